Background: an optimization exercise with open tools, aiming at small area, a short achievable clock period and few clock cycles per item. Do not read the settings as production practice. The RTL was checked by simulation tests, not by an equivalence proof against the original design. Runs are listed by start time; runs that overlapped did not see each other's results, and the first one shown may already differ from the original design. The series may have gaps, and a smaller design here may also do less where the tests do not look. No activity file was given, so power comes from the tool's default toggle rates.

<file path="flow/design.v">
package pps_pkg;
  localparam int LEVEL_COUNT = 5;
  localparam int QUEUE_DEPTH = 16;
  localparam int PID_BITS    = 16;
  localparam int PID_W    = 16;
  localparam int LVL_W    = 3;
  localparam int STATUS_W = 2;
  localparam int KEEP_W    = (PID_BITS < PID_W) ? PID_BITS : PID_W;
  localparam int LVL_IDX_W = (LEVEL_COUNT > 1) ? $clog2(LEVEL_COUNT) : 1;
  localparam int PTR_W     = (QUEUE_DEPTH > 1) ? $clog2(QUEUE_DEPTH) : 1;
  localparam int CNT_W     = $clog2(QUEUE_DEPTH + 1);
  localparam int ADDR_W    = LVL_IDX_W + PTR_W;
  localparam int RAM_DEPTH = LEVEL_COUNT << PTR_W;
  localparam logic CMD_READY   = 1'b0;
  localparam logic CMD_RELEASE = 1'b1;
  localparam logic [STATUS_W-1:0] STAT_OK       = 2'd0;
  localparam logic [STATUS_W-1:0] STAT_FULL     = 2'd1;
  localparam logic [STATUS_W-1:0] STAT_IDLE_REL = 2'd2;
  typedef struct packed {
    logic capture;
    logic exec;
    logic load_slot;
    logic publish;
  } pps_cmd_t;
  typedef struct packed {
    logic need_read;
  } pps_stat_t;
endpackage
module pps_ram #(
  parameter int WIDTH = 16,
  parameter int DEPTH = 80
) (
  input  logic                     clk,
  input  logic                     we,
  input  logic [$clog2(DEPTH)-1:0] waddr,
  input  logic [WIDTH-1:0]         wdata,
  input  logic [$clog2(DEPTH)-1:0] raddr,
  output logic [WIDTH-1:0]         rdata
);
  logic [WIDTH-1:0] mem [DEPTH];
  always_ff @(posedge clk) begin
    if (we) begin
      mem[waddr] <= wdata;
    end
    rdata <= mem[raddr];
  end
endmodule
import pps_pkg::*;
module pps_ctrl (
  input  logic               clk,
  input  logic               rst_n,
  input  logic               in_valid,
  output logic               in_ready,
  output logic               out_valid,
  input  logic               out_ready,
  input  pps_pkg::pps_stat_t stat,
  output pps_pkg::pps_cmd_t  cmd
);
  typedef enum logic [3:0] {
    S_IDLE = 4'b0001,
    S_EXEC = 4'b0010,
    S_READ = 4'b0100,
    S_OUT  = 4'b1000
  } state_t;
  state_t state_r, state_nxt;
  logic   out_valid_r, out_valid_nxt;
  always_comb begin
    state_nxt = state_r;
    cmd       = '0;
    unique case (state_r)
      S_IDLE: begin
        if (in_valid) begin
          cmd.capture = 1'b1;
          state_nxt   = S_EXEC;
        end
      end
      S_EXEC: begin
        cmd.exec  = 1'b1;
        state_nxt = stat.need_read ? S_READ : S_OUT;
      end
      S_READ: begin
        cmd.load_slot = 1'b1;
        state_nxt     = S_OUT;
      end
      S_OUT: begin
        if (!out_valid_r || out_ready) begin
          cmd.publish = 1'b1;
          state_nxt   = S_IDLE;
        end
      end
      default: begin
        state_nxt = S_IDLE;
      end
    endcase
  end
  always_comb begin
    if (cmd.publish) begin
      out_valid_nxt = 1'b1;
    end else if (out_ready) begin
      out_valid_nxt = 1'b0;
    end else begin
      out_valid_nxt = out_valid_r;
    end
  end
  always_ff @(posedge clk) begin
    if (!rst_n) begin
      state_r     <= S_IDLE;
      out_valid_r <= 1'b0;
    end else begin
      state_r     <= state_nxt;
      out_valid_r <= out_valid_nxt;
    end
  end
  assign in_ready  = (state_r == S_IDLE);
  assign out_valid = out_valid_r;
endmodule
import pps_pkg::*;
module pps_dpath (
  input  logic                                clk,
  input  logic                                rst_n,
  input  pps_pkg::pps_cmd_t                   cmd,
  output pps_pkg::pps_stat_t                  stat,
  input  logic                                in_cmd,
  input  logic [pps_pkg::PID_W-1:0]           in_process_id,
  input  logic [pps_pkg::LVL_W-1:0]           in_priority_level,
  output logic                                out_running_valid,
  output logic [pps_pkg::PID_W-1:0]           out_running_pid,
  output logic [pps_pkg::LVL_W-1:0]           out_running_level,
  output logic                                out_preempt_flag,
  output logic [pps_pkg::PID_W-1:0]           out_preempted_pid,
  output logic [pps_pkg::STATUS_W-1:0]        out_status
);
  logic                 cmd_r;
  logic [KEEP_W-1:0]    pid_r;
  logic [LVL_IDX_W-1:0] lvl_r;
  logic [LVL_IDX_W-1:0] sat_lvl;
  logic                 slot_busy_r, slot_busy_nxt;
  logic [KEEP_W-1:0]    slot_pid_r, slot_pid_nxt;
  logic [LVL_IDX_W-1:0] slot_level_r, slot_level_nxt;
  logic [PTR_W-1:0] head_r  [LEVEL_COUNT];
  logic [PTR_W-1:0] head_nxt[LEVEL_COUNT];
  logic [PTR_W-1:0] tail_r  [LEVEL_COUNT];
  logic [PTR_W-1:0] tail_nxt[LEVEL_COUNT];
  logic [CNT_W-1:0] count_r  [LEVEL_COUNT];
  logic [CNT_W-1:0] count_nxt[LEVEL_COUNT];
  logic                 res_pflag_r;
  logic [KEEP_W-1:0]    res_ppid_r;
  logic [STATUS_W-1:0]  res_status_r;
  logic [LVL_IDX_W-1:0] disp_lvl_r;
  logic                 is_ready, is_release;
  logic                 preempt;
  logic [LVL_IDX_W-1:0] push_lvl;
  logic [KEEP_W-1:0]    push_pid;
  logic                 push_full;
  logic                 do_push, do_pop;
  logic                 any_ne;
  logic [LVL_IDX_W-1:0] top_lvl;
  logic [KEEP_W-1:0]    ram_rdata;
  assign sat_lvl = (int'(in_priority_level) >= LEVEL_COUNT) ?
                   LVL_IDX_W'(LEVEL_COUNT - 1) : LVL_IDX_W'(in_priority_level);
  assign is_ready   = (cmd_r == CMD_READY);
  assign is_release = (cmd_r == CMD_RELEASE);
  assign preempt    = slot_busy_r && (slot_level_r < lvl_r);
  assign push_lvl   = preempt ? slot_level_r : lvl_r;
  assign push_pid   = preempt ? slot_pid_r : pid_r;
  assign push_full  = (count_r[push_lvl] == CNT_W'(QUEUE_DEPTH));
  always_comb begin
    any_ne  = 1'b0;
    top_lvl = '0;
    for (int l = 0; l < LEVEL_COUNT; l++) begin
      if (count_r[l] != '0) begin
        any_ne  = 1'b1;
        top_lvl = LVL_IDX_W'(l);
      end
    end
  end
  assign stat.need_read = is_release && slot_busy_r && any_ne;
  assign do_push = cmd.exec && is_ready && slot_busy_r && !push_full;
  assign do_pop  = cmd.exec && stat.need_read;
  always_comb begin
    for (int l = 0; l < LEVEL_COUNT; l++) begin
      head_nxt[l]  = head_r[l];
      tail_nxt[l]  = tail_r[l];
      count_nxt[l] = count_r[l];
    end
    if (do_push) begin
      tail_nxt[push_lvl]  = (tail_r[push_lvl] == PTR_W'(QUEUE_DEPTH - 1)) ?
                            '0 : tail_r[push_lvl] + 1'b1;
      count_nxt[push_lvl] = count_r[push_lvl] + 1'b1;
    end
    if (do_pop) begin
      head_nxt[top_lvl]  = (head_r[top_lvl] == PTR_W'(QUEUE_DEPTH - 1)) ?
                           '0 : head_r[top_lvl] + 1'b1;
      count_nxt[top_lvl] = count_r[top_lvl] - 1'b1;
    end
  end
  always_comb begin
    slot_busy_nxt  = slot_busy_r;
    slot_pid_nxt   = slot_pid_r;
    slot_level_nxt = slot_level_r;
    if (cmd.exec) begin
      if (is_release) begin
        if (slot_busy_r) begin
          slot_busy_nxt  = 1'b0;
          slot_pid_nxt   = '0;
          slot_level_nxt = '0;
        end
      end else if (!slot_busy_r || preempt) begin
        slot_busy_nxt  = 1'b1;
        slot_pid_nxt   = pid_r;
        slot_level_nxt = lvl_r;
      end
    end else if (cmd.load_slot) begin
      slot_busy_nxt  = 1'b1;
      slot_pid_nxt   = ram_rdata;
      slot_level_nxt = disp_lvl_r;
    end
  end
  always_ff @(posedge clk) begin
    if (!rst_n) begin
      slot_busy_r  <= 1'b0;
      slot_pid_r   <= '0;
      slot_level_r <= '0;
      for (int l = 0; l < LEVEL_COUNT; l++) begin
        head_r[l]  <= '0;
        tail_r[l]  <= '0;
        count_r[l] <= '0;
      end
    end else begin
      slot_busy_r  <= slot_busy_nxt;
      slot_pid_r   <= slot_pid_nxt;
      slot_level_r <= slot_level_nxt;
      for (int l = 0; l < LEVEL_COUNT; l++) begin
        head_r[l]  <= head_nxt[l];
        tail_r[l]  <= tail_nxt[l];
        count_r[l] <= count_nxt[l];
      end
    end
  end
  always_ff @(posedge clk) begin
    if (cmd.capture) begin
      cmd_r <= in_cmd;
      pid_r <= in_process_id[KEEP_W-1:0];
      lvl_r <= sat_lvl;
    end
    if (cmd.exec) begin
      disp_lvl_r  <= top_lvl;
      res_pflag_r <= is_ready && preempt;
      res_ppid_r  <= (is_ready && preempt) ? slot_pid_r : '0;
      if (is_release && !slot_busy_r) begin
        res_status_r <= STAT_IDLE_REL;
      end else if (is_ready && slot_busy_r && push_full) begin
        res_status_r <= STAT_FULL;
      end else begin
        res_status_r <= STAT_OK;
      end
    end
    if (cmd.publish) begin
      out_running_valid <= slot_busy_r;
      out_running_pid   <= slot_busy_r ? PID_W'(slot_pid_r) : '0;
      out_running_level <= slot_busy_r ? LVL_W'(slot_level_r) : '0;
      out_preempt_flag  <= res_pflag_r;
      out_preempted_pid <= PID_W'(res_ppid_r);
      out_status        <= res_status_r;
    end
  end
  pps_ram #(
    .WIDTH (KEEP_W),
    .DEPTH (RAM_DEPTH)
  ) u_queue_ram (
    .clk   (clk),
    .we    (do_push),
    .waddr ({push_lvl, tail_r[push_lvl]}),
    .wdata (push_pid),
    .raddr ({top_lvl, head_r[top_lvl]}),
    .rdata (ram_rdata)
  );
endmodule
import pps_pkg::*;
module preemptive_priority_scheduler (
  input  logic                          clk,
  input  logic                          rst_n,
  input  logic                          in_valid,
  output logic                          in_ready,
  input  logic                          in_cmd,
  input  logic [pps_pkg::PID_W-1:0]     in_process_id,
  input  logic [pps_pkg::LVL_W-1:0]     in_priority_level,
  output logic                          out_valid,
  input  logic                          out_ready,
  output logic                          out_running_valid,
  output logic [pps_pkg::PID_W-1:0]     out_running_pid,
  output logic [pps_pkg::LVL_W-1:0]     out_running_level,
  output logic                          out_preempt_flag,
  output logic [pps_pkg::PID_W-1:0]     out_preempted_pid,
  output logic [pps_pkg::STATUS_W-1:0]  out_status
);
  pps_pkg::pps_cmd_t  cmd;
  pps_pkg::pps_stat_t stat;
  pps_ctrl u_ctrl (
    .clk       (clk),
    .rst_n     (rst_n),
    .in_valid  (in_valid),
    .in_ready  (in_ready),
    .out_valid (out_valid),
    .out_ready (out_ready),
    .stat      (stat),
    .cmd       (cmd)
  );
  pps_dpath u_dpath (
    .clk               (clk),
    .rst_n             (rst_n),
    .cmd               (cmd),
    .stat              (stat),
    .in_cmd            (in_cmd),
    .in_process_id     (in_process_id),
    .in_priority_level (in_priority_level),
    .out_running_valid (out_running_valid),
    .out_running_pid   (out_running_pid),
    .out_running_level (out_running_level),
    .out_preempt_flag  (out_preempt_flag),
    .out_preempted_pid (out_preempted_pid),
    .out_status        (out_status)
  );
endmodule
</file>
<file path="flow/run.sh">
#!/bin/bash
# synth_recipe.tcl (not shown) runs the flow's synth.tcl, then flattens the netlist and writes it again
# the make line also repeats each setting of config.mk as NAME=value (left out here)
make -C /OpenROAD-flow-scripts/flow DESIGN_CONFIG=/design/flow/config.mk WORK_HOME=/design/flow/orfs CLKGATE_MAP_FILE= SYNTH_SCRIPT=/design/flow/synth_recipe.tcl finish
</file>
<file path="flow/config.mk">
export PLATFORM = sky130hd
export DESIGN_NAME = preemptive_priority_scheduler
export DESIGN_NICKNAME = preemptive_priority_scheduler
export VERILOG_FILES = /design/flow/design.v
export SDC_FILE = /design/flow/constraint.sdc
export NUM_CORES = 4
export LEC_CHECK = 0
export CAP_MARGIN = 20
export CORE_MARGIN = 2
export CORE_UTILIZATION = 40
export SLEW_MARGIN = 20
</file>
<file path="flow/constraint.sdc">
create_clock -name core_clock -period 6.0 [get_ports {clk}]
set_input_delay 1.2000 -clock core_clock [delete_from_list [all_inputs] [get_ports {clk}]]
set_output_delay 1.2000 -clock core_clock [all_outputs]
set_load 0.01 [all_outputs]
</file>
==> results by group, run 1 <==
CTS
  – Clock transition at the registers of the reported paths: 0.06 ns
  – Clock tree buffer depth: 3
  – Cts-stage hold buffer count: 0
  – Cts repair resizes: 0
  – CTS Root Buffer Type: clkbuf_16
  – # H-tree levels: 4
  – Clk Latency, worst-skew pair: 0.78 ns
  – Setup repair bufs after CTS: 0
  – TritonCTS clock tree: built
  – Total CTS buffers: 153
  – TritonCTS Sinks: 1467

Synth
  – Synth top area cells: edfxtp_1, nand2_1, mux4_2
  – Register area share after synthesis: 73.6%
  – Cell Area, Synth: 58400 um2
  – Synth cell types: 82
  – Commonest cells in the netlist: edfxtp_1, nand2_1, nand3_1, nor2_1, mux2i_1
  – Top cell type by total area after synthesis: edfxtp_1
  – Leading register cell type out of synthesis: edfxtp_1
  – Most frequent cell after synthesis: edfxtp_1
  – Yosys warns: 9
  – Syn nets: 3913
  – Async SR Flop Fraction: 0%
  – Share of the synthesized area in the top cell type: 70.0%
  – Post-synth EDFFs: 1361
  – Syn Area/Cell: 15.0 um2
  – Syn Inst Count: 3882
  – Seq cells post-synth: 1467

Global route
  – GRT overflow: 0
  – GRT Resource Usage Total: 23.2%
  – Vias in the first global route: 33700
  – Initial antenna violation count: 9
  – Largest net degree at the start of global routing: 128
  – First-pass GRT wire length: 248000 um

Outcome
  – Status: finished clean

Placement
  – DP HPWL: 112000 um
  – Buffers on Ports: 64
  – Routability Congestion: 0.932
  – DP Area: 62200 um2

Timing
  – Headroom to the max-slew limit: 20.7%
  – Clock Skews: 0.0297 ns
  – Min Hold Slack: 0.416 ns
  – Post-layout min period: 5.56 ns
  – # setup viols final: 0
  – RSZ-0062 raised after global routing: false
  – Final slew viol count: 0
  – Fmax: 180 MHz
  – Final hold vios: 0
  – Period utilisation layout: 92.6%
  – Setup TNS: 0 ns
  – Worst-Margin Slew: 1.18 ns

Floorplanning
  – Chip height: 386 um
  – Core ar.: 145000 um2
  – Top Ports: 65
  – Die W: 386 um
  – Die footprint: 149000 um2
  – Initial Util: 40.2%
  – # rows: 140

Routing
  – Vias per cell: 5.83
  – # DRC: 0
  – Drt pass-1 iters: 5
  – Detailed Route Iter0 Violations: 4924
  – Drt wl/cell: 28.4 um
  – Routed Antenna Nets: 0
  – Via Count: 35800
  – Routed WL: 174000 um

Worst hold path
  – Hold Path Class: reg -> reg

Worst setup path
  – Delay-heaviest family, CP: simple AND/OR/NAND/NOR gates
  – Cell Chain, Critical Path: nor3_4 > and2_1 > buf_4 > a31oi_1 > a21o_4 > inv_6 > nor2_4 > buf_4 > a31oi_1 > o211ai_1 > nand3_1 > nor3_1 > a22oi_1
  – CP startpoint kind: flop
  – CP max FO: 41
  – Crit path kind: reg -> reg
  – Crit path required time: 6.62 ns
  – Buf/Inv on CP: 3
  – Slowest cell delay on critical path: 0.86 ns
  – Worst endpoint data arrival time: 6.17 ns
  – Crit-path slowest cell: nor2_4
  – Crit. End Element: flop

Cells and area
  – Synth-to-layout area growth: 15.0%
  – Fin area: 67100 um2
  – Layout cell share with drive strength beyond 1: 14.6%
  – NumNets Final: 4118

Power
  – Power density cells: 322 nW/um2
  – Cell leakage power: 0.0225 uW
  – Maximum vdd ir drop: 0.271 mV

Run
  – Max_cap viols: 0
## cell type report
| type | instances | area, um2 |
|---|---|---|
| clock buffer | 184 | 4030 |
| timing repair buffer | 263 | 2280 |
| clock inverter | 99 | 900 |
| tap | 1917 | 2400 |
| antenna | 2 | 5.00 |
| inverter | 25 | 104 |
| multi-input combinational | 2177 | 14400 |
| sequential | 1467 | 43000 |
| fill | 12500 | 78100 |
## metrics by stage
step,utilization (%),setup slack (ns),total power [uW],instances
2_1_floorplan,-,1.25,12000,3882
3_3_place_gp,42.8,0.714,12400,5848
3_5_place_dp,42.8,0.672,12400,5848
4_1_cts,46.2,0.672,21700,6131
5_1_grt,46.2,0.450,22200,6132
6_report,46.2,0.443,21600,6134
## cells by family after synthesis
family                     Yosys count  synth area share [%]
buffers and inverters              238                  1.96
xor gates and xnor gates             9                 0.135
muxes                              268                  7.10
and+or+nand+nor                   1342                  10.2
DFF                               1467                  73.6
adders and majority gates            7                 0.150
AOI/OAI and AO/OA                  551                  6.79
## metal layers
layer / vias up / GRT usage, % / routed length [um]
met5: - / 0 / 21
met4: 4 / 9.10 / 7070
met3: 314 / 4.88 / 16900
met2: 1879 / 35.5 / 79700
met1: 18200 / 32.4 / 70600
li1: 15400 / - / -
## placed cells by master (no fill, tap or decap), types with 35 or more instances in the layout
master,count
and2_1,42
nand3_1,218
clkdlybuf4s50_1,63
nor2_1,123
buf_4,187
dfxtp_1,106
o21ai_0,35
and3_1,54
a21oi_1,108
clkbuf_16,157
mux2i_1,132
mux4_2,115
edfxtp_1,1361
nand2_1,765
a22oi_1,42
clkinv_1,44
a31oi_1,64
## registers in the layout (all words and copies together), names as in the netlist
name	cells
u_dpath.u_queue_ram.rdata	16
u_dpath.res_pflag_r	1
u_ctrl.state_r	4
u_dpath.tail_r	20
u_dpath.cmd_r	1
u_dpath.count_r	25
u_dpath.out_preempted_pid	16
u_dpath.res_ppid_r	16
u_dpath.head_r	20
u_dpath.slot_level_r	3
u_dpath.out_running_pid	16
u_dpath.slot_pid_r	16
u_dpath.u_queue_ram.mem	1280
u_dpath.out_preempt_flag	1
u_ctrl.out_valid_r	1
u_dpath.slot_busy_r	1
u_dpath.res_status_r	2
u_dpath.out_running_valid	1
u_dpath.disp_lvl_r	3
u_dpath.out_status	2
u_dpath.pid_r	16
u_dpath.lvl_r	3
u_dpath.out_running_level	3
## power breakdown
| part | switching (uW) | internal [uW] | leakage (uW) | total, uW |
|---|---|---|---|---|
| Combinational | 651 | 152 | 0.00696 | 803 |
| Sequential | 24.4 | 11400 | 0.0131 | 11400 |
| Clock | 3930 | 5470 | 0.00242 | 9410 |
## worst paths after layout
kind | cells past startpoint | slack (ns) | startpoint | end
hold / removal | 0 | 0.42 | u_dpath.res_ppid_r[15] | u_dpath.out_preempted_pid[15]
setup reg to reg | 13 | 0.44 | u_dpath.count_r[4][4] | u_dpath.u_queue_ram.rdata[13]
hold reg to reg | 0 | 0.42 | u_dpath.res_ppid_r[15] | u_dpath.out_preempted_pid[15]
setup / recovery | 13 | 0.44 | u_dpath.count_r[4][4] | u_dpath.u_queue_ram.rdata[13]
Testbench counts, summed over its fixed seeds: cycles 108,673, items 32,000.
==> run 2: changes to the inputs <==
==> flow/design.v (replaced) <==
package pps_pkg;
  localparam int LEVEL_COUNT = 5;
  localparam int QUEUE_DEPTH = 16;
  localparam int PID_BITS    = 16;
  localparam int PID_W    = 16;
  localparam int LVL_W    = 3;
  localparam int STATUS_W = 2;
  localparam int KEEP_W    = (PID_BITS < PID_W) ? PID_BITS : PID_W;
  localparam int LVL_IDX_W = (LEVEL_COUNT > 1) ? $clog2(LEVEL_COUNT) : 1;
  localparam int PTR_W     = (QUEUE_DEPTH > 1) ? $clog2(QUEUE_DEPTH) : 1;
  localparam int CNT_W     = $clog2(QUEUE_DEPTH + 1);
  localparam int ADDR_W    = LVL_IDX_W + PTR_W;
  localparam int RAM_DEPTH = LEVEL_COUNT << PTR_W;
  localparam logic CMD_READY   = 1'b0;
  localparam logic CMD_RELEASE = 1'b1;
  localparam logic [STATUS_W-1:0] STAT_OK       = 2'd0;
  localparam logic [STATUS_W-1:0] STAT_FULL     = 2'd1;
  localparam logic [STATUS_W-1:0] STAT_IDLE_REL = 2'd2;
  typedef struct packed {
    logic capture;
    logic exec;
    logic load_slot;
    logic publish;
  } pps_cmd_t;
  typedef struct packed {
    logic need_read;
  } pps_stat_t;
endpackage
import pps_pkg::*;
module preemptive_priority_scheduler (
  input  logic                          clk,
  input  logic                          rst_n,
  input  logic                          in_valid,
  output logic                          in_ready,
  input  logic                          in_cmd,
  input  logic [pps_pkg::PID_W-1:0]     in_process_id,
  input  logic [pps_pkg::LVL_W-1:0]     in_priority_level,
  output logic                          out_valid,
  input  logic                          out_ready,
  output logic                          out_running_valid,
  output logic [pps_pkg::PID_W-1:0]     out_running_pid,
  output logic [pps_pkg::LVL_W-1:0]     out_running_level,
  output logic                          out_preempt_flag,
  output logic [pps_pkg::PID_W-1:0]     out_preempted_pid,
  output logic [pps_pkg::STATUS_W-1:0]  out_status
);
  localparam int L = 5;
  localparam int D = 16;
  localparam int W = 16;
  logic         c0v, c1v;
  logic         c0_cmd, c1_cmd;
  logic [W-1:0] c0_pid, c1_pid;
  logic [2:0]   c0_lvl, c1_lvl;
  logic [2:0]   in_lvl_sat;
  logic         accept, proc;
  logic         ov;
  assign in_lvl_sat = (in_priority_level > 3'd4) ? 3'd4 : in_priority_level;
  assign in_ready   = !c1v;
  assign accept     = in_valid && !c1v;
  assign proc       = c0v && (!ov || out_ready);
  assign out_valid  = ov;
  always_ff @(posedge clk) begin
    if (!rst_n) begin
      c0v <= 1'b0;
      c1v <= 1'b0;
      ov  <= 1'b0;
    end else begin
      ov <= proc || (ov && !out_ready);
      if (proc) begin
        c0v <= c1v || accept;
        c1v <= 1'b0;
      end else if (!c0v) begin
        c0v <= accept;
      end else begin
        c1v <= c1v || accept;
      end
    end
  end
  always_ff @(posedge clk) begin
    if (proc && c1v) begin
      c0_cmd <= c1_cmd;
      c0_pid <= c1_pid;
      c0_lvl <= c1_lvl;
    end else if ((proc || !c0v) && accept) begin
      c0_cmd <= in_cmd;
      c0_pid <= in_process_id;
      c0_lvl <= in_lvl_sat;
    end
    if (accept) begin
      c1_cmd <= in_cmd;
      c1_pid <= in_process_id;
      c1_lvl <= in_lvl_sat;
    end
  end
  logic         busy;
  logic [W-1:0] slot_pid;
  logic [2:0]   slot_lvl;
  logic [4:0]   cnt  [L];
  logic [3:0]   head [L];
  logic [3:0]   tail [L];
  logic [D*W-1:0] mem [L];
  logic         pflag_r;
  logic [W-1:0] ppid_r;
  logic [1:0]   status_r;
  assign out_running_valid = busy;
  assign out_running_pid   = slot_pid;
  assign out_running_level = slot_lvl;
  assign out_preempt_flag  = pflag_r;
  assign out_preempted_pid = ppid_r;
  assign out_status        = status_r;
  logic         is_rel;
  logic         preempt;
  logic [2:0]   push_lvl;
  logic [W-1:0] wdata;
  logic [L-1:0] full, ne, top_oh, push_oh;
  logic         any_ne, push_full;
  logic [2:0]   top_lvl;
  logic [W-1:0] rd;
  assign is_rel  = c0_cmd;
  assign preempt = busy && (c0_lvl > slot_lvl);
  assign push_lvl = preempt ? slot_lvl : c0_lvl;
  assign wdata    = preempt ? slot_pid : c0_pid;
  always_comb begin
    for (int l = 0; l < L; l++) begin
      full[l]    = cnt[l][4];
      ne[l]      = (cnt[l] != 5'd0);
      push_oh[l] = (push_lvl == 3'(l));
    end
    for (int l = 0; l < L; l++) begin
      top_oh[l] = ne[l];
      for (int k = l + 1; k < L; k++) top_oh[l] = top_oh[l] && !ne[k];
    end
    any_ne  = |ne;
    top_lvl = 3'd0;
    for (int l = 0; l < L; l++) if (top_oh[l]) top_lvl = top_lvl | 3'(l);
  end
  assign push_full = |(push_oh & full);
  always_comb begin
    rd = '0;
    for (int l = 0; l < L; l++)
      for (int i = 0; i < D; i++)
        if (top_oh[l] && head[l] == 4'(i)) rd = rd | mem[l][i*W +: W];
  end
  logic do_push, do_pop;
  assign do_push = proc && !is_rel && busy && !push_full;
  assign do_pop  = proc && is_rel && busy && any_ne;
  always_ff @(posedge clk) begin
    if (!rst_n) begin
      busy     <= 1'b0;
      slot_pid <= '0;
      slot_lvl <= '0;
      for (int l = 0; l < L; l++) begin
        cnt[l]  <= '0;
        head[l] <= '0;
        tail[l] <= '0;
      end
    end else begin
      if (proc) begin
        if (is_rel) begin
          if (busy) begin
            busy     <= any_ne;
            slot_pid <= rd;
            slot_lvl <= top_lvl;
          end
        end else if (!busy || preempt) begin
          busy     <= 1'b1;
          slot_pid <= c0_pid;
          slot_lvl <= c0_lvl;
        end
      end
      for (int l = 0; l < L; l++) begin
        if (do_push && push_oh[l]) begin
          cnt[l]  <= cnt[l] + 5'd1;
          tail[l] <= tail[l] + 4'd1;
        end else if (do_pop && top_oh[l]) begin
          cnt[l]  <= cnt[l] - 5'd1;
          head[l] <= head[l] + 4'd1;
        end
      end
    end
  end
  always_ff @(posedge clk) begin
    if (proc) begin
      pflag_r <= !is_rel && preempt;
      ppid_r  <= (!is_rel && preempt) ? slot_pid : '0;
      if (is_rel && !busy)                  status_r <= 2'd2;
      else if (!is_rel && busy && push_full) status_r <= 2'd1;
      else                                   status_r <= 2'd0;
    end
  end
  always_ff @(posedge clk) begin
    for (int l = 0; l < L; l++)
      for (int i = 0; i < D; i++)
        if (!full[l] && tail[l] == 4'(i)) mem[l][i*W +: W] <= wdata;
  end
endmodule
==> results by group, run 2 <==
Worst setup path
  – Cell Chain, Critical Path: or3_1 > o211a_1 > a22oi_1 > nand4_1 > nor4bb_1 > nand4_1 > nor4_1 > o21ai_1
  – Slowest cell delay on critical path: 0.84 ns (-0.02 ns)
  – Crit-path slowest cell: nor4_1
  – Path depth of the worst reg2reg path: 8 (-5)
  – Crit path kind: reg -> reg
  – Worst endpoint data arrival time: 5.58 ns (-0.59 ns)
  – Crit path required time: 6.64 ns (+0.02 ns)
  – Crit. End Element: flop
  – RR Startpoint: cnt[4][4]
  – Most frequent CP cell: nand4_1
  – CP startpoint kind: flop
  – CP max FO: 20 (-51%)
  – RR Endpoint: slot_pid[11]
  – Flop-to-flop setup slack: 1.07 ns (+0.62 ns)

Floorplanning
  – # rows: 138 (-1.4%)
  – Chip height: 382 um (-1.1%)
  – Die footprint: 146000 um2 (-2.2%)
  – Core ar.: 142000 um2 (-2.5%)
  – Top Ports: 65 (unchanged)
  – Initial Util: 40.3% (+0.099 points)
  – Die W: 382 um (-1.1%)

Power
  – Maximum vdd ir drop: 0.227 mV (-16%)
  – Cell leakage power: 0.0214 uW (-5.0%)
  – Power density cells: 316 nW/um2 (-1.9%)

Cells and area
  – Commonest non-fill, non-tap cell in the layout: edfxtp_1
  – FF+latch area: 42000 um2 (-2.4%)
  – Max reg flops: 1280 (unchanged)
  – Multi-input logic area: 14300 um2 (-0.59%)
  – Most frequent cells in the layout: edfxtp_1, a22oi_1, buf_4, nand2_1, clkbuf_16
  – Synth-to-layout area growth: 15.4%
  – Largest regs: mem: 1280 flops, cnt: 25 flops
  – Fill cell count: 12100 (-3.0%)
  – Layout cell share with drive strength beyond 1: 13.7% (-0.84 points)
  – NumNets Final: 3985 (-3.2%)
  – Layout Cells excl Fill: 5914 (-3.6%)
  – Biggest register: mem

Timing
  – # setup viols final: 0 (unchanged)
  – RSZ-0062 raised after global routing: false
  – Fmax: 203 MHz (+13%)
  – Period utilisation layout: 82.2% (-10 points)
  – Post-layout min period: 4.93 ns (-0.623 ns)
  – Final slew viol count: 0 (unchanged)
  – Setup TNS: 0 ns (unchanged)
  – Headroom to the max-slew limit: 14.3% (-6.4 points)
  – Final hold vios: 0 (unchanged)
  – Worst-Margin Slew: 1.29 ns (+0.105 ns)
  – Clock Skews: 0.0271 ns (-0.00256 ns)

Synth
  – Syn nets: 3782 (-3.3%)
  – Cell Area, Synth: 57100 um2 (-2.3%)
  – Share of the synthesized area in the top cell type: 70.5% (+0.46 points)
  – Top cell type by total area after synthesis: edfxtp_1
  – Async SR Flop Fraction: 0% (unchanged)
  – Syn Area/Cell: 15.4 um2 (+2.7%)
  – Synth top area cells: edfxtp_1, dfxtp_1, a22oi_1
  – Most frequent cell after synthesis: edfxtp_1
  – Commonest cells in the netlist: edfxtp_1, a22oi_1, clkbuf_1, nand2_1, nor2_1
  – Seq cells post-synth: 1427 (-2.7%)
  – Post-synth EDFFs: 1339 (-1.6%)
  – Leading register cell type out of synthesis: edfxtp_1
  – Register area share after synthesis: 73.5% (-0.088 points)
  – Syn Inst Count: 3695 (-4.8%)
  – Yosys warns: 5 (-4)
  – Synth cell types: 84 (+2.4%)

CTS
  – Clock tree buffer depth: 3 (unchanged)
  – TritonCTS Sinks: 1427 (-2.7%)
  – CTS Root Buffer Type: clkbuf_16
  – Clk Latency, worst-skew pair: 0.79 ns (about the same)
  – Setup repair bufs after CTS: 0 (unchanged)
  – # H-tree levels: 4 (unchanged)
  – TritonCTS clock tree: built
  – Clock transition at the registers of the reported paths: 0.06 ns (about the same)
  – Cts-stage hold buffer count: 0 (unchanged)
  – Total CTS buffers: 145 (-5.2%)
  – Cts repair resizes: 0 (unchanged)

Routing
  – Drt wl/cell: 37.9 um (+33%)
  – Routed Antenna Nets: 0 (unchanged)
  – Via Count: 39300 (+9.8%)
  – Routed WL: 224000 um (+29%)
  – Detailed Route Iter0 Violations: 7574 (+54%)
  – # DRC: 0 (unchanged)
  – Vias per cell: 6.64 (+14%)
  – Drt pass-1 iters: 9 (+4)

Placement
  – Buffers on Ports: 64 (unchanged)
  – Routability Congestion: 0.969 (+4.1%)
  – DP HPWL: 148000 um (+33%)
  – Placed cells: 5639 (-3.6%)

Global route
  – GRT Resource Usage Total: 30.1% (+6.9 points)
  – Vias in the first global route: 35900 (+6.4%)
  – Initial antenna violation count: 13 (+4)
  – GRT overflow: 0 (unchanged)
  – Largest net degree at the start of global routing: 81 (-37%)
  – First-pass GRT wire length: 303000 um (+22%)

Outcome
  – Status: finished clean

Run
  – Max_cap viols: 0 (unchanged)

Worst hold path
  – Hold_sp: cnt[1][3]
  – Hold depth: 2 (+2)
  – Hold Path Class: reg -> reg
  – WHS Endpoint: cnt[1][3]
run 2: cell count changes after synthesis, sizes merged, moves of 65 or more:
cell	before	now
buf	138	44
mux2i	132	50
clkbuf	75	178
nor3	22	89
nand4	13	107
nand2	765	170
a22oi	42	219
nand3	218	129
nor4	13	78
mux4	115	0
run 2: worst max path at each step:
stage                start  slack (ns)  cells after the start      endpoint
2_1_floorplan  slot_lvl[1]        0.28                      8   mem[0][103]
3_3_place_gp     cnt[4][4]        1.33                      8  slot_pid[11]
3_5_place_dp     cnt[4][4]        1.25                      8  slot_pid[11]
4_1_cts          cnt[4][4]        1.23                      8  slot_pid[11]
5_1_grt          cnt[4][4]        1.10                      8  slot_pid[11]
6_report         cnt[4][4]        1.07                      8  slot_pid[11]
run 2: cells by family (layout without fill, tap and decap cells):
kind of cell	count (synthesis)	count (layout)	share of synthesized area, %
AOI/OAI and AO/OA	783	783	10.8
other	0	4	0
adders and majority gates	63	63	1.45
buffers and inverters	284	609	1.94
and+or+nand+nor	985	985	9.54
xor gates and xnor gates	47	47	0.721
muxes	106	106	1.98
DFF	1427	1427	73.5
run 2: layout make-up:
cell class,instances,share of cell area [%]
antenna,4,0.0152
clock buffer,188,6.01
clock inverter,81,1.07
inverter,62,0.353
multi-input combinational,1984,21.8
sequential,1427,63.7
tap,1890,3.59
timing repair buffer,278,3.46
run 2: where the power goes:
| part | switching [uW] | internal, uW | total (uW) | leakage, uW |
|---|---|---|---|---|
| clock | 3920 | 5100 | 9020 | 0.00227 |
| sequential | 47.2 | 11100 | 11100 | 0.0129 |
| combinational | 546 | 124 | 670 | 0.00616 |
run 2: metrics by stage:
step	cell area [um2]	power, uW	util [%]	setup slack, ns	hold slack, ns
final	65900	20800	46.5	1.07	0.499
after CTS	65800	20800	46.5	1.23	0.497
after floorplan	57100	11600	-	0.284	0.458
after detailed placement	61100	12000	43.2	1.25	0.491
after global placement	61100	12000	43.2	1.33	0.474
after global routing	65900	21200	46.5	1.10	0.515
run 2: routing by layer:
metal  GRT usage, %  share of wire [%]
met3           9.10                 15
met5              0              0.048
met4           15.6                6.1
met2           43.2                 42
met1           41.1                 37
run 2: critical path, delay by kind of cell, from the launching register on:
kind | cells | cell delay, ns
AO/OA/AOI/OAI | 3 | 1.16
flip-flops | 1 | 0.55
AND/OR/NAND/NOR | 5 | 3.07
Testbench counts for the RTL of run 2, summed over its fixed seeds: cycles 32,016, items 32,000.
==> run 3: changes to the inputs <==
--- a/flow/design.v
+++ b/flow/design.v
@@ -97,5 +97,5 @@
   logic [2:0]   slot_lvl;
-  logic [4:0]   cnt  [L];
   logic [3:0]   head [L];
   logic [3:0]   tail [L];
+  logic [L-1:0] ne, full;
   logic [D*W-1:0] mem [L];
@@ -114,3 +114,3 @@
   logic [W-1:0] wdata;
-  logic [L-1:0] full, ne, top_oh, push_oh;
+  logic [L-1:0] top_oh, push_oh;
   logic         any_ne, push_full;
@@ -118,4 +118,5 @@
   logic [W-1:0] rd;
-  assign is_rel  = c0_cmd;
-  assign preempt = busy && (c0_lvl > slot_lvl);
+  logic [W-1:0] rdl [L];
+  assign is_rel   = c0_cmd;
+  assign preempt  = busy && (c0_lvl > slot_lvl);
   assign push_lvl = preempt ? slot_lvl : c0_lvl;
@@ -124,8 +125,4 @@
     for (int l = 0; l < L; l++) begin
-      full[l]    = cnt[l][4];
-      ne[l]      = (cnt[l] != 5'd0);
       push_oh[l] = (push_lvl == 3'(l));
-    end
-    for (int l = 0; l < L; l++) begin
-      top_oh[l] = ne[l];
+      top_oh[l]  = ne[l];
       for (int k = l + 1; k < L; k++) top_oh[l] = top_oh[l] && !ne[k];
@@ -133,4 +130,3 @@
     any_ne  = |ne;
-    top_lvl = 3'd0;
-    for (int l = 0; l < L; l++) if (top_oh[l]) top_lvl = top_lvl | 3'(l);
+    top_lvl = {ne[4], !ne[4] && (ne[3] || ne[2]), !ne[4] && (ne[3] || (!ne[2] && ne[1]))};
   end
@@ -139,16 +135,21 @@
     rd = '0;
-    for (int l = 0; l < L; l++)
+    for (int l = 0; l < L; l++) begin
+      rdl[l] = '0;
       for (int i = 0; i < D; i++)
-        if (top_oh[l] && head[l] == 4'(i)) rd = rd | mem[l][i*W +: W];
-  end
-  logic do_push, do_pop;
-  assign do_push = proc && !is_rel && busy && !push_full;
-  assign do_pop  = proc && is_rel && busy && any_ne;
+        if (head[l] == 4'(i)) rdl[l] = rdl[l] | mem[l][i*W +: W];
+      if (top_oh[l]) rd = rd | rdl[l];
+    end
+  end
+  logic         do_push, do_pop;
+  logic [L-1:0] push_l, pop_l;
+  assign do_push = proc && !is_rel && busy;
+  assign do_pop  = proc && is_rel && busy;
+  assign push_l  = {L{do_push}} & push_oh & ~full;
+  assign pop_l   = {L{do_pop}} & top_oh;
   always_ff @(posedge clk) begin
     if (!rst_n) begin
-      busy     <= 1'b0;
-      slot_pid <= '0;
-      slot_lvl <= '0;
+      busy <= 1'b0;
+      ne   <= '0;
+      full <= '0;
       for (int l = 0; l < L; l++) begin
-        cnt[l]  <= '0;
         head[l] <= '0;
@@ -158,22 +159,26 @@
       if (proc) begin
-        if (is_rel) begin
-          if (busy) begin
-            busy     <= any_ne;
-            slot_pid <= rd;
-            slot_lvl <= top_lvl;
-          end
-        end else if (!busy || preempt) begin
-          busy     <= 1'b1;
-          slot_pid <= c0_pid;
-          slot_lvl <= c0_lvl;
+        if (is_rel) busy <= any_ne && busy;
+        else        busy <= 1'b1;
+      end
+      for (int l = 0; l < L; l++) begin
+        if (push_l[l]) begin
+          tail[l] <= tail[l] + 4'd1;
+          ne[l]   <= 1'b1;
+          full[l] <= (tail[l] + 4'd1 == head[l]);
+        end else if (pop_l[l]) begin
+          head[l] <= head[l] + 4'd1;
+          ne[l]   <= (head[l] + 4'd1 != tail[l]);
+          full[l] <= 1'b0;
         end
       end
-      for (int l = 0; l < L; l++) begin
-        if (do_push && push_oh[l]) begin
-          cnt[l]  <= cnt[l] + 5'd1;
-          tail[l] <= tail[l] + 4'd1;
-        end else if (do_pop && top_oh[l]) begin
-          cnt[l]  <= cnt[l] - 5'd1;
-          head[l] <= head[l] + 4'd1;
-        end
+    end
+  end
+  always_ff @(posedge clk) begin
+    if (proc) begin
+      if (is_rel) begin
+        slot_pid <= rd;
+        slot_lvl <= top_lvl;
+      end else if (!busy || preempt) begin
+        slot_pid <= c0_pid;
+        slot_lvl <= c0_lvl;
       end
@@ -185,3 +190,3 @@
       ppid_r  <= (!is_rel && preempt) ? slot_pid : '0;
-      if (is_rel && !busy)                  status_r <= 2'd2;
+      if (is_rel && !busy)                   status_r <= 2'd2;
       else if (!is_rel && busy && push_full) status_r <= 2'd1;
--- a/flow/config.mk
+++ b/flow/config.mk
@@ -10,2 +10,3 @@
 export CORE_UTILIZATION = 40
+export SETUP_SLACK_MARGIN = 3.3
 export SLEW_MARGIN = 20
==> results by group, run 3 <==
Synth
  – Cell Area, Synth: 55600 um2 (-2.6%)
  – Largest family of logic cells by synthesized area: compound AO/OA/AOI/OAI gates
  – Async SR Flop Fraction: 0% (unchanged)
  – Compound-Gate Fraction of Synth Area: 11.9% (+1.1 points)
  – Synth top area cells: edfxtp_1, a22oi_1, dfxtp_1
  – Syn nets: 3496 (-7.6%)
  – Area share of and/or/nand/nor cells after synthesis: 5.65% (-3.9 points)
  – Commonest cells in the netlist: edfxtp_1, a22oi_1, nand2_1, a21oi_1, nand3_1
  – Leading register cell type out of synthesis: edfxtp_1
  – Most frequent cell after synthesis: edfxtp_1
  – Share of the synthesized area in the top cell type: 73.4% (+2.9 points)
  – Synth cell types: 75 (-11%)
  – Syn Inst Count: 3429 (-7.2%)
  – Post-synthesis mux area share: 3.14% (+1.2 points)
  – Xor/xnor share of the synthesized area: 0.898% (+0.18 points)
  – Register area share after synthesis: 75.3% (+1.8 points)
  – Syn Area/Cell: 16.2 um2 (+4.9%)
  – Top cell type by total area after synthesis: edfxtp_1
  – Fraction of the mapped netlist area in adder cells: 0.968% (-0.48 points)
  – Yosys warns: 5 (unchanged)
  – Seq cells post-synth: 1412 (-1.1%)
  – Post-synth EDFFs: 1358 (+1.4%)

Routing
  – Routed Antenna Nets: 0 (unchanged)
  – # DRC: 0 (unchanged)
  – Wire length on met3: 15500 um (-52%)
  – Routed WL: 162000 um (-28%)
  – Via Count: 33600 (-14%)
  – Drt pass-1 iters: 7 (-2)
  – Vias per cell: 6.11 (-8.0%)
  – Met2 WL post-DR: 74900 um (-21%)
  – Detailed Route Iter0 Violations: 4981 (-34%)
  – Highest metal used: met4
  – Drt wl/cell: 29.4 um (-22%)
  – Metal-1 WL: 66800 um (-20%)

Timing
  – Fmax: 360 MHz (+77%)
  – # setup viols final: 0 (unchanged)
  – Period utilisation layout: 46.4% (-36 points)
  – Worst-Margin Slew: 1.17 ns (-0.115 ns)
  – RSZ-0062 raised after global routing: true
  – Min Hold Slack: 0.521 ns (+0.0225 ns)
  – Clock Skews: 0.0314 ns (+0.00428 ns)
  – Final hold vios: 0 (unchanged)
  – Post-layout min period: 2.78 ns (-2.15 ns)
  – Headroom to the max-slew limit: 21.9% (+7.7 points)
  – Final slew viol count: 0 (unchanged)
  – Setup TNS: 0 ns (unchanged)

Run
  – Max_cap viols: 0 (unchanged)

CTS
  – Clock tree buffer depth: 3 (unchanged)
  – Clock transition at the registers of the reported paths: 0.06 ns (about the same)
  – # H-tree levels: 4 (unchanged)
  – TritonCTS Sinks: 1412 (-1.1%)
  – TritonCTS clock tree: built
  – Cts-stage hold buffer count: 0 (unchanged)
  – CTS Root Buffer Type: clkbuf_16
  – Clk Latency, worst-skew pair: 0.77 ns (-0.02 ns)
  – Total CTS buffers: 147 (+1.4%)

Global route
  – GRT Resource Usage Total: 22.3% (-7.7 points)
  – GRT overflow: 0 (unchanged)
  – Largest net degree at the start of global routing: 81 (unchanged)
  – First-pass GRT wire length: 231000 um (-24%)
  – Vias in the first global route: 32400 (-9.7%)
  – Initial antenna violation count: 10 (-3)

Power
  – Maximum vdd ir drop: 0.290 mV (+28%)
  – Total power draw: 20500 uW (-1.4%)
  – Cell leakage power: 0.0208 uW (-2.5%)
  – Power density cells: 315 nW/um2 (-0.30%)

Worst setup path
  – Path depth of the worst reg2reg path: 9 (+1)
  – Crit-path slowest cell: edfxtp_1
  – Cell Chain, Critical Path: buf_2
  – Crit path required time: 4.80 ns (-1.84 ns)
  – Buf/Inv on CP: 1 (+1)
  – Crit path kind: reg -> out
  – WP depth: 1 (-7)
  – Slowest cell delay on critical path: 0.60 ns (-0.24 ns)
  – Crit. End Element: output pin
  – CP startpoint kind: flop
  – CP max FO: 3 (-85%)
  – Delay-heaviest family, CP: flip-flops
  – Worst endpoint data arrival time: 1.58 ns (-4.00 ns)

Cells and area
  – Layout Cells excl Fill: 5508 (-6.9%)
  – Largest regs: mem: 1280 flops, head: 20 flops, tail: 20 flops
  – NumNets Final: 3674 (-7.8%)
  – Commonest non-fill, non-tap cell in the layout: edfxtp_1
  – Most frequent cells in the layout: edfxtp_1, a22oi_1, nand2_1, clkbuf_16, a21oi_1
  – Max reg flops: 1280 (unchanged)
  – Layout cell share with drive strength beyond 1: 18.5% (+4.8 points)
  – Biggest register: mem
  – Synth-to-layout area growth: 17.3%
  – Multi-input logic area: 13500 um2 (-5.9%)
  – FF+latch area: 41900 um2 (-0.10%)
  – Fill cell count: 11500 (-5.3%)

Floorplanning
  – # rows: 136 (-1.4%)
  – Die W: 377 um (-1.3%)
  – Top Ports: 65 (unchanged)
  – Die footprint: 142000 um2 (-2.6%)
  – Initial Util: 40.4% (+0.058 points)
  – Chip height: 377 um (-1.3%)
  – Core ar.: 138000 um2 (-2.8%)

Worst hold path
  – Hold depth: 2 (unchanged)
  – Hold Path Class: reg -> reg

Outcome
  – Status: finished clean

Placement
  – Placed cells: 5137 (-8.9%)
  – Buffers on Ports: 64 (unchanged)
  – DP HPWL: 88300 um (-40%)
  – Routability Congestion: 0.869 (-10%)
run 3: cell count changes after synthesis, moves of 35 or more:
cell,delta
clkbuf_1,-77
a21oi_1,+91
nor3_1,-64
a221oi_1,+63
o21ai_0,+35
nor2_1,-60
buf_2,+61
and4_1,-46
nand4_1,-100
nor4_1,-63
a222oi_1,+42
buf_1,+35
run 3: path summary, 6_finish.rpt:
check | startpoint | endpoint | slack, ns
setup / recovery | slot_pid[4] | out_running_pid[4] | 3.22
hold / removal | head[0][1] | head[0][1] | 0.52
setup reg to reg | head[4][1] | slot_pid[14] | 3.29
hold reg to reg | head[0][1] | head[0][1] | 0.52
run 3: layer usage:
layer	up-vias	track usage, %
met3	252	4.64
met1	17400	31.7
met2	1696	34.6
li1	14300	-
met4	0	6.89
met5	-	0
run 3: area by class of cell:
type | count | share of cell area (%)
Multi-Input combinational cell | 1737 | 20.7
Clock buffer | 182 | 5.96
Sequential cell | 1412 | 64.3
Inverter | 43 | 0.277
Clock inverter | 70 | 1.11
Timing Repair Buffer | 265 | 4.12
Timing Repair inverter | 1 | 0.00768
Tap cell | 1794 | 3.44
Antenna cell | 4 | 0.0154
run 3: power by group:
group,switching (uW),internal (uW)
Combinational,495,194
Clock,3800,5010
Sequential,48.5,11000
Total,4340,16200
run 3: kinds of logic (layout without fill, tap and decap cells):
family                   after synthesis  count (layout)
AND/OR/NAND/NOR                      615             616
flip-flops                          1412            1412
buffers and inverters                282             561
AO/OA/AOI/OAI                        885             886
multiplexers                         135             135
other                                  0               4
adder cells (fa/ha/maj)               43              43
XOR/XNOR                              57              57
run 3: worst register-to-register path: stages, from the launching register on:
cell and delay (ns):
dfxtp_4 0.35, buf_4 0.14, ha_4 0.22, buf_4 0.22, a22oi_1 0.25, o22ai_1 0.15
a221oi_2 0.23, o211ai_1 0.40, a22oi_1 0.31, a41oi_1 0.14
run 3: repair_timing:
action                                   CTS  global route
gates resized for setup                  306            73
pin swaps                                 34            39
endpoints found under the setup margin  1388           335
cloned                                     2             4
setup buffers                             59            47
run 3: per-stage QoR:
stage | util [%] | setup slack (ns) | area (um2)
floorplan | - | 3.21 | 55700
global placement | 42.3 | 2.22 | 58300
detailed placement | 42.4 | 2.21 | 58300
CTS | 46.7 | 3.24 | 64300
global route | 47.3 | 3.23 | 65200
finish | 47.3 | 3.22 | 65200
Testbench counts for the RTL of run 3, summed over its fixed seeds: cycles 32,016, items 32,000.
==> run 4: changes to the inputs <==
--- a/flow/config.mk
+++ b/flow/config.mk
@@ -9,3 +9,6 @@
 export CORE_MARGIN = 2
-export CORE_UTILIZATION = 40
+export CORE_UTILIZATION = 60
+export CTS_BUF_LIST = sky130_fd_sc_hd__clkbuf_4 sky130_fd_sc_hd__clkbuf_8 sky130_fd_sc_hd__clkbuf_16
+export CTS_CLUSTER_DIAMETER = 40
+export CTS_CLUSTER_SIZE = 12
 export SETUP_SLACK_MARGIN = 3.3
==> results by group, run 4 <==
Global route
  – Vias in the first global route: 32600 (+0.65%)
  – GRT Resource Usage Total: 34.2% (+12 points)
  – Initial antenna violation count: 13 (+3)
  – Largest net degree at the start of global routing: 81 (unchanged)
  – First-pass GRT wire length: 231000 um (-0.20%)
  – GRT overflow: 0 (unchanged)

Timing
  – Worst-Margin Slew: 1.17 ns (-0.00571 ns)
  – Headroom to the max-slew limit: 22.3% (+0.38 points)
  – Final hold vios: 0 (unchanged)
  – Period utilisation layout: 45.5% (-0.88 points)
  – Post-layout min period: 2.73 ns (-0.0526 ns)
  – Setup TNS: 0 ns (unchanged)
  – Clock Skews: 0.0191 ns (-0.0123 ns)
  – # setup viols final: 0 (unchanged)
  – Fmax: 366 MHz (+1.9%)
  – RSZ-0062 raised after global routing: true
  – Final slew viol count: 0 (unchanged)

Power
  – Sw power: 4420 uW (+1.8%)
  – Sw Ratio: 20.2% (-0.96 points)
  – Power density cells: 333 nW/um2 (+5.9%)
  – Clock share of power: 46.4% (+3.5 points)
  – Cell leakage power: 0.0214 uW (+2.9%)
  – Flop pwr share: 50.4% (-3.3 points)
  – Internal power: 17500 uW (+7.9%)
  – Combinational Power Share: 3.2% (-0.2 points)
  – Maximum vdd ir drop: 0.315 mV (+8.5%)

Routing
  – Drt pass-1 iters: 7 (unchanged)
  – # DRC: 0 (unchanged)
  – Detailed Route Iter0 Violations: 5061 (+1.6%)
  – Vias per cell: 6.95 (+14%)
  – Routed WL: 166000 um (+2.4%)
  – Drt wl/cell: 33.4 um (+14%)
  – Via Count: 34500 (+2.6%)
  – Routed Antenna Nets: 0 (unchanged)

Cells and area
  – Commonest non-fill, non-tap cell in the layout: edfxtp_1
  – NumNets Final: 3736 (+1.7%)
  – Layout cell share with drive strength beyond 1: 21.0% (+2.4 points)
  – Most frequent cells in the layout: edfxtp_1, a22oi_1, nand2_1, clkbuf_16, buf_4
  – Layout Cells excl Fill: 4967 (-9.8%)
  – Largest regs: mem: 1280 flops, head: 20 flops, tail: 20 flops
  – Max reg flops: 1280 (unchanged)
  – Synth-to-layout area growth: 18.1%
  – Biggest register: mem

Synth
  – Syn nets: 3496 (unchanged)
  – Seq cells post-synth: 1412 (unchanged)
  – Post-synth EDFFs: 1358 (unchanged)
  – Register area share after synthesis: 75.3% (unchanged)
  – Synth cell types: 75 (unchanged)
  – Synth top area cells: edfxtp_1, a22oi_1, dfxtp_1
  – Fraction of the mapped netlist area in adder cells: 0.968% (unchanged)
  – Xor/xnor share of the synthesized area: 0.898% (unchanged)
  – Syn Area/Cell: 16.2 um2 (unchanged)
  – Commonest cells in the netlist: edfxtp_1, a22oi_1, nand2_1, a21oi_1, nand3_1
  – Compound-Gate Fraction of Synth Area: 11.9% (unchanged)
  – Yosys warns: 5 (unchanged)
  – Post-synthesis mux area share: 3.14% (unchanged)
  – Area share of and/or/nand/nor cells after synthesis: 5.65% (unchanged)
  – Most frequent cell after synthesis: edfxtp_1
  – Syn Inst Count: 3429 (unchanged)
  – Leading register cell type out of synthesis: edfxtp_1
  – Share of the synthesized area in the top cell type: 73.4% (unchanged)
  – Largest family of logic cells by synthesized area: compound AO/OA/AOI/OAI gates
  – Async SR Flop Fraction: 0% (unchanged)
  – Cell Area, Synth: 55600 um2 (unchanged)
  – Top cell type by total area after synthesis: edfxtp_1

Floorplanning
  – Die footprint: 95100 um2 (-33%)
  – Core ar.: 91700 um2 (-33%)
  – Chip height: 308 um (-18%)
  – # rows: 111 (-18%)
  – Top Ports: 65 (unchanged)
  – Die W: 308 um (-18%)
  – Initial Util: 60.6% (+20 points)

Worst setup path
  – Slowest cell delay on critical path: 0.43 ns (-0.17 ns)
  – Path depth of the worst reg2reg path: 9 (unchanged)
  – WP depth: 2 (+1)
  – CP max FO: 3 (unchanged)
  – Worst endpoint data arrival time: 1.53 ns (-0.05 ns)
  – Crit-path slowest cell: edfxtp_1
  – CP startpoint kind: flop
  – Cell Chain, Critical Path: buf_4 > buf_2
  – Crit path required time: 4.80 ns (about the same)
  – Buf/Inv on CP: 2 (+1)
  – Crit path kind: reg -> out
  – Delay-heaviest family, CP: flip-flops
  – Crit. End Element: output pin

CTS
  – Clock tree buffer depth: 3 (unchanged)
  – CTS Root Buffer Type: clkbuf_16
  – Clk Latency, worst-skew pair: 0.76 ns (about the same)
  – Total CTS buffers: 165 (+12%)
  – # H-tree levels: 4 (unchanged)
  – TritonCTS clock tree: built
  – TritonCTS Sinks: 1412 (unchanged)
  – Clock transition at the registers of the reported paths: 0.06 ns (about the same)

Worst hold path
  – Hold depth: 2 (unchanged)
  – Hold Path Class: reg -> reg

Run
  – Max_cap viols: 0 (unchanged)

Placement
  – Routability Congestion: 0.891 (+2.5%)
  – Buffers on Ports: 64 (unchanged)
  – Placed cells: 4541 (-12%)
  – DP HPWL: 89600 um (+1.4%)

Outcome
  – Status: finished clean
[run 4: cell counts after synthesis]
Identical to the previous run, type by type.
[run 4: layout make-up]
cell class	instances	area, um2
sequential	1412	41900
fill	5792	26000
multi-input combinational	1744	13500
clock buffer	192	4510
timing repair buffer	303	2950
tap	1186	1480
clock inverter	85	1040
inverter	43	183
antenna	2	5.00
[run 4: tightest hold or removal path, delay by kind of cell, from the launching register on]
family           cells  cell delay [ns]
AND/OR/NAND/NOR      1             0.06
AO/OA/AOI/OAI        1             0.05
flip-flops           1             0.38
[run 4: kinds of logic after synthesis]
kind of cell / Yosys count
DFF: 1412
AOI/OAI and AO/OA: 885
and+or+nand+nor: 615
buffers and inverters: 282
muxes: 135
xor gates and xnor gates: 57
adders and majority gates: 43
[run 4: path summary, 6_finish.rpt]
path / slack (ns) / start / end
setup / recovery: 3.27 / slot_lvl[2] / out_running_level[2]
hold / removal: 0.53 / head[0][1] / head[0][1]
setup reg to reg: 3.28 / head[4][1] / slot_pid[10]
hold reg to reg: 0.53 / head[0][1] / head[0][1]
[run 4: power groups by stage]
stage	clock network (uW)	registers [uW]	logic (uW)
floorplan	0	11200	290
global placement	0	11200	578
detailed placement	0	11200	598
CTS	10200	11000	640
global route	10600	11000	731
finish	10200	11000	701
[run 4: metrics by stage]
stage	hold WS (ns)	total power (uW)	cell area (um2)	util [%]	setup WS, ns
finish	0.530	21900	65600	71.6	3.27
floorplan	0.494	11500	55700	-	3.21
global placement	0.527	11800	57600	62.8	2.22
detailed placement	0.534	11800	57600	62.8	2.23
global route	0.544	22400	65600	71.6	3.23
CTS	0.533	21900	64600	70.5	3.19
[run 4: metal layers]
| layer | vias up | GRT usage, % | wire length [um] |
|---|---|---|---|
| met3 | 357 | 7.13 | 17800 |
| li1 | 14400 | - | - |
| met5 | - | 0 | 75 |
| met4 | 12 | 12.9 | 6330 |
| met2 | 2119 | 54.0 | 78600 |
| met1 | 17600 | 47.3 | 62900 |
[run 4: timing repair]
item | in CTS | in global routing
cloned | 4 | 7
pin swaps | 30 | 44
hold buffers | 0 | 0
endpoints found under the setup margin | 1382 | 926
resized for setup | 296 | 90
setup buffers | 83 | 52
==> run 5: changes to the inputs <==
--- a/flow/design.v
+++ b/flow/design.v
@@ -78,11 +78,9 @@
   end
-  always_ff @(posedge clk) begin
-    if (proc && c1v) begin
-      c0_cmd <= c1_cmd;
-      c0_pid <= c1_pid;
-      c0_lvl <= c1_lvl;
-    end else if ((proc || !c0v) && accept) begin
-      c0_cmd <= in_cmd;
-      c0_pid <= in_process_id;
-      c0_lvl <= in_lvl_sat;
+  logic c0_en;
+  assign c0_en = (proc || !c0v) && (c1v || in_valid);
+  always_ff @(posedge clk) begin
+    if (c0_en) begin
+      c0_cmd <= c1v ? c1_cmd : in_cmd;
+      c0_pid <= c1v ? c1_pid : in_process_id;
+      c0_lvl <= c1v ? c1_lvl : in_lvl_sat;
     end
@@ -97,15 +95,8 @@
   logic [2:0]   slot_lvl;
-  logic [3:0]   head [L];
-  logic [3:0]   tail [L];
+  logic [3:0]   h_lo [L];
+  logic [3:0]   h_hi [L];
+  logic [3:0]   t_lo [L];
+  logic [3:0]   t_hi [L];
   logic [L-1:0] ne, full;
   logic [D*W-1:0] mem [L];
-  logic         pflag_r;
-  logic [W-1:0] ppid_r;
-  logic [1:0]   status_r;
-  assign out_running_valid = busy;
-  assign out_running_pid   = slot_pid;
-  assign out_running_level = slot_lvl;
-  assign out_preempt_flag  = pflag_r;
-  assign out_preempted_pid = ppid_r;
-  assign out_status        = status_r;
   logic         is_rel;
@@ -138,3 +129,3 @@
       for (int i = 0; i < D; i++)
-        if (head[l] == 4'(i)) rdl[l] = rdl[l] | mem[l][i*W +: W];
+        if (h_hi[l][i/4] && h_lo[l][i%4]) rdl[l] = rdl[l] | mem[l][i*W +: W];
       if (top_oh[l]) rd = rd | rdl[l];
@@ -148,2 +139,17 @@
   assign pop_l   = {L{do_pop}} & top_oh;
+  logic [3:0] t_lo_n [L];
+  logic [3:0] t_hi_n [L];
+  logic [3:0] h_lo_n [L];
+  logic [3:0] h_hi_n [L];
+  logic [L-1:0] tn_eq_h, hn_eq_t;
+  always_comb begin
+    for (int l = 0; l < L; l++) begin
+      t_lo_n[l] = {t_lo[l][2:0], t_lo[l][3]};
+      t_hi_n[l] = t_lo[l][3] ? {t_hi[l][2:0], t_hi[l][3]} : t_hi[l];
+      h_lo_n[l] = {h_lo[l][2:0], h_lo[l][3]};
+      h_hi_n[l] = h_lo[l][3] ? {h_hi[l][2:0], h_hi[l][3]} : h_hi[l];
+      tn_eq_h[l] = |(t_lo_n[l] & h_lo[l]) && |(t_hi_n[l] & h_hi[l]);
+      hn_eq_t[l] = |(h_lo_n[l] & t_lo[l]) && |(h_hi_n[l] & t_hi[l]);
+    end
+  end
   always_ff @(posedge clk) begin
@@ -154,4 +160,6 @@
       for (int l = 0; l < L; l++) begin
-        head[l] <= '0;
-        tail[l] <= '0;
+        h_lo[l] <= 4'b0001;
+        h_hi[l] <= 4'b0001;
+        t_lo[l] <= 4'b0001;
+        t_hi[l] <= 4'b0001;
       end
@@ -164,8 +172,10 @@
         if (push_l[l]) begin
-          tail[l] <= tail[l] + 4'd1;
+          t_lo[l] <= t_lo_n[l];
+          t_hi[l] <= t_hi_n[l];
           ne[l]   <= 1'b1;
-          full[l] <= (tail[l] + 4'd1 == head[l]);
+          full[l] <= tn_eq_h[l];
         end else if (pop_l[l]) begin
-          head[l] <= head[l] + 4'd1;
-          ne[l]   <= (head[l] + 4'd1 != tail[l]);
+          h_lo[l] <= h_lo_n[l];
+          h_hi[l] <= h_hi_n[l];
+          ne[l]   <= !hn_eq_t[l];
           full[l] <= 1'b0;
@@ -175,22 +185,53 @@
   end
-  always_ff @(posedge clk) begin
-    if (proc) begin
-      if (is_rel) begin
-        slot_pid <= rd;
-        slot_lvl <= top_lvl;
-      end else if (!busy || preempt) begin
-        slot_pid <= c0_pid;
-        slot_lvl <= c0_lvl;
-      end
-    end
-  end
-  always_ff @(posedge clk) begin
-    if (proc) begin
-      pflag_r <= !is_rel && preempt;
-      ppid_r  <= (!is_rel && preempt) ? slot_pid : '0;
-      if (is_rel && !busy)                   status_r <= 2'd2;
-      else if (!is_rel && busy && push_full) status_r <= 2'd1;
-      else                                   status_r <= 2'd0;
-    end
-  end
+  logic         slot_en, res_en;
+  logic [W-1:0] slot_pid_d;
+  logic [2:0]   slot_lvl_d;
+  logic         pflag_d;
+  logic [W-1:0] ppid_d;
+  logic [1:0]   status_d;
+  assign slot_en    = proc && (is_rel || !busy || preempt);
+  assign slot_pid_d = is_rel ? rd : c0_pid;
+  assign slot_lvl_d = is_rel ? top_lvl : c0_lvl;
+  assign res_en     = proc;
+  assign pflag_d    = !is_rel && preempt;
+  assign ppid_d     = pflag_d ? slot_pid : '0;
+  assign status_d   = (is_rel && !busy)              ? 2'd2 :
+                      (!is_rel && busy && push_full) ? 2'd1 : 2'd0;
+  always_ff @(posedge clk) begin
+    if (slot_en) begin
+      slot_pid <= slot_pid_d;
+      slot_lvl <= slot_lvl_d;
+    end
+  end
+  logic [W-1:0] o_pid;
+  logic [2:0]   o_lvl;
+  logic         o_pflag;
+  logic [W-1:0] o_ppid;
+  logic [1:0]   o_status;
+  always_ff @(posedge clk) begin
+    if (!rst_n) begin
+      o_pid <= '0;
+      o_lvl <= '0;
+    end else begin
+      o_pid <= slot_en ? slot_pid_d : slot_pid;
+      o_lvl <= slot_en ? slot_lvl_d : slot_lvl;
+    end
+  end
+  always_ff @(posedge clk) begin
+    if (!rst_n) begin
+      o_pflag  <= 1'b0;
+      o_ppid   <= '0;
+      o_status <= '0;
+    end else if (res_en) begin
+      o_pflag  <= pflag_d;
+      o_ppid   <= ppid_d;
+      o_status <= status_d;
+    end
+  end
+  assign out_running_valid = busy;
+  assign out_running_pid   = o_pid;
+  assign out_running_level = o_lvl;
+  assign out_preempt_flag  = o_pflag;
+  assign out_preempted_pid = o_ppid;
+  assign out_status        = o_status;
   always_ff @(posedge clk) begin
@@ -198,3 +239,3 @@
       for (int i = 0; i < D; i++)
-        if (!full[l] && tail[l] == 4'(i)) mem[l][i*W +: W] <= wdata;
+        if (!full[l] && t_hi[l][i/4] && t_lo[l][i%4]) mem[l][i*W +: W] <= wdata;
   end
--- a/flow/config.mk
+++ b/flow/config.mk
@@ -10,6 +10,6 @@
 export CORE_UTILIZATION = 60
-export CTS_BUF_LIST = sky130_fd_sc_hd__clkbuf_4 sky130_fd_sc_hd__clkbuf_8 sky130_fd_sc_hd__clkbuf_16
-export CTS_CLUSTER_DIAMETER = 40
-export CTS_CLUSTER_SIZE = 12
-export SETUP_SLACK_MARGIN = 3.3
+export CTS_BUF_LIST = sky130_fd_sc_hd__clkbuf_8
+export CTS_CLUSTER_DIAMETER = 45
+export CTS_CLUSTER_SIZE = 16
+export SETUP_SLACK_MARGIN = 3.6
 export SLEW_MARGIN = 20
==> results by group, run 5 <==
Cells and area
  – Biggest register: mem
  – Commonest non-fill, non-tap cell in the layout: edfxtp_1
  – Fill cell count: 5747 (-0.78%)
  – Most frequent cells in the layout: edfxtp_1, a22oi_1, a222oi_1, buf_4, clkbuf_8
  – Layout Cells excl Fill: 5130 (+3.3%)
  – NumNets Final: 3790 (+1.4%)
  – Max reg flops: 1280 (unchanged)
  – Layout cell share with drive strength beyond 1: 24.6% (+3.6 points)
  – Synth-to-layout area growth: 18.6%
  – Layout Utilization: 72.0% (+0.37 points)

Placement
  – DP HPWL: 92800 um (+3.6%)
  – Buffers on Ports: 64 (unchanged)
  – Routability Congestion: 0.921 (+3.3%)
  – Placed cells: 4595 (+1.2%)

Synth
  – Post-synth EDFFs: 1320 (-2.8%)
  – Syn Area/Cell: 16.1 um2 (-0.94%)
  – Top cell type by total area after synthesis: edfxtp_1
  – Synth cell types: 77 (+2.7%)
  – Syn nets: 3496 (unchanged)
  – Yosys warns: 11 (+6)
  – Synth top area cells: edfxtp_1, dfxtp_1, a22oi_1
  – Compound-Gate Fraction of Synth Area: 14.1% (+2.2 points)
  – Fraction of the mapped netlist area in adder cells: 0.0674% (-0.90 points)
  – Seq cells post-synth: 1471 (+4.2%)
  – Syn Inst Count: 3469 (+1.2%)
  – Leading register cell type out of synthesis: edfxtp_1
  – Cell Area, Synth: 55700 um2 (+0.21%)
  – Post-synthesis mux area share: 1.51% (-1.6 points)
  – Largest family of logic cells by synthesized area: compound AO/OA/AOI/OAI gates
  – Most frequent cell after synthesis: edfxtp_1
  – Commonest cells in the netlist: edfxtp_1, a22oi_1, a222oi_1, a21oi_1, nand2_1
  – Xor/xnor share of the synthesized area: 0% (-0.90 points)
  – Area share of and/or/nand/nor cells after synthesis: 5.26% (-0.39 points)
  – Register area share after synthesis: 76.6% (+1.3 points)
  – Share of the synthesized area in the top cell type: 71.2% (-2.2 points)
  – Async SR Flop Fraction: 0% (unchanged)

Global route
  – Vias in the first global route: 35100 (+7.7%)
  – First-pass GRT wire length: 262000 um (+14%)
  – Largest net degree at the start of global routing: 81 (unchanged)
  – GRT Resource Usage Total: 39.5% (+5.3 points)
  – GRT overflow: 0 (unchanged)
  – Initial antenna violation count: 15 (+2)

CTS
  – Cts-stage hold buffer count: 0 (unchanged)
  – Total CTS buffers: 144 (-13%)
  – CTS Root Buffer Type: clkbuf_8
  – Clock transition at the registers of the reported paths: 0.09 ns (+0.03 ns)
  – Clk Latency, worst-skew pair: 0.89 ns (+0.13 ns)
  – TritonCTS Sinks: 1471 (+4.2%)
  – # H-tree levels: 4 (unchanged)
  – TritonCTS clock tree: built
  – Clock tree buffer depth: 3 (unchanged)

Outcome
  – Violated Checks: max-capacitance violations, max-slew violations
  – Status: complete, but fails checks

Routing
  – Drt wl/cell: 39.2 um (+18%)
  – Via Count: 38100 (+10%)
  – # DRC: 0 (unchanged)
  – Vias per cell: 7.42 (+6.7%)
  – Detailed Route Iter0 Violations: 7473 (+48%)
  – Drt pass-1 iters: 10 (+3)
  – Routed WL: 201000 um (+21%)
  – Routed Antenna Nets: 0 (unchanged)

Timing
  – Clock Skews: 0.0392 ns (+0.0201 ns)
  – RSZ-0062 raised after global routing: true
  – Worst-Margin Slew: 1.52 ns (+0.350 ns)
  – Final hold vios: 0 (unchanged)
  – Final slew viol count: 14 (+14)
  – Period utilisation layout: 46.2% (+0.76 points)
  – Post-layout min period: 2.77 ns (+0.0459 ns)
  – Fmax: 360 MHz (-1.7%)
  – # setup viols final: 0 (unchanged)
  – Headroom to the max-slew limit: -1.15% (-23 points)
  – Setup TNS: 0 ns (unchanged)

Worst setup path
  – CP startpoint kind: flop
  – Crit path kind: reg -> reg
  – Crit. End Element: flop
  – CP max FO: 5 (+2)
  – Crit path required time: 6.73 ns (+1.93 ns)
  – Worst endpoint data arrival time: 3.51 ns (+1.98 ns)

Floorplanning
  – Die W: 309 um (+0.10%)
  – # rows: 111 (unchanged)
  – Die footprint: 95300 um2 (+0.21%)
  – Top Ports: 65 (unchanged)
  – Initial Util: 60.7% (about the same)
  – Core ar.: 91800 um2 (+0.15%)
  – Chip height: 309 um (+0.10%)

Power
  – Maximum vdd ir drop: 0.235 mV (-25%)
  – Cell leakage power: 0.0212 uW (-0.95%)
  – Power density cells: 296 nW/um2 (-11%)
  – Total power draw: 19600 uW (-11%)

Run
  – Max_cap viols: 1 (+1)

Worst hold path
  – Hold Path Class: reg -> reg
run 5: cell types whose count changed in the layout (fill, tap and decap cells not counted), moves of 39 or more:
cell	previous run	this run
clkbuf_8	0	158
dfxtp_4	19	64
nand2_1	185	132
a222oi_1	92	184
o22ai_1	11	81
a22oi_1	191	305
dfxtp_1	32	81
clkbuf_16	177	12
mux2_2	63	24
a221oi_1	89	15
run 5: layout make-up:
class / instances / area (um2) / area share, %
antenna: 10 / 25.0 / 0.0379
clock inverter: 104 / 876 / 1.33
timing repair buffer: 327 / 3740 / 5.67
timing repair inverter: 2 / 10.0 / 0.0152
multi-input combinational: 1763 / 14500 / 21.9
tap: 1243 / 1560 / 2.35
clock buffer: 156 / 2150 / 3.25
inverter: 54 / 299 / 0.453
sequential: 1471 / 42900 / 64.9
run 5: routing by layer:
layer	GRT usage [%]	wire (um)
met3	11.8	30800
met4	20.1	13700
met2	58.7	88300
met1	53.3	68200
met5	0	190
run 5: final timing paths:
check / slack [ns] / start / depth (start not counted) / endpoint
max: 3.23 / h_hi[0][1] / 8 / o_pid[2]
min: 0.52 / o_pflag / 1 / o_pflag
max reg2reg: 3.23 / h_hi[0][1] / 8 / o_pid[2]
min reg2reg: 0.52 / o_pflag / 1 / o_pflag
run 5: kinds of logic (layout without fill, tap and decap cells):
logic type,after synthesis,count (layout)
AOI/OAI and AO/OA,1038,1040
adders and majority gates,3,3
buffers and inverters,302,643
DFF,1471,1471
muxes,79,132
other,0,10
and+or+nand+nor,576,588
run 5: stage by stage:
stage	instance area [um2]	hold WS, ns	setup WS [ns]
after floorplan	56000	0.459	3.41
after global placement	57600	0.482	2.08
after detailed placement	57600	0.507	2.00
after CTS	64200	0.511	3.31
after global routing	66000	0.527	3.31
final	66100	0.516	3.23
run 5: critical path, cell delays in order (launching register included):
cell and delay [ns]:
dfxtp_4 0.38, buf_12 0.14, buf_6 0.11, a22o_1 0.20, a222oi_1 0.84, a31oi_2 0.31, nor3_4 0.34, o211a_1 0.22
nor4_1 0.05
run 5: what timing repair did:
item,in CTS,in global routing
setup buffers,103,66
gates resized for setup,604,132
pin swaps,79,97
endpoints found under the setup margin,1464,1202
cloned,54,41
run 5: power by group:
group	total [uW]	switching (uW)	leakage (uW)	internal, uW
Clock	6570	3700	0.00160	2870
Sequential	11600	227	0.0133	11400
Combinational	1360	951	0.00634	411
Testbench counts for the RTL of run 5, summed over its fixed seeds: cycles 32,016, items 32,000.
==> run 6: changes to the inputs <==
--- a/flow/design.v
+++ b/flow/design.v
@@ -104,3 +104,2 @@
   logic [2:0]   push_lvl;
-  logic [W-1:0] wdata;
   logic [L-1:0] top_oh, push_oh;
@@ -113,3 +112,5 @@
   assign push_lvl = preempt ? slot_lvl : c0_lvl;
-  assign wdata    = preempt ? slot_pid : c0_pid;
+  logic [W-1:0] wdata [L];
+  always_comb
+    for (int l = 0; l < L; l++) wdata[l] = (c0_lvl == 3'(l)) ? c0_pid : slot_pid;
   always_comb begin
@@ -200,5 +201,7 @@
   always_ff @(posedge clk) begin
-    if (slot_en) begin
-      slot_pid <= slot_pid_d;
-      slot_lvl <= slot_lvl_d;
+    if (proc) begin
+      if (is_rel || !busy || preempt) begin
+        slot_pid <= slot_pid_d;
+        slot_lvl <= slot_lvl_d;
+      end
     end
@@ -211,9 +214,4 @@
   always_ff @(posedge clk) begin
-    if (!rst_n) begin
-      o_pid <= '0;
-      o_lvl <= '0;
-    end else begin
-      o_pid <= slot_en ? slot_pid_d : slot_pid;
-      o_lvl <= slot_en ? slot_lvl_d : slot_lvl;
-    end
+    o_pid <= slot_en ? slot_pid_d : slot_pid;
+    o_lvl <= slot_en ? slot_lvl_d : slot_lvl;
   end
@@ -239,3 +237,3 @@
       for (int i = 0; i < D; i++)
-        if (!full[l] && t_hi[l][i/4] && t_lo[l][i%4]) mem[l][i*W +: W] <= wdata;
+        if (!full[l] && t_hi[l][i/4] && t_lo[l][i%4]) mem[l][i*W +: W] <= wdata[l];
   end
--- a/flow/config.mk
+++ b/flow/config.mk
@@ -9,3 +9,3 @@
 export CORE_MARGIN = 2
-export CORE_UTILIZATION = 60
+export CORE_UTILIZATION = 50
 export CTS_BUF_LIST = sky130_fd_sc_hd__clkbuf_8
@@ -13,3 +13,3 @@
 export CTS_CLUSTER_SIZE = 16
-export SETUP_SLACK_MARGIN = 3.6
+export SETUP_SLACK_MARGIN = 3.4
 export SLEW_MARGIN = 20
==> results by group, run 6 <==
Worst setup path
  – Cell Chain, Critical Path: buf_12 > inv_8 > buf_6
  – RR Startpoint: h_hi[2][0]
  – Crit path required time: 4.80 ns (-1.93 ns)
  – Slowest cell delay on critical path: 0.36 ns (-0.48 ns)
  – CP startpoint kind: flop
  – Crit. End Element: output pin
  – WP depth: 3 (-5)
  – Path depth of the worst reg2reg path: 8 (unchanged)
  – Worst endpoint data arrival time: 1.51 ns (-2.00 ns)
  – Critical Path Sink: in_ready
  – Flop-to-flop setup slack: 3.38 ns (+0.15 ns)
  – CP max FO: 2 (-3)
  – Crit-path slowest cell: dfxtp_4
  – Delay-heaviest family, CP: flip-flops
  – Crit path kind: reg -> out
  – RR Endpoint: slot_pid[12]
  – Buf/Inv on CP: 3 (+1)
  – Crit. Startpoint: c1v

Routing
  – Drt pass-1 iters: 10 (unchanged)
  – Detailed Route Iter0 Violations: 5917 (-21%)
  – Routed WL: 177000 um (-12%)
  – Vias per cell: 6.76 (-8.8%)
  – Routed Antenna Nets: 0 (unchanged)
  – Drt wl/cell: 33.5 um (-15%)
  – Via Count: 35800 (-5.8%)
  – # DRC: 0 (unchanged)

Power
  – Combinational Power Share: 3.7% (-3.3 points)
  – Maximum vdd ir drop: 0.200 mV (-15%)
  – Cell leakage power: 0.0205 uW (-3.6%)
  – Internal power: 14500 uW (-0.91%)
  – Power density cells: 295 nW/um2 (-0.39%)
  – Clock share of power: 35.3% (+1.7 points)
  – Sw Ratio: 23.2% (-1.8 points)
  – Sw power: 4390 uW (-10%)
  – Flop pwr share: 61.0% (+1.5 points)

Cells and area
  – Layout cell share with drive strength beyond 1: 22.1% (-2.5 points)
  – Biggest register: mem
  – Most frequent cells in the layout: edfxtp_1, a22oi_1, a222oi_1, clkbuf_8, buf_4
  – Synth-to-layout area growth: 14.0%
  – NumNets Final: 3701 (-2.3%)
  – Max reg flops: 1280 (unchanged)
  – Commonest non-fill, non-tap cell in the layout: edfxtp_1
  – Fill cell count: 8481 (+48%)
  – Layout Cells excl Fill: 5298 (+3.3%)

Timing
  – Clock Skews: 0.0484 ns (+0.00924 ns)
  – Headroom to the max-slew limit: 23.0% (+24 points)
  – Final hold vios: 0 (unchanged)
  – Period utilisation layout: 45.2% (-1.0 points)
  – RSZ-0062 raised after global routing: true
  – Final slew viol count: 0 (-14)
  – # setup viols final: 0 (unchanged)
  – Fmax: 369 MHz (+2.3%)
  – Worst-Margin Slew: 1.15 ns (-0.363 ns)
  – Setup TNS: 0 ns (unchanged)
  – Post-layout min period: 2.71 ns (-0.0621 ns)

Outcome
  – Status: finished clean

CTS
  – Clk Latency, worst-skew pair: 0.88 ns (about the same)
  – CTS Root Buffer Type: clkbuf_8
  – Clock transition at the registers of the reported paths: 0.09 ns (about the same)
  – Clock tree buffer depth: 3 (unchanged)
  – TritonCTS clock tree: built
  – # H-tree levels: 4 (unchanged)
  – Cts-stage hold buffer count: 0 (unchanged)
  – Total CTS buffers: 146 (+1.4%)
  – TritonCTS Sinks: 1471 (unchanged)

Synth
  – Register area share after synthesis: 76.1% (-0.54 points)
  – Most frequent cell after synthesis: edfxtp_1
  – Synth cell types: 75 (-2.6%)
  – Commonest cells in the netlist: edfxtp_1, a22oi_1, a222oi_1, clkbuf_1, a21oi_1
  – Seq cells post-synth: 1471 (unchanged)
  – Async SR Flop Fraction: 0% (unchanged)
  – Synth top area cells: edfxtp_1, dfxtp_1, a22oi_1
  – Share of the synthesized area in the top cell type: 71.4% (+0.20 points)
  – Leading register cell type out of synthesis: edfxtp_1
  – Syn nets: 3527 (+0.89%)
  – Top cell type by total area after synthesis: edfxtp_1
  – Yosys warns: 12 (+1)
  – Syn Inst Count: 3500 (+0.89%)
  – Post-synth EDFFs: 1339 (+1.4%)
  – Syn Area/Cell: 16.1 um2 (+0.26%)
  – Cell Area, Synth: 56300 um2 (+1.2%)

Global route
  – Initial antenna violation count: 13 (-2)
  – GRT Resource Usage Total: 29.9% (-9.6 points)
  – Vias in the first global route: 33800 (-3.9%)
  – GRT overflow: 0 (unchanged)
  – Largest net degree at the start of global routing: 57 (-30%)
  – First-pass GRT wire length: 247000 um (-5.7%)

Floorplanning
  – # rows: 123 (+11%)
  – Top Ports: 65 (unchanged)
  – Chip height: 340 um (+10%)
  – Die footprint: 115000 um2 (+21%)
  – Core ar.: 112000 um2 (+22%)
  – Die W: 340 um (+10%)
  – Initial Util: 50.2% (-10 points)

Worst hold path
  – Hold Path Class: reg -> reg

Run
  – Max_cap viols: 0 (-1)

Placement
  – Buffers on Ports: 64 (unchanged)
  – DP HPWL: 99700 um (+7.4%)
  – Placed cells: 4925 (+7.2%)
  – Routability Congestion: 0.886 (-3.8%)
-- run 6: changes by cell type after synthesis, moves of 19 or more --
cell and change:
o22ai_1 -23, a22o_1 +35, nor3_1 -32, buf_1 +21, edfxtp_1 +19, mux2_2 +84, clkbuf_1 +69, dfxtp_1 -19
buf_2 -75
-- run 6: final cells by class --
class                      instances  area [um2]  area share, %
timing repair buffer             274        2710           4.21
clock buffer                     153        2110           3.28
multi-input combinational       1726       13200           20.5
sequential                      1471       43000           67.0
clock inverter                   111        1020           1.60
tap                             1500        1880           2.92
antenna                            8        20.0         0.0312
inverter                          53         272          0.423
timing repair inverter             2        16.3         0.0253
-- run 6: cells by family (layout without fill, tap and decap cells) --
group | after synthesis | count (layout) | synth area share [%]
compound gates | 1056 | 1056 | 14.2
fa+ha+maj | 3 | 3 | 0.0666
flops | 1471 | 1471 | 76.1
buf+inv | 303 | 593 | 2.06
simple gates | 511 | 511 | 4.54
other cells | 0 | 8 | 0
mux | 156 | 156 | 3.04
-- run 6: through the flow --
step                      setup WS, ns  total power (uW)  utilization (%)  cell area [um2]  hold WS (ns)
after floorplan                   3.25             12000                -            56400         0.464
after global placement            1.83             12400             52.4            58800         0.436
after detailed placement          1.72             12400             52.4            58800         0.457
after CTS                         3.24             19000             56.5            63400         0.463
after global routing              3.23             19400             57.2            64200         0.480
final                             3.29             18900             57.2            64200         0.461
-- run 6: how the worst min path moves through the flow --
stage          startpoint         end  cells after the start
3_5_place_dp   o_ppid[13]  o_ppid[13]                      1
2_1_floorplan  t_lo[1][0]  t_lo[1][1]                      2
6_report          o_pflag     o_pflag                      1
4_1_cts           o_pflag     o_pflag                      1
5_1_grt         o_ppid[7]   o_ppid[7]                      1
3_3_place_gp      o_pflag     o_pflag                      1
-- run 6: power by group through the flow --
stage	logic, uW	clock network, uW	registers (uW)
final	705	6690	11600
after global routing	749	7140	11500
after floorplan	381	0	11700
after detailed placement	611	0	11800
after global placement	581	0	11800
after CTS	662	6750	11500
-- run 6: metal layers --
metal  GRT usage [%]  share of wire [%]  vias to the layer above
met5               0              0.045                        -
met4            10.9                3.6                       12
met3            7.33                 12                      343
met2            45.3                 45                     2515
met1            42.1                 39                    18200
li1                -                  -                    14700
-- run 6: timing repair --
item                                    CTS  global route
gates cloned                              2             6
endpoints found under the setup margin  201            97
pin swaps                                20            41
resized for setup                       446            80
setup buffers                            56            35
Testbench counts for the RTL of run 6, summed over its fixed seeds: cycles 32,016, items 32,000.
==> run 7: changes to the inputs <==
--- a/flow/config.mk
+++ b/flow/config.mk
@@ -10,5 +10,2 @@
 export CORE_UTILIZATION = 50
-export CTS_BUF_LIST = sky130_fd_sc_hd__clkbuf_8
-export CTS_CLUSTER_DIAMETER = 45
-export CTS_CLUSTER_SIZE = 16
 export SETUP_SLACK_MARGIN = 3.4
==> results by group, run 7 <==
Worst setup path
  – Crit. End Element: flop
  – CP max FO: 10 (+8)
  – Crit path required time: 6.51 ns (+1.71 ns)
  – CP startpoint kind: flop
  – Crit. Startpoint: h_lo[2][3]
  – Worst endpoint data arrival time: 3.19 ns (+1.68 ns)
  – Crit path kind: reg -> reg
  – RR Startpoint: h_lo[2][3]

CTS
  – Clock transition at the registers of the reported paths: 0.07 ns (-0.02 ns)
  – # H-tree levels: 4 (unchanged)
  – Clk Latency, worst-skew pair: 0.77 ns (-0.11 ns)
  – TritonCTS clock tree: built
  – Clock tree buffer depth: 3 (unchanged)
  – Total CTS buffers: 149 (+2.1%)
  – TritonCTS Sinks: 1471 (unchanged)
  – CTS Root Buffer Type: clkbuf_16
  – Cts-stage hold buffer count: 0 (unchanged)

Power
  – Maximum vdd ir drop: 0.241 mV (+20%)
  – Clock share of power: 42.3% (+7.0 points)
  – Combinational Power Share: 3.2% (-0.5 points)
  – Sw Ratio: 21.0% (-2.2 points)
  – Power density cells: 323 nW/um2 (+9.4%)
  – Cell leakage power: 0.0211 uW (+3.0%)
  – Sw power: 4460 uW (+1.6%)
  – Flop pwr share: 54.5% (-6.5 points)
  – Internal power: 16800 uW (+15%)

Synth
  – Synth top area cells: edfxtp_1, dfxtp_1, a22oi_1
  – Register area share after synthesis: 76.1% (unchanged)
  – Syn Inst Count: 3500 (unchanged)
  – Post-synth EDFFs: 1339 (unchanged)
  – Synth cell types: 75 (unchanged)
  – Yosys warns: 12 (unchanged)
  – Share of the synthesized area in the top cell type: 71.4% (unchanged)
  – Seq cells post-synth: 1471 (unchanged)
  – Top cell type by total area after synthesis: edfxtp_1
  – Commonest cells in the netlist: edfxtp_1, a22oi_1, a222oi_1, clkbuf_1, a21oi_1
  – Async SR Flop Fraction: 0% (unchanged)
  – Cell Area, Synth: 56300 um2 (unchanged)
  – Syn Area/Cell: 16.1 um2 (unchanged)
  – Syn nets: 3527 (unchanged)
  – Most frequent cell after synthesis: edfxtp_1
  – Leading register cell type out of synthesis: edfxtp_1

Timing
  – Final slew viol count: 0 (unchanged)
  – # setup viols final: 0 (unchanged)
  – Fmax: 373 MHz (+1.2%)
  – RSZ-0062 raised after global routing: true
  – Period utilisation layout: 44.7% (-0.54 points)
  – Worst-Margin Slew: 1.18 ns (+0.0232 ns)
  – Final hold vios: 0 (unchanged)
  – Clock Skews: 0.0293 ns (-0.0191 ns)
  – Headroom to the max-slew limit: 21.6% (-1.4 points)
  – Min Hold Slack: 0.470 ns (+0.00931 ns)
  – Post-layout min period: 2.68 ns (-0.0323 ns)
  – Setup TNS: 0 ns (unchanged)

Routing
  – Vias per cell: 6.78 (+0.26%)
  – Via Count: 36000 (+0.43%)
  – Drt pass-1 iters: 7 (-3)
  – Detailed Route Iter0 Violations: 6034 (+2.0%)
  – Drt wl/cell: 33.6 um (+0.38%)
  – # DRC: 0 (unchanged)
  – Routed Antenna Nets: 0 (unchanged)
  – Routed WL: 178000 um (+0.55%)

Floorplanning
  – Core ar.: 112000 um2 (unchanged)
  – Initial Util: 50.2% (unchanged)
  – Die footprint: 115000 um2 (unchanged)
  – Chip height: 340 um (unchanged)
  – Top Ports: 65 (unchanged)
  – Die W: 340 um (unchanged)
  – # rows: 123 (unchanged)

Cells and area
  – Synth-to-layout area growth: 16.7%
  – Commonest non-fill, non-tap cell in the layout: edfxtp_1
  – Fill cell count: 8304 (-2.1%)
  – Biggest register: mem
  – Most frequent cells in the layout: edfxtp_1, a22oi_1, a222oi_1, clkbuf_16, buf_4
  – Max reg flops: 1280 (unchanged)
  – NumNets Final: 3703 (+0.054%)
  – Layout cell share with drive strength beyond 1: 20.5% (-1.6 points)

Global route
  – GRT Resource Usage Total: 30.0% (+0.14 points)
  – Initial antenna violation count: 16 (+3)
  – Largest net degree at the start of global routing: 57 (unchanged)
  – GRT overflow: 0 (unchanged)
  – Vias in the first global route: 34000 (+0.56%)
  – First-pass GRT wire length: 248000 um (+0.42%)

Outcome
  – Status: finished clean

Placement
  – Routability Congestion: 0.886 (unchanged)
  – Buffers on Ports: 64 (unchanged)
  – DP HPWL: 99700 um (unchanged)

Run
  – Max_cap viols: 0 (unchanged)

Worst hold path
  – Hold Path Class: reg -> reg
  – Hold_sp: o_ppid[13]
## run 7: cell count changes in the layout (fill, tap and decap cells not counted), sizes merged
cell           previous run  this run
buf                     243       220
inv                      79        35
dlymetal6s2s              0         1
clkbuf                  161       212
clkinvlp                 25        14
clkdlybuf4s15             0        18
bufbuf                    1         2
bufinv                    9        10
clkdlybuf4s50            22        21
diode                     8        10
clkinv                   53        67
## run 7: routing by layer
metal	global-route usage (%)	vias up	wire length [um]
li1	-	14800	-
met1	41.5	18300	68100
met2	45.1	2446	80100
met3	8.37	403	22800
met4	12.1	20	7350
met5	0	-	111
## run 7: what timing repair did
action | CTS | global route
setup buffers | 45 | 44
cloned | 2 | 8
setup endpoints to repair | 203 | 91
pin swaps | 18 | 39
resized for setup | 363 | 97
## run 7: cells by family (layout without fill, tap and decap cells)
kind of cell / after synthesis / after routing / synth area share (%)
fa+ha+maj: 3 / 3 / 0.0666
mux: 156 / 156 / 3.04
compound gates: 1056 / 1056 / 14.2
other cells: 0 / 10 / 0
buf+inv: 303 / 600 / 2.06
flops: 1471 / 1471 / 76.1
simple gates: 511 / 511 / 4.54
## run 7: cell type report
type | count | area [um2] | share of cell area [%]
diodes | 10 | 25.0 | 0.0381
clock buffers | 200 | 4020 | 6.12
clock inverters | 72 | 671 | 1.02
inverters | 53 | 273 | 0.415
multi-input cells | 1726 | 13200 | 20.1
flip-flops and latches | 1471 | 43000 | 65.4
well taps | 1500 | 1880 | 2.85
repair buffers | 274 | 2670 | 4.05
repair inverters | 1 | 8.76 | 0.0133
## run 7: critical path, stage by stage, from the launching register on
cell and delay (ns):
dfxtp_4 0.39, buf_12 0.17, clkinvlp_4 0.17, buf_12 0.13, buf_4 0.10, o22ai_1 0.08
or4_4 0.62, a2111oi_4 0.44, and3_4 0.27, nor2_2 0.04
## run 7: path summary, 6_finish.rpt
kind                 end  slack [ns]  cells after the start
min           o_ppid[13]        0.47                      1
min reg2reg   o_ppid[13]        0.47                      1
max          slot_pid[6]        3.32                      9
max reg2reg  slot_pid[6]        3.32                      9
## run 7: power by group through the flow
| stage | logic, uW | clock network [uW] | registers [uW] |
|---|---|---|---|
| global placement | 581 | 0 | 11800 |
| floorplan | 381 | 0 | 11700 |
| CTS | 648 | 9040 | 11600 |
| global route | 728 | 9450 | 11600 |
| finish | 685 | 8970 | 11600 |
| detailed placement | 611 | 0 | 11800 |
## run 7: per-stage QoR
| stage | power, uW | area [um2] | utilization (%) | std cells | worst slack (ns) |
|---|---|---|---|---|---|
| finish | 21200 | 65800 | 58.6 | 5307 | 3.32 |
| detailed placement | 12400 | 58800 | 52.4 | 4925 | 1.72 |
| CTS | 21200 | 64800 | 57.8 | 5244 | 3.33 |
| global placement | 12400 | 58800 | 52.4 | 4924 | 1.83 |
| floorplan | 12000 | 56400 | - | 3500 | 3.25 |
| global route | 21700 | 65700 | 58.6 | 5298 | 3.30 |
==> run 8: changes to the inputs <==
--- a/flow/config.mk
+++ b/flow/config.mk
@@ -10,3 +10,6 @@
 export CORE_UTILIZATION = 50
-export SETUP_SLACK_MARGIN = 3.4
+export CTS_BUF_LIST = sky130_fd_sc_hd__clkbuf_8
+export CTS_CLUSTER_DIAMETER = 45
+export CTS_CLUSTER_SIZE = 16
+export SETUP_SLACK_MARGIN = 3.2
 export SLEW_MARGIN = 20
==> results by group, run 8 <==
Outcome
  – Status: finished clean

Synth
  – Syn nets: 3527 (unchanged)
  – Syn Inst Count: 3500 (unchanged)
  – Top cell type by total area after synthesis: edfxtp_1
  – Synth top area cells: edfxtp_1, dfxtp_1, a22oi_1
  – Async SR Flop Fraction: 0% (unchanged)
  – Syn Area/Cell: 16.1 um2 (unchanged)
  – Yosys warns: 12 (unchanged)
  – Commonest cells in the netlist: edfxtp_1, a22oi_1, a222oi_1, clkbuf_1, a21oi_1
  – Cell Area, Synth: 56300 um2 (unchanged)
  – Share of the synthesized area in the top cell type: 71.4% (unchanged)
  – Register area share after synthesis: 76.1% (unchanged)
  – Post-synth EDFFs: 1339 (unchanged)
  – Seq cells post-synth: 1471 (unchanged)
  – Leading register cell type out of synthesis: edfxtp_1
  – Synth cell types: 75 (unchanged)
  – Most frequent cell after synthesis: edfxtp_1

Worst setup path
  – Crit path required time: 6.77 ns (+0.26 ns)
  – Crit path kind: reg -> reg
  – Crit-path slowest cell: o22ai_1
  – CP startpoint kind: flop
  – CP max FO: 35 (+25)
  – Crit. End Element: flop
  – Cell Chain, Critical Path: buf_4 > a22oi_1 > o22ai_1 > nor3b_1 > o22ai_1 > nor4_1 > a221oi_1
  – Slowest cell delay on critical path: 0.68 ns (+0.06 ns)
  – Most frequent CP cell: o22ai_1
  – Worst endpoint data arrival time: 3.63 ns (+0.44 ns)

Timing
  – Setup TNS: 0 ns (unchanged)
  – Fmax: 350 MHz (-6.3%)
  – Final slew viol count: 0 (unchanged)
  – Headroom to the max-slew limit: 21.7% (+0.090 points)
  – Final hold vios: 0 (unchanged)
  – # setup viols final: 0 (unchanged)
  – Worst-Margin Slew: 1.17 ns (-0.00135 ns)
  – Post-layout min period: 2.86 ns (+0.181 ns)
  – RSZ-0062 raised after global routing: true
  – Period utilisation layout: 47.7% (+3.0 points)
  – Clock Skews: 0.0500 ns (+0.0207 ns)

Routing
  – Drt pass-1 iters: 9 (+2)
  – Via Count: 35000 (-2.7%)
  – Drt wl/cell: 33.0 um (-1.7%)
  – # DRC: 0 (unchanged)
  – Routed WL: 173000 um (-3.0%)
  – Detailed Route Iter0 Violations: 5981 (-0.88%)
  – Routed Antenna Nets: 0 (unchanged)
  – Vias per cell: 6.69 (-1.4%)

Floorplanning
  – Initial Util: 50.2% (unchanged)
  – Die footprint: 115000 um2 (unchanged)
  – Die W: 340 um (unchanged)
  – # rows: 123 (unchanged)
  – Chip height: 340 um (unchanged)
  – Core ar.: 112000 um2 (unchanged)
  – Top Ports: 65 (unchanged)

Cells and area
  – Fill cell count: 8635 (+4.0%)
  – Layout cell share with drive strength beyond 1: 19.3% (-1.3 points)
  – Commonest non-fill, non-tap cell in the layout: edfxtp_1
  – Max reg flops: 1280 (unchanged)
  – Most frequent cells in the layout: edfxtp_1, a22oi_1, a222oi_1, clkbuf_8, a21oi_1
  – Biggest register: mem
  – NumNets Final: 3643 (-1.6%)
  – Synth-to-layout area growth: 12.3%
  – Fin area: 63300 um2 (-3.8%)

Global route
  – GRT overflow: 0 (unchanged)
  – Largest net degree at the start of global routing: 57 (unchanged)
  – Met1 Usage GRT: 40.9% (-0.67 points)
  – GRT Resource Usage Total: 29.5% (-0.49 points)
  – GR peak layer: met2
  – Vias in the first global route: 33900 (-0.13%)
  – Met3 Resource Use GR: 7.43% (-0.94 points)
  – Initial antenna violation count: 10 (-6)
  – First-pass GRT wire length: 244000 um (-1.4%)
  – Met2 Usage GRT: 44.4% (-0.62 points)

CTS
  – Clk Latency, worst-skew pair: 0.87 ns (+0.10 ns)
  – Total CTS buffers: 146 (-2.0%)
  – CTS Root Buffer Type: clkbuf_8
  – TritonCTS clock tree: built
  – TritonCTS Sinks: 1471 (unchanged)
  – Clock transition at the registers of the reported paths: 0.09 ns (+0.02 ns)
  – # H-tree levels: 4 (unchanged)
  – Clock tree buffer depth: 3 (unchanged)

Placement
  – DP Area: 58800 um2 (about the same)
  – Buffers on Ports: 64 (unchanged)
  – Routability Congestion: 0.895 (+1.1%)
  – DP HPWL: 102000 um (+1.8%)

Power
  – Power density cells: 303 nW/um2 (-6.1%)
  – Combinational Power Share: 3.5% (+0.3 points)
  – Maximum vdd ir drop: 0.213 mV (-12%)
  – Cell leakage power: 0.0200 uW (-5.1%)
  – Sw Ratio: 22.4% (+1.4 points)
  – Internal power: 14900 uW (-11%)
  – Clock share of power: 36.3% (-6.0 points)
  – Sw power: 4300 uW (-3.6%)
  – Flop pwr share: 60.2% (+5.7 points)

Run
  – Max_cap viols: 0 (unchanged)

Worst hold path
  – Hold Path Class: reg -> reg
run 8: power by group through the flow:
stage	clock, uW	sequential, uW	combinational, uW
floorplan	0	11700	377
global placement	0	11800	587
detailed placement	0	11800	618
CTS	7060	11500	639
global route	7440	11500	709
finish	6970	11500	668
run 8: final cells by class:
cell class	count	area (um2)	area share, %
antenna	5	12.5	0.0198
clock buffer	156	2150	3.39
clock inverter	108	1150	1.82
inverter	53	267	0.421
multi-input combinational	1726	12900	20.3
sequential	1471	43000	68.0
tap	1500	1880	2.97
timing repair buffer	218	1960	3.09
run 8: cell families after synthesis:
logic type,Yosys count,share of synthesized area (%)
adder cells (fa/ha/maj),3,0.0666
multiplexers,156,3.04
AND/OR/NAND/NOR,511,4.54
flip-flops,1471,76.1
buffers and inverters,303,2.06
AO/OA/AOI/OAI,1056,14.2
run 8: worst paths after layout:
kind                    from          to  slack [ns]  depth (start not counted)
setup reg to reg  h_hi[4][1]    o_pid[7]        3.14                          7
hold / removal    h_hi[0][3]  h_hi[0][3]        0.48                          2
setup / recovery  h_hi[4][1]    o_pid[7]        3.14                          7
hold reg to reg   h_hi[0][3]  h_hi[0][3]        0.48                          2
run 8: routing by layer:
metal  wire length, um  up-vias
met1             67400    17900
met3             19900      360
li1                  -    14600
met4              7760       10
met2             77900     2197
met5                81        -
run 8: metrics by stage:
| stage | util (%) | worst slack, ns | std cells | hold WS [ns] | total power [uW] |
|---|---|---|---|---|---|
| floorplan | - | 3.20 | 3500 | 0.464 | 12000 |
| global placement | 52.4 | 1.82 | 4923 | 0.459 | 12400 |
| detailed placement | 52.4 | 1.68 | 4925 | 0.471 | 12400 |
| CTS | 56.1 | 3.18 | 5211 | 0.484 | 19200 |
| global route | 56.4 | 3.15 | 5233 | 0.511 | 19700 |
| finish | 56.4 | 3.14 | 5237 | 0.484 | 19200 |
run 8: what timing repair did:
| item | 4_1_cts | 5_1_grt |
|---|---|---|
| resized for setup | 247 | 47 |
| gates cloned | 1 | 0 |
| setup endpoints to repair | 174 | 87 |
| setup buffers | 21 | 21 |
| endpoints found under the hold margin | 0 | 0 |
| hold buffers | 0 | 0 |
| pin swaps | 7 | 16 |
run 8: worst max-delay path, delay by kind of cell (launching register included):
family | cells | cell delay (ns)
and+or+nand+nor | 2 | 0.28
AOI/OAI and AO/OA | 4 | 1.35
DFF | 1 | 0.61
buffers and inverters | 1 | 0.50
==> run 9: changes to the inputs <==
--- a/flow/design.v
+++ b/flow/design.v
@@ -57,3 +57,3 @@
   assign in_lvl_sat = (in_priority_level > 3'd4) ? 3'd4 : in_priority_level;
-  assign in_ready   = !c1v;
+  assign in_ready   = rdy_r;
   assign accept     = in_valid && !c1v;
@@ -61,2 +61,12 @@
   assign out_valid  = ov;
+  logic rdy_r, c1v_d;
+  always_comb begin
+    c1v_d = c1v;
+    if (proc)      c1v_d = 1'b0;
+    else if (c0v)  c1v_d = c1v || accept;
+  end
+  always_ff @(posedge clk) begin
+    if (!rst_n) rdy_r <= 1'b1;
+    else        rdy_r <= !c1v_d;
+  end
   always_ff @(posedge clk) begin
@@ -217,2 +227,5 @@
   end
+  logic o_busy;
+  always_ff @(posedge clk)
+    o_busy <= proc ? (is_rel ? (any_ne && busy) : 1'b1) : busy;
   always_ff @(posedge clk) begin
@@ -228,3 +241,3 @@
   end
-  assign out_running_valid = busy;
+  assign out_running_valid = o_busy;
   assign out_running_pid   = o_pid;
--- a/flow/config.mk
+++ b/flow/config.mk
@@ -13,3 +13,3 @@
 export CTS_CLUSTER_SIZE = 16
-export SETUP_SLACK_MARGIN = 3.2
+export SETUP_SLACK_MARGIN = 3.4
 export SLEW_MARGIN = 20
==> results by group, run 9 <==
Synth
  – Yosys warns: 12 (unchanged)
  – Largest family of logic cells by synthesized area: compound AO/OA/AOI/OAI gates
  – Compound-Gate Fraction of Synth Area: 13.7% (-0.49 points)
  – Syn nets: 3533 (+0.17%)
  – Commonest cells in the netlist: edfxtp_1, a22oi_1, a21oi_1, clkbuf_1, a222oi_1
  – Fraction of the mapped netlist area in adder cells: 0.0668% (+0.00022 points)
  – Register area share after synthesis: 76.4% (+0.32 points)
  – Most frequent cell after synthesis: edfxtp_1
  – Top cell type by total area after synthesis: edfxtp_1
  – Synth cell types: 63 (-16%)
  – Leading register cell type out of synthesis: edfxtp_1
  – Cell Area, Synth: 56200 um2 (-0.32%)
  – Post-synthesis mux area share: 2.95% (-0.084 points)
  – Share of the synthesized area in the top cell type: 71.6% (+0.23 points)
  – Async SR Flop Fraction: 0% (unchanged)
  – Seq cells post-synth: 1473 (+0.14%)
  – Area share of and/or/nand/nor cells after synthesis: 4.82% (+0.28 points)
  – Syn Area/Cell: 16.0 um2 (-0.49%)
  – Xor/xnor share of the synthesized area: 0% (unchanged)
  – Post-synth EDFFs: 1339 (unchanged)
  – Syn Inst Count: 3506 (+0.17%)
  – Synth top area cells: edfxtp_1, dfxtp_1, a22oi_1

Cells and area
  – Biggest register: mem
  – Fill cell count: 8458 (-2.0%)
  – Max reg flops: 1280 (unchanged)
  – FF+latch area: 43100 um2 (+0.17%)
  – Synth-to-layout area growth: 14.0%
  – Multi-input logic area: 13100 um2 (+1.9%)
  – Layout cell share with drive strength beyond 1: 21.9% (+2.6 points)
  – Most frequent cells in the layout: edfxtp_1, a22oi_1, a21oi_1, a222oi_1, clkbuf_8
  – Commonest non-fill, non-tap cell in the layout: edfxtp_1
  – NumNets Final: 3689 (+1.3%)

Worst hold path
  – Hold_sp: o_pflag
  – WHS Endpoint: o_pflag
  – Hold Path Class: reg -> reg
  – Hold depth: 1 (-1)

Timing
  – Fmax: 374 MHz (+7.1%)
  – Final slew viol count: 0 (unchanged)
  – Clock Skews: 0.0571 ns (+0.00701 ns)
  – Worst Slack Setup Final: 3.33 ns (+0.190 ns)
  – Period utilisation layout: 44.5% (-3.2 points)
  – # setup viols final: 0 (unchanged)
  – Setup TNS: 0 ns (unchanged)
  – RSZ-0062 raised after global routing: true
  – Post-layout min period: 2.67 ns (-0.190 ns)
  – Worst-Margin Slew: 1.17 ns (-0.000959 ns)
  – Headroom to the max-slew limit: 21.8% (+0.064 points)
  – Final hold vios: 0 (unchanged)

Floorplanning
  – Core ar.: 111000 um2 (-1.1%)
  – Chip height: 339 um (-0.16%)
  – Top Ports: 65 (unchanged)
  – Die footprint: 115000 um2 (-0.32%)
  – Initial Util: 50.6% (+0.39 points)
  – Die W: 339 um (-0.16%)
  – # rows: 122 (-0.81%)

CTS
  – TritonCTS clock tree: built
  – CTS Root Buffer Type: clkbuf_8
  – Clk Latency, worst-skew pair: 0.88 ns (about the same)
  – # H-tree levels: 4 (unchanged)
  – Total CTS buffers: 144 (-1.4%)
  – Clock tree buffer depth: 3 (unchanged)
  – TritonCTS Sinks: 1473 (+0.14%)
  – Clock transition at the registers of the reported paths: 0.09 ns (about the same)

Global route
  – First-pass GRT wire length: 240000 um (-1.9%)
  – GRT overflow: 0 (unchanged)
  – GRT Resource Usage Total: 28.8% (-0.68 points)
  – Largest net degree at the start of global routing: 60 (+5.3%)
  – Vias in the first global route: 33900 (-0.077%)
  – Initial antenna violation count: 4 (-6)

Power
  – Power density cells: 297 nW/um2 (-1.9%)
  – Cell leakage power: 0.0202 uW (+0.63%)
  – Maximum vdd ir drop: 0.181 mV (-15%)

Routing
  – Metal-1 WL: 66200 um (-1.7%)
  – Drt pass-1 iters: 8 (-1)
  – Wire length on met3: 19500 um (-2.3%)
  – Routed WL: 170000 um (-1.5%)
  – Routed Antenna Nets: 0 (unchanged)
  – Via Count: 35200 (+0.51%)
  – Highest metal used: met5
  – Met2 WL post-DR: 79400 um (+1.9%)
  – Vias per cell: 6.68 (about the same)
  – Detailed Route Iter0 Violations: 5433 (-9.2%)
  – Drt wl/cell: 32.4 um (-2.1%)
  – # DRC: 0 (unchanged)

Worst setup path
  – Path depth of the worst reg2reg path: 7 (unchanged)
  – Flop-to-flop setup slack: 3.33 ns (+0.19 ns)
  – Cell Chain, Critical Path: buf_12 > a222oi_1 > o22ai_1 > or3_4 > a221oi_4 > a41oi_2 > mux2_2
  – Crit path required time: 6.76 ns (about the same)
  – Worst endpoint data arrival time: 3.43 ns (-0.20 ns)
  – CP startpoint kind: flop
  – Crit path kind: reg -> reg
  – RR Endpoint: o_pid[9]
  – Buf/Inv on CP: 1 (unchanged)
  – Crit-path slowest cell: a221oi_4
  – CP max FO: 39 (+11%)
  – Crit. Startpoint: h_lo[3][1]
  – RR Startpoint: h_lo[3][1]
  – Slowest cell delay on critical path: 0.47 ns (-0.21 ns)
  – Crit. End Element: flop
  – Delay-heaviest family, CP: compound AO/OA/AOI/OAI gates

Placement
  – Pre-CTS WS: 1.79 ns (+0.115 ns)
  – Buffers on Ports: 64 (unchanged)
  – DP HPWL: 98400 um (-3.1%)
  – Routability Congestion: 0.876 (-2.2%)

Outcome
  – Status: finished clean

Run
  – Max_cap viols: 0 (unchanged)
run 9: power breakdown:
group,switching (uW),leakage [uW],internal (uW)
logic,493,0.00520,255
registers,140,0.0133,11400
clock network,3700,0.00162,3060
total,4330,0.0202,14700
run 9: timing repair:
action | in CTS | in global routing
pin swaps | 18 | 46
setup buffers | 54 | 37
hold buffers | 0 | 0
gates resized for setup | 455 | 76
endpoints found under the hold margin | 0 | 0
cloned | 1 | 2
setup endpoints to repair | 183 | 112
run 9: logic make-up after synthesis:
kind of cell	count (synthesis)
flip-flops	1473
multiplexers	151
buffers and inverters	297
AO/OA/AOI/OAI	1041
adder cells (fa/ha/maj)	3
AND/OR/NAND/NOR	541
run 9: routing by layer:
layer,track usage (%),up-vias
met5,0.123,-
met3,7.03,321
met2,44.9,2235
li1,-,14700
met1,40.0,18000
met4,9.68,2
run 9: area by class of cell:
type,count,area share [%]
multi-input combinational,1737,20.5
timing repair buffer,257,3.93
inverter,49,0.446
sequential,1473,67.3
tap,1488,2.91
antenna,3,0.0117
clock inverter,113,1.77
clock buffer,148,3.18
run 9: worst max path at each step:
| stage | to | slack [ns] | depth (start not counted) |
|---|---|---|---|
| after floorplan | t_hi[0][0] | 3.34 | 7 |
| after global placement | h_hi[1][2] | 1.90 | 7 |
| after detailed placement | h_hi[0][0] | 1.79 | 8 |
| after CTS | o_pid[1] | 3.31 | 8 |
| after global routing | o_pid[3] | 3.28 | 7 |
| final | o_pid[9] | 3.33 | 7 |
run 9: worst register-to-register path: cells and delay by family (launching register included):
kind            cells  cell delay [ns]
buf+inv             1             0.20
simple gates        1             0.46
mux                 1             0.30
flops               1             0.39
compound gates      4             1.23
run 9: metrics by stage:
stage          area (um2)  instances  total power [uW]  hold slack (ns)  util, %
6_report            64000       5268             19000            0.486     57.7
5_1_grt             64000       5266             19500            0.508     57.7
4_1_cts             63300       5225             19000            0.465     57.0
3_5_place_dp        58600       4909             12400            0.449     52.8
3_3_place_gp        58500       4903             12400            0.443     52.7
2_1_floorplan       56200       3506             12000            0.456        -
Testbench counts for the RTL of run 9, summed over its fixed seeds: cycles 32,016, items 32,000.
==> run 10: changes to the inputs <==
==> flow/flow/run.sh (new file) <==
#!/bin/bash
set -euo pipefail
CTS="-sink_clustering_enable -repair_clock_nets -sink_clustering_size 16 -sink_clustering_max_diameter 45 -buf_list sky130_fd_sc_hd__clkbuf_8 -dont_use_dummy_load"
bash standard.sh finish "CTS_ARGS=$CTS" > standard_flow.log 2>&1
==> flow/standard.sh (new file) <==
#!/bin/bash
# synth_recipe.tcl (not shown) runs the flow's synth.tcl, then flattens the netlist and writes it again
# the make line also repeats each setting of config.mk as NAME=value (left out here)
make -C /OpenROAD-flow-scripts/flow DESIGN_CONFIG=/design/flow/config.mk WORK_HOME=/design/flow/orfs CLKGATE_MAP_FILE= SYNTH_SCRIPT=/design/flow/synth_recipe.tcl "${@:-finish}"
removed: flow/run.sh
==> results by group, run 10 <==
Synth
  – Share of the synthesized area in the top cell type: 71.6% (unchanged)
  – Cell Area, Synth: 56200 um2 (unchanged)
  – Commonest cells in the netlist: edfxtp_1, a22oi_1, a21oi_1, clkbuf_1, a222oi_1
  – Synth top area cells: edfxtp_1, dfxtp_1, a22oi_1
  – Syn Area/Cell: 16.0 um2 (unchanged)
  – Seq cells post-synth: 1473 (unchanged)
  – Yosys warns: 12 (unchanged)
  – Register area share after synthesis: 76.4% (unchanged)
  – Async SR Flop Fraction: 0% (unchanged)
  – Leading register cell type out of synthesis: edfxtp_1
  – Syn Inst Count: 3506 (unchanged)
  – Syn nets: 3533 (unchanged)
  – Synth cell types: 63 (unchanged)
  – Post-synth EDFFs: 1339 (unchanged)
  – Most frequent cell after synthesis: edfxtp_1
  – Top cell type by total area after synthesis: edfxtp_1

Timing
  – Post-layout min period: 2.69 ns (+0.0192 ns)
  – # setup viols final: 0 (unchanged)
  – Period utilisation layout: 44.8% (+0.32 points)
  – Final slew viol count: 0 (unchanged)
  – Worst-Margin Slew: 1.18 ns (+0.00686 ns)
  – Clock Skews: 0.118 ns (+0.0606 ns)
  – Final hold vios: 0 (unchanged)
  – Headroom to the max-slew limit: 21.3% (-0.46 points)
  – RSZ-0062 raised after global routing: true
  – Setup TNS: 0 ns (unchanged)
  – Fmax: 372 MHz (-0.71%)

Power
  – Cell leakage power: 0.0197 uW (-2.4%)
  – Power density cells: 278 nW/um2 (-6.4%)
  – Maximum vdd ir drop: 0.176 mV (-2.5%)
  – Total power draw: 17500 uW (-7.9%)

Routing
  – Highest metal used: met5
  – Met2 WL post-DR: 79000 um (-0.51%)
  – Drt pass-1 iters: 8 (unchanged)
  – Detailed Route Iter0 Violations: 5254 (-3.3%)
  – Routed WL: 171000 um (+0.12%)
  – Routed Antenna Nets: 0 (unchanged)
  – Wire length on met3: 19100 um (-1.8%)
  – Vias per cell: 6.77 (+1.3%)
  – Metal-1 WL: 66600 um (+0.57%)
  – # DRC: 0 (unchanged)
  – Drt wl/cell: 33.0 um (+2.1%)
  – Via Count: 35000 (-0.67%)

Cells and area
  – Max reg flops: 1280 (unchanged)
  – Layout Cells excl Fill: 5165 (-2.0%)
  – Biggest register: mem
  – FF+latch area: 43100 um2 (about the same)
  – NumNets Final: 3703 (+0.38%)
  – Multi-input logic area: 13100 um2 (-0.16%)
  – Synth-to-layout area growth: 12.1%
  – Most frequent cells in the layout: edfxtp_1, a22oi_1, a21oi_1, a222oi_1, buf_4
  – Commonest non-fill, non-tap cell in the layout: edfxtp_1
  – Layout Utilization: 56.7% (-0.95 points)
  – Fill cell count: 8497 (+0.46%)
  – Layout cell share with drive strength beyond 1: 20.5% (-1.4 points)

Global route
  – Largest net degree at the start of global routing: 60 (unchanged)
  – GRT Resource Usage Total: 28.7% (-0.15 points)
  – GRT overflow: 0 (unchanged)
  – Vias in the first global route: 33700 (-0.69%)
  – Initial antenna violation count: 5 (+1)
  – First-pass GRT wire length: 239000 um (-0.49%)

Worst setup path
  – Cell Chain, Critical Path: buf_12 > a222oi_1 > o22ai_1 > or3_4 > a221oi_4 > a41oi_2 > mux2_4
  – Crit. End Element: flop
  – Crit-path slowest cell: a221oi_4
  – CP max FO: 14 (-64%)
  – Crit path required time: 6.74 ns (-0.02 ns)
  – CP startpoint kind: flop
  – Buf/Inv on CP: 1 (unchanged)
  – Flop-to-flop setup slack: 3.31 ns (-0.02 ns)
  – Crit path kind: reg -> reg
  – Delay-heaviest family, CP: compound AO/OA/AOI/OAI gates
  – Worst endpoint data arrival time: 3.43 ns (about the same)
  – Slowest cell delay on critical path: 0.50 ns (+0.03 ns)

Floorplanning
  – Top Ports: 65 (unchanged)
  – Chip height: 339 um (unchanged)
  – Die W: 339 um (unchanged)
  – Die footprint: 115000 um2 (unchanged)
  – # rows: 122 (unchanged)
  – Initial Util: 50.6% (unchanged)
  – Core ar.: 111000 um2 (unchanged)

CTS
  – Cts-stage hold buffer count: 0 (unchanged)
  – TritonCTS Sinks: 1473 (unchanged)
  – Total CTS buffers: 144 (unchanged)
  – CTS Root Buffer Type: clkbuf_8
  – Clk Latency, worst-skew pair: 0.87 ns (about the same)
  – TritonCTS clock tree: built
  – Clock tree buffer depth: 3 (unchanged)
  – # H-tree levels: 4 (unchanged)
  – Clock transition at the registers of the reported paths: 0.09 ns (about the same)

Placement
  – Buffers on Ports: 64 (unchanged)
  – DP HPWL: 98400 um (unchanged)
  – Routability Congestion: 0.876 (unchanged)
  – Placed cells: 4909 (unchanged)

Worst hold path
  – Hold Path Class: reg -> reg

Outcome
  – Status: finished clean

Run
  – Max_cap viols: 0 (unchanged)
-- run 10: layer usage --
metal	vias to the layer above	track usage (%)
met4	2	10.2
li1	14600	-
met1	17800	39.8
met2	2215	44.6
met5	-	0
met3	332	6.85
-- run 10: power by group --
group | switching (uW) | internal (uW)
logic | 489 | 248
clock network | 3120 | 2130
registers | 139 | 11400
-- run 10: cell type report --
type	count	share of cell area (%)
Tap cell	1488	2.96
Antenna cell	3	0.0119
Inverter	49	0.443
Clock buffer	144	3.15
Timing Repair inverter	1	0.00795
Sequential cell	1473	68.4
Multi-Input combinational cell	1737	20.8
Timing Repair Buffer	270	4.25
-- run 10: per-stage QoR --
stage	hold WS, ns	setup WS, ns	instance area [um2]
after CTS	0.459	3.33	62100
after global routing	0.487	3.26	62900
final	0.460	3.31	63000
after detailed placement	0.449	1.79	58600
after floorplan	0.456	3.34	56200
after global placement	0.443	1.90	58500
-- run 10: path summary, 6_finish.rpt --
path | from | endpoint | cells after the start
worst min register to register | o_status[1] | o_status[1] | 2
worst max register to register | h_lo[3][0] | o_pid[9] | 7
worst max-delay path | h_lo[3][0] | o_pid[9] | 7
worst min-delay path | o_status[1] | o_status[1] | 2
-- run 10: worst register-to-register path, stage by stage, from the launching register on --
cell and delay [ns]:
dfxtp_4 0.38, buf_12 0.16, a222oi_1 0.45, o22ai_1 0.13
or3_4 0.47, a221oi_4 0.50, a41oi_2 0.21, mux2_4 0.29
-- run 10: kinds of logic (layout without fill, tap and decap cells) --
group	count (synthesis)	count (layout)	synth area share (%)
muxes	151	151	2.95
AOI/OAI and AO/OA	1041	1041	13.7
adders and majority gates	3	3	0.0669
other	0	3	0
and+or+nand+nor	541	542	4.82
buffers and inverters	297	464	2.04
DFF	1473	1473	76.4
-- run 10: what timing repair did --
item	in CTS	in global routing
endpoints found under the setup margin	184	71
setup buffers	54	46
gates cloned	1	7
pin swaps	22	39
resized for setup	448	74
==> run 11: changes to the inputs <==
==> flow/run.sh (new file) <==
#!/bin/bash
# synth_recipe.tcl (not shown) runs the flow's synth.tcl, then flattens the netlist and writes it again
# the make line also repeats each setting of config.mk as NAME=value (left out here)
make -C /OpenROAD-flow-scripts/flow DESIGN_CONFIG=/design/flow/config.mk WORK_HOME=/design/flow/orfs CLKGATE_MAP_FILE= SYNTH_SCRIPT=/design/flow/synth_recipe.tcl finish
--- a/flow/config.mk
+++ b/flow/config.mk
@@ -13,3 +13,4 @@
 export CTS_CLUSTER_SIZE = 16
-export SETUP_SLACK_MARGIN = 3.4
+export SETUP_SLACK_MARGIN = 3.6
 export SLEW_MARGIN = 20
+export TNS_END_PERCENT = 10
removed: flow/flow/run.sh
removed: flow/standard.sh
==> results by group, run 11 <==
Placement
  – Buffers on Ports: 64 (unchanged)
  – Routability Congestion: 0.861 (-1.7%)
  – DP HPWL: 98100 um (-0.27%)
  – Placed cells: 4921 (+0.24%)

Timing
  – Final hold vios: 0 (unchanged)
  – Final slew viol count: 0 (unchanged)
  – Setup TNS: 0 ns (unchanged)
  – Headroom to the max-slew limit: 23.8% (+2.4 points)
  – Min Hold Slack: 0.452 ns (-0.00797 ns)
  – # setup viols final: 0 (unchanged)
  – RSZ-0062 raised after global routing: true
  – Clock Skews: 0.0252 ns (-0.0925 ns)
  – Worst-Margin Slew: 1.14 ns (-0.0366 ns)
  – Period utilisation layout: 44.1% (-0.72 points)
  – Fmax: 378 MHz (+1.6%)
  – Post-layout min period: 2.65 ns (-0.0434 ns)

Synth
  – Syn Inst Count: 3506 (unchanged)
  – Cell Area, Synth: 56200 um2 (unchanged)
  – Share of the synthesized area in the top cell type: 71.6% (unchanged)
  – Syn Area/Cell: 16.0 um2 (unchanged)
  – Most frequent cell after synthesis: edfxtp_1
  – Synth top area cells: edfxtp_1, dfxtp_1, a22oi_1
  – Post-synth EDFFs: 1339 (unchanged)
  – Leading register cell type out of synthesis: edfxtp_1
  – Commonest cells in the netlist: edfxtp_1, a22oi_1, a21oi_1, clkbuf_1, a222oi_1
  – Syn nets: 3533 (unchanged)
  – Async SR Flop Fraction: 0% (unchanged)
  – Top cell type by total area after synthesis: edfxtp_1
  – Yosys warns: 12 (unchanged)
  – Synth cell types: 63 (unchanged)
  – Register area share after synthesis: 76.4% (unchanged)
  – Seq cells post-synth: 1473 (unchanged)

Cells and area
  – Layout Utilization: 59.3% (+2.5 points)
  – Biggest register: mem
  – Max reg flops: 1280 (unchanged)
  – Layout Cells excl Fill: 5362 (+3.8%)
  – Commonest non-fill, non-tap cell in the layout: edfxtp_1
  – Layout cell share with drive strength beyond 1: 25.0% (+4.5 points)
  – NumNets Final: 3778 (+2.0%)
  – Synth-to-layout area growth: 17.1%
  – Most frequent cells in the layout: edfxtp_1, a22oi_1, buf_4, a21oi_1, a222oi_1

Worst setup path
  – Crit path kind: reg -> reg
  – Flop-to-flop setup slack: 3.35 ns (+0.04 ns)
  – Cell Chain, Critical Path: inv_1 > ha_1 > nand3_1 > nand2_1 > a21oi_4 > buf_12 > mux2i_4 > nor4b_4 > buf_6 > buf_12 > mux2i_1 > nor2_1
  – RR Startpoint: slot_lvl[2]
  – CP startpoint kind: flop
  – Crit path required time: 6.69 ns (-0.05 ns)
  – Slowest cell delay on critical path: 0.42 ns (-0.08 ns)
  – Most frequent CP cell: buf_12
  – Path depth of the worst reg2reg path: 12 (+5)
  – RR Endpoint: t_lo[3][3]
  – Worst endpoint data arrival time: 3.34 ns (-0.09 ns)
  – Crit-path slowest cell: edfxtp_1
  – CP max FO: 5 (-9)
  – Crit. End Element: flop

Routing
  – Drt pass-1 iters: 8 (unchanged)
  – Via Count: 35800 (+2.5%)
  – Drt wl/cell: 33.1 um (about the same)
  – Routed WL: 177000 um (+3.9%)
  – Routed Antenna Nets: 0 (unchanged)
  – # DRC: 0 (unchanged)
  – Vias per cell: 6.68 (-1.3%)
  – Detailed Route Iter0 Violations: 5672 (+8.0%)

Power
  – Clock share of power: 36.4% (+6.4 points)
  – Maximum vdd ir drop: 0.241 mV (+37%)
  – Total power draw: 19300 uW (+10%)
  – Cell leakage power: 0.0209 uW (+6.5%)
  – Internal power: 15000 uW (+8.6%)
  – Sw power: 4370 uW (+17%)
  – Power density cells: 294 nW/um2 (+5.6%)
  – Sw Ratio: 22.6% (+1.2 points)
  – Combinational Power Share: 3.9% (-0.3 points)
  – Flop pwr share: 59.7% (-6.1 points)

Global route
  – GRT Resource Usage Total: 29.9% (+1.2 points)
  – First-pass GRT wire length: 247000 um (+3.5%)
  – GRT overflow: 0 (unchanged)
  – Largest net degree at the start of global routing: 59 (-1.7%)
  – Initial antenna violation count: 7 (+2)
  – Vias in the first global route: 34200 (+1.6%)

CTS
  – Clock tree buffer depth: 3 (unchanged)
  – TritonCTS clock tree: built
  – # H-tree levels: 4 (unchanged)
  – Clk Latency, worst-skew pair: 0.84 ns (-0.03 ns)
  – CTS Root Buffer Type: clkbuf_8
  – Cts-stage hold buffer count: 0 (unchanged)
  – Clock transition at the registers of the reported paths: 0.09 ns (about the same)
  – Total CTS buffers: 147 (+2.1%)
  – TritonCTS Sinks: 1473 (unchanged)

Floorplanning
  – Initial Util: 50.6% (unchanged)
  – Die W: 339 um (unchanged)
  – Core ar.: 111000 um2 (unchanged)
  – # rows: 122 (unchanged)
  – Top Ports: 65 (unchanged)
  – Die footprint: 115000 um2 (unchanged)
  – Chip height: 339 um (unchanged)

Worst hold path
  – WHS Endpoint: o_pflag
  – Hold depth: 1 (-1)
  – Hold Path Class: reg -> reg
  – Hold_sp: o_pflag

Outcome
  – Status: finished clean

Run
  – Max_cap viols: 0 (unchanged)
## run 11: cells by family (layout without fill, tap and decap cells)
kind of cell | Yosys count | after routing | synth area share, %
adders and majority gates | 3 | 3 | 0.0669
and+or+nand+nor | 541 | 543 | 4.82
other | 0 | 5 | 0
muxes | 151 | 151 | 2.95
DFF | 1473 | 1473 | 76.4
buffers and inverters | 297 | 658 | 2.04
AOI/OAI and AO/OA | 1041 | 1041 | 13.7
## run 11: what timing repair did
action | CTS | global route
endpoints found under the setup margin | 755 | 750
resized for setup | 552 | 124
pin swaps | 78 | 77
setup buffers | 109 | 42
cloned | 13 | 5
## run 11: final cells by class
class                           count  area, um2
Multi-Input combinational cell   1738      13500
Tap cell                         1488       1860
Clock buffer                      155       2130
Inverter                           49        293
Timing Repair Buffer              342       3690
Fill cell                        8284      45200
Sequential cell                  1473      43100
Clock inverter                    112       1220
Antenna cell                        5       12.5
## run 11: power by group through the flow
stage	Combinational [uW]	Clock, uW	Sequential (uW)
after detailed placement	647	0	11800
after CTS	705	7110	11500
after global placement	621	0	11800
final	754	7040	11500
after floorplan	377	0	11700
after global routing	791	7500	11500
## run 11: worst max-delay path, delay by kind of cell (launching register included)
family	cells	cell delay [ns]
fa+ha+maj	1	0.28
buf+inv	4	0.58
flops	1	0.42
simple gates	4	0.53
compound gates	1	0.19
mux	2	0.50
## run 11: worst max-delay path by stage
stage,from,depth (start not counted),endpoint
after floorplan,out_ready,2,c0_cmd
after global placement,out_ready,8,h_hi[0][0]
after detailed placement,out_ready,8,h_hi[0][0]
after CTS,o_pid[15],1,out_running_pid[15]
after global routing,slot_lvl[2],12,t_lo[3][1]
final,slot_lvl[2],12,t_lo[3][3]
## run 11: layer usage
layer / global-route usage [%] / vias up / wire length [um]
met2: 46.7 / 2357 / 82800
met3: 7.60 / 401 / 19900
met4: 12.6 / 2 / 7390
li1: - / 14900 / -
met5: 0 / - / 13
met1: 40.0 / 18200 / 67300
## run 11: metrics by stage
step | setup WS [ns] | instance area, um2
after floorplan | 3.28 | 56200
after global placement | 1.94 | 58600
after detailed placement | 1.85 | 58600
after CTS | 3.38 | 64700
after global routing | 3.29 | 65800
final | 3.35 | 65800
==> run 12: changes to the inputs <==
==> flow/flow/run.sh (new file) <==
#!/bin/bash
# The standard layout, except that clock tree synthesis inserts no dummy
# loads and the root and trunk use the larger clock buffer (the other
# arguments are the ones the standard flow derives from config.mk). Each
# goes to standard_flow.log here.
set -euo pipefail
CTS="-sink_clustering_enable -repair_clock_nets -sink_clustering_size 16 -sink_clustering_max_diameter 45 -buf_list sky130_fd_sc_hd__clkbuf_8 -root_buf sky130_fd_sc_hd__clkbuf_16 -tree_buf sky130_fd_sc_hd__clkbuf_16 -sink_clustering_buffer sky130_fd_sc_hd__clkbuf_8 -dont_use_dummy_load"
bash standard.sh finish "CTS_ARGS=$CTS" > standard_flow.log 2>&1
==> flow/standard.sh (new file) <==
#!/bin/bash
# synth_recipe.tcl (not shown) runs the flow's synth.tcl, then flattens the netlist and writes it again
# the make line also repeats each setting of config.mk as NAME=value (left out here)
make -C /OpenROAD-flow-scripts/flow DESIGN_CONFIG=/design/flow/config.mk WORK_HOME=/design/flow/orfs CLKGATE_MAP_FILE= SYNTH_SCRIPT=/design/flow/synth_recipe.tcl "${@:-finish}"
--- a/flow/config.mk
+++ b/flow/config.mk
@@ -13,4 +13,3 @@
 export CTS_CLUSTER_SIZE = 16
-export SETUP_SLACK_MARGIN = 3.6
+export SETUP_SLACK_MARGIN = 3.4
 export SLEW_MARGIN = 20
-export TNS_END_PERCENT = 10
removed: flow/run.sh
==> results by group, run 12 <==
Outcome
  – Status: finished clean

Global route
  – GRT overflow: 0 (unchanged)
  – GR peak layer: met2
  – First-pass GRT wire length: 240000 um (-3.0%)
  – Largest net degree at the start of global routing: 60 (+1.7%)
  – Vias in the first global route: 33700 (-1.3%)
  – Met1 Usage GRT: 40.2% (+0.12 points)
  – Met2 Usage GRT: 44.7% (-2.0 points)
  – GRT Resource Usage Total: 28.8% (-1.1 points)
  – Met3 Resource Use GR: 6.82% (-0.79 points)
  – Initial antenna violation count: 6 (-1)

Floorplanning
  – Top Ports: 65 (unchanged)
  – Die W: 339 um (unchanged)
  – Die footprint: 115000 um2 (unchanged)
  – # rows: 122 (unchanged)
  – Chip height: 339 um (unchanged)
  – Initial Util: 50.6% (unchanged)
  – Core ar.: 111000 um2 (unchanged)

Synth
  – Leading register cell type out of synthesis: edfxtp_1
  – Syn Area/Cell: 16.0 um2 (unchanged)
  – Area share of and/or/nand/nor cells after synthesis: 4.82% (unchanged)
  – Post-synth EDFFs: 1339 (unchanged)
  – Register area share after synthesis: 76.4% (unchanged)
  – Top cell type by total area after synthesis: edfxtp_1
  – Syn Inst Count: 3506 (unchanged)
  – Fraction of the mapped netlist area in adder cells: 0.0668% (unchanged)
  – Cell Area, Synth: 56200 um2 (unchanged)
  – Seq cells post-synth: 1473 (unchanged)
  – Largest family of logic cells by synthesized area: compound AO/OA/AOI/OAI gates
  – Most frequent cell after synthesis: edfxtp_1
  – Commonest cells in the netlist: edfxtp_1, a22oi_1, a21oi_1, clkbuf_1, a222oi_1
  – Yosys warns: 12 (unchanged)
  – Async SR Flop Fraction: 0% (unchanged)
  – Post-synthesis mux area share: 2.95% (unchanged)
  – Syn nets: 3533 (unchanged)
  – Share of the synthesized area in the top cell type: 71.6% (unchanged)
  – Synth cell types: 63 (unchanged)
  – Synth top area cells: edfxtp_1, dfxtp_1, a22oi_1
  – Compound-Gate Fraction of Synth Area: 13.7% (unchanged)
  – Xor/xnor share of the synthesized area: 0% (unchanged)

CTS
  – TritonCTS clock tree: built
  – TritonCTS Sinks: 1473 (unchanged)
  – CTS Root Buffer Type: clkbuf_16
  – Total CTS buffers: 144 (-2.0%)
  – Clk Latency, worst-skew pair: 0.75 ns (-0.09 ns)
  – Clock tree buffer depth: 3 (unchanged)
  – # H-tree levels: 4 (unchanged)
  – Clock transition at the registers of the reported paths: 0.08 ns (about the same)

Timing
  – Period utilisation layout: 45.3% (+1.2 points)
  – Fmax: 368 MHz (-2.6%)
  – Final slew viol count: 0 (unchanged)
  – Headroom to the max-slew limit: 22.8% (-0.97 points)
  – Clock Skews: 0.0982 ns (+0.0731 ns)
  – Worst-Margin Slew: 1.16 ns (+0.0146 ns)
  – Post-layout min period: 2.72 ns (+0.0711 ns)
  – RSZ-0062 raised after global routing: true
  – # setup viols final: 0 (unchanged)
  – Final hold vios: 0 (unchanged)
  – Setup TNS: 0 ns (unchanged)

Routing
  – Vias per cell: 6.81 (+1.9%)
  – Detailed Route Iter0 Violations: 5318 (-6.2%)
  – Drt pass-1 iters: 8 (unchanged)
  – Drt wl/cell: 33.2 um (+0.30%)
  – Via Count: 35200 (-1.9%)
  – Routed WL: 171000 um (-3.4%)
  – Routed Antenna Nets: 0 (unchanged)
  – # DRC: 0 (unchanged)

Run
  – Max_cap viols: 0 (unchanged)

Power
  – Combinational Power Share: 4.1% (+0.2 points)
  – Cell leakage power: 0.0197 uW (-5.7%)
  – Sw Ratio: 21.2% (-1.4 points)
  – Flop pwr share: 64.8% (+5.1 points)
  – Total power draw: 17800 uW (-7.9%)
  – Clock share of power: 31.1% (-5.3 points)
  – Power density cells: 282 nW/um2 (-4.2%)
  – Maximum vdd ir drop: 0.242 mV (+0.62%)
  – Internal power: 14000 uW (-6.3%)
  – Sw power: 3770 uW (-14%)

Worst setup path
  – CP max FO: 37 (+32)
  – Crit path kind: reg -> reg
  – Crit. End Element: flop
  – RR Endpoint: o_pid[1]
  – Flop-to-flop setup slack: 3.28 ns (-0.07 ns)
  – RR Startpoint: h_lo[3][3]
  – CP startpoint kind: flop
  – Crit path required time: 6.60 ns (-0.09 ns)
  – Worst endpoint data arrival time: 3.31 ns (-0.03 ns)
  – Path depth of the worst reg2reg path: 9 (-3)

Cells and area
  – FF+latch area: 43000 um2 (-0.13%)
  – Biggest register: mem
  – Layout cell share with drive strength beyond 1: 19.8% (-5.2 points)
  – Fill cell count: 8468 (+2.2%)
  – Synth-to-layout area growth: 12.6%
  – Max reg flops: 1280 (unchanged)
  – Most frequent cells in the layout: edfxtp_1, a22oi_1, a21oi_1, a222oi_1, buf_4
  – Multi-input logic area: 13100 um2 (-2.7%)
  – NumNets Final: 3702 (-2.0%)
  – Commonest non-fill, non-tap cell in the layout: edfxtp_1

Worst hold path
  – WHS Endpoint: o_status[1]
  – Hold Path Class: reg -> reg
  – Hold_sp: o_status[1]
  – Hold depth: 2 (+1)

Placement
  – DP HPWL: 98400 um (+0.27%)
  – Buffers on Ports: 64 (unchanged)
  – Routability Congestion: 0.876 (+1.7%)
-- run 12: cell count changes in the layout (fill, tap and decap cells not counted), sizes merged, moves of 4 or more --
cell           delta
bufinv           -18
dlygate4sd2       +8
inv              -32
clkinvlp         -17
bufbuf            -6
clkinv           -44
diode             -4
clkbuf            -4
clkdlybuf4s15    +27
buf             -109
-- run 12: per-stage QoR --
stage | hold WS [ns] | util [%] | setup slack [ns] | instances | instance area (um2)
after CTS | 0.458 | 56.1 | 3.32 | 5107 | 62300
after global placement | 0.443 | 52.7 | 1.90 | 4903 | 58500
after floorplan | 0.456 | - | 3.34 | 3506 | 56200
final | 0.457 | 57.0 | 3.28 | 5162 | 63200
after global routing | 0.491 | 57.0 | 3.26 | 5161 | 63200
after detailed placement | 0.449 | 52.8 | 1.79 | 4909 | 58600
-- run 12: critical path: stages, from the launching register on --
cell,delay (ns)
dfxtp_1,0.31
buf_6,0.22
clkinvlp_4,0.14
buf_6,0.20
o22ai_1,0.15
o41ai_2,0.48
a21oi_4,0.18
a2111oi_4,0.51
a21oi_2,0.14
mux2_4,0.28
-- run 12: cells by family after synthesis --
family          Yosys count
buf+inv                 297
flops                  1473
compound gates         1041
mux                     151
simple gates            541
fa+ha+maj                 3
-- run 12: area by class of cell --
class                      instances  area share (%)
tap                             1488            2.95
antenna                            1         0.00396
clock buffer                     144            3.44
timing repair buffer             269            4.33
timing repair inverter             1         0.00792
sequential                      1473            68.1
inverter                          49           0.453
multi-input combinational       1737            20.8
-- run 12: per-layer routing --
layer,part of all wire [%],vias up
met1,39,18000
met3,11,316
met5,0.0076,-
met4,3.4,2
met2,46,2235
li1,-,14600
-- run 12: power by group through the flow --
stage	logic [uW]	registers (uW)	clock network, uW
4_1_cts	694	11500	5600
3_5_place_dp	648	11800	0
3_3_place_gp	620	11800	0
6_report	730	11500	5540
5_1_grt	774	11500	5950
2_1_floorplan	377	11700	0
-- run 12: how the worst max path moves through the flow --
| stage | end | start | cells past startpoint | slack [ns] |
|---|---|---|---|---|
| after floorplan | t_hi[0][0] | out_ready | 7 | 3.34 |
| after global placement | h_hi[1][2] | out_ready | 7 | 1.90 |
| after detailed placement | h_hi[0][0] | out_ready | 8 | 1.79 |
| after CTS | o_pid[1] | ne[3] | 6 | 3.32 |
| after global routing | o_pid[1] | h_lo[3][3] | 9 | 3.26 |
| final | o_pid[1] | h_lo[3][3] | 9 | 3.28 |
-- run 12: what timing repair did --
action | in CTS | in global routing
pin swaps | 24 | 53
endpoints found under the setup margin | 201 | 82
setup buffers | 51 | 46
hold buffers | 0 | 0
resized for setup | 322 | 97
cloned | 3 | 7
==> run 13: changes to the inputs <==
==> flow/flow/run.sh (replaced) <==
#!/bin/bash
# The standard layout, except for the clock tree synthesis arguments below:
# no dummy loads are inserted (the other arguments are the ones the
# standard flow derives from config.mk). Each tool's output goes to its log
# under orfs/logs; make's own output goes to standard_flow.log here.
set -euo pipefail
CTS="-sink_clustering_enable -repair_clock_nets -sink_clustering_size 30 -sink_clustering_max_diameter 60 -buf_list sky130_fd_sc_hd__clkbuf_16 -dont_use_dummy_load"
bash standard.sh finish "CTS_ARGS=$CTS" > standard_flow.log 2>&1
--- a/flow/config.mk
+++ b/flow/config.mk
@@ -10,5 +10,5 @@
 export CORE_UTILIZATION = 50
-export CTS_BUF_LIST = sky130_fd_sc_hd__clkbuf_8
-export CTS_CLUSTER_DIAMETER = 45
-export CTS_CLUSTER_SIZE = 16
+export CTS_BUF_LIST = sky130_fd_sc_hd__clkbuf_16
+export CTS_CLUSTER_DIAMETER = 60
+export CTS_CLUSTER_SIZE = 30
 export SETUP_SLACK_MARGIN = 3.4
==> results by group, run 13 <==
Worst setup path
  – Slowest cell delay on critical path: 0.48 ns (-0.03 ns)
  – Crit path kind: reg -> reg
  – RR Startpoint: h_lo[3][1]
  – Flop-to-flop setup slack: 3.31 ns (+0.03 ns)
  – Cell Chain, Critical Path: buf_12 > a222oi_1 > o22ai_1 > or3_4 > a221oi_4 > a41oi_2 > mux2_2
  – RR Endpoint: o_pid[9]
  – CP max FO: 39 (+5.4%)
  – Delay-heaviest family, CP: compound AO/OA/AOI/OAI gates
  – CP startpoint kind: flop
  – Crit path required time: 6.57 ns (-0.03 ns)
  – Path depth of the worst reg2reg path: 7 (-2)
  – Worst endpoint data arrival time: 3.26 ns (-0.05 ns)
  – Crit. End Element: flop
  – Crit-path slowest cell: a221oi_4
  – Buf/Inv on CP: 1 (-2)

Power
  – Internal power: 14700 uW (+5.0%)
  – Cell leakage power: 0.0199 uW (+0.58%)
  – Combinational Power Share: 3.9% (-0.2 points)
  – Power density cells: 292 nW/um2 (+3.9%)
  – Maximum vdd ir drop: 0.214 mV (-12%)
  – Sw power: 3820 uW (+1.3%)
  – Sw Ratio: 20.6% (-0.60 points)
  – Clock share of power: 33.9% (+2.8 points)
  – Flop pwr share: 62.2% (-2.6 points)

Worst hold path
  – WHS Endpoint: o_status[1]
  – Hold Path Class: reg -> reg
  – Hold depth: 2 (unchanged)
  – Hold_sp: o_status[1]

Timing
  – Setup TNS: 0 ns (unchanged)
  – Worst Slack Setup Final: 3.31 ns (+0.0326 ns)
  – Clock Skews: 0.0559 ns (-0.0424 ns)
  – RSZ-0062 raised after global routing: true
  – Final hold vios: 0 (unchanged)
  – Post-layout min period: 2.69 ns (-0.0326 ns)
  – Fmax: 372 MHz (+1.2%)
  – Period utilisation layout: 44.8% (-0.54 points)
  – Final slew viol count: 0 (unchanged)
  – # setup viols final: 0 (unchanged)
  – Worst-Margin Slew: 1.20 ns (+0.0372 ns)
  – Headroom to the max-slew limit: 20.3% (-2.5 points)

Synth
  – Yosys warns: 12 (unchanged)
  – Synth cell types: 63 (unchanged)
  – Share of the synthesized area in the top cell type: 71.6% (unchanged)
  – Syn nets: 3533 (unchanged)
  – Cell Area, Synth: 56200 um2 (unchanged)
  – Synth top area cells: edfxtp_1, dfxtp_1, a22oi_1
  – Top cell type by total area after synthesis: edfxtp_1
  – Post-synth EDFFs: 1339 (unchanged)
  – Commonest cells in the netlist: edfxtp_1, a22oi_1, a21oi_1, clkbuf_1, a222oi_1
  – Most frequent cell after synthesis: edfxtp_1
  – Syn Inst Count: 3506 (unchanged)
  – Syn Area/Cell: 16.0 um2 (unchanged)
  – Async SR Flop Fraction: 0% (unchanged)
  – Register area share after synthesis: 76.4% (unchanged)
  – Seq cells post-synth: 1473 (unchanged)
  – Leading register cell type out of synthesis: edfxtp_1

Global route
  – Initial antenna violation count: 9 (+3)
  – GRT Resource Usage Total: 28.6% (-0.26 points)
  – First-pass GRT wire length: 238000 um (-0.61%)
  – GRT overflow: 0 (unchanged)
  – Vias in the first global route: 33500 (-0.72%)
  – Largest net degree at the start of global routing: 60 (unchanged)

Routing
  – Routed Antenna Nets: 0 (unchanged)
  – Routed WL: 169000 um (-1.0%)
  – Vias per cell: 6.81 (about the same)
  – Drt wl/cell: 33.2 um (about the same)
  – Via Count: 34800 (-1.1%)
  – Detailed Route Iter0 Violations: 5252 (-1.2%)
  – Drt pass-1 iters: 9 (+1)
  – # DRC: 0 (unchanged)

CTS
  – Cts-stage hold buffer count: 0 (unchanged)
  – # H-tree levels: 3 (-1)
  – Clock transition at the registers of the reported paths: 0.05 ns (-0.03 ns)
  – TritonCTS Sinks: 1473 (unchanged)
  – Clk Latency, worst-skew pair: 0.72 ns (-0.03 ns)
  – Total CTS buffers: 106 (-26%)
  – Clock tree buffer depth: 3 (unchanged)
  – CTS Root Buffer Type: clkbuf_16
  – TritonCTS clock tree: built

Floorplanning
  – Chip height: 339 um (unchanged)
  – Die W: 339 um (unchanged)
  – Die footprint: 115000 um2 (unchanged)
  – Initial Util: 50.6% (unchanged)
  – # rows: 122 (unchanged)
  – Core ar.: 111000 um2 (unchanged)
  – Top Ports: 65 (unchanged)

Placement
  – DP HPWL: 98400 um (unchanged)
  – Placed cells: 4909 (unchanged)
  – Pre-CTS WS: 1.79 ns (unchanged)
  – Buffers on Ports: 64 (unchanged)
  – Routability Congestion: 0.876 (unchanged)

Cells and area
  – NumNets Final: 3649 (-1.4%)
  – Synth-to-layout area growth: 13.0%
  – Most frequent cells in the layout: edfxtp_1, a22oi_1, a21oi_1, a222oi_1, buf_4
  – Fill cell count: 8420 (-0.57%)
  – Commonest non-fill, non-tap cell in the layout: edfxtp_1
  – Layout Cells excl Fill: 5109 (-1.0%)
  – Max reg flops: 1280 (unchanged)
  – Layout cell share with drive strength beyond 1: 17.9% (-1.9 points)
  – Biggest register: mem

Run
  – Max_cap viols: 0 (unchanged)

Outcome
  – Status: finished clean
run 13: cell types whose count changed in the layout (fill, tap and decap cells not counted), sizes merged:
| cell | before | now |
|---|---|---|
| clkbuf | 155 | 109 |
| dlygate4sd2 | 8 | 24 |
| buf | 199 | 188 |
| clkdlybuf4s15 | 27 | 17 |
| bufbuf | 2 | 1 |
| clkinv | 9 | 8 |
run 13: worst max path at each step:
stage | startpoint | end | slack [ns] | cells after the start
detailed placement | out_ready | h_hi[0][0] | 1.79 | 8
global route | c0_lvl[0] | t_lo[0][2] | 3.28 | 10
global placement | out_ready | h_hi[1][2] | 1.90 | 7
floorplan | out_ready | t_hi[0][0] | 3.34 | 7
finish | h_lo[3][1] | o_pid[9] | 3.31 | 7
CTS | h_hi[2][3] | o_pid[1] | 3.31 | 8
run 13: timing repair:
action	4_1_cts	5_1_grt
pin swaps	21	45
cloned	2	3
setup buffers	58	28
gates resized for setup	288	83
setup endpoints to repair	201	81
run 13: area by class of cell:
| type | count | area, um2 | share of cell area (%) |
|---|---|---|---|
| Sequential cell | 1473 | 43000 | 67.8 |
| Inverter | 49 | 289 | 0.455 |
| Antenna cell | 1 | 2.50 | 0.00394 |
| Multi-Input combinational cell | 1737 | 13100 | 20.6 |
| Timing Repair Buffer | 255 | 2580 | 4.06 |
| Tap cell | 1488 | 1860 | 2.93 |
| Clock buffer | 106 | 2650 | 4.18 |
run 13: cells by family (layout without fill, tap and decap cells):
kind of cell | count (synthesis) | in the layout | share of synthesized area [%]
flip-flops | 1473 | 1473 | 76.4
AO/OA/AOI/OAI | 1041 | 1041 | 13.7
AND/OR/NAND/NOR | 541 | 542 | 4.82
buffers and inverters | 297 | 410 | 2.04
multiplexers | 151 | 151 | 2.95
adder cells (fa/ha/maj) | 3 | 3 | 0.0669
other | 0 | 1 | 0
run 13: power by group through the flow:
stage                     Sequential [uW]  Clock [uW]  Combinational (uW)
after detailed placement            11800           0                 648
after global routing                11500        6700                 768
final                               11500        6300                 726
after CTS                           11500        6340                 692
after global placement              11800           0                 620
after floorplan                     11700           0                 377
run 13: per-stage QoR:
stage	util (%)	power, uW	hold WS, ns	cell area [um2]
2_1_floorplan	-	12000	0.456	56200
3_3_place_gp	52.7	12400	0.443	58500
3_5_place_dp	52.8	12400	0.449	58600
4_1_cts	56.5	18600	0.456	62700
5_1_grt	57.2	19000	0.491	63500
6_report	57.2	18600	0.464	63500
run 13: tightest hold or removal path: cells and delay by family, from the launching register on:
family          cells  cell delay, ns
simple gates        1            0.05
compound gates      1            0.06
flops               1            0.30
run 13: layer usage:
layer	track usage, %	part of all wire [%]
met4	9.76	3.6
met1	40.4	39
met5	0.776	0.071
met2	44.5	46
met3	5.57	11
==> run 14: changes to the inputs <==
--- a/flow/design.v
+++ b/flow/design.v
@@ -53,2 +53,3 @@
   logic [2:0]   c0_lvl, c1_lvl;
+  logic [4:0]   c0_oh, c1_oh, in_oh;
   logic [2:0]   in_lvl_sat;
@@ -57,2 +58,4 @@
   assign in_lvl_sat = (in_priority_level > 3'd4) ? 3'd4 : in_priority_level;
+  always_comb
+    for (int l = 0; l < 5; l++) in_oh[l] = (in_lvl_sat == 3'(l));
   assign in_ready   = rdy_r;
@@ -95,2 +98,3 @@
       c0_lvl <= c1v ? c1_lvl : in_lvl_sat;
+      c0_oh  <= c1v ? c1_oh : in_oh;
     end
@@ -100,2 +104,3 @@
       c1_lvl <= in_lvl_sat;
+      c1_oh  <= in_oh;
     end
@@ -105,2 +110,3 @@
   logic [2:0]   slot_lvl;
+  logic [L-1:0] slot_oh, slot_gt;    
   logic [3:0]   h_lo [L];
@@ -113,3 +119,2 @@
   logic         preempt;
-  logic [2:0]   push_lvl;
   logic [L-1:0] top_oh, push_oh;
@@ -120,10 +125,9 @@
   assign is_rel   = c0_cmd;
-  assign preempt  = busy && (c0_lvl > slot_lvl);
-  assign push_lvl = preempt ? slot_lvl : c0_lvl;
+  assign preempt  = busy && |(c0_oh & slot_gt);
   logic [W-1:0] wdata [L];
   always_comb
-    for (int l = 0; l < L; l++) wdata[l] = (c0_lvl == 3'(l)) ? c0_pid : slot_pid;
+    for (int l = 0; l < L; l++) wdata[l] = c0_oh[l] ? c0_pid : slot_pid;
   always_comb begin
     for (int l = 0; l < L; l++) begin
-      push_oh[l] = (push_lvl == 3'(l));
+      push_oh[l] = preempt ? slot_oh[l] : c0_oh[l];
       top_oh[l]  = ne[l];
@@ -210,2 +214,8 @@
                       (!is_rel && busy && push_full) ? 2'd1 : 2'd0;
+  logic [L-1:0] slot_oh_d, slot_gt_d;
+  always_comb begin
+    slot_oh_d = is_rel ? top_oh : c0_oh;
+    slot_gt_d[0] = 1'b0;
+    for (int l = 1; l < L; l++) slot_gt_d[l] = slot_gt_d[l-1] || slot_oh_d[l-1];
+  end
   always_ff @(posedge clk) begin
@@ -215,2 +225,4 @@
         slot_lvl <= slot_lvl_d;
+        slot_oh  <= slot_oh_d;
+        slot_gt  <= slot_gt_d;
       end
--- a/flow/flow/run.sh
+++ b/flow/flow/run.sh
@@ -6,3 +6,3 @@
 set -euo pipefail
-CTS="-sink_clustering_enable -repair_clock_nets -sink_clustering_size 30 -sink_clustering_max_diameter 60 -buf_list sky130_fd_sc_hd__clkbuf_16 -dont_use_dummy_load"
+CTS="-sink_clustering_enable -repair_clock_nets -sink_clustering_size 16 -sink_clustering_max_diameter 45 -buf_list sky130_fd_sc_hd__clkbuf_8 -root_buf sky130_fd_sc_hd__clkbuf_16 -tree_buf sky130_fd_sc_hd__clkbuf_16 -sink_clustering_buffer sky130_fd_sc_hd__clkbuf_8 -dont_use_dummy_load"
 bash standard.sh finish "CTS_ARGS=$CTS" > standard_flow.log 2>&1
--- a/flow/config.mk
+++ b/flow/config.mk
@@ -10,5 +10,5 @@
 export CORE_UTILIZATION = 50
-export CTS_BUF_LIST = sky130_fd_sc_hd__clkbuf_16
-export CTS_CLUSTER_DIAMETER = 60
-export CTS_CLUSTER_SIZE = 30
+export CTS_BUF_LIST = sky130_fd_sc_hd__clkbuf_8
+export CTS_CLUSTER_DIAMETER = 45
+export CTS_CLUSTER_SIZE = 16
 export SETUP_SLACK_MARGIN = 3.4
==> results by group, run 14 <==
Routing
  – # DRC: 0 (unchanged)
  – Drt pass-1 iters: 7 (-2)
  – Routed Antenna Nets: 0 (unchanged)
  – Routed WL: 172000 um (+1.7%)
  – Vias per cell: 6.77 (-0.53%)
  – Via Count: 35000 (+0.74%)
  – Detailed Route Iter0 Violations: 5459 (+3.9%)
  – Drt wl/cell: 33.3 um (+0.43%)

Worst setup path
  – Crit-path slowest cell: o41ai_1
  – Crit path kind: reg -> reg
  – Crit. End Element: flop
  – CP max FO: 24 (-38%)
  – CP startpoint kind: flop
  – Slowest cell delay on critical path: 0.82 ns (+0.34 ns)
  – Crit path required time: 6.46 ns (-0.11 ns)
  – Worst endpoint data arrival time: 3.08 ns (-0.18 ns)
  – Cell Chain, Critical Path: buf_4 > clkinvlp_4 > buf_4 > o22ai_1 > o41ai_1 > and3_4 > a21oi_1
  – Most frequent CP cell: buf_4

Synth
  – Register area share after synthesis: 76.5% (+0.14 points)
  – Top cell type by total area after synthesis: edfxtp_1
  – Share of the synthesized area in the top cell type: 71.8% (+0.19 points)
  – Most frequent cell after synthesis: edfxtp_1
  – Post-synth EDFFs: 1357 (+1.3%)
  – Synth top area cells: edfxtp_1, a22oi_1, dfxtp_1
  – Leading register cell type out of synthesis: edfxtp_1
  – Syn nets: 3565 (+0.91%)
  – Synth cell types: 63 (unchanged)
  – Commonest cells in the netlist: edfxtp_1, a22oi_1, clkbuf_1, nor2_1, a21oi_1
  – Seq cells post-synth: 1491 (+1.2%)
  – Syn Inst Count: 3541 (+1.0%)
  – Yosys warns: 12 (unchanged)
  – Cell Area, Synth: 56800 um2 (+1.1%)
  – Async SR Flop Fraction: 0% (unchanged)
  – Syn Area/Cell: 16.0 um2 (about the same)

CTS
  – Clock tree buffer depth: 3 (unchanged)
  – Clock transition at the registers of the reported paths: 0.09 ns (+0.04 ns)
  – Total CTS buffers: 146 (+38%)
  – CTS Root Buffer Type: clkbuf_16
  – TritonCTS Sinks: 1491 (+1.2%)
  – Cts-stage hold buffer count: 0 (unchanged)
  – # H-tree levels: 4 (+1)
  – TritonCTS clock tree: built
  – Clk Latency, worst-skew pair: 0.73 ns (about the same)

Cells and area
  – Fin area: 63200 um2 (-0.36%)
  – Most frequent cells in the layout: edfxtp_1, a22oi_1, nor2_1, a222oi_1, a21oi_1
  – Commonest non-fill, non-tap cell in the layout: edfxtp_1
  – Fill cell count: 8605 (+2.2%)
  – Synth-to-layout area growth: 11.4%
  – NumNets Final: 3691 (+1.2%)
  – Biggest register: mem
  – Max reg flops: 1280 (unchanged)
  – Layout cell share with drive strength beyond 1: 17.8% (-0.17 points)

Timing
  – Worst-Margin Slew: 1.26 ns (+0.0617 ns)
  – Post-layout min period: 2.62 ns (-0.0679 ns)
  – # setup viols final: 0 (unchanged)
  – Clock Skews: 0.0764 ns (+0.0206 ns)
  – Period utilisation layout: 43.6% (-1.1 points)
  – RSZ-0062 raised after global routing: true
  – Setup TNS: 0 ns (unchanged)
  – Worst Slack Setup Final: 3.38 ns (+0.0679 ns)
  – Headroom to the max-slew limit: 16.2% (-4.1 points)
  – Fmax: 382 MHz (+2.6%)
  – Final slew viol count: 0 (unchanged)
  – Final hold vios: 0 (unchanged)

Floorplanning
  – Die footprint: 116000 um2 (+1.1%)
  – Core ar.: 112000 um2 (+1.4%)
  – Chip height: 341 um (+0.53%)
  – Die W: 341 um (+0.53%)
  – # rows: 123 (+0.82%)
  – Initial Util: 50.4% (-0.15 points)
  – Top Ports: 65 (unchanged)

Power
  – Total power draw: 18200 uW (-2.1%)
  – Power density cells: 287 nW/um2 (-1.8%)
  – Maximum vdd ir drop: 0.230 mV (+7.6%)
  – Cell leakage power: 0.0198 uW (-0.10%)

Run
  – Max_cap viols: 0 (unchanged)

Placement
  – Routability Congestion: 0.900 (+2.8%)
  – Buffers on Ports: 64 (unchanged)
  – DP Area: 59200 um2 (+1.1%)
  – Pre-CTS WS: 1.71 ns (-0.0779 ns)
  – DP HPWL: 98600 um (+0.25%)

Global route
  – Vias in the first global route: 33400 (-0.16%)
  – First-pass GRT wire length: 242000 um (+1.6%)
  – Largest net degree at the start of global routing: 52 (-13%)
  – GRT Resource Usage Total: 29.2% (+0.59 points)
  – Initial antenna violation count: 10 (+1)
  – GRT overflow: 0 (unchanged)

Worst hold path
  – Hold Path Class: reg -> reg

Outcome
  – Status: finished clean
==> run 14: changes by cell type after synthesis, moves of 19 or more <==
cell and change:
clkbuf_1 +32, nor2_1 +69, buf_1 -19, a22oi_1 +46
a21boi_0 +36, nand3_1 -51, a22o_1 -31
==> run 14: repair_timing <==
action / in CTS / in global routing
setup buffers: 36 / 13
setup endpoints to repair: 197 / 65
pin swaps: 17 / 31
gates resized for setup: 296 / 83
cloned: 4 / 1
==> run 14: power by group <==
| part | total, uW | internal [uW] | leakage (uW) | switching [uW] |
|---|---|---|---|---|
| Sequential | 11800 | 11600 | 0.0135 | 181 |
| Combinational | 786 | 254 | 0.00521 | 532 |
| Clock | 5600 | 2420 | 0.00114 | 3180 |
==> run 14: path summary, 6_finish.rpt <==
check | start | endpoint | slack [ns] | cells past startpoint
setup / recovery | h_lo[4][1] | slot_pid[15] | 3.38 | 7
hold reg to reg | o_pflag | o_pflag | 0.48 | 1
setup reg to reg | h_lo[4][1] | slot_pid[15] | 3.38 | 7
hold / removal | o_pflag | o_pflag | 0.48 | 1
==> run 14: worst max-delay path: cells and delay by family, from the launching register on <==
family,cells,cell delay [ns]
AO/OA/AOI/OAI,3,1.00
buffers and inverters,3,0.70
AND/OR/NAND/NOR,1,0.34
flip-flops,1,0.31
==> run 14: routing by layer <==
layer / up-vias / GRT usage [%] / wire length (um)
li1: 14600 / - / -
met1: 17900 / 41.6 / 68800
met2: 2204 / 44.3 / 78000
met3: 327 / 5.89 / 18900
met4: 4 / 11.5 / 6620
met5: - / 0 / 32
==> run 14: logic make-up after synthesis <==
family	share of synthesized area, %
AO/OA/AOI/OAI	13.8
flip-flops	76.5
multiplexers	3.07
AND/OR/NAND/NOR	4.56
buffers and inverters	2.04
==> run 14: layout make-up <==
type                       instances  area [um2]  share of cell area (%)
sequential                      1491       43600                    68.9
multi-input combinational       1751       13100                    20.7
timing repair buffer             229        2250                    3.55
clock buffer                     146        2200                    3.48
tap                             1500        1880                    2.97
inverter                          47         243                   0.384
antenna                            9        22.5                  0.0356
timing repair inverter             1        7.51                  0.0119
==> run 14: through the flow <==
stage,hold slack (ns),instances,util [%]
6_report,0.479,5174,56.2
2_1_floorplan,0.449,3541,-
5_1_grt,0.499,5165,56.2
3_3_place_gp,0.460,4954,52.5
3_5_place_dp,0.459,4961,52.6
4_1_cts,0.473,5147,55.8
Testbench counts for the RTL of run 14, summed over its fixed seeds: cycles 32,016, items 32,000.
==> run 15: changes to the inputs <==
==> flow/flow/run.sh (replaced) <==
#!/bin/bash
# The standard layout, except for the clock tree synthesis arguments below:
# no dummy loads are inserted (the other arguments are the ones the
# standard flow derives from config.mk). Each tool's output goes to its log
# under orfs/logs; make's own output goes to standard_flow.log here.
set -euo pipefail
CTS="-sink_clustering_enable -repair_clock_nets -sink_clustering_size 16 -sink_clustering_max_diameter 45 -buf_list sky130_fd_sc_hd__clkbuf_8 -dont_use_dummy_load"
bash standard.sh finish "CTS_ARGS=$CTS" > standard_flow.log 2>&1
==> results by group, run 15 <==
Routing
  – Via Count: 35000 (-0.13%)
  – Vias per cell: 6.73 (-0.65%)
  – Routed Antenna Nets: 0 (unchanged)
  – Drt pass-1 iters: 9 (+2)
  – Routed WL: 173000 um (+0.51%)
  – # DRC: 0 (unchanged)
  – Drt wl/cell: 33.3 um (about the same)
  – Detailed Route Iter0 Violations: 5922 (+8.5%)

Floorplanning
  – Top Ports: 65 (unchanged)
  – Die W: 341 um (unchanged)
  – # rows: 123 (unchanged)
  – Die footprint: 116000 um2 (unchanged)
  – Initial Util: 50.4% (unchanged)
  – Core ar.: 112000 um2 (unchanged)
  – Chip height: 341 um (unchanged)

CTS
  – Clock transition at the registers of the reported paths: 0.08 ns (about the same)
  – Clock tree buffer depth: 3 (unchanged)
  – Cts-stage hold buffer count: 0 (unchanged)
  – CTS Root Buffer Type: clkbuf_8
  – TritonCTS Sinks: 1491 (unchanged)
  – Total CTS buffers: 146 (unchanged)
  – # H-tree levels: 4 (unchanged)
  – TritonCTS clock tree: built
  – Clk Latency, worst-skew pair: 0.84 ns (+0.11 ns)

Timing
  – Final slew viol count: 0 (unchanged)
  – Setup TNS: 0 ns (unchanged)
  – RSZ-0062 raised after global routing: true
  – Period utilisation layout: 44.0% (+0.34 points)
  – Headroom to the max-slew limit: 18.1% (+2.0 points)
  – # setup viols final: 0 (unchanged)
  – Post-layout min period: 2.64 ns (+0.0202 ns)
  – Fmax: 379 MHz (-0.76%)
  – Clock Skews: 0.0902 ns (+0.0138 ns)
  – Worst-Margin Slew: 1.23 ns (-0.0293 ns)
  – Final hold vios: 0 (unchanged)

Worst setup path
  – Path depth of the worst reg2reg path: 8 (+1)
  – Crit. End Element: flop
  – Crit path kind: reg -> reg
  – Worst endpoint data arrival time: 3.19 ns (+0.11 ns)
  – CP startpoint kind: flop
  – CP max FO: 8 (-67%)
  – Crit path required time: 6.55 ns (+0.09 ns)

Global route
  – Vias in the first global route: 33600 (+0.41%)
  – Met2 Usage GRT: 44.8% (+0.52 points)
  – GRT overflow: 0 (unchanged)
  – GR peak layer: met2
  – Largest net degree at the start of global routing: 52 (unchanged)
  – Met1 Usage GRT: 41.4% (-0.18 points)
  – First-pass GRT wire length: 243000 um (+0.27%)
  – GRT Resource Usage Total: 29.2% (+0.063 points)
  – Initial antenna violation count: 11 (+1)
  – Met3 Resource Use GR: 6.08% (+0.19 points)

Cells and area
  – Fin area: 63400 um2 (+0.22%)
  – Commonest non-fill, non-tap cell in the layout: edfxtp_1
  – FF+latch area: 43600 um2 (about the same)
  – Most frequent cells in the layout: edfxtp_1, a22oi_1, nor2_1, a222oi_1, a21oi_1
  – Max reg flops: 1280 (unchanged)
  – Layout cell share with drive strength beyond 1: 19.0% (+1.2 points)
  – Fill cell count: 8607 (+0.023%)
  – Multi-input logic area: 13100 um2 (+0.29%)
  – Layout Utilization: 56.3% (+0.13 points)
  – Synth-to-layout area growth: 11.7%
  – NumNets Final: 3719 (+0.76%)
  – Biggest register: mem
  – Layout Cells excl Fill: 5201 (+0.52%)

Synth
  – Share of the synthesized area in the top cell type: 71.8% (unchanged)
  – Most frequent cell after synthesis: edfxtp_1
  – Syn Area/Cell: 16.0 um2 (unchanged)
  – Syn nets: 3565 (unchanged)
  – Cell Area, Synth: 56800 um2 (unchanged)
  – Register area share after synthesis: 76.5% (unchanged)
  – Syn Inst Count: 3541 (unchanged)
  – Yosys warns: 12 (unchanged)
  – Synth top area cells: edfxtp_1, a22oi_1, dfxtp_1
  – Synth cell types: 63 (unchanged)
  – Post-synth EDFFs: 1357 (unchanged)
  – Seq cells post-synth: 1491 (unchanged)
  – Leading register cell type out of synthesis: edfxtp_1
  – Async SR Flop Fraction: 0% (unchanged)
  – Top cell type by total area after synthesis: edfxtp_1
  – Commonest cells in the netlist: edfxtp_1, a22oi_1, clkbuf_1, nor2_1, a21oi_1

Worst hold path
  – Hold Path Class: reg -> reg
  – Hold depth: 1 (unchanged)

Placement
  – Buffers on Ports: 64 (unchanged)
  – DP HPWL: 98600 um (unchanged)
  – DP Area: 59200 um2 (unchanged)
  – Routability Congestion: 0.900 (unchanged)
  – Placed cells: 4961 (unchanged)

Power
  – Total power draw: 17900 uW (-1.5%)
  – Power density cells: 282 nW/um2 (-1.7%)
  – Maximum vdd ir drop: 0.202 mV (-12%)
  – Cell leakage power: 0.0200 uW (+0.67%)

Outcome
  – Status: finished clean

Run
  – Max_cap viols: 0 (unchanged)
[run 15: kinds of logic (layout without fill, tap and decap cells)]
logic type / after synthesis / after routing / share of synthesized area, %
DFF: 1491 / 1491 / 76.5
AOI/OAI and AO/OA: 1051 / 1052 / 13.8
and+or+nand+nor: 539 / 539 / 4.56
buffers and inverters: 300 / 451 / 2.04
muxes: 160 / 160 / 3.07
other: 0 / 8 / 0
[run 15: cell type report]
type	instances	share of cell area [%]
inverters	47	0.381
flip-flops and latches	1491	68.8
multi-input cells	1751	20.7
repair inverters	1	0.0118
clock buffers	146	3.17
repair buffers	257	3.96
well taps	1500	2.96
diodes	8	0.0316
[run 15: where the power goes]
part	internal [uW]	total (uW)	switching, uW
combinational	262	800	538
sequential	11600	11800	184
clock	2160	5320	3150
[run 15: what timing repair did]
item | 4_1_cts | 5_1_grt
setup endpoints to repair | 174 | 54
gates resized for setup | 420 | 64
pin swaps | 19 | 35
gates cloned | 5 | 1
setup buffers | 53 | 21
[run 15: metal layers]
layer  part of all wire, %  up-vias  wire, um
li1                      -    14600         -
met1                    40    17900     68700
met2                    46     2173     79000
met3                    11      305     19300
met4                   3.6        4      6190
met5                 0.018        -        32
[run 15: final timing paths]
check        slack [ns]        from      endpoint
max reg2reg        3.36  h_lo[2][0]  slot_pid[10]
min                0.45     o_pflag       o_pflag
min reg2reg        0.45     o_pflag       o_pflag
max                3.36  h_lo[2][0]  slot_pid[10]
[run 15: through the flow]
step | setup WS [ns] | hold slack (ns)
CTS | 3.26 | 0.457
floorplan | 3.34 | 0.449
global route | 3.31 | 0.471
detailed placement | 1.71 | 0.459
global placement | 1.83 | 0.460
finish | 3.36 | 0.454
[run 15: worst max-delay path, stage by stage (launching register included)]
cell and delay [ns]:
dfxtp_4 0.35, buf_4 0.19, bufbuf_16 0.28, a222oi_1 0.33, nor2_1 0.09, nor4_2 0.39, o22ai_1 0.29, a211oi_2 0.28
a21oi_1 0.14
==> run 16: changes to the inputs <==
--- a/flow/config.mk
+++ b/flow/config.mk
@@ -13,3 +13,3 @@
 export CTS_CLUSTER_SIZE = 16
-export SETUP_SLACK_MARGIN = 3.4
+export SETUP_SLACK_MARGIN = 3.5
 export SLEW_MARGIN = 20
==> results by group, run 16 <==
Run
  – Max_cap viols: 0 (unchanged)

Synth
  – Leading register cell type out of synthesis: edfxtp_1
  – Async SR Flop Fraction: 0% (unchanged)
  – Most frequent cell after synthesis: edfxtp_1
  – Share of the synthesized area in the top cell type: 71.8% (unchanged)
  – Register area share after synthesis: 76.5% (unchanged)
  – Synth top area cells: edfxtp_1, a22oi_1, dfxtp_1
  – Syn Inst Count: 3541 (unchanged)
  – Post-synth EDFFs: 1357 (unchanged)
  – Syn Area/Cell: 16.0 um2 (unchanged)
  – Yosys warns: 12 (unchanged)
  – Top cell type by total area after synthesis: edfxtp_1
  – Seq cells post-synth: 1491 (unchanged)
  – Synth cell types: 63 (unchanged)
  – Cell Area, Synth: 56800 um2 (unchanged)
  – Commonest cells in the netlist: edfxtp_1, a22oi_1, clkbuf_1, nor2_1, a21oi_1
  – Syn nets: 3565 (unchanged)

Floorplanning
  – Core ar.: 112000 um2 (unchanged)
  – Top Ports: 65 (unchanged)
  – Die W: 341 um (unchanged)
  – # rows: 123 (unchanged)
  – Initial Util: 50.4% (unchanged)
  – Chip height: 341 um (unchanged)
  – Die footprint: 116000 um2 (unchanged)

Global route
  – Initial antenna violation count: 13 (+2)
  – GRT Resource Usage Total: 30.0% (+0.78 points)
  – GRT overflow: 0 (unchanged)
  – Vias in the first global route: 34100 (+1.7%)
  – Largest net degree at the start of global routing: 76 (+46%)
  – First-pass GRT wire length: 249000 um (+2.5%)

Routing
  – Routed WL: 178000 um (+2.5%)
  – Routed Antenna Nets: 0 (unchanged)
  – Drt pass-1 iters: 10 (+1)
  – Drt wl/cell: 34.0 um (+2.0%)
  – Detailed Route Iter0 Violations: 6411 (+8.3%)
  – # DRC: 0 (unchanged)
  – Via Count: 35700 (+2.0%)
  – Vias per cell: 6.82 (+1.4%)

Placement
  – Routability Congestion: 0.899 (-0.12%)
  – DP HPWL: 101000 um (+2.5%)
  – Buffers on Ports: 64 (unchanged)

Timing
  – # setup viols final: 0 (unchanged)
  – Clock Skews: 0.0889 ns (-0.00135 ns)
  – Final hold vios: 0 (unchanged)
  – Min Hold Slack: 0.487 ns (+0.0326 ns)
  – Period utilisation layout: 43.4% (-0.52 points)
  – Fmax: 384 MHz (+1.2%)
  – Setup TNS: 0 ns (unchanged)
  – Post-layout min period: 2.61 ns (-0.0312 ns)
  – RSZ-0062 raised after global routing: true
  – Final slew viol count: 0 (unchanged)
  – Worst-Margin Slew: 1.25 ns (+0.0250 ns)
  – Headroom to the max-slew limit: 16.5% (-1.7 points)

Cells and area
  – Layout cell share with drive strength beyond 1: 20.7% (+1.8 points)
  – Most frequent cells in the layout: edfxtp_1, a22oi_1, nor2_1, a222oi_1
  – Biggest register: mem
  – NumNets Final: 3747 (+0.75%)
  – Commonest non-fill, non-tap cell in the layout: edfxtp_1
  – Max reg flops: 1280 (unchanged)
  – Synth-to-layout area growth: 12.9%
  – Fill cell count: 8552 (-0.64%)

Worst setup path
  – Slowest cell delay on critical path: 0.62 ns (+0.23 ns)
  – Worst endpoint data arrival time: 3.21 ns (+0.02 ns)
  – Delay-heaviest family, CP: compound AO/OA/AOI/OAI gates
  – Crit path kind: reg -> reg
  – Most frequent CP cell: buf_12
  – Cell Chain, Critical Path: buf_12 > buf_12 > a222oi_1 > o22ai_1 > o41ai_4 > o221ai_2 > nor3_2 > a21oi_1
  – CP max FO: 8 (unchanged)
  – CP startpoint kind: flop
  – Buf/Inv on CP: 2 (unchanged)
  – Crit path required time: 6.61 ns (+0.06 ns)
  – Crit. End Element: flop
  – Crit-path slowest cell: o41ai_4

CTS
  – Cts-stage hold buffer count: 0 (unchanged)
  – Clock transition at the registers of the reported paths: 0.08 ns (about the same)
  – TritonCTS Sinks: 1491 (unchanged)
  – Clk Latency, worst-skew pair: 0.87 ns (+0.03 ns)
  – TritonCTS clock tree: built
  – Clock tree buffer depth: 3 (unchanged)
  – CTS Root Buffer Type: clkbuf_8
  – Total CTS buffers: 149 (+2.1%)
  – # H-tree levels: 4 (unchanged)

Power
  – Cell leakage power: 0.0202 uW (+1.3%)
  – Power density cells: 281 nW/um2 (-0.51%)
  – Maximum vdd ir drop: 0.183 mV (-9.4%)

Worst hold path
  – Hold Path Class: reg -> reg

Outcome
  – Status: finished clean
-- run 16: cell count changes in the layout (fill, tap and decap cells not counted), sizes merged, moves of 2 or more --
cell / delta
buf: +21
clkbuf: +9
bufbuf: -2
clkinv: -2
-- run 16: final timing paths --
path	startpoint	end	slack [ns]	depth (start not counted)
setup / recovery	h_lo[3][0]	slot_pid[11]	3.39	8
hold / removal	slot_lvl[0]	o_lvl[0]	0.49	1
setup reg to reg	h_lo[3][0]	slot_pid[11]	3.39	8
hold reg to reg	slot_lvl[0]	o_lvl[0]	0.49	1
-- run 16: kinds of logic after synthesis --
family,synth area share [%]
AOI/OAI and AO/OA,13.8
and+or+nand+nor,4.56
buffers and inverters,2.04
DFF,76.5
muxes,3.07
-- run 16: final cells by class --
type | count | area [um2] | area share (%)
Timing Repair Buffer | 282 | 2910 | 4.54
Clock buffer | 149 | 2050 | 3.20
Tap cell | 1500 | 1880 | 2.93
Inverter | 47 | 251 | 0.393
Sequential cell | 1491 | 43600 | 68.1
Antenna cell | 8 | 20.0 | 0.0312
Multi-Input combinational cell | 1752 | 13300 | 20.8
-- run 16: worst register-to-register path, delay by kind of cell (launching register included) --
family                 cells  cell delay, ns
flip-flops                 1            0.38
AO/OA/AOI/OAI              5            1.48
buffers and inverters      2            0.26
AND/OR/NAND/NOR            1            0.23
-- run 16: metal layers --
metal | track usage, % | vias to the layer above | part of all wire [%]
li1 | - | 14700 | -
met1 | 42.4 | 18100 | 39
met2 | 44.4 | 2463 | 44
met3 | 7.48 | 436 | 12
met4 | 13.1 | 6 | 4.7
met5 | 0 | - | 0.030
-- run 16: power by group --
part,leakage (uW),switching [uW],internal [uW]
registers,0.0135,192,11600
logic,0.00565,558,273
clock network,0.00107,3180,2210
total,0.0202,3930,14100
-- run 16: metrics by stage --
stage	worst slack (ns)	util, %	total power [uW]	cell area [um2]	std cells
global route	3.38	56.9	18500	64100	5223
detailed placement	2.11	52.7	12700	59200	4964
CTS	3.25	56.1	18000	63100	5178
floorplan	3.34	-	12300	56800	3541
global placement	2.15	52.6	12700	59200	4962
finish	3.39	56.9	18000	64100	5229
-- run 16: timing repair --
item,in CTS,in global routing
resized for setup,475,100
setup endpoints to repair,210,161
cloned,2,6
setup buffers,63,35
pin swaps,45,72
==> run 17: changes to the inputs <==
--- a/flow/flow/run.sh
+++ b/flow/flow/run.sh
@@ -6,3 +6,3 @@
 set -euo pipefail
-CTS="-sink_clustering_enable -repair_clock_nets -sink_clustering_size 16 -sink_clustering_max_diameter 45 -buf_list sky130_fd_sc_hd__clkbuf_8 -dont_use_dummy_load"
+CTS="-sink_clustering_enable -repair_clock_nets -sink_clustering_size 16 -sink_clustering_max_diameter 45 -buf_list sky130_fd_sc_hd__clkbuf_8 -root_buf sky130_fd_sc_hd__clkbuf_16 -tree_buf sky130_fd_sc_hd__clkbuf_16 -sink_clustering_buffer sky130_fd_sc_hd__clkbuf_8 -dont_use_dummy_load"
 bash standard.sh finish "CTS_ARGS=$CTS" > standard_flow.log 2>&1
==> results by group, run 17 <==
Outcome
  – Status: finished clean

Timing
  – Clock Skews: 0.0724 ns (-0.0165 ns)
  – Post-layout min period: 2.53 ns (-0.0730 ns)
  – Period utilisation layout: 42.2% (-1.2 points)
  – Headroom to the max-slew limit: 15.5% (-0.94 points)
  – Fmax: 395 MHz (+2.9%)
  – Worst-Margin Slew: 1.27 ns (+0.0141 ns)
  – Final hold vios: 0 (unchanged)
  – # setup viols final: 0 (unchanged)
  – Setup TNS: 0 ns (unchanged)
  – Final slew viol count: 0 (unchanged)
  – RSZ-0062 raised after global routing: true

Cells and area
  – NumNets Final: 3729 (-0.48%)
  – Max reg flops: 1280 (unchanged)
  – Biggest register: mem
  – Fin area: 63700 um2 (-0.65%)
  – Most frequent cells in the layout: edfxtp_1, a22oi_1, nor2_1, a222oi_1, a21oi_1
  – Synth-to-layout area growth: 12.2%
  – Commonest non-fill, non-tap cell in the layout: edfxtp_1
  – Layout cell share with drive strength beyond 1: 20.1% (-0.66 points)

Routing
  – Routed Antenna Nets: 0 (unchanged)
  – Via Count: 35600 (-0.17%)
  – Detailed Route Iter0 Violations: 6178 (-3.6%)
  – Drt wl/cell: 33.9 um (-0.22%)
  – Drt pass-1 iters: 8 (-2)
  – Vias per cell: 6.82 (about the same)
  – Routed WL: 177000 um (-0.45%)
  – # DRC: 0 (unchanged)

Run
  – Max_cap viols: 0 (unchanged)

Global route
  – Vias in the first global route: 34300 (+0.34%)
  – GRT overflow: 0 (unchanged)
  – GRT Resource Usage Total: 30.0% (about the same)
  – Initial antenna violation count: 13 (unchanged)
  – Largest net degree at the start of global routing: 76 (unchanged)
  – First-pass GRT wire length: 249000 um (+0.11%)

Synth
  – Syn Area/Cell: 16.0 um2 (unchanged)
  – Commonest cells in the netlist: edfxtp_1, a22oi_1, clkbuf_1, nor2_1, a21oi_1
  – Register area share after synthesis: 76.5% (unchanged)
  – Top cell type by total area after synthesis: edfxtp_1
  – Post-synthesis mux area share: 3.07% (unchanged)
  – Fraction of the mapped netlist area in adder cells: 0% (unchanged)
  – Yosys warns: 12 (unchanged)
  – Post-synth EDFFs: 1357 (unchanged)
  – Syn Inst Count: 3541 (unchanged)
  – Cell Area, Synth: 56800 um2 (unchanged)
  – Synth cell types: 63 (unchanged)
  – Async SR Flop Fraction: 0% (unchanged)
  – Most frequent cell after synthesis: edfxtp_1
  – Share of the synthesized area in the top cell type: 71.8% (unchanged)
  – Synth top area cells: edfxtp_1, a22oi_1, dfxtp_1
  – Area share of and/or/nand/nor cells after synthesis: 4.56% (unchanged)
  – Leading register cell type out of synthesis: edfxtp_1
  – Xor/xnor share of the synthesized area: 0% (unchanged)
  – Compound-Gate Fraction of Synth Area: 13.8% (unchanged)
  – Seq cells post-synth: 1491 (unchanged)
  – Syn nets: 3565 (unchanged)
  – Largest family of logic cells by synthesized area: compound AO/OA/AOI/OAI gates

CTS
  – TritonCTS Sinks: 1491 (unchanged)
  – Clock transition at the registers of the reported paths: 0.09 ns (about the same)
  – # H-tree levels: 4 (unchanged)
  – Clk Latency, worst-skew pair: 0.74 ns (-0.13 ns)
  – Clock tree buffer depth: 3 (unchanged)
  – TritonCTS clock tree: built
  – Total CTS buffers: 149 (unchanged)
  – CTS Root Buffer Type: clkbuf_16

Worst setup path
  – RR Startpoint: h_lo[1][2]
  – Path depth of the worst reg2reg path: 8 (unchanged)
  – CP max FO: 17 (+9)
  – Crit. End Element: flop
  – CP startpoint kind: flop
  – Flop-to-flop setup slack: 3.47 ns (+0.07 ns)
  – Critical Path Sink: slot_pid[10]
  – RR Endpoint: slot_pid[10]
  – Crit. Startpoint: h_lo[1][2]
  – Crit path required time: 6.45 ns (-0.16 ns)
  – Worst endpoint data arrival time: 2.98 ns (-0.23 ns)
  – Crit path kind: reg -> reg

Power
  – Maximum vdd ir drop: 0.227 mV (+24%)
  – Cell leakage power: 0.0201 uW (-0.69%)
  – Power density cells: 287 nW/um2 (+2.1%)

Floorplanning
  – Top Ports: 65 (unchanged)
  – Die W: 341 um (unchanged)
  – Chip height: 341 um (unchanged)
  – Core ar.: 112000 um2 (unchanged)
  – Initial Util: 50.4% (unchanged)
  – Die footprint: 116000 um2 (unchanged)
  – # rows: 123 (unchanged)

Placement
  – Buffers on Ports: 64 (unchanged)
  – Routability Congestion: 0.899 (unchanged)
  – DP Area: 59200 um2 (unchanged)
  – DP HPWL: 101000 um (unchanged)

Worst hold path
  – Hold Path Class: reg -> reg
run 17: cell types whose count changed in the layout (fill, tap and decap cells not counted), sizes merged:
cell / change
dlymetal6s2s: -1
bufbuf: +1
buf: -11
or3b: -1
inv: -1
clkbuf: -6
clkinvlp: +1
diode: +6
dlygate4sd2: +1
a21oi: -1
run 17: cells by family (layout without fill, tap and decap cells):
| logic type | count (synthesis) | in the layout |
|---|---|---|
| buffers and inverters | 300 | 462 |
| AO/OA/AOI/OAI | 1051 | 1051 |
| multiplexers | 160 | 160 |
| flip-flops | 1491 | 1491 |
| other | 0 | 14 |
| AND/OR/NAND/NOR | 539 | 539 |
run 17: cell type report:
class / count / area (um2)
tap: 1500 / 1880
multi-input combinational: 1750 / 13200
timing repair buffer: 266 / 2430
sequential: 1491 / 43600
fill: 8599 / 48800
inverter: 47 / 256
clock buffer: 149 / 2240
antenna: 14 / 35.0
run 17: repair_timing:
action                     4_1_cts  5_1_grt
gates cloned                     1        1
setup buffers                   71       16
hold buffers                     0        0
resized for setup              451       60
setup endpoints to repair      210       69
pin swaps                       47       42
run 17: worst min-delay path by stage:
stage / from / endpoint / slack (ns) / depth (start not counted)
floorplan: slot_lvl[2] / o_lvl[2] / 0.45 / 1
global placement: slot_lvl[0] / o_lvl[0] / 0.47 / 1
detailed placement: slot_lvl[0] / o_lvl[0] / 0.46 / 1
CTS: slot_lvl[0] / o_lvl[0] / 0.49 / 1
global route: slot_lvl[0] / o_lvl[0] / 0.51 / 1
finish: slot_lvl[0] / o_lvl[0] / 0.49 / 1
run 17: stage by stage:
step	worst slack [ns]	instances	power [uW]	util, %	hold WS [ns]
2_1_floorplan	3.34	3541	12300	-	0.449
3_3_place_gp	2.15	4962	12700	52.6	0.471
3_5_place_dp	2.11	4964	12700	52.7	0.464
4_1_cts	3.42	5185	18300	56.1	0.485
5_1_grt	3.38	5204	18700	56.6	0.515
6_report	3.47	5217	18300	56.6	0.486
run 17: metal layers:
layer	GRT usage, %	vias up	part of all wire (%)
li1	-	14700	-
met1	42.5	18100	39
met2	44.6	2419	44
met3	6.90	439	12
met4	13.6	4	4.9
met5	0	-	0.012
run 17: critical path: stages (launching register included):
cell and delay (ns):
dfxtp_4 0.43, buf_6 0.19, inv_1 0.09, buf_4 0.29
nor2_1 0.13, nor4_4 0.49, o22ai_2 0.21, a211oi_2 0.27
a21oi_1 0.11
run 17: power breakdown:
| part | switching, uW | internal, uW | total (uW) |
|---|---|---|---|
| Clock | 3200 | 2470 | 5670 |
| Sequential | 188 | 11600 | 11800 |
| Combinational | 550 | 261 | 811 |
| Total | 3940 | 14300 | 18300 |
==> run 18: changes to the inputs <==
--- a/flow/config.mk
+++ b/flow/config.mk
@@ -13,3 +13,3 @@
 export CTS_CLUSTER_SIZE = 16
-export SETUP_SLACK_MARGIN = 3.5
+export SETUP_SLACK_MARGIN = 3.6
 export SLEW_MARGIN = 20
==> results by group, run 18 <==
Cells and area
  – Layout Cells excl Fill: 5281 (+1.2%)
  – Layout cell share with drive strength beyond 1: 22.0% (+1.9 points)
  – Max reg flops: 1280 (unchanged)
  – Commonest non-fill, non-tap cell in the layout: edfxtp_1
  – Most frequent cells in the layout: edfxtp_1, a22oi_1, nor2_1, buf_4, a222oi_1
  – Biggest register: mem
  – Synth-to-layout area growth: 14.8%
  – NumNets Final: 3790 (+1.6%)
  – FF+latch area: 43600 um2 (about the same)
  – Multi-input logic area: 13500 um2 (+2.7%)
  – Fill cell count: 8478 (-1.4%)

Synth
  – Synth cell types: 63 (unchanged)
  – Top cell type by total area after synthesis: edfxtp_1
  – Post-synth EDFFs: 1357 (unchanged)
  – Leading register cell type out of synthesis: edfxtp_1
  – Share of the synthesized area in the top cell type: 71.8% (unchanged)
  – Yosys warns: 12 (unchanged)
  – Syn Area/Cell: 16.0 um2 (unchanged)
  – Async SR Flop Fraction: 0% (unchanged)
  – Seq cells post-synth: 1491 (unchanged)
  – Cell Area, Synth: 56800 um2 (unchanged)
  – Most frequent cell after synthesis: edfxtp_1
  – Syn Inst Count: 3541 (unchanged)
  – Synth top area cells: edfxtp_1, a22oi_1, dfxtp_1
  – Register area share after synthesis: 76.5% (unchanged)
  – Syn nets: 3565 (unchanged)
  – Commonest cells in the netlist: edfxtp_1, a22oi_1, clkbuf_1, nor2_1, a21oi_1

CTS
  – Clk Latency, worst-skew pair: 0.73 ns (about the same)
  – Clock transition at the registers of the reported paths: 0.10 ns (about the same)
  – # H-tree levels: 4 (unchanged)
  – TritonCTS clock tree: built
  – Total CTS buffers: 149 (unchanged)
  – Clock tree buffer depth: 3 (unchanged)
  – CTS Root Buffer Type: clkbuf_16
  – Cts-stage hold buffer count: 0 (unchanged)
  – TritonCTS Sinks: 1491 (unchanged)

Power
  – Sw power: 3950 uW (+0.26%)
  – Combinational Power Share: 4.6% (+0.2 points)
  – Flop pwr share: 64.4% (about the same)
  – Power density cells: 281 nW/um2 (-2.1%)
  – Clock share of power: 31.0% (about the same)
  – Sw Ratio: 21.6% (about the same)
  – Cell leakage power: 0.0207 uW (+2.9%)
  – Maximum vdd ir drop: 0.218 mV (-4.1%)
  – Internal power: 14300 uW (+0.22%)

Run
  – Max_cap viols: 0 (unchanged)

Routing
  – Drt wl/cell: 33.8 um (-0.15%)
  – Detailed Route Iter0 Violations: 5936 (-3.9%)
  – Routed WL: 179000 um (+1.1%)
  – # DRC: 0 (unchanged)
  – Drt pass-1 iters: 8 (unchanged)
  – Via Count: 36000 (+1.1%)
  – Routed Antenna Nets: 0 (unchanged)
  – Vias per cell: 6.81 (-0.17%)

Floorplanning
  – Die footprint: 116000 um2 (unchanged)
  – # rows: 123 (unchanged)
  – Top Ports: 65 (unchanged)
  – Chip height: 341 um (unchanged)
  – Die W: 341 um (unchanged)
  – Core ar.: 112000 um2 (unchanged)
  – Initial Util: 50.4% (unchanged)

Outcome
  – Status: finished clean

Placement
  – Pre-CTS WS: 1.73 ns (-0.379 ns)
  – Placed cells: 4959 (-0.10%)
  – Routability Congestion: 0.874 (-2.8%)
  – Buffers on Ports: 64 (unchanged)
  – DP HPWL: 98800 um (-2.3%)

Global route
  – First-pass GRT wire length: 251000 um (+0.76%)
  – Largest net degree at the start of global routing: 76 (unchanged)
  – GRT Resource Usage Total: 30.4% (+0.39 points)
  – Vias in the first global route: 34600 (+1.0%)
  – Initial antenna violation count: 14 (+1)
  – GRT overflow: 0 (unchanged)

Timing
  – Post-layout min period: 2.62 ns (+0.0889 ns)
  – Worst Slack Setup Final: 3.38 ns (-0.0889 ns)
  – Final slew viol count: 0 (unchanged)
  – # setup viols final: 0 (unchanged)
  – Fmax: 381 MHz (-3.4%)
  – RSZ-0062 raised after global routing: true
  – Period utilisation layout: 43.7% (+1.5 points)
  – Setup TNS: 0 ns (unchanged)
  – Headroom to the max-slew limit: 20.5% (+5.0 points)
  – Clock Skews: 0.0611 ns (-0.0114 ns)
  – Worst-Margin Slew: 1.19 ns (-0.0744 ns)
  – Final hold vios: 0 (unchanged)

Worst setup path
  – CP max FO: 10 (-7)
  – Worst endpoint data arrival time: 3.10 ns (+0.12 ns)
  – Path depth of the worst reg2reg path: 8 (unchanged)
  – Crit path kind: reg -> reg
  – Crit. End Element: flop
  – Crit path required time: 6.48 ns (+0.03 ns)
  – CP startpoint kind: flop

Worst hold path
  – Hold Path Class: reg -> reg
  – Hold depth: 1 (unchanged)
[run 18: through the flow]
step	utilization (%)	hold slack, ns	total power [uW]	cell area [um2]
after floorplan	-	0.449	12300	56800
after global placement	52.6	0.450	12700	59100
after detailed placement	52.6	0.458	12700	59200
after CTS	57.5	0.484	18300	64600
after global routing	57.9	0.499	18800	65100
final	57.9	0.489	18300	65200
[run 18: worst paths after layout]
path                                  from           to  slack, ns
worst max-delay path            h_lo[2][0]  slot_pid[8]       3.38
worst min-delay path             o_ppid[3]    o_ppid[3]       0.49
worst max register to register  h_lo[2][0]  slot_pid[8]       3.38
worst min register to register   o_ppid[3]    o_ppid[3]       0.49
[run 18: critical path: stages, from the launching register on]
cell and delay [ns]:
dfxtp_4 0.40, bufbuf_16 0.29, a222oi_1 0.36, nor2_1 0.14, nor4_4 0.51, o22ai_4 0.21, a2111oi_4 0.22, buf_4 0.18
a21oi_2 0.05
[run 18: cell families after synthesis]
kind of cell / after synthesis / share of synthesized area, %
mux: 160 / 3.07
compound gates: 1051 / 13.8
simple gates: 539 / 4.56
flops: 1491 / 76.5
buf+inv: 300 / 2.04
[run 18: layout make-up]
cell class              instances  area share [%]
flip-flops and latches       1491            66.9
multi-input cells            1752            20.8
repair buffers                324            5.53
clock buffers                 149            3.44
well taps                    1500            2.88
inverters                      47           0.353
diodes                         17          0.0653
repair inverters                1          0.0115
[run 18: what timing repair did]
action | CTS | global route
gates cloned | 17 | 1
setup endpoints to repair | 238 | 109
resized for setup | 565 | 63
setup buffers | 119 | 18
pin swaps | 95 | 55
[run 18: metal layers]
layer  global-route usage, %  share of wire, %
met5                       0             0.039
met4                    12.7               4.2
met3                    7.80                12
met2                    45.8                45
met1                    42.3                39
[run 18: power by group through the flow]
stage / logic [uW] / clock network [uW] / registers [uW]
floorplan: 430 / 0 / 11900
global placement: 676 / 0 / 12000
detailed placement: 708 / 0 / 12000
CTS: 810 / 5720 / 11800
global route: 898 / 6090 / 11800
finish: 847 / 5670 / 11800

-- what the ideal ports hide --
No port has a modelled driver above. Below, the same layouts with a new extraction and two added sets of constraints. Step 1: set_driving_cell puts a clkbuf_16 on clk and a buf_2 on each other input, an assumption about the parent block. Step 2 times the ports against the registers' clock, not the clock port: input delays grow and output delays shrink by t, the midpoint of the rising clock arrivals with the driver on. Slacks: no drivers / after step 1 / after step 2; pairs: no drivers / after step 1.
run | t, ns | slack for setup (ns) | slew at the worst register clock pin (ns)
run 1 | 0.844 | 0.443 / 0.443 / 0.443 | 0.07 / 0.07
run 2 | 0.851 | 1.066 / 1.066 / 1.066 | 0.07 / 0.07
run 3 | 0.829 | 3.219 / 3.142 / 2.562 | 0.07 / 0.07
run 4 | 0.823 | 3.271 / 3.201 / 2.586 | 0.06 / 0.06
run 5 | 0.940 | 3.225 / 3.225 / 2.522 | 0.10 / 0.10
run 6 | 0.926 | 3.287 / 3.219 / 2.479 | 0.10 / 0.10
run 7 | 0.833 | 3.320 / 3.320 / 2.748 | 0.07 / 0.07
run 8 | 0.923 | 3.139 / 3.139 / 2.412 | 0.10 / 0.10
run 9 | 0.922 | 3.329 / 3.311 / 2.537 | 0.10 / 0.10
run 10 | 0.881 | 3.310 / 3.310 / 2.544 | 0.10 / 0.10
run 11 | 0.903 | 3.353 / 3.344 / 2.607 | 0.10 / 0.10
run 12 | 0.768 | 3.282 / 3.282 / 2.798 | 0.10 / 0.10
run 13 | 0.774 | 3.315 / 3.315 / 2.812 | 0.10 / 0.10
run 14 | 0.776 | 3.383 / 3.343 / 2.759 | 0.10 / 0.10
run 15 | 0.877 | 3.363 / 3.363 / 2.862 | 0.10 / 0.10
run 16 | 0.898 | 3.394 / 3.326 / 2.712 | 0.10 / 0.10
run 17 | 0.786 | 3.467 / 3.444 / 2.825 | 0.10 / 0.10
run 18 | 0.779 | 3.378 / 3.378 / 2.811 | 0.10 / 0.10
The setup slack of run 6, which loses most, moves by -0.068 ns with the drivers and by -0.808 ns with both steps.
